What follows belongs to an exercise in optimizing a design on an open flow for small area and a short achievable clock period; a production flow would make more cautious choices.
RTL that was checked went through simulation tests only; none was proved equivalent to the original.
Runs are listed by start time; runs that overlapped did not see each other's results, and the first one shown may already differ from the original design.
Some runs may be left out. An edit can pass the tests and still lose a function that they never use.
Function not checked in runs 4 to 9, 12 and 13: the RTL went through the layout flow alone.

==> flow/design.v <==
package mdu_pkg;
  typedef enum logic [3:0] {
    MDU_MULT  = 4'd1,
    MDU_MULTU = 4'd2,
    MDU_DIV   = 4'd3,
    MDU_DIVU  = 4'd4,
    MDU_MTHI  = 4'd5,
    MDU_MTLO  = 4'd6
  } mdu_op_e;
  typedef enum logic {
    S_IDLE = 1'b0,
    S_RUN  = 1'b1
  } mdu_state_e;
  localparam int unsigned MULT_CYCLES_DEF = 5;
  localparam int unsigned DIV_CYCLES_DEF  = 10;
endpackage
module mdu_arith (
  input  logic        sgn_i,
  input  logic [31:0] rs_i,
  input  logic [31:0] rt_i,
  output logic [63:0] prod_o,
  output logic [31:0] quo_o,
  output logic [31:0] rem_o
);
  logic signed [63:0] a_ext, b_ext, prod_s;
  logic               a_neg, b_neg;
  logic        [31:0] a_mag, b_mag, q_mag, r_mag;
  always_comb begin
    a_ext  = {{32{sgn_i & rs_i[31]}}, rs_i};
    b_ext  = {{32{sgn_i & rt_i[31]}}, rt_i};
    prod_s = a_ext * b_ext;
    prod_o = prod_s;
  end
  always_comb begin
    a_neg = sgn_i & rs_i[31];
    b_neg = sgn_i & rt_i[31];
    a_mag = a_neg ? (~rs_i + 32'd1) : rs_i;
    b_mag = b_neg ? (~rt_i + 32'd1) : rt_i;
    q_mag = 32'd0;
    r_mag = 32'd0;
    if (b_mag != 32'd0) begin
      q_mag = a_mag / b_mag;
      r_mag = a_mag % b_mag;
    end
    quo_o = (a_neg ^ b_neg) ? (~q_mag + 32'd1) : q_mag;
    rem_o = a_neg ? (~r_mag + 32'd1) : r_mag;
  end
endmodule
module mdu_ctrl #(
  parameter int unsigned MULT_CYCLES = mdu_pkg::MULT_CYCLES_DEF,
  parameter int unsigned DIV_CYCLES  = mdu_pkg::DIV_CYCLES_DEF
) (
  input  logic        clk,
  input  logic        reset,
  input  logic        start,
  input  logic [3:0]  op,
  input  logic [31:0] rs,
  input  logic [31:0] rt,
  input  logic        out_sel,
  input  logic        flush,
  output logic        busy,
  output logic [31:0] out
);
  mdu_pkg::mdu_state_e  state_q;
  logic [3:0]  cnt_q;
  logic        busy_q;
  logic        wr_q;
  logic [31:0] hi_q, lo_q;
  logic [31:0] hi_n_q, lo_n_q;
  logic        accept;
  logic        div_zero;
  logic [63:0] prod;
  logic [31:0] quo, rem;
  logic [31:0] out_d;
  mdu_arith u_arith (
    .sgn_i  ((op == mdu_pkg::MDU_MULT) || (op == mdu_pkg::MDU_DIV)),
    .rs_i   (rs),
    .rt_i   (rt),
    .prod_o (prod),
    .quo_o  (quo),
    .rem_o  (rem)
  );
  assign accept   = start & ~flush;
  assign div_zero = (rt == 32'd0);
  always_ff @(posedge clk) begin
    if (reset) begin
      state_q <= mdu_pkg::S_IDLE;
      cnt_q   <= 4'd0;
      busy_q  <= 1'b0;
      wr_q    <= 1'b0;
      hi_q    <= 32'd0;
      lo_q    <= 32'd0;
      hi_n_q  <= 32'd0;
      lo_n_q  <= 32'd0;
    end else begin
      case (state_q)
        mdu_pkg::S_IDLE: begin
          if (accept) begin
            case (op)
              mdu_pkg::MDU_MULT, mdu_pkg::MDU_MULTU: begin
                {hi_n_q, lo_n_q} <= prod;
                wr_q    <= 1'b1;
                cnt_q   <= 4'(MULT_CYCLES);
                busy_q  <= 1'b1;
                state_q <= mdu_pkg::S_RUN;
              end
              mdu_pkg::MDU_DIV, mdu_pkg::MDU_DIVU: begin
                hi_n_q  <= rem;
                lo_n_q  <= quo;
                wr_q    <= ~div_zero;
                cnt_q   <= 4'(DIV_CYCLES);
                busy_q  <= 1'b1;
                state_q <= mdu_pkg::S_RUN;
              end
              mdu_pkg::MDU_MTHI: hi_q <= rs;
              mdu_pkg::MDU_MTLO: lo_q <= rs;
              default: ;
            endcase
          end
        end
        mdu_pkg::S_RUN: begin
          cnt_q <= cnt_q - 4'd1;
          if (cnt_q <= 4'd1) begin
            if (wr_q) begin
              hi_q <= hi_n_q;
              lo_q <= lo_n_q;
            end
            busy_q  <= 1'b0;
            state_q <= mdu_pkg::S_IDLE;
          end
        end
        default: state_q <= mdu_pkg::S_IDLE;
      endcase
    end
  end
  always_comb begin
    out_d = out_sel ? lo_q : hi_q;
  end
  assign out  = out_d;
  assign busy = busy_q;
endmodule
==> flow/run.sh <==
#!/bin/bash
# synth_recipe.tcl (not shown) runs the flow's synth.tcl, then flattens the netlist and writes it again
# the make line also repeats each setting of config.mk as NAME=value (left out here)
make -C /OpenROAD-flow-scripts/flow DESIGN_CONFIG=/design/flow/config.mk WORK_HOME=/design/flow/orfs CLKGATE_MAP_FILE= SYNTH_SCRIPT=/design/flow/synth_recipe.tcl finish
==> flow/config.mk <==
export PLATFORM = sky130hd
export DESIGN_NAME = mdu_ctrl
export DESIGN_NICKNAME = mdu_ctrl
export VERILOG_FILES = /design/flow/design.v
export SDC_FILE = /design/flow/constraint.sdc
export NUM_CORES = 4
export LEC_CHECK = 0
export CAP_MARGIN = 20
export CORE_MARGIN = 2
export CORE_UTILIZATION = 40
export SLEW_MARGIN = 20
==> flow/constraint.sdc <==
create_clock -name core_clock -period 150.0 [get_ports {clk}]
set_input_delay 30.0000 -clock core_clock [delete_from_list [all_inputs] [get_ports {clk}]]
set_output_delay 30.0000 -clock core_clock [all_outputs]
set_load 0.01 [all_outputs]
==> run notes, run 1 <==
outcome finished clean; # port buffers about 110; gr usage total 0.367; cell count after synthesis approximately 10k; Worst R2R Start state_q; Setup crit end kind flip-flop; Max clock buf depth 2; Max Clk Rate between 7 and 8 MHz; area post-placement 82700 µm²; Final Max Tran Viols 0; RSZ-0062 raised after global routing false; grt ovf 0; final setup TNS 0 ns; pin count of the biggest net entering global routing 97; Initial Util 0.403; Avg Cell Area, Syn 7.69 µm²; Vias per Instance 6.11; Seq. cell area 2710 µm²; Req. time, crit path 150.31 ns; worst hold stages 2; Crit. Startpoint rt[0]; Seq/Total Area, Yosys 0.0344; Simple-Gate Fraction of Synth Area 0.211; Cell variety after synth 114; post-synthesis adder-cell area fraction 0.406; RD Place Congestion 1.07; post_cts resized 0; Die W 447 µm; shortest period the worst path allows ~130 ns; Routed WL per cell 29.1 µm; EDFF count, synth 0; CP peak stage delay 0.99 ns; Remaining DRCs 0; Top FF cell, synth dfxtp_1; filler instances 20.1k; Crit Path Max Fanout 45; Syn-to-layout area delta 6.20%; die height 447 µm; worst skew pair latency 0.45 ns; die area 200000 µm²; total setup buffers inserted after CTS 0; min-delay worst type flip-flop to flip-flop; critical path class input pin to flip-flop; footprint of the multi-input gates 69400 µm²; ys async rst share 0; Post-Route WL about 370000 µm; post-route ant nets 0; Yosys reg bits 135; Reg clk slew, reported paths 0.06 ns; largest family of logic cells by synthesized area adder cells; share of cells above drive strength 1 0.0592; max cap viols 0; # IOs ~110; global-route wire length before repair about 540000 µm; cells on worst reg2reg path 6; clk sink count 135; R2R Setup Slk ~150 ns; final core occ 0.428; slew at the pin closest to its max-slew limit 1.27 ns; FF-to-FF End hi_n_q[30]; Post-DP HPWL 294000 µm; post-synthesis mux area share 0.0147; hold path startpoint lo_n_q[6]; hold buffer count at CTS 0; hold path endpoint lo_n_q[6]; CTS tree done; post-synthesis compound-gate area fraction 0.182; vias in the first global route 78.0k; worst rel slew slack 0.145; synthesized net count 12.2k; CTS Buf Count 17; synth warn 2; XOR/XNOR Fraction of Synth Area 0.0638; fin crit share 0.871; Mapped Area a little under 80000 µm²; DR iter-0 viols 8437; CP Data Arrival Time 130.91 ns; clk_skew 0.0106 ns; final setup fails 0; Most common cell on crit path ha_1; root buffer cell clkbuf_16; design area 83400 µm²; CP max-delay cell o31ai_1; vias 77.5k; startpoint types input pin; row count 162; NumNets Final 12.0k; Hold Vio Cnt, Final 0; drt first pass iters 7; antenna violations before repair 29; Core ar. 195000 µm²; Max H-tree Level 4
==> critical path: cells and delay by family <==
| kind | cells | cell delay [ns] |
|---|---|---|
| AOI/OAI and AO/OA | 141 | 44.17 |
| and+or+nand+nor | 126 | 34.94 |
| adders and majority gates | 32 | 10.73 |
| buffers and inverters | 37 | 9.37 |
| muxes | 2 | 0.87 |
| xor gates and xnor gates | 1 | 0.36 |
==> Yosys cell counts, types with 38 or more instances <==
cell type / number / share of area
nand2_1: 1383 / 0.066
inv_1: 1292 / 0.062
fa_1: 1126 / 0.29
nor2_1: 777 / 0.037
ha_1: 749 / 0.12
a21oi_1: 624 / 0.040
clkbuf_1: 382 / 0.018
xnor2_1: 358 / 0.040
o21ai_0: 350 / 0.022
and2_1: 318 / 0.025
nor3_1: 216 / 0.014
xor2_1: 212 / 0.024
nand3_1: 199 / 0.013
a21o_1: 172 / 0.016
a211oi_1: 162 / 0.015
dfxtp_1: 135 / 0.034
o21a_1: 122 / 0.012
nand2b_1: 116 / 0.0092
buf_1: 113 / 0.0054
a31oi_1: 103 / 0.0082
nor2b_1: 84 / 0.0067
nand4_1: 81 / 0.0065
or3_1: 78 / 0.0062
o211ai_1: 77 / 0.0074
mux2_2: 71 / 0.010
o31ai_1: 68 / 0.0065
nor4_1: 57 / 0.0045
o21bai_1: 52 / 0.0050
and3_1: 51 / 0.0041
or2_2: 38 / 0.0030
==> worst max-delay path by stage <==
stage                 end  slack, ns  cells after the start
6_report       hi_n_q[24]      19.40                    339
3_5_place_dp   hi_n_q[24]      22.83                    342
4_1_cts        hi_n_q[24]      22.85                    340
5_1_grt        hi_n_q[24]      15.19                    341
3_3_place_gp   hi_n_q[24]      21.00                    343
2_1_floorplan  hi_n_q[31]      39.27                    369
==> routing by layer <==
metal / vias up / track usage / share of wire / routed length (µm)
met5: - / 0 / 0.00016 / 59
met4: 8 / 0.247 / 0.083 / 30800
met3: 1048 / 0.0533 / 0.077 / 28300
met2: 3806 / 0.593 / 0.45 / 167000
met1: 38755 / 0.455 / 0.39 / 143000
li1: 33836 / - / - / -
==> registers in the layout (all words and copies together) (netlist names) <==
signal / count
busy_q: 1
cnt_q: 4
hi_n_q: 32
hi_q: 32
lo_n_q: 32
lo_q: 32
state_q: 1
wr_q: 1
==> cell usage in the layout (no fill, tap or decap), types with 213 or more instances in the layout <==
cell / count
o21ai_0: 346
xnor2_1: 348
fa_1: 1126
nand2_1: 1383
inv_1: 1289
a21oi_1: 620
nor3_1: 213
buf_4: 229
ha_1: 749
nor2_1: 770
and2_1: 318
==> cell families (layout without fill, tap and decap cells) <==
kind of cell | after synthesis | after routing
other | 0 | 6
adders and majority gates | 1875 | 1875
muxes | 106 | 106
and+or+nand+nor | 3535 | 3535
AOI/OAI and AO/OA | 2168 | 2168
DFF | 135 | 135
buffers and inverters | 1818 | 1662
xor gates and xnor gates | 571 | 571
==> metrics by stage <==
| stage | worst slack (ns) | instances | hold slack, ns |
|---|---|---|---|
| after global placement | 21.00 | 12641 | 0.445 |
| after floorplan | 39.27 | 10208 | 0.432 |
| after global routing | 15.19 | 12679 | 0.479 |
| after detailed placement | 22.83 | 12645 | 0.450 |
| final | 19.40 | 12682 | 0.457 |
| after CTS | 22.85 | 12676 | 0.459 |
==> cell type report <==
cell class | count | share of cell area
Antenna cell | 6 | 0.000180
Sequential cell | 135 | 0.0325
Timing Repair Buffer | 335 | 0.0298
Tap cell | 2624 | 0.0394
Multi-Input combinational cell | 8255 | 0.832
Clock inverter | 10 | 0.00200
Clock buffer | 21 | 0.00566
Inverter | 1296 | 0.0583
Power of run 1 is not shown: default switching activity piles up to over one toggle a cycle in this logic, so the estimate is an artifact.
==> run 2, diff against run 1 <==
==> flow/design.v (replaced) <==
package mdu_pkg;
  typedef enum logic [3:0] {
    MDU_MULT  = 4'd1,
    MDU_MULTU = 4'd2,
    MDU_DIV   = 4'd3,
    MDU_DIVU  = 4'd4,
    MDU_MTHI  = 4'd5,
    MDU_MTLO  = 4'd6
  } mdu_op_e;
  typedef enum logic {
    S_IDLE = 1'b0,
    S_RUN  = 1'b1
  } mdu_state_e;
  localparam int unsigned MULT_CYCLES_DEF = 5;
  localparam int unsigned DIV_CYCLES_DEF  = 10;
endpackage
module mdu_booth_row (
  input  logic        ext_i,     
  input  logic [32:0] acc_i,
  input  logic [32:0] m_i,
  input  logic [2:0]  y_i,
  output logic [32:0] acc_o,
  output logic [1:0]  p_o
);
  logic        neg, one, two;
  logic [34:0] a, mx, mx2, b, s;
  assign neg = y_i[2];
  assign one = y_i[1] ^ y_i[0];
  assign two = (y_i[2] & ~y_i[1] & ~y_i[0]) | (~y_i[2] & y_i[1] & y_i[0]);
  assign a   = {ext_i, ext_i, acc_i};
  assign mx  = {m_i[32], m_i[32], m_i};
  assign mx2 = {m_i[32], m_i, 1'b0};
  assign b   = (({35{one}} & mx) | ({35{two}} & mx2)) ^ {35{neg}};
  genvar k;
  generate
    for (k = 0; k < 35; k++) begin : g_fa
      logic ci, co;
      if (k == 0) begin : g_first
        assign ci = neg;
      end else begin : g_next
        assign ci = g_fa[k-1].co;
      end
      assign s[k] = a[k] ^ b[k] ^ ci;
      assign co   = (a[k] & b[k]) | (a[k] & ci) | (b[k] & ci);
    end
  endgenerate
  assign acc_o = s[34:2];
  assign p_o   = s[1:0];
endmodule
module mdu_booth_step (
  input  logic        ext_i,
  input  logic [32:0] acc_i,
  input  logic [32:0] m_i,
  input  logic [6:0]  y_i,
  output logic [34:0] s0_o,
  output logic [32:0] acc_o,
  output logic [5:0]  p_o
);
  logic [32:0] a1, a2;
  mdu_booth_row u_r0 (.ext_i(ext_i), .acc_i(acc_i), .m_i(m_i), .y_i(y_i[2:0]), .acc_o(a1),    .p_o(p_o[1:0]));
  mdu_booth_row u_r1 (.ext_i(a1[32]), .acc_i(a1),   .m_i(m_i), .y_i(y_i[4:2]), .acc_o(a2),    .p_o(p_o[3:2]));
  mdu_booth_row u_r2 (.ext_i(a2[32]), .acc_i(a2),   .m_i(m_i), .y_i(y_i[6:4]), .acc_o(acc_o), .p_o(p_o[5:4]));
  assign s0_o = {a1, p_o[1:0]};
endmodule
module mdu_div_row (
  input  logic [31:0] r_i,
  input  logic        d_i,
  input  logic [31:0] x_i,
  input  logic        cin_i,
  output logic [31:0] r_o,
  output logic        q_o
);
  logic [32:0] p, t;
  assign p = {r_i, d_i};
  genvar k;
  generate
    for (k = 0; k < 32; k++) begin : g_fa
      logic ci, co;
      if (k == 0) begin : g_first
        assign ci = cin_i;
      end else begin : g_next
        assign ci = g_fa[k-1].co;
      end
      assign t[k] = p[k] ^ x_i[k] ^ ci;
      assign co   = (p[k] & x_i[k]) | (p[k] & ci) | (x_i[k] & ci);
    end
  endgenerate
  assign t[32] = ~(p[32] ^ g_fa[31].co);
  assign q_o = p[32] | g_fa[31].co;
  assign r_o = ({32{q_o}} & t[31:0]) | ({32{~q_o}} & p[31:0]);
endmodule
module mdu_div_step (
  input  logic [31:0] r_i,
  input  logic [2:0]  d_i,
  input  logic [31:0] x_i,
  input  logic        cin_i,
  output logic [31:0] r_o,
  output logic [2:0]  q_o
);
  logic [31:0] r1, r2;
  mdu_div_row u_r0 (.r_i(r_i), .d_i(d_i[2]), .x_i(x_i), .cin_i(cin_i), .r_o(r1),  .q_o(q_o[2]));
  mdu_div_row u_r1 (.r_i(r1),  .d_i(d_i[1]), .x_i(x_i), .cin_i(cin_i), .r_o(r2),  .q_o(q_o[1]));
  mdu_div_row u_r2 (.r_i(r2),  .d_i(d_i[0]), .x_i(x_i), .cin_i(cin_i), .r_o(r_o), .q_o(q_o[0]));
endmodule
module mdu_cneg (
  input  logic        en_i,
  input  logic [31:0] x_i,
  output logic [31:0] y_o
);
  genvar k;
  generate
    for (k = 0; k < 32; k++) begin : g_bit
      logic any_o;
      if (k == 0) begin : g_first
        assign y_o[k] = x_i[k];
        assign any_o  = x_i[k];
      end else begin : g_next
        assign y_o[k] = x_i[k] ^ (en_i & g_bit[k-1].any_o);
        assign any_o  = g_bit[k-1].any_o | x_i[k];
      end
    end
  endgenerate
endmodule
module mdu_ctrl #(
  parameter int unsigned MULT_CYCLES = mdu_pkg::MULT_CYCLES_DEF,
  parameter int unsigned DIV_CYCLES  = mdu_pkg::DIV_CYCLES_DEF
) (
  input  logic        clk,
  input  logic        reset,
  input  logic        start,
  input  logic [3:0]  op,
  input  logic [31:0] rs,
  input  logic [31:0] rt,
  input  logic        out_sel,
  input  logic        flush,
  output logic        busy,
  output logic [31:0] out
);
  logic        busy_q;
  logic [3:0]  cnt_q;
  logic        div_q;      
  logic        smul_q;     
  logic        wr_q;       
  logic        aneg_q;     
  logic        qneg_q;     
  logic        cin_q;      
  logic        yprev_q;    
  logic [32:0] x_q;        
  logic [32:0] a_q;        
  logic [31:0] q_q;        
  logic [31:0] hi_q, lo_q;
  logic        op_mul, op_div, op_smul, op_sdiv, accept;
  logic        aneg, bneg;
  logic        last, fin, hold, mmode;
  logic [32:0] x_d, acc_in, acc_o;
  logic [34:0] s0;
  logic [6:0]  y_in;
  logic [5:0]  p_o;
  logic        dq3;
  logic [31:0] r3, r4;
  logic [2:0]  dq_o;
  logic        neg_en;
  logic [31:0] neg_in, neg_out;
  assign op_mul  = (op == mdu_pkg::MDU_MULT) || (op == mdu_pkg::MDU_MULTU);
  assign op_div  = (op == mdu_pkg::MDU_DIV)  || (op == mdu_pkg::MDU_DIVU);
  assign op_smul = (op == mdu_pkg::MDU_MULT);
  assign op_sdiv = (op == mdu_pkg::MDU_DIV);
  assign accept  = start & ~flush & ~busy_q;
  assign aneg    = op_sdiv & rs[31];
  assign bneg    = op_sdiv & rt[31];
  assign last  = (cnt_q == 4'(MULT_CYCLES - 1));
  assign fin   = busy_q & (div_q ? (cnt_q == 4'(DIV_CYCLES - 1)) : last);
  assign hold  = cnt_q[3];
  assign mmode = busy_q ? ~div_q : ~op_div;
  assign x_d = busy_q ? x_q : {(op_smul | op_sdiv) & rt[31], rt};
  mdu_div_step u_div (
    .r_i   (a_q[31:0]),
    .d_i   (q_q[31:29]),
    .x_i   (x_q[31:0] ^ {32{cin_q}}),
    .cin_i (cin_q),
    .r_o   (r3),
    .q_o   (dq_o)
  );
  assign acc_in = ~busy_q ? 33'd0 : div_q ? {r3, q_q[28]} : a_q;
  assign y_in   = ~busy_q ? {rs[5:0] & {6{~op_div}}, 1'b0}
                : div_q ? {4'd0, cin_q, cin_q, ~cin_q}
                : last ? {{4{smul_q & q_q[1]}}, q_q[1:0], yprev_q}
                : {q_q[5:0], yprev_q};
  mdu_booth_step u_mul (
    .ext_i (acc_in[32] & ~div_q),
    .acc_i (acc_in),
    .m_i   (x_d),
    .y_i   (y_in),
    .s0_o  (s0),
    .acc_o (acc_o),
    .p_o   (p_o)
  );
  assign dq3 = ~s0[34];
  assign r4  = ({32{dq3}} & s0[31:0]) | ({32{~dq3}} & {r3[30:0], q_q[28]});
  assign neg_in = ~busy_q ? rs : ((div_q & cnt_q[0]) ? a_q[31:0] : q_q);
  assign neg_en = ~busy_q ? aneg : (cnt_q[0] ? aneg_q : qneg_q);
  mdu_cneg u_neg (.en_i(neg_en), .x_i(neg_in), .y_o(neg_out));
  always_ff @(posedge clk) begin
    x_q <= x_d;
    if (!busy_q) begin
      cnt_q   <= 4'd0;
      div_q   <= op_div;
      smul_q  <= op_smul;
      wr_q    <= (rt != 32'd0);
      aneg_q  <= aneg;
      qneg_q  <= aneg ^ bneg;
      cin_q   <= ~bneg;
    end else begin
      cnt_q   <= cnt_q + 4'd1;
    end
    yprev_q <= busy_q ? q_q[5] : rs[5];
    if (!busy_q || !div_q) begin
      a_q <= acc_o;
    end else if (!hold) begin
      a_q <= {1'b0, r4};
    end
    if (mmode) begin
      q_q <= {p_o, neg_out[31:6]};
    end else if (busy_q && !hold) begin
      q_q <= {q_q[27:0], dq_o, dq3};
    end else begin
      q_q <= neg_out;
    end
  end
  always_ff @(posedge clk) begin
    if (reset) begin
      busy_q <= 1'b0;
      hi_q   <= 32'd0;
      lo_q   <= 32'd0;
    end else if (!busy_q) begin
      busy_q <= accept & (op_mul | op_div);
      if (accept && op == mdu_pkg::MDU_MTHI) hi_q <= neg_out;
      if (accept && op == mdu_pkg::MDU_MTLO) lo_q <= neg_out;
    end else if (fin) begin
      busy_q <= 1'b0;
      if (!div_q) begin
        hi_q <= {acc_o[27:0], p_o[5:2]};
        lo_q <= {p_o[1:0], q_q[31:2]};
      end else if (wr_q) begin
        hi_q <= neg_out;
        lo_q <= q_q;
      end
    end
  end
  assign out  = out_sel ? lo_q : hi_q;
  assign busy = busy_q;
endmodule
--- a/flow/config.mk
+++ b/flow/config.mk
@@ -6,4 +6,5 @@
 export NUM_CORES = 4
 export LEC_CHECK = 0
+export ABC_AREA = 1
 export CAP_MARGIN = 20
 export CORE_MARGIN = 2
==> run notes, run 2 <==
Core ar. 42900 µm²; CP max-delay cell buf_2; Buf+Inv Stages, Crit Path 2; share of cells above drive strength 1 0.0557; cell taking the most area after synthesis fa_1; area post-placement 18700 µm²; synth warn 1; CTS Buf Count 17; antenna violations before repair 1; footprint of the multi-input gates 11700 µm²; Req. time, crit path 120.00 ns; Die W 212 µm; final setup TNS 0 ns; most common cell after layout, fill and taps aside nand2_1; min-delay worst type flip-flop to flip-flop; clk_skew between 0.01 and 0.015 ns; pin count of the biggest net entering global routing 64; worst skew pair latency between 0.4 and 0.5 ns; EDFF count, synth 39; total setup buffers inserted after CTS 0; Max H-tree Level 4; drt first pass iters 6; post_cts resized 0; RD Place Congestion 0.940; Final Max Tran Viols 0; filler instances 4391; Cell variety after synth 49; post-route ant nets 0; outcome finished clean; share of the synthesized area in the top cell type 0.218; CTS tree done; synth top area cells fa_1, dfxtp_1, nand2_1; Initial Util 0.403; final setup fails 0; CP peak stage delay 0.68 ns; Reg clk slew, reported paths 0.08 ns; Post-DP HPWL 45500 µm; critical path's top delay family buffers and inverters; Routed WL per cell 20.8 µm; DR iter-0 viols 1499; Mapped Area ~17000 µm²; gr usage total 0.279; # port buffers 105; worst rel slew slack 0.376; most frequent cells in the layout nand2_1, inv_1, o21ai_0, fa_1, a21oi_1; Seq. cell area around 3900 µm²; grt ovf 0; Seq/Total Area, Yosys 0.224; Syn-to-layout area delta 11.9%; CP Data Arrival Time 31.60 ns; most common cell in the netlist nand2_1; critical path class input pin to output port; ys async rst share 0; root buffer cell clkbuf_16; RSZ-0062 raised after global routing false; list of most frequent post-synthesis cells nand2_1, inv_1, o21ai_0; Yosys reg bits 174; hold buffer count at CTS 0; Max Clk Rate 16.2 MHz; Post-Route WL 60400 µm; final core occ 0.451; slew at the pin closest to its max-slew limit a little over 0.9 ns; Top FF cell, synth dfxtp_1; clk sink count 174; Vias per Instance 5.56; startpoint types input pin; design area 19300 µm²; die area about 45000 µm²; Hold Vio Cnt, Final 0; shortest period the worst path allows 61.60 ns; vias about 16k; die height 212 µm; Crit Path Max Fanout slightly below 60; Max clock buf depth 2; top flop regs a_q: 33 flops, x_q: 33 flops; fin crit share 0.411; synthesized net count 2559; max cap viols 0; Cell Chain, Critical Path buf_2 -> mux2_2 -> clkdlybuf4s50_1; Setup crit end kind output port; NumNets Final 2567; cell count after synthesis 2295; Avg Cell Area, Syn 7.53 µm²; # IOs 106; global-route wire length before repair 94700 µm; vias in the first global route 15.8k; row count between 70 and 80; Remaining DRCs 0
-- run 2: logic make-up (layout without fill, tap and decap cells) --
group,after synthesis,in the layout,share of synthesized area
buf+inv,452,473,0.100
other cells,0,1,0
fa+ha+maj,191,191,0.220
simple gates,686,686,0.161
flops,174,174,0.224
xor+xnor,165,165,0.0845
mux,10,10,0.00623
compound gates,617,617,0.204
-- run 2: metal layers --
metal / share of wire / routed length, µm / vias up / GRT usage
met5: 0.00012 / 7 / - / 0
met3: 0.067 / 4040 / 105 / 0.0455
met4: 0.040 / 2420 / 2 / 0.111
met2: 0.45 / 27300 / 629 / 0.437
met1: 0.44 / 26600 / 7868 / 0.384
li1: - / - / 7521 / -
-- run 2: worst reg2reg max path: cells and delay by family (launching register included) --
family                     cells  cell delay, ns
AOI/OAI and AO/OA              3            0.40
adders and majority gates    130           54.49
and+or+nand+nor                7            0.83
xor gates and xnor gates       4            1.08
buffers and inverters         17            2.26
DFF                            1            0.36
-- run 2: layout make-up --
| type | instances | share of cell area |
|---|---|---|
| inverter | 302 | 0.0588 |
| antenna | 1 | 0.000129 |
| tap | 585 | 0.0379 |
| clock inverter | 12 | 0.00569 |
| clock buffer | 20 | 0.0248 |
| sequential | 174 | 0.201 |
| multi-input combinational | 1669 | 0.605 |
| timing repair buffer | 139 | 0.0670 |
-- run 2: stage by stage --
step	hold WS [ns]	worst slack (ns)	std cells
floorplan	0.443	89.26	2295
global placement	0.457	88.47	2869
detailed placement	0.457	88.42	2869
CTS	0.470	88.41	2901
global route	0.480	88.07	2901
finish	0.469	88.40	2902
-- run 2: final timing paths --
kind,endpoint,cells past startpoint,slack (ns),from
min,hi_q[6],2,0.47,hi_q[6]
max reg2reg,a_q[31],161,90.33,cin_q
min reg2reg,hi_q[6],2,0.47,hi_q[6]
max,out[29],3,88.40,out_sel
Power of run 2 is not shown: the default activity estimate is doubtful for this run.
==> run 3, diff against run 2 <==
==> flow/flow/run.sh (new file) <==
#!/bin/bash
# Layout flow: the standard flow (standard.sh) with three changes:
#  - synthesis maps with flow/abc_area.script, an area-oriented ABC script,
#  - synthesis skips Yosys's early generic ABC pass (SYNTH_ARGS=-noabc), so
#    the full adders written in the RTL reach extract_fa as written,
#  - the port buffers are buf_1 cells.
# Every tool's output stays in the ORFS logs under orfs/logs; make's own output
# goes to flow_make.log.
set -euo pipefail
rm -rf scripts_local
cp -r "$FLOW_HOME/scripts" scripts_local
cp flow/abc_area.script scripts_local/abc_area.script
bash standard.sh SCRIPTS_DIR="$PWD/scripts_local" SYNTH_ARGS=-noabc \
  "BUFFER_PORTS_ARGS=-buffer_cell sky130_fd_sc_hd__buf_1" finish > flow_make.log 2>&1
==> flow/flow/abc_area.script (new file) <==
strash
&get -n
&st
&dch
&nf -R 1000
&put
strash
&get -n
&st
&dch
&nf -R 1000
&put
==> flow/standard.sh (new file) <==
#!/bin/bash
# synth_recipe.tcl (not shown) runs the flow's synth.tcl, then flattens the netlist and writes it again
# the make line also repeats each setting of config.mk as NAME=value (left out here)
make -C /OpenROAD-flow-scripts/flow DESIGN_CONFIG=/design/flow/config.mk WORK_HOME=/design/flow/orfs CLKGATE_MAP_FILE= SYNTH_SCRIPT=/design/flow/synth_recipe.tcl "${@:-finish}"
removed: flow/run.sh
==> run notes, run 3 <==
RSZ-0062 raised after global routing false; Avg Cell Area, Syn 9.45 µm²; max cap viols 0; # port buffers 105; cell count after synthesis around 1.7k; final setup TNS 0 ns; shortest period the worst path allows 62.44 ns; Max Clk Rate 16.0 MHz; Setup crit end a_q[31]; Initial Util 0.403; Syn-to-layout area delta 12.6%; Cell variety after synth 40; filler instances 3882; CP max-delay cell buf_4; # IOs 106; Reg clk slew, reported paths 0.07 ns; min-delay worst type flip-flop to flip-flop; R2R Setup Slk ~88 ns; critical path's top delay family adder cells; synth warn 1; Max H-tree Level 4; Die W 204 µm; die height 204 µm; dpl cells 2355; Post-Route WL between 50000 and 60000 µm; top flop regs a_q: 33 flops, x_q: 33 flops; share of the synthesized area in the top cell type 0.249; Worst R2R Start cin_q; synth top area cells fa_1, dfxtp_1, edfxtp_1; antenna violations before repair 2; Crit Path Max Fanout 37; fin crit share 0.416; final core occ 0.454; DR iter-0 viols roughly 1.3k; footprint of the multi-input gates roughly 12000 µm²; ys async rst share 0; vias ~14k; cells on worst reg2reg path 146; clk_skew 0.0175 ns; worst skew pair latency roughly 0.46 ns; global-route wire length before repair roughly 84000 µm; row count 73; worst rel slew slack 0.376; Most common cell on crit path fa_1; hold slack final 0.483 ns; post-route ant nets 0; NumNets Final about 2.1k; Buf+Inv Stages, Crit Path 5; synthesized net count about 2.0k; Routed WL per cell 22.4 µm; Final Max Tran Viols 0; outcome finished clean; Core ar. 39500 µm²; FF-to-FF End a_q[31]; die area 41400 µm²; Crit. Startpoint cin_q; CTS tree done; gr usage total 0.265; pin count of the biggest net entering global routing 66; Crit path depth 146; Req. time, crit path 150.29 ns; Setup crit end kind flip-flop; drt first pass iters 5; non-filler cells in the finished layout 2387; Yosys reg bits roughly 170; EDFF count, synth 39; startpoint types flip-flop; CTS Buf Count 17; grt ovf 0; root buffer cell clkbuf_16; list of most frequent post-synthesis cells fa_1, a21oi_1, nand2_1; most frequent cells in the layout fa_1, a21oi_1, nand2_1, o21ai_0, nor2_1; critical path class flip-flop to flip-flop; Seq. cell area about 3900 µm²; CP peak stage delay 0.52 ns; most common cell after layout, fill and taps aside fa_1; post_cts resized 0; Remaining DRCs 0; Top FF cell, synth dfxtp_1; clk sink count 174; slew at the pin closest to its max-slew limit about 0.93 ns; hold buffer count at CTS 0; Vias per Instance between 5 and 6; final setup fails 0; Max clock buf depth 2; vias in the first global route 13.9k; most common cell in the netlist fa_1; share of cells above drive strength 1 0.0489; cell taking the most area after synthesis fa_1; total setup buffers inserted after CTS 0; Mapped Area about 16000 µm²; CP Data Arrival Time 62.73 ns; Hold Vio Cnt, Final 0; Post-DP HPWL ~40000 µm; RD Place Congestion 0.944; Seq/Total Area, Yosys 0.243
==> run 3: changes by cell type after synthesis, moves of 18 or more <==
cell      change
a21oi_1      +18
inv_1       -288
nand2_1     -350
clkinv_1     +46
nand3_1      -21
mux2_1       +94
a221oi_1     -24
buf_1        -24
o21ai_0      -59
nor3_1       +23
nor2_1       +60
o22ai_1      -33
mux2i_1      +58
clkbuf_1    -116
==> run 3: cell type report <==
class	instances	area share
Multi-Input combinational cell	1461	0.667
Sequential cell	174	0.216
Timing Repair Buffer	145	0.0389
Tap cell	525	0.0366
Clock buffer	21	0.0262
Inverter	50	0.0105
Clock inverter	10	0.00412
Antenna cell	1	0.000139
==> run 3: how the worst min path moves through the flow <==
stage,startpoint,cells past startpoint,endpoint,slack (ns)
3_5_place_dp,hi_q[24],2,hi_q[24],0.47
3_3_place_gp,hi_q[19],2,hi_q[19],0.46
6_report,hi_q[24],2,hi_q[24],0.48
5_1_grt,hi_q[24],2,hi_q[24],0.51
4_1_cts,hi_q[24],2,hi_q[24],0.49
2_1_floorplan,hi_q[0],2,hi_q[0],0.45
==> run 3: metal layers <==
layer  track usage  share of wire
met2         0.413           0.46
met3        0.0499          0.080
met1         0.365           0.43
met5             0              0
met4        0.0980          0.033
==> run 3: logic make-up after synthesis <==
kind of cell               synth area share
AOI/OAI and AO/OA                     0.190
and+or+nand+nor                       0.105
adders and majority gates             0.254
DFF                                   0.243
xor gates and xnor gates             0.0907
muxes                                 0.105
buffers and inverters                0.0118
==> run 3: per-stage QoR <==
stage	setup slack, ns	area (µm²)
final	87.56	17900
after global routing	85.39	17900
after CTS	87.46	17900
after detailed placement	87.55	17400
after global placement	88.19	17400
after floorplan	85.30	15900
==> run 3: worst reg2reg max path: cells and delay by family (launching register included) <==
kind / cells / cell delay (ns)
buffers and inverters: 5 / 1.59
adders and majority gates: 133 / 58.16
AOI/OAI and AO/OA: 4 / 1.02
muxes: 3 / 1.11
DFF: 1 / 0.34
and+or+nand+nor: 1 / 0.08
Power of run 3 is not shown: the default activity estimate is doubtful for this run.
==> run 4, diff against run 3 <==
--- a/flow/design.v
+++ b/flow/design.v
@@ -17,4 +17,5 @@
 module mdu_booth_row (
   input  logic        ext_i,     
+  input  logic        cin_i,     
   input  logic [32:0] acc_i,
   input  logic [32:0] m_i,
@@ -37,5 +38,5 @@
       logic ci, co;
       if (k == 0) begin : g_first
-        assign ci = neg;
+        assign ci = neg | cin_i;
       end else begin : g_next
         assign ci = g_fa[k-1].co;
@@ -50,4 +51,5 @@
 module mdu_booth_step (
   input  logic        ext_i,
+  input  logic        cin_i,     
   input  logic [32:0] acc_i,
   input  logic [32:0] m_i,
@@ -58,7 +60,7 @@
 );
   logic [32:0] a1, a2;
-  mdu_booth_row u_r0 (.ext_i(ext_i), .acc_i(acc_i), .m_i(m_i), .y_i(y_i[2:0]), .acc_o(a1),    .p_o(p_o[1:0]));
-  mdu_booth_row u_r1 (.ext_i(a1[32]), .acc_i(a1),   .m_i(m_i), .y_i(y_i[4:2]), .acc_o(a2),    .p_o(p_o[3:2]));
-  mdu_booth_row u_r2 (.ext_i(a2[32]), .acc_i(a2),   .m_i(m_i), .y_i(y_i[6:4]), .acc_o(acc_o), .p_o(p_o[5:4]));
+  mdu_booth_row u_r0 (.ext_i(ext_i), .cin_i(cin_i), .acc_i(acc_i), .m_i(m_i), .y_i(y_i[2:0]), .acc_o(a1),    .p_o(p_o[1:0]));
+  mdu_booth_row u_r1 (.ext_i(a1[32]), .cin_i(1'b0), .acc_i(a1),   .m_i(m_i), .y_i(y_i[4:2]), .acc_o(a2),    .p_o(p_o[3:2]));
+  mdu_booth_row u_r2 (.ext_i(a2[32]), .cin_i(1'b0), .acc_i(a2),   .m_i(m_i), .y_i(y_i[6:4]), .acc_o(acc_o), .p_o(p_o[5:4]));
   assign s0_o = {a1, p_o[1:0]};
 endmodule
@@ -141,7 +143,5 @@
   logic        div_q;      
   logic        smul_q;     
-  logic        wr_q;       
   logic        aneg_q;     
-  logic        qneg_q;     
   logic        cin_q;      
   logic        yprev_q;    
@@ -151,4 +151,5 @@
   logic [31:0] hi_q, lo_q;
   logic        op_mul, op_div, op_smul, op_sdiv, accept;
+  logic        qneg, wr;
   logic        aneg, bneg;
   logic        last, fin, hold, mmode;
@@ -173,9 +174,12 @@
   assign hold  = cnt_q[3];
   assign mmode = busy_q ? ~div_q : ~op_div;
-  assign x_d = busy_q ? x_q : {(op_smul | op_sdiv) & rt[31], rt};
+  assign x_d = busy_q ? x_q
+             : {op_div | (op_smul & rt[31]), rt ^ {32{op_div & ~bneg}}};
+  assign qneg = aneg_q ^ ~cin_q;
+  assign wr   = ~(cin_q & (&x_q[31:0]));
   mdu_div_step u_div (
     .r_i   (a_q[31:0]),
     .d_i   (q_q[31:29]),
-    .x_i   (x_q[31:0] ^ {32{cin_q}}),
+    .x_i   (x_q[31:0]),
     .cin_i (cin_q),
     .r_o   (r3),
@@ -184,9 +188,10 @@
   assign acc_in = ~busy_q ? 33'd0 : div_q ? {r3, q_q[28]} : a_q;
   assign y_in   = ~busy_q ? {rs[5:0] & {6{~op_div}}, 1'b0}
-                : div_q ? {4'd0, cin_q, cin_q, ~cin_q}
+                : div_q ? 7'b0000001
                 : last ? {{4{smul_q & q_q[1]}}, q_q[1:0], yprev_q}
                 : {q_q[5:0], yprev_q};
   mdu_booth_step u_mul (
     .ext_i (acc_in[32] & ~div_q),
+    .cin_i (busy_q & div_q & cin_q),
     .acc_i (acc_in),
     .m_i   (x_d),
@@ -196,8 +201,8 @@
     .p_o   (p_o)
   );
-  assign dq3 = ~s0[34];
+  assign dq3 = ~s0[33];
   assign r4  = ({32{dq3}} & s0[31:0]) | ({32{~dq3}} & {r3[30:0], q_q[28]});
   assign neg_in = ~busy_q ? rs : ((div_q & cnt_q[0]) ? a_q[31:0] : q_q);
-  assign neg_en = ~busy_q ? aneg : (cnt_q[0] ? aneg_q : qneg_q);
+  assign neg_en = ~busy_q ? aneg : (cnt_q[0] ? aneg_q : qneg);
   mdu_cneg u_neg (.en_i(neg_en), .x_i(neg_in), .y_o(neg_out));
   always_ff @(posedge clk) begin
@@ -207,7 +212,5 @@
       div_q   <= op_div;
       smul_q  <= op_smul;
-      wr_q    <= (rt != 32'd0);
       aneg_q  <= aneg;
-      qneg_q  <= aneg ^ bneg;
       cin_q   <= ~bneg;
     end else begin
@@ -218,5 +221,5 @@
       a_q <= acc_o;
     end else if (!hold) begin
-      a_q <= {1'b0, r4};
+      a_q <= {acc_o[32], r4};    
     end
     if (mmode) begin
@@ -242,5 +245,5 @@
         hi_q <= {acc_o[27:0], p_o[5:2]};
         lo_q <= {p_o[1:0], q_q[31:2]};
-      end else if (wr_q) begin
+      end else if (wr) begin
         hi_q <= neg_out;
         lo_q <= q_q;
==> run notes, run 4 <==
outcome finished clean; Seq/Total Area, Yosys 0.239; Avg Cell Area, Syn 8.83 µm²; most frequent cells in the layout a21oi_1, nand2_1, nor2_1, o21ai_0, fa_1; Yosys reg bits 172; vias in the first global route 14.6k; antenna cells 0; share of the synthesized area in the top cell type 0.249; cells on worst reg2reg path about 150; list of most frequent post-synthesis cells a21oi_1, nand2_1, nor2_1; R2R Setup Slk ~87 ns; EDFF count, synth 37; NumNets Final 2237; RSZ-0062 raised after global routing false; critical path class flip-flop to flip-flop; Hold Vio Cnt, Final 0; critical path's top delay family adder cells; Remaining DRCs 0; grt ovf 0; drt first pass iters 8; Routed WL per cell 21.4 µm; top flop regs a_q: 33 flops, x_q: 33 flops; synthesized net count 2079; Reg clk slew, reported paths 0.08 ns; Vias per Instance 5.85; Max clock buf depth 2; CP Data Arrival Time 63.40 ns; Post-DP HPWL 40200 µm; worst hold stages 2; CP peak stage delay 0.54 ns; die height roughly 200 µm; share of cells above drive strength 1 0.0436; post-route ant nets 0; most common cell after layout, fill and taps aside a21oi_1; # port buffers roughly 110; hold path startpoint hi_q[6]; worst skew pair latency 0.47 ns; Setup crit end kind flip-flop; startpoint types flip-flop; filler instances 3955; Core ar. 39500 µm²; row count 73; DR iter-0 viols around 1.3k; final setup TNS 0 ns; Die W 204 µm; vias 14.6k; clk sink count 172; fin crit share 0.421; cell taking the most area after synthesis fa_1; FF-to-FF End a_q[31]; Syn-to-layout area delta 12.7%; Crit Path Max Fanout 33; most common cell in the netlist a21oi_1; total setup buffers inserted after CTS 0; synth warn 1; Req. time, crit path 150.32 ns; RD Place Congestion 0.933; Cell variety after synth 39; CTS Buf Count 17; max cap viols 0; clk_skew approximately 0.017 ns; antenna violations before repair 1; die area 41400 µm²; global-route wire length before repair 83900 µm; cell count after synthesis 1803; CP max-delay cell edfxtp_1; non-filler cells in the finished layout 2499; slew at the pin closest to its max-slew limit 0.981 ns; post_cts resized 0; Buf+Inv Stages, Crit Path 4; gr usage total 0.263; dpl cells 2467; hold buffer count at CTS 0; Final Max Tran Viols 0; ys async rst share 0; root buffer cell clkbuf_16; Max H-tree Level 4; # IOs between 100 and 150; Most common cell on crit path fa_1; shortest period the worst path allows 63.08 ns; Max Clk Rate 15.9 MHz; Worst R2R Start cin_q; Initial Util 0.403; pin count of the biggest net entering global routing about 110; Mapped Area 15900 µm²; Top FF cell, synth dfxtp_1; Post-Route WL 53500 µm; final setup fails 0; min-delay worst type flip-flop to flip-flop; synth top area cells fa_1, dfxtp_1, a21oi_1; worst rel slew slack 0.344; CTS tree done; hold path endpoint hi_q[6]
-- run 4: cell count changes after synthesis, sizes merged, moves of 5 or more --
cell    change
xnor2      +30
nor4        -5
nand2      +34
o21ai      +40
mux2i      -29
clkinv     +26
nor2       +66
a22oi      +61
nand4       +6
xor2       -59
mux2       -30
a21oi      +57
o22ai      -64
-- run 4: area by class of cell --
type	count	area, µm²	share of cell area
Multi-Input combinational cell	1555	11900	0.663
Tap cell	525	657	0.0366
Clock inverter	15	198	0.0110
Timing Repair Buffer	139	664	0.0370
Clock buffer	17	425	0.0237
Sequential cell	172	3820	0.213
Inverter	76	285	0.0159
-- run 4: cells by family after synthesis --
kind of cell	after synthesis	synth area share
xor+xnor	136	0.0748
mux	97	0.0660
flops	172	0.239
simple gates	492	0.124
buf+inv	76	0.0179
fa+ha+maj	203	0.253
compound gates	627	0.225
-- run 4: worst max path at each step --
stage | end | start | cells past startpoint | slack, ns
after floorplan | a_q[31] | cin_q | 145 | 87.07
after global placement | a_q[31] | cin_q | 147 | 87.33
after detailed placement | a_q[31] | cin_q | 147 | 86.92
after CTS | a_q[31] | cin_q | 147 | 86.74
after global routing | a_q[31] | cin_q | 147 | 84.87
final | a_q[31] | cin_q | 147 | 86.92
-- run 4: worst reg2reg max path, delay by kind of cell, from the launching register on --
kind	cells	cell delay [ns]
mux	3	1.14
simple gates	3	0.59
flops	1	0.54
compound gates	4	0.68
fa+ha+maj	133	58.85
buf+inv	4	1.09
-- run 4: per-layer routing --
layer,part of all wire,GRT usage,routed length (µm),up-vias
li1,-,-,-,6751
met1,0.44,0.364,23300,7147
met2,0.46,0.417,24400,626
met3,0.079,0.0423,4220,91
met4,0.029,0.0970,1540,2
met5,0.00030,0,16,-
-- run 4: through the flow --
stage	cell area, µm²	hold WS (ns)	util	worst slack (ns)
global placement	17300	0.446	0.438	87.33
detailed placement	17300	0.452	0.438	86.92
global route	18000	0.492	0.454	84.87
finish	18000	0.458	0.454	86.92
CTS	18000	0.462	0.454	86.74
floorplan	15900	0.422	-	87.07
Power of run 4 is left out: the tool's default activity adds up to more than one toggle a clock period on the data nets, which glitch-free logic cannot reach.
==> run 5, diff against run 4 <==
--- a/flow/design.v
+++ b/flow/design.v
@@ -50,18 +50,20 @@
 endmodule
 module mdu_booth_step (
-  input  logic        ext_i,
-  input  logic        cin_i,     
   input  logic [32:0] acc_i,
   input  logic [32:0] m_i,
   input  logic [6:0]  y_i,
-  output logic [34:0] s0_o,
+  input  logic        sel_i,
+  input  logic [32:0] acc2_i,
+  input  logic        cin2_i,
+  output logic [34:0] s2_o,
   output logic [32:0] acc_o,
   output logic [5:0]  p_o
 );
-  logic [32:0] a1, a2;
-  mdu_booth_row u_r0 (.ext_i(ext_i), .cin_i(cin_i), .acc_i(acc_i), .m_i(m_i), .y_i(y_i[2:0]), .acc_o(a1),    .p_o(p_o[1:0]));
-  mdu_booth_row u_r1 (.ext_i(a1[32]), .cin_i(1'b0), .acc_i(a1),   .m_i(m_i), .y_i(y_i[4:2]), .acc_o(a2),    .p_o(p_o[3:2]));
-  mdu_booth_row u_r2 (.ext_i(a2[32]), .cin_i(1'b0), .acc_i(a2),   .m_i(m_i), .y_i(y_i[6:4]), .acc_o(acc_o), .p_o(p_o[5:4]));
-  assign s0_o = {a1, p_o[1:0]};
+  logic [32:0] a1, a2, b2;
+  assign b2 = ({33{sel_i}} & acc2_i) | ({33{~sel_i}} & a2);
+  mdu_booth_row u_r0 (.ext_i(acc_i[32]), .cin_i(1'b0), .acc_i(acc_i), .m_i(m_i), .y_i(y_i[2:0]), .acc_o(a1), .p_o(p_o[1:0]));
+  mdu_booth_row u_r1 (.ext_i(a1[32]), .cin_i(1'b0), .acc_i(a1), .m_i(m_i), .y_i(y_i[4:2]), .acc_o(a2), .p_o(p_o[3:2]));
+  mdu_booth_row u_r2 (.ext_i(a2[32] & ~sel_i), .cin_i(cin2_i), .acc_i(b2), .m_i(m_i), .y_i(y_i[6:4]), .acc_o(acc_o), .p_o(p_o[5:4]));
+  assign s2_o = {acc_o, p_o[5:4]};
 endmodule
 module mdu_div_row (
@@ -155,5 +157,6 @@
   logic        last, fin, hold, mmode;
   logic [32:0] x_d, acc_in, acc_o;
-  logic [34:0] s0;
+  logic [34:0] s2;
+  logic        dsel;
   logic [6:0]  y_in;
   logic [5:0]  p_o;
@@ -186,21 +189,23 @@
     .q_o   (dq_o)
   );
-  assign acc_in = ~busy_q ? 33'd0 : div_q ? {r3, q_q[28]} : a_q;
+  assign dsel   = busy_q & div_q;
+  assign acc_in = busy_q ? a_q : 33'd0;
   assign y_in   = ~busy_q ? {rs[5:0] & {6{~op_div}}, 1'b0}
-                : div_q ? 7'b0000001
+                : div_q ? 7'b0010000
                 : last ? {{4{smul_q & q_q[1]}}, q_q[1:0], yprev_q}
                 : {q_q[5:0], yprev_q};
   mdu_booth_step u_mul (
-    .ext_i (acc_in[32] & ~div_q),
-    .cin_i (busy_q & div_q & cin_q),
     .acc_i (acc_in),
     .m_i   (x_d),
     .y_i   (y_in),
-    .s0_o  (s0),
+    .sel_i (dsel),
+    .acc2_i({r3, q_q[28]}),
+    .cin2_i(dsel & cin_q),
+    .s2_o  (s2),
     .acc_o (acc_o),
     .p_o   (p_o)
   );
-  assign dq3 = ~s0[33];
-  assign r4  = ({32{dq3}} & s0[31:0]) | ({32{~dq3}} & {r3[30:0], q_q[28]});
+  assign dq3 = ~s2[33];
+  assign r4  = ({32{dq3}} & s2[31:0]) | ({32{~dq3}} & {r3[30:0], q_q[28]});
   assign neg_in = ~busy_q ? rs : ((div_q & cnt_q[0]) ? a_q[31:0] : q_q);
   assign neg_en = ~busy_q ? aneg : (cnt_q[0] ? aneg_q : qneg);
==> run notes, run 5 <==
Mapped Area approximately 16000 µm²; design area 17900 µm²; fin crit share 0.408; Yosys reg bits 172; most common cell after layout, fill and taps aside a21oi_1; Vias per Instance about 6; area post-placement around 17000 µm²; most used routing layer met2; root buffer cell clkbuf_16; vias in the first global route approximately 14k; # port buffers 105; Routed WL per cell 22.6 µm; clk_skew 0.0233 ns; outcome finished clean; most frequent cells in the layout a21oi_1, fa_1, nor2_1, o21ai_0, dfxtp_1; EDFF count, synth 37; NumNets Final roughly 2.1k; DR iter-0 viols between 1k and 1.5k; cell count after synthesis 1692; total setup buffers inserted after CTS 0; Syn-to-layout area delta 12.9%; critical path class input pin to output port; global-route wire length before repair 84500 µm; Cell variety after synth 39; Reg clk slew, reported paths 0.07 ns; met1 GRT Util 0.359; final setup TNS 0 ns; grt ovf 0; synth warn 1; Setup crit end kind output port; list of most frequent post-synthesis cells a21oi_1, nor2_1, fa_1; Hold Vio Cnt, Final 0; routing usage on met2 0.417; CP peak stage delay approximately 0.64 ns; antenna violations before repair 0; die area 41300 µm²; gr usage total 0.266; vias 14.0k; slew at the pin closest to its max-slew limit 0.935 ns; RSZ-0062 raised after global routing false; hold buffer count at CTS 0; share of cells above drive strength 1 0.0483; shortest period the worst path allows 61.18 ns; critical path's top delay family buffers and inverters; top flop regs a_q: 33 flops, x_q: 33 flops; RD Place Congestion between 0.9 and 1; Core ar. 39500 µm²; Post-DP HPWL between 30000 and 40000 µm; GR Layer Usage met3 0.0567; Top FF cell, synth dfxtp_1; CTS Buf Count 17; CP max-delay cell clkbuf_2; Crit Path Max Fanout 32; post_cts resized 0; pin count of the biggest net entering global routing 73; max cap viols 0; Max H-tree Level 4; ys async rst share 0; antenna cells 0; startpoint types input pin; Max Clk Rate 16.3 MHz; share of the synthesized area in the top cell type 0.249; hold path startpoint hi_q[14]; Seq/Total Area, Yosys 0.240; worst skew pair latency 0.48 ns; synth top area cells fa_1, dfxtp_1, edfxtp_1; Post-Route WL 54100 µm; synthesized net count 1968; Remaining DRCs 0; # IOs between 100 and 150; min-delay worst type flip-flop to flip-flop; post-route ant nets 0; Crit. Startpoint out_sel; clk sink count roughly 170; most common cell in the netlist a21oi_1; Final Max Tran Viols 0; Max clock buf depth 2; row count 73; drt first pass iters 6; Initial Util 0.403; die height 203 µm; Worst R2R Start cin_q; Die W 203 µm; CP Data Arrival Time 31.18 ns; final setup fails 0; Avg Cell Area, Syn 9.39 µm²; Cell Chain, Critical Path clkbuf_2 -> mux2_1 -> buf_1; worst rel slew slack 0.371; CTS tree done; Req. time, crit path 120.00 ns; Buf+Inv Stages, Crit Path 2; cell taking the most area after synthesis fa_1
[run 5: cell types whose count changed after synthesis, moves of 32 or more]
cell / change
xor2_1: +33
a22oi_1: -34
and2_0: +32
nand2_1: -109
o21ai_0: -63
o22ai_1: +65
[run 5: per-layer routing]
| metal | routed length (µm) | vias up |
|---|---|---|
| met1 | 23400 | 6931 |
| li1 | - | 6420 |
| met2 | 24600 | 589 |
| met4 | 1750 | 0 |
| met3 | 4310 | 94 |
| met5 | 0 | - |
[run 5: logic make-up (layout without fill, tap and decap cells)]
family | after synthesis | after routing | synth area share
mux | 126 | 126 | 0.0867
compound gates | 567 | 567 | 0.206
xor+xnor | 167 | 167 | 0.0920
simple gates | 409 | 409 | 0.111
buf+inv | 48 | 219 | 0.0113
fa+ha+maj | 203 | 203 | 0.253
flops | 172 | 172 | 0.240
[run 5: path summary, 6_finish.rpt]
| check | end | slack [ns] | cells past startpoint |
|---|---|---|---|
| setup / recovery | out[30] | 88.82 | 3 |
| hold / removal | hi_q[14] | 0.48 | 2 |
| setup reg to reg | a_q[29] | 88.97 | 139 |
| hold reg to reg | hi_q[14] | 0.48 | 2 |
[run 5: metrics by stage]
stage	setup WS (ns)	instances	hold WS, ns	utilization
detailed placement	88.77	2357	0.469	0.439
CTS	88.77	2388	0.485	0.455
global placement	88.82	2357	0.461	0.439
finish	88.82	2388	0.484	0.455
floorplan	88.31	1692	0.447	-
global route	87.38	2388	0.503	0.455
[run 5: tightest hold or removal path: cells and delay by family (launching register included)]
kind	cells	cell delay, ns
compound gates	1	0.06
simple gates	1	0.07
flops	1	0.32
[run 5: final cells by class]
class                   count  area [µm²]
fillers                  3890       21500
multi-input cells        1472       12000
flip-flops and latches    172        3820
repair buffers            140         659
well taps                 525         657
clock buffers              21         493
inverters                  48         180
clock inverters            10         125
Power of run 5 is not shown: the default activity estimate is doubtful for this run.
==> run 6, diff against run 5 <==
--- a/flow/config.mk
+++ b/flow/config.mk
@@ -10,3 +10,6 @@
 export CORE_MARGIN = 2
 export CORE_UTILIZATION = 40
+export CTS_BUF_LIST = sky130_fd_sc_hd__clkbuf_4 sky130_fd_sc_hd__clkbuf_8
+export CTS_CLUSTER_DIAMETER = 100
+export CTS_CLUSTER_SIZE = 30
 export SLEW_MARGIN = 20
==> run notes, run 6 <==
R2R Setup Slk 89.06 ns; Seq/Total Area, Yosys 0.240; gr usage total 0.266; worst slack, placed 88.77 ns; CP max-delay cell clkbuf_2; Cell Chain, Critical Path clkbuf_2 -> mux2_1 -> buf_1; worst setup margin 88.81 ns; Reg clk slew, reported paths approximately 0.09 ns; Vias per Instance 5.88; die area 41300 µm²; clk_skew 0.0231 ns; startpoint types input pin; antenna cells 0; grt ovf 0; RSZ-0062 raised after global routing false; root buffer cell clkbuf_8; outcome finished clean; die height 203 µm; hold slack final 0.493 ns; CTS Buf Count 17; EDFF count, synth 37; Core ar. just under 40000 µm²; CTS tree done; design area around 18000 µm²; synthesized net count 1968; Crit Path Max Fanout 32; Final Max Tran Viols 0; Max clock buf depth 2; Buf+Inv Stages, Crit Path 2; synth warn 1; NumNets Final 2127; Remaining DRCs 0; share of cells above drive strength 1 0.0488; Req. time, crit path 120.00 ns; drt first pass iters 5; Setup crit end kind output port; most frequent cells in the layout a21oi_1, fa_1, nor2_1, o21ai_0, dfxtp_1; Die W 203 µm; slew at the pin closest to its max-slew limit between 0.8 and 0.9 ns; list of most frequent post-synthesis cells a21oi_1, nor2_1, fa_1; antenna violations before repair 0; final setup TNS 0 ns; cell taking the most area after synthesis fa_1; Worst R2R Start cin_q; Top FF cell, synth dfxtp_1; CP Data Arrival Time 31.19 ns; cell count after synthesis 1692; Crit. Startpoint out_sel; Max H-tree Level 4; vias 14.0k; global-route wire length before repair 84600 µm; most common cell after layout, fill and taps aside a21oi_1; worst rel slew slack 0.422; area post-placement 17300 µm²; CP peak stage delay 0.65 ns; Mapped Area 15900 µm²; hold buffer count at CTS 0; ys async rst share 0; max cap viols 0; most common cell in the netlist a21oi_1; RD Place Congestion about 0.91; # port buffers 105; Cell variety after synth 39; row count 73; Max Clk Rate ~16 MHz; min-delay worst type flip-flop to flip-flop; share of the synthesized area in the top cell type 0.249; Initial Util 0.403; Post-DP HPWL 39400 µm; Syn-to-layout area delta 11.8%; top flop regs a_q: 33 flops, x_q: 33 flops; synth top area cells fa_1, dfxtp_1, edfxtp_1; DR iter-0 viols 1290; worst skew pair latency 0.54 ns; final setup fails 0; hold path startpoint hi_q[21]; Post-Route WL approximately 54000 µm; Hold Vio Cnt, Final 0; # IOs 106; Yosys reg bits 172; Avg Cell Area, Syn 9.39 µm²; pin count of the biggest net entering global routing 73; total setup buffers inserted after CTS 0; fin crit share 0.408; Routed WL per cell roughly 23 µm; post_cts resized 0; critical path's top delay family buffers and inverters; clk sink count 172; critical path class input pin to output port; vias in the first global route 14.2k; post-route ant nets 0; shortest period the worst path allows approximately 60 ns
[run 6: cell counts after synthesis]
No cell type changed its count.
[run 6: cells by family (layout without fill, tap and decap cells)]
group	after synthesis	in the layout	synth area share
muxes	126	126	0.0867
xor gates and xnor gates	167	167	0.0920
DFF	172	172	0.240
buffers and inverters	48	219	0.0113
and+or+nand+nor	409	409	0.111
adders and majority gates	203	203	0.253
AOI/OAI and AO/OA	567	567	0.206
[run 6: worst min-delay path: cells and delay by family, from the launching register on]
family	cells	cell delay [ns]
AND/OR/NAND/NOR	1	0.07
flip-flops	1	0.33
AO/OA/AOI/OAI	1	0.06
[run 6: path summary, 6_finish.rpt]
check,depth (start not counted),end
max reg2reg,139,a_q[29]
min reg2reg,2,hi_q[21]
max,3,out[30]
min,2,hi_q[21]
[run 6: cell type report]
class                      count  area (µm²)
clock buffer                  19         255
sequential                   172        3820
multi-input combinational   1472       12000
tap                          525         657
fill                        3908       21700
clock inverter                12         185
inverter                      48         180
timing repair buffer         140         659
[run 6: through the flow]
stage | std cells | utilization
6_report | 2388 | 0.450
5_1_grt | 2388 | 0.450
4_1_cts | 2388 | 0.450
3_5_place_dp | 2357 | 0.439
3_3_place_gp | 2357 | 0.439
2_1_floorplan | 1692 | -
[run 6: layer usage]
layer  part of all wire  GRT usage  vias up  routed length (µm)
li1                   -          -     6412                   -
met1               0.43      0.365     6919               23300
met2               0.46      0.418      608               24700
met3              0.079     0.0494       92                4250
met4              0.030      0.101        0                1630
met5                  0          0        -                   0
Power of run 6 is not shown: the default activity estimate is doubtful for this run.
==> run 7, diff against run 6 <==
==> flow/config.mk (replaced) <==
export PLATFORM = sky130hd
export DESIGN_NAME = mdu_ctrl
export DESIGN_NICKNAME = mdu_ctrl
export VERILOG_FILES = /design/flow/design.v
export SDC_FILE = /design/flow/constraint.sdc
export NUM_CORES = 4
export LEC_CHECK = 0
export ABC_AREA = 1
export CAP_MARGIN = 0
export CORE_MARGIN = 2
export CORE_UTILIZATION = 40
export SLEW_MARGIN = 0
==> run notes, run 7 <==
drt first pass iters 6; # IOs 106; post-synthesis mux area share 0.0867; Yosys reg bits about 170; Hold Vio Cnt, Final 0; RD Place Congestion 0.910; Syn-to-layout area delta 12.9%; top flop regs a_q: 33 flops, x_q: 33 flops; Simple-Gate Fraction of Synth Area 0.111; Max Clk Rate around 16 MHz; Top FF cell, synth dfxtp_1; Max clock buf depth 2; NumNets Final 2127; grt ovf 0; post-synthesis adder-cell area fraction 0.253; Vias per Instance 5.88; RSZ-0062 raised after global routing false; worst slack, placed 88.77 ns; CP peak stage delay 0.64 ns; antenna violations before repair 0; cell taking the most area after synthesis fa_1; Setup crit end kind output port; filler instances about 3.9k; # port buffers between 100 and 150; hold path endpoint hi_q[14]; XOR/XNOR Fraction of Synth Area 0.0920; post-synthesis compound-gate area fraction 0.206; vias in the first global route 14.2k; Req. time, crit path 120.00 ns; Routed WL per cell 22.6 µm; final setup fails 0; most common cell in the netlist a21oi_1; synthesized net count 1968; worst hold stages 2; synth warn 1; critical path class input pin to output port; vias 14.0k; DR iter-0 viols 1267; Die W 203 µm; Initial Util 0.403; row count 73; synth top area cells fa_1, dfxtp_1, edfxtp_1; min-delay worst type flip-flop to flip-flop; Max H-tree Level 4; Cell Chain, Critical Path clkbuf_2 -> mux2_1 -> buf_1; FF-to-FF End a_q[29]; hold path startpoint hi_q[14]; post-route ant nets 0; Seq. cell area between 3000 and 4000 µm²; R2R Setup Slk 89.01 ns; EDFF count, synth 37; clk_skew 0.0232 ns; Core ar. between 30000 and 40000 µm²; share of the synthesized area in the top cell type 0.249; most common cell after layout, fill and taps aside a21oi_1; worst skew pair latency between 0.4 and 0.5 ns; footprint of the multi-input gates around 12000 µm²; root buffer cell clkbuf_16; Cell variety after synth 39; CP max-delay cell clkbuf_2; Reg clk slew, reported paths 0.07 ns; startpoint types input pin; post_cts resized 0; Remaining DRCs 0; largest family of logic cells by synthesized area adder cells; design area between 15000 and 20000 µm²; Mapped Area 15900 µm²; Crit Path Max Fanout 32; CP Data Arrival Time between 30 and 40 ns; most frequent cells in the layout a21oi_1, fa_1, nor2_1, o21ai_0, dfxtp_1; ys async rst share 0; die height 203 µm; fin crit share 0.408; final setup TNS 0 ns; Worst R2R Start cin_q; Seq/Total Area, Yosys 0.240; pin count of the biggest net entering global routing 73; Post-Route WL 54100 µm; Avg Cell Area, Syn around 9.4 µm²; max cap viols 0; slew at the pin closest to its max-slew limit roughly 1.2 ns; global-route wire length before repair 84500 µm; gr usage total 0.266; worst setup margin a little under 90 ns; final core occ 0.455; outcome finished clean; hold buffer count at CTS 0; clk sink count 172; die area 41300 µm²; Final Max Tran Viols 0; CTS Buf Count 17; total setup buffers inserted after CTS 0; Post-DP HPWL 39400 µm; CTS tree done; share of cells above drive strength 1 0.0478; cells on worst reg2reg path 139; cell count after synthesis 1692; list of most frequent post-synthesis cells a21oi_1, nor2_1, fa_1; shortest period the worst path allows 61.18 ns; worst rel slew slack 0.201; antenna cells 0; area post-placement 17300 µm²
-- run 7: changes by cell type in the layout (fill, tap and decap cells not counted) --
| cell | change |
|---|---|
| clkbuf_16 | +19 |
| clkbuf_8 | -17 |
| bufinv_16 | -2 |
| clkbuf_1 | +1 |
| clkbuf_4 | -1 |
| o21a_1 | +1 |
| o21a_2 | -1 |
-- run 7: cell type report --
class,count,area share
Tap cell,525,0.0366
Clock buffer,21,0.0275
Multi-Input combinational cell,1472,0.669
Inverter,48,0.0100
Clock inverter,10,0.00697
Sequential cell,172,0.213
Timing Repair Buffer,140,0.0368
-- run 7: worst max path at each step --
| stage | from | endpoint | slack [ns] | cells after the start |
|---|---|---|---|---|
| after global routing | cin_q | a_q[29] | 87.38 | 139 |
| final | out_sel | out[30] | 88.82 | 3 |
| after global placement | out_sel | out[30] | 88.82 | 3 |
| after floorplan | cin_q | a_q[10] | 88.31 | 138 |
| after CTS | out_sel | out[14] | 88.77 | 3 |
| after detailed placement | out_sel | out[14] | 88.77 | 3 |
-- run 7: critical path: cells and delay by family --
family   cells  cell delay, ns
buf+inv      2            0.77
mux          1            0.39
-- run 7: routing by layer --
metal  vias up  GRT usage  routed length [µm]
met5         -          0                   0
met1      6920      0.359               23200
met3        93     0.0567                4400
li1       6420          -                   -
met2       599      0.417               24700
met4         0      0.108                1750
-- run 7: through the flow --
stage                     std cells  hold slack (ns)
after floorplan                1692            0.447
after global placement         2357            0.461
after detailed placement       2357            0.469
after CTS                      2388            0.485
after global routing           2388            0.503
final                          2388            0.484
-- run 7: cells by family after synthesis --
logic type / after synthesis
flops: 172
compound gates: 567
simple gates: 409
fa+ha+maj: 203
xor+xnor: 167
buf+inv: 48
mux: 126
Power of run 7 is not shown: the default activity estimate is doubtful for this run.
==> run 8, diff against run 7 <==
--- a/flow/config.mk
+++ b/flow/config.mk
@@ -7,6 +7,10 @@
 export LEC_CHECK = 0
 export ABC_AREA = 1
-export CAP_MARGIN = 0
+export CAP_MARGIN = 20
 export CORE_MARGIN = 2
 export CORE_UTILIZATION = 40
-export SLEW_MARGIN = 0
+export CTS_BUF_LIST = sky130_fd_sc_hd__clkbuf_4 sky130_fd_sc_hd__clkbuf_8
+export CTS_CLUSTER_DIAMETER = 100
+export CTS_CLUSTER_SIZE = 20
+export GPL_TIMING_DRIVEN = 0
+export SLEW_MARGIN = 20
==> run notes, run 8 <==
Most common cell on crit path fa_1; most common cell after layout, fill and taps aside a21oi_1; post-synthesis mux area share 0.0867; Seq/Total Area, Yosys 0.240; Setup crit end kind flip-flop; NumNets Final 2122; Max Clk Rate 16.1 MHz; min-delay worst type flip-flop to flip-flop; synthesized net count a little under 2k; critical path's top delay family adder cells; hold path startpoint hi_q[25]; Simple-Gate Fraction of Synth Area 0.111; drt first pass iters 6; pin count of the biggest net entering global routing 67; vias in the first global route 14.0k; post-route ant nets 0; cells on worst reg2reg path between 100 and 150; largest family of logic cells by synthesized area adder cells; worst rel slew slack 0.411; antenna violations before repair 0; Top FF cell, synth dfxtp_1; cell taking the most area after synthesis fa_1; row count 73; post-synthesis compound-gate area fraction 0.206; most frequent cells in the layout a21oi_1, fa_1, nor2_1, o21ai_0, dfxtp_1; hold buffer count at CTS 0; synth top area cells fa_1, dfxtp_1, edfxtp_1; clk sink count 172; Die W around 200 µm; CP Data Arrival Time 62.25 ns; Reg clk slew, reported paths 0.10 ns; Core ar. 39500 µm²; DR iter-0 viols 1301; Yosys reg bits 172; top flop regs a_q: 33 flops, x_q: 33 flops; outcome finished clean; Mapped Area 15900 µm²; most common cell in the netlist a21oi_1; # IOs 106; FF-to-FF End a_q[30]; shortest period the worst path allows between 60 and 70 ns; list of most frequent post-synthesis cells a21oi_1, nor2_1, fa_1; share of cells above drive strength 1 0.0522; critical path class flip-flop to flip-flop; root buffer cell clkbuf_8; XOR/XNOR Fraction of Synth Area 0.0920; Seq. cell area ~3800 µm²; Remaining DRCs 0; post_cts resized 0; Post-Route WL 53000 µm; Vias per Instance about 5.9; Final Max Tran Viols 0; antenna cells 0; Initial Util 0.403; RD Place Congestion 0.905; Crit Path Max Fanout 32; Routed WL per cell 22.2 µm; die area 41300 µm²; total setup buffers inserted after CTS 0; final setup TNS 0 ns; share of the synthesized area in the top cell type 0.249; post-synthesis adder-cell area fraction 0.253; gr usage total 0.260; Max H-tree Level 4; Req. time, crit path 150.23 ns; Max clock buf depth 2; Buf+Inv Stages, Crit Path 4; CP peak stage delay roughly 0.67 ns; fin crit share 0.413; # port buffers about 110; die height approximately 200 µm; worst hold stages 2; Worst R2R Start cin_q; Hold Vio Cnt, Final 0; Syn-to-layout area delta 15.0%; Avg Cell Area, Syn 9.39 µm²; R2R Setup Slk 87.98 ns; footprint of the multi-input gates 12100 µm²; clk_skew 0.0218 ns; hold path endpoint hi_q[25]; ys async rst share 0; synth warn 1; Cell variety after synth 39; Post-DP HPWL slightly above 40000 µm; CTS Buf Count 17; max cap viols 0; global-route wire length before repair 83200 µm; vias 14.2k; cell count after synthesis 1692; filler instances 3801; final setup fails 0; worst skew pair latency ~0.52 ns; CP max-delay cell a211oi_4; EDFF count, synth 37; startpoint types flip-flop; slew at the pin closest to its max-slew limit 0.880 ns; RSZ-0062 raised after global routing false; CTS tree done; grt ovf 0
## run 8: cell counts after synthesis
Identical to the previous run, type by type.
## run 8: stage by stage
| step | util | setup slack, ns | instances | hold WS [ns] | area [µm²] |
|---|---|---|---|---|---|
| final | 0.463 | 87.98 | 2384 | 0.491 | 18300 |
| after global routing | 0.463 | 86.04 | 2384 | 0.511 | 18300 |
| after CTS | 0.463 | 87.80 | 2384 | 0.492 | 18300 |
| after detailed placement | 0.453 | 87.98 | 2352 | 0.469 | 17900 |
| after global placement | 0.429 | 81.61 | 2322 | 0.459 | 16900 |
| after floorplan | - | 88.31 | 1692 | 0.447 | 15900 |
## run 8: logic make-up after synthesis
logic type	Yosys count
flops	172
xor+xnor	167
mux	126
fa+ha+maj	203
buf+inv	48
simple gates	409
compound gates	567
## run 8: cell type report
class,count,share of cell area
Inverter,48,0.00992
Clock buffer,19,0.0143
Clock inverter,13,0.00842
Multi-Input combinational cell,1472,0.663
Tap cell,525,0.0359
Timing Repair Buffer,135,0.0591
Sequential cell,172,0.209
## run 8: worst max-delay path by stage
stage	from	endpoint	slack (ns)	cells past startpoint
after floorplan	cin_q	a_q[10]	88.31	138
after global placement	cin_q	a_q[21]	81.61	137
after detailed placement	cin_q	a_q[13]	87.98	141
after CTS	cin_q	a_q[30]	87.80	141
after global routing	cin_q	a_q[30]	86.04	141
final	cin_q	a_q[30]	87.98	141
## run 8: per-layer routing
metal,part of all wire,track usage,vias up
met3,0.069,0.0321,91
met1,0.43,0.358,7074
li1,-,-,6415
met2,0.47,0.422,598
met4,0.030,0.0938,0
met5,0,0,-
## run 8: worst min-delay path: stages, from the launching register on
cell and delay (ns):
dfxtp_1 0.33, a21oi_1 0.06, nor2_1 0.07
Power of run 8 is not shown: the default activity estimate is doubtful for this run.
==> run 9, diff against run 8 <==
--- a/flow/flow/run.sh
+++ b/flow/flow/run.sh
@@ -4,5 +4,7 @@
 #  - synthesis skips Yosys's early generic ABC pass (SYNTH_ARGS=-noabc), so
 #    the full adders written in the RTL reach extract_fa as written,
-#  - the port buffers are buf_1 cells.
+#  - the port buffers are buf_1 cells,
+#  - clock tree synthesis uses clkbuf_4/clkbuf_8, larger sink clusters and no
+#    dummy loads.
 # Every tool's output stays in the ORFS logs under orfs/logs; make's own output
 # goes to flow_make.log.
@@ -12,3 +14,5 @@
 cp flow/abc_area.script scripts_local/abc_area.script
 bash standard.sh SCRIPTS_DIR="$PWD/scripts_local" SYNTH_ARGS=-noabc \
-  "BUFFER_PORTS_ARGS=-buffer_cell sky130_fd_sc_hd__buf_1" finish > flow_make.log 2>&1
+  "BUFFER_PORTS_ARGS=-buffer_cell sky130_fd_sc_hd__buf_1" \
+  "CTS_ARGS=-sink_clustering_enable -repair_clock_nets -dont_use_dummy_load -buf_list {sky130_fd_sc_hd__clkbuf_4 sky130_fd_sc_hd__clkbuf_8} -sink_clustering_size 30 -sink_clustering_max_diameter 100" \
+  finish > flow_make.log 2>&1
--- a/flow/config.mk
+++ b/flow/config.mk
@@ -10,7 +10,3 @@
 export CORE_MARGIN = 2
 export CORE_UTILIZATION = 40
-export CTS_BUF_LIST = sky130_fd_sc_hd__clkbuf_4 sky130_fd_sc_hd__clkbuf_8
-export CTS_CLUSTER_DIAMETER = 100
-export CTS_CLUSTER_SIZE = 20
-export GPL_TIMING_DRIVEN = 0
 export SLEW_MARGIN = 20
==> run notes, run 9 <==
antenna violations before repair 0; fin crit share 0.408; die area 41300 µm²; worst slack, placed roughly 89 ns; # port buffers roughly 110; Top FF cell, synth dfxtp_1; filler instances 3923; most common cell in the netlist a21oi_1; worst rel slew slack 0.407; most frequent cells in the layout a21oi_1, fa_1, nor2_1, o21ai_0, dfxtp_1; cell taking the most area after synthesis fa_1; Post-Route WL 53900 µm; critical path's top delay family buffers and inverters; worst setup margin 88.81 ns; total setup buffers inserted after CTS 0; top flop regs a_q: 33 flops, x_q: 33 flops; shortest period the worst path allows 61.19 ns; hold buffer count at CTS 0; pin count of the biggest net entering global routing 73; Max clock buf depth 2; Routed WL per cell 22.7 µm; clk sink count 172; share of cells above drive strength 1 0.0416; footprint of the multi-input gates approximately 12000 µm²; startpoint types input pin; cell count after synthesis 1692; grt ovf 0; Initial Util 0.403; vias between 10k and 15k; vias in the first global route around 14k; root buffer cell clkbuf_8; Core ar. 39500 µm²; min-delay worst type flip-flop to flip-flop; Cell variety after synth 39; outcome finished clean; RSZ-0062 raised after global routing false; slew at the pin closest to its max-slew limit 0.882 ns; global-route wire length before repair 84700 µm; Mapped Area 15900 µm²; Crit Path Max Fanout 32; CTS tree done; CP Data Arrival Time 31.19 ns; CTS Buf Count 17; Cell Chain, Critical Path clkbuf_2 -> mux2_1 -> buf_1; Max Clk Rate 16.3 MHz; antenna cells 0; final setup fails 0; max cap viols 0; synth warn 1; Yosys reg bits 172; Syn-to-layout area delta 10.5%; drt first pass iters 6; worst skew pair latency 0.53 ns; RD Place Congestion 0.910; Max H-tree Level 4; Remaining DRCs 0; Final Max Tran Viols 0; CP max-delay cell clkbuf_2; # IOs 106; row count between 70 and 80; Buf+Inv Stages, Crit Path 2; post_cts resized 0; critical path class input pin to output port; Seq. cell area 3820 µm²; Avg Cell Area, Syn 9.39 µm²; share of the synthesized area in the top cell type 0.249; NumNets Final ~2.1k; EDFF count, synth 37; M1 WL roughly 24000 µm; Vias per Instance around 6; Reg clk slew, reported paths 0.07 ns; DR iter-0 viols 1184; metal3 WL roughly 4000 µm; synth top area cells fa_1, dfxtp_1, edfxtp_1; post-route ant nets 0; synthesized net count 1968; most common cell after layout, fill and taps aside a21oi_1; CP peak stage delay around 0.65 ns; Seq/Total Area, Yosys 0.240; top sig layer met4; gr usage total 0.266; list of most frequent post-synthesis cells a21oi_1, nor2_1, fa_1; wire length on met2 24800 µm; Die W 203 µm; Post-DP HPWL 39400 µm; die height 203 µm; ys async rst share 0; final setup TNS 0 ns; Setup crit end kind output port; clk_skew around 0.032 ns; Hold Vio Cnt, Final 0; Req. time, crit path 120.00 ns
==> run 9: cell counts after synthesis <==
Identical to the previous run, type by type.
==> run 9: metal layers <==
layer	global-route usage	up-vias
met3	0.0476	92
met4	0.100	0
met2	0.420	629
li1	-	6403
met1	0.365	7004
met5	0	-
==> run 9: layout make-up <==
| class | instances | area share |
|---|---|---|
| flip-flops and latches | 172 | 0.217 |
| clock buffers | 17 | 0.0133 |
| multi-input cells | 1472 | 0.684 |
| inverters | 48 | 0.0103 |
| well taps | 525 | 0.0374 |
| repair buffers | 140 | 0.0376 |
==> run 9: through the flow <==
| step | cells | hold WS (ns) | cell area (µm²) | utilization |
|---|---|---|---|---|
| 2_1_floorplan | 1692 | 0.447 | 15900 | - |
| 3_3_place_gp | 2357 | 0.461 | 17300 | 0.439 |
| 3_5_place_dp | 2357 | 0.469 | 17300 | 0.439 |
| 4_1_cts | 2374 | 0.492 | 17600 | 0.445 |
| 5_1_grt | 2374 | 0.508 | 17600 | 0.445 |
| 6_report | 2374 | 0.488 | 17600 | 0.445 |
==> run 9: final timing paths <==
check,end,slack [ns],cells after the start,from
max,out[14],88.81,3,out_sel
min,hi_q[21],0.49,2,hi_q[21]
max reg2reg,a_q[29],89.07,139,cin_q
min reg2reg,hi_q[21],0.49,2,hi_q[21]
==> run 9: worst register-to-register path, delay by kind of cell (launching register included) <==
kind                       cells  cell delay, ns
adders and majority gates    124           55.53
and+or+nand+nor                2            0.53
DFF                            1            0.58
buffers and inverters          5            1.78
muxes                          3            1.22
AOI/OAI and AO/OA              5            1.03
==> run 9: cells by family after synthesis <==
kind of cell | share of synthesized area
adder cells (fa/ha/maj) | 0.253
flip-flops | 0.240
XOR/XNOR | 0.0920
AND/OR/NAND/NOR | 0.111
buffers and inverters | 0.0113
AO/OA/AOI/OAI | 0.206
multiplexers | 0.0867
Power of run 9 is not shown: the default activity estimate is doubtful for this run.
==> run 10, diff against run 9 <==
--- a/flow/design.v
+++ b/flow/design.v
@@ -148,10 +148,11 @@
   logic        cin_q;      
   logic        yprev_q;    
-  logic [32:0] x_q;        
+  logic [31:0] x_q;        
+  logic        wr_q;       
   logic [32:0] a_q;        
   logic [31:0] q_q;        
   logic [31:0] hi_q, lo_q;
   logic        op_mul, op_div, op_smul, op_sdiv, accept;
-  logic        qneg, wr;
+  logic        qneg;
   logic        aneg, bneg;
   logic        last, fin, hold, mmode;
@@ -177,12 +178,11 @@
   assign hold  = cnt_q[3];
   assign mmode = busy_q ? ~div_q : ~op_div;
-  assign x_d = busy_q ? x_q
+  assign x_d = busy_q ? {div_q | (smul_q & x_q[31]), x_q}
              : {op_div | (op_smul & rt[31]), rt ^ {32{op_div & ~bneg}}};
   assign qneg = aneg_q ^ ~cin_q;
-  assign wr   = ~(cin_q & (&x_q[31:0]));
   mdu_div_step u_div (
     .r_i   (a_q[31:0]),
     .d_i   (q_q[31:29]),
-    .x_i   (x_q[31:0]),
+    .x_i   (x_q),
     .cin_i (cin_q),
     .r_o   (r3),
@@ -208,9 +208,13 @@
   assign dq3 = ~s2[33];
   assign r4  = ({32{dq3}} & s2[31:0]) | ({32{~dq3}} & {r3[30:0], q_q[28]});
-  assign neg_in = ~busy_q ? rs : ((div_q & cnt_q[0]) ? a_q[31:0] : q_q);
+  assign neg_in = ~busy_q ? rs : ((div_q & cnt_q[0]) ? x_q : q_q);
   assign neg_en = ~busy_q ? aneg : (cnt_q[0] ? aneg_q : qneg);
   mdu_cneg u_neg (.en_i(neg_en), .x_i(neg_in), .y_o(neg_out));
   always_ff @(posedge clk) begin
-    x_q <= x_d;
+    if (busy_q && div_q && hold && !cnt_q[0]) begin
+      x_q <= a_q[31:0];
+    end else begin
+      x_q <= x_d[31:0];
+    end
     if (!busy_q) begin
       cnt_q   <= 4'd0;
@@ -218,4 +222,5 @@
       smul_q  <= op_smul;
       aneg_q  <= aneg;
+      wr_q    <= (rt != 32'd0);
       cin_q   <= ~bneg;
     end else begin
@@ -225,5 +230,5 @@
     if (!busy_q || !div_q) begin
       a_q <= acc_o;
-    end else if (!hold) begin
+    end else begin
       a_q <= {acc_o[32], r4};    
     end
@@ -250,5 +255,5 @@
         hi_q <= {acc_o[27:0], p_o[5:2]};
         lo_q <= {p_o[1:0], q_q[31:2]};
-      end else if (wr) begin
+      end else if (wr_q) begin
         hi_q <= neg_out;
         lo_q <= q_q;
--- a/flow/flow/run.sh
+++ b/flow/flow/run.sh
@@ -1,4 +1,4 @@
 #!/bin/bash
-# Layout flow: the standard flow (standard.sh) with three changes:
+# Layout flow: the standard flow (standard.sh) with these changes:
 #  - synthesis maps with flow/abc_area.script, an area-oriented ABC script,
 #  - synthesis skips Yosys's early generic ABC pass (SYNTH_ARGS=-noabc), so
==> run notes, run 10 <==
cell count after synthesis 1709; Post-Route WL 54300 µm; Worst R2R Start cin_q; share of cells above drive strength 1 0.0418; most common cell in the netlist a21oi_1; worst rel slew slack 0.342; flip-flop count of the largest register after layout 33; most common cell after layout, fill and taps aside a21oi_1; clk sink count 172; NumNets Final approximately 2.1k; post-synthesis compound-gate area fraction 0.220; die height 202 µm; Cell variety after synth 40; Remaining DRCs 0; min-delay worst type flip-flop to flip-flop; R2R Setup Slk just under 90 ns; startpoint types input pin; Avg Cell Area, Syn approximately 9.2 µm²; post-synthesis adder-cell area fraction 0.257; Die W 202 µm; Syn-to-layout area delta 10.7%; footprint of the multi-input gates 12300 µm²; Top FF cell, synth dfxtp_1; Req. time, crit path around 120 ns; hold path startpoint hi_q[21]; # IOs around 110; row count slightly above 70; list of most frequent post-synthesis cells a21oi_1, nor2_1, fa_1; cell taking the most area after synthesis fa_1; FF-to-FF End a_q[28]; vias between 10k and 15k; worst skew pair latency 0.51 ns; Setup crit end kind output port; hold path endpoint hi_q[21]; Initial Util 0.406; drt first pass iters 5; share of the synthesized area in the top cell type 0.253; Seq/Total Area, Yosys 0.223; Seq. cell area 3500 µm²; final setup TNS 0 ns; worst hold stages 2; die area just over 40000 µm²; post-synthesis mux area share 0.0879; synth warn 1; Final Max Tran Viols 0; filler instances 3831; slew at the pin closest to its max-slew limit 0.984 ns; CP max-delay cell clkbuf_2; Hold Vio Cnt, Final 0; RSZ-0062 raised after global routing false; CP Data Arrival Time 31.18 ns; Max H-tree Level 4; Routed WL per cell around 23 µm; ys async rst share 0; outcome finished clean; critical path class input pin to output port; final setup fails 0; Max clock buf depth 2; EDFF count, synth 5; Crit Path Max Fanout 32; CP peak stage delay ~0.63 ns; hold buffer count at CTS 0; Simple-Gate Fraction of Synth Area 0.118; max cap viols 0; vias in the first global route roughly 14k; Yosys reg bits 172; post-route ant nets 0; gr usage total 0.271; pin count of the biggest net entering global routing 66; # port buffers ~110; synth top area cells fa_1, dfxtp_1, a21oi_1; XOR/XNOR Fraction of Synth Area 0.0927; Cell Chain, Critical Path clkbuf_2 -> mux2_1 -> buf_1; clk_skew 0.0303 ns; synthesized net count just under 2k; total setup buffers inserted after CTS 0; shortest period the worst path allows 61.18 ns; Post-DP HPWL 40200 µm; Reg clk slew, reported paths 0.06 ns; cells on worst reg2reg path 139; CTS Buf Count 17; DR iter-0 viols 1426; antenna violations before repair 0; Mapped Area 15700 µm²; global-route wire length before repair 86400 µm; RD Place Congestion 0.938; Core ar. 38600 µm²; most frequent cells in the layout a21oi_1, nor2_1, fa_1, dfxtp_1, o21ai_0; Reg with most FFs a_q; post_cts resized 0; CTS tree done; Max Clk Rate approximately 16 MHz; root buffer cell clkbuf_8; grt ovf 0; fin crit share 0.408; largest family of logic cells by synthesized area adder cells; Vias per Instance 6.06
## run 10: cell type report
type	instances	area share
multi-input combinational	1525	0.707
inverter	12	0.00259
clock buffer	17	0.0135
sequential	172	0.201
tap	518	0.0373
timing repair buffer	141	0.0384
antenna	1	0.000144
## run 10: worst max-delay path, delay by kind of cell
kind	cells	cell delay, ns
buffers and inverters	2	0.76
multiplexers	1	0.40
## run 10: routing by layer
| layer | wire length [µm] | vias up | global-route usage |
|---|---|---|---|
| li1 | - | 6514 | - |
| met1 | 24000 | 7256 | 0.383 |
| met2 | 24500 | 638 | 0.423 |
| met3 | 4830 | 62 | 0.0634 |
| met4 | 920 | 0 | 0.0604 |
| met5 | 0 | - | 0 |
## run 10: worst max-delay path by stage
stage                 start      end  slack (ns)  cells after the start
CTS                 out_sel   out[1]       88.79                      3
global route          cin_q  a_q[28]       87.22                    139
detailed placement  out_sel  out[21]       88.80                      3
finish              out_sel  out[17]       88.82                      3
global placement    out_sel  out[26]       88.84                      3
floorplan             cin_q  a_q[10]       88.44                    138
## run 10: cell families (layout without fill, tap and decap cells)
logic type / count (synthesis) / count (layout)
simple gates: 430 / 430
other cells: 0 / 1
compound gates: 600 / 600
xor+xnor: 166 / 166
mux: 126 / 126
buf+inv: 12 / 170
flops: 172 / 172
fa+ha+maj: 203 / 203
## run 10: through the flow
| stage | util | std cells | hold WS (ns) | setup WS (ns) | instance area (µm²) |
|---|---|---|---|---|---|
| 6_report | 0.449 | 2386 | 0.489 | 88.82 | 17400 |
| 3_5_place_dp | 0.443 | 2368 | 0.470 | 88.80 | 17100 |
| 2_1_floorplan | - | 1709 | 0.449 | 88.44 | 15700 |
| 4_1_cts | 0.449 | 2385 | 0.492 | 88.79 | 17400 |
| 5_1_grt | 0.449 | 2385 | 0.513 | 87.22 | 17400 |
| 3_3_place_gp | 0.443 | 2368 | 0.459 | 88.84 | 17100 |
Power of run 10 is not shown: the default activity estimate is doubtful for this run.
==> run 11, diff against run 10 <==
==> flow/flow/abc_area.script (replaced) <==
strash
&get -n
&st
&dch
&nf -R 1000
&put
strash
dch
amap
strash
dch
amap
==> run notes, run 11 <==
Crit. Startpoint out_sel; clk sink count 172; synth warn 1; final setup fails 0; Req. time, crit path between 100 and 150 ns; DR iter-0 viols 1929; # IOs 106; worst skew pair latency 0.51 ns; synth top area cells fa_1, dfxtp_1, o22ai_1; worst rel slew slack 0.317; antenna violations before repair 0; die area 40000 µm²; fin crit share 0.410; die height 200 µm; flip-flop count of the largest register after layout 33; root buffer cell clkbuf_8; most frequent cells in the layout o22ai_1, o21ai_0, nand2_1, fa_1, nor2_1; share of the synthesized area in the top cell type 0.258; global-route wire length before repair 91100 µm; Top FF cell, synth dfxtp_1; vias 16.2k; Initial Util 0.407; CP max-delay cell buf_1; Max Clk Rate around 16 MHz; Yosys reg bits 172; Final Max Tran Viols 0; total setup buffers inserted after CTS 0; Seq/Total Area, Yosys 0.227; vias in the first global route 15.6k; synthesized net count 2187; most common cell in the netlist o22ai_1; critical path class input pin to output port; worst setup margin 88.47 ns; Setup crit end kind output port; share of cells above drive strength 1 0.0372; antenna cells 0; shortest period the worst path allows 61.53 ns; list of most frequent post-synthesis cells o22ai_1, o21ai_0, nand2_1; worst slack, placed 88.47 ns; startpoint types input pin; # port buffers 105; Reg with most FFs a_q; CP peak stage delay about 0.40 ns; Remaining DRCs 0; Hold Vio Cnt, Final 0; Worst R2R Start cin_q; hold slack final 0.451 ns; Cell variety after synth 36; Post-DP HPWL 42600 µm; Post-Route WL 58700 µm; Vias per Instance 6.26; post_cts resized 0; hold buffer count at CTS 0; ys async rst share 0; most common cell after layout, fill and taps aside o22ai_1; grt ovf 0; Most common cell on crit path buf_1; cell taking the most area after synthesis fa_1; Mapped Area 15400 µm²; outcome finished clean; final setup TNS 0 ns; NumNets Final 2350; post-route ant nets 0; cell count after synthesis 1911; max cap viols 0; min-delay worst type flip-flop to flip-flop; EDFF count, synth 5; gr usage total 0.300; Cell Chain, Critical Path buf_1 -> clkinv_1 -> buf_4 -> o21ai_0 -> buf_1; Avg Cell Area, Syn 8.04 µm²; row count 71; Reg clk slew, reported paths 0.07 ns; RD Place Congestion 0.902; Die W 200 µm; hold path startpoint lo_q[18]; CTS tree done; Core ar. 37800 µm²; CTS Buf Count 17; Max H-tree Level 4; clk_skew 0.0256 ns; Syn-to-layout area delta 10.9%; RSZ-0062 raised after global routing false; Max clock buf depth 2; Routed WL per cell 22.7 µm; CP Data Arrival Time 31.53 ns; pin count of the biggest net entering global routing 72; slew at the pin closest to its max-slew limit around 1 ns; drt first pass iters 6; Crit Path Max Fanout 50
run 11: changes by cell type after synthesis, moves of 94 or more:
cell,change
a21oi_1,-120
xnor2_1,-113
mux2_1,-94
nand2_1,+154
o21ai_0,+141
clkinv_1,+171
o22ai_1,+190
run 11: routing by layer:
layer,global-route usage,vias up,wire (µm),part of all wire
li1,-,7394,-,-
met1,0.424,7823,25500,0.43
met2,0.466,847,26400,0.45
met3,0.0506,112,5270,0.090
met4,0.0996,0,1580,0.027
met5,0,-,0,0
run 11: cell families (layout without fill, tap and decap cells):
kind of cell / count (synthesis) / in the layout / share of synthesized area
AO/OA/AOI/OAI: 862 / 862 / 0.339
adder cells (fa/ha/maj): 203 / 203 / 0.262
buffers and inverters: 183 / 344 / 0.0447
flip-flops: 172 / 172 / 0.227
AND/OR/NAND/NOR: 491 / 491 / 0.127
run 11: path summary, 6_finish.rpt:
check	to	slack, ns	depth (start not counted)
setup / recovery	out[9]	88.47	5
hold / removal	lo_q[18]	0.45	2
setup reg to reg	a_q[12]	88.65	145
hold reg to reg	lo_q[18]	0.45	2
run 11: layout make-up:
| type | count | area [µm²] |
|---|---|---|
| fillers | 3870 | 20700 |
| clock buffers | 17 | 234 |
| inverters | 183 | 689 |
| multi-input cells | 1556 | 11300 |
| well taps | 511 | 639 |
| flip-flops and latches | 172 | 3490 |
| repair buffers | 144 | 696 |
run 11: through the flow:
stage | utilization | area [µm²] | std cells
after floorplan | - | 15400 | 1911
after global placement | 0.445 | 16800 | 2565
after detailed placement | 0.445 | 16800 | 2565
after CTS | 0.451 | 17000 | 2582
after global routing | 0.452 | 17000 | 2583
final | 0.452 | 17000 | 2583
run 11: critical path: cells and delay by family:
family	cells	cell delay (ns)
AOI/OAI and AO/OA	1	0.23
buffers and inverters	4	1.29
Power of run 11 is not shown: the default activity estimate is doubtful for this run.
==> run 12, diff against run 11 <==
--- a/flow/design.v
+++ b/flow/design.v
@@ -165,5 +165,5 @@
   logic [31:0] r3, r4;
   logic [2:0]  dq_o;
-  logic        neg_en;
+  logic        neg_en, nsel_rs, nsel_x, nsel_q;
   logic [31:0] neg_in, neg_out;
   assign op_mul  = (op == mdu_pkg::MDU_MULT) || (op == mdu_pkg::MDU_MULTU);
@@ -208,5 +208,8 @@
   assign dq3 = ~s2[33];
   assign r4  = ({32{dq3}} & s2[31:0]) | ({32{~dq3}} & {r3[30:0], q_q[28]});
-  assign neg_in = ~busy_q ? rs : ((div_q & cnt_q[0]) ? x_q : q_q);
+  assign nsel_rs = ~reset & ~busy_q;
+  assign nsel_x  = ~reset & busy_q & div_q & cnt_q[0];
+  assign nsel_q  = ~reset & busy_q & ~(div_q & cnt_q[0]);
+  assign neg_in  = ({32{nsel_rs}} & rs) | ({32{nsel_x}} & x_q) | ({32{nsel_q}} & q_q);
   assign neg_en = ~busy_q ? aneg : (cnt_q[0] ? aneg_q : qneg);
   mdu_cneg u_neg (.en_i(neg_en), .x_i(neg_in), .y_o(neg_out));
@@ -244,19 +247,23 @@
     if (reset) begin
       busy_q <= 1'b0;
-      hi_q   <= 32'd0;
-      lo_q   <= 32'd0;
     end else if (!busy_q) begin
       busy_q <= accept & (op_mul | op_div);
-      if (accept && op == mdu_pkg::MDU_MTHI) hi_q <= neg_out;
-      if (accept && op == mdu_pkg::MDU_MTLO) lo_q <= neg_out;
     end else if (fin) begin
       busy_q <= 1'b0;
-      if (!div_q) begin
-        hi_q <= {acc_o[27:0], p_o[5:2]};
-        lo_q <= {p_o[1:0], q_q[31:2]};
-      end else if (wr_q) begin
-        hi_q <= neg_out;
-        lo_q <= q_q;
-      end
+    end
+  end
+  always_ff @(posedge clk) begin
+    if (reset || (!busy_q && accept && op == mdu_pkg::MDU_MTHI) ||
+        (fin && div_q && wr_q)) begin
+      hi_q <= neg_out;
+    end else if (fin && !div_q) begin
+      hi_q <= {acc_o[27:0], p_o[5:2]};
+    end
+    if (reset || (!busy_q && accept && op == mdu_pkg::MDU_MTLO)) begin
+      lo_q <= neg_out;
+    end else if (fin && !div_q) begin
+      lo_q <= {p_o[1:0], q_q[31:2]};
+    end else if (fin && wr_q) begin
+      lo_q <= q_q;
     end
   end
==> run notes, run 12 <==
Cell variety after synth 33; synth warn 1; FF-to-FF End a_q[30]; CP peak stage delay roughly 0.80 ns; Mapped Area between 15000 and 20000 µm²; vias in the first global route 14.4k; Top FF cell, synth dfxtp_1; most common cell in the netlist o21ai_0; hold buffer count at CTS 0; gr usage total 0.286; worst rel slew slack 0.232; Seq/Total Area, Yosys 0.271; outcome finished clean; ys async rst share 0; Post-Route WL 56100 µm; shortest period the worst path allows 62.87 ns; synthesized net count between 1.5k and 2k; Syn-to-layout area delta 11.4%; post-route ant nets 0; area post-placement roughly 17000 µm²; die height 199 µm; cell taking the most area after synthesis fa_1; final setup TNS 0 ns; Reg with most FFs a_q; Max Clk Rate 15.9 MHz; design area 17000 µm²; vias between 10k and 15k; Initial Util 0.405; post_cts resized 0; hold path endpoint x_q[0]; final core occ 0.452; hold slack final between 0.5 and 0.6 ns; fin crit share 0.419; Reg clk slew, reported paths 0.11 ns; RD Place Congestion 0.926; CTS tree done; root buffer cell clkbuf_8; # IOs around 110; CTS Buf Count 17; Final Max Tran Viols 0; EDFF count, synth 69; clk sink count ~170; synth top area cells fa_1, edfxtp_1, dfxtp_1; min-delay worst type flip-flop to flip-flop; R2R Setup Slk 87.13 ns; antenna cells 0; final setup fails 0; clk_skew 0.0402 ns; Buf+Inv Stages, Crit Path 10; Vias per Instance roughly 6.3; cells on worst reg2reg path between 100 and 150; startpoint types flip-flop; Yosys reg bits about 170; drt first pass iters 9; Crit. Startpoint cin_q; Crit Path Max Fanout 61; list of most frequent post-synthesis cells o21ai_0, o22ai_1, fa_1; grt ovf 0; slew at the pin closest to its max-slew limit 1.14 ns; # port buffers 105; critical path's top delay family adder cells; die area 39700 µm²; share of the synthesized area in the top cell type 0.260; row count 71; share of cells above drive strength 1 0.0424; flip-flop count of the largest register after layout 33; DR iter-0 viols 1849; CP Data Arrival Time 63.27 ns; Die W around 200 µm; most common cell after layout, fill and taps aside o21ai_0; Max clock buf depth 2; Req. time, crit path 150.40 ns; RSZ-0062 raised after global routing false; pin count of the biggest net entering global routing 70; critical path class flip-flop to flip-flop; hold path startpoint a_q[0]; worst skew pair latency 0.52 ns; total setup buffers inserted after CTS 0; Remaining DRCs 0; CP max-delay cell clkinv_1; Most common cell on crit path fa_1; Setup crit end kind flip-flop; global-route wire length before repair 85600 µm; Hold Vio Cnt, Final 0; Core ar. 37600 µm²; antenna violations before repair 0; Worst R2R Start cin_q; Max H-tree Level 4; Avg Cell Area, Syn between 8 and 9 µm²; NumNets Final 2143; Post-DP HPWL 40500 µm; max cap viols 0; Routed WL per cell 23.6 µm; worst hold stages 2; most frequent cells in the layout o21ai_0, o22ai_1, fa_1, nor2_1, nand2_1; cell count after synthesis 1703
[run 12: cell count changes in the layout (fill, tap and decap cells not counted), moves of 28 or more]
cell / before / now
a211oi_1: 29 / 1
a21oi_1: 124 / 94
a221oi_1: 41 / 3
a22o_1: 1 / 35
clkinv_1: 181 / 139
dfxtp_1: 166 / 102
edfxtp_1: 5 / 69
nand2_1: 245 / 184
o21ai_0: 281 / 245
o22ai_1: 287 / 225
[run 12: cell families (layout without fill, tap and decap cells)]
group | Yosys count | in the layout | share of synthesized area
flops | 172 | 172 | 0.271
simple gates | 422 | 422 | 0.111
compound gates | 766 | 766 | 0.319
buf+inv | 140 | 302 | 0.0345
fa+ha+maj | 203 | 203 | 0.264
[run 12: cell type report]
cell class                 instances  area, µm²
timing repair buffer             145        722
tap                              511        639
clock buffer                      17        234
fill                            3702      20600
multi-input combinational       1391      10700
inverter                         140        526
sequential                       172       4140
[run 12: per-layer routing]
metal | up-vias | wire (µm) | track usage
li1 | 6790 | - | -
met1 | 7252 | 23800 | 0.393
met2 | 815 | 25100 | 0.446
met3 | 112 | 5310 | 0.0576
met4 | 0 | 1830 | 0.104
met5 | - | 0 | 0
[run 12: worst max-delay path by stage]
stage	to	slack, ns	cells past startpoint
final	a_q[30]	87.13	148
after global routing	a_q[30]	85.11	148
after CTS	a_q[31]	86.96	145
after detailed placement	a_q[31]	87.10	145
after global placement	a_q[31]	87.42	145
after floorplan	a_q[10]	84.95	144
[run 12: worst register-to-register path: cells and delay by family (launching register included)]
kind / cells / cell delay [ns]
AO/OA/AOI/OAI: 8 / 1.58
flip-flops: 1 / 0.56
adder cells (fa/ha/maj): 127 / 56.12
AND/OR/NAND/NOR: 3 / 1.06
buffers and inverters: 10 / 3.47
[run 12: through the flow]
step,worst slack (ns),cells
floorplan,84.95,1703
global placement,87.42,2357
detailed placement,87.10,2358
CTS,86.96,2375
global route,85.11,2376
finish,87.13,2376
Power of run 12 is not shown: the default activity estimate is doubtful for this run.
==> run 13, diff against run 12 <==
--- a/flow/flow/run.sh
+++ b/flow/flow/run.sh
@@ -14,5 +14,5 @@
 cp flow/abc_area.script scripts_local/abc_area.script
 bash standard.sh SCRIPTS_DIR="$PWD/scripts_local" SYNTH_ARGS=-noabc \
-  "BUFFER_PORTS_ARGS=-buffer_cell sky130_fd_sc_hd__buf_1" \
+  "BUFFER_PORTS_ARGS=-buffer_cell sky130_fd_sc_hd__buf_1" SETUP_SLACK_MARGIN=88.7 \
   "CTS_ARGS=-sink_clustering_enable -repair_clock_nets -dont_use_dummy_load -buf_list {sky130_fd_sc_hd__clkbuf_4 sky130_fd_sc_hd__clkbuf_8} -sink_clustering_size 30 -sink_clustering_max_diameter 100" \
   finish > flow_make.log 2>&1
==> run notes, run 13 <==
outcome finished clean; RSZ-0062 raised after global routing false; # port buffers 105; CTS tree done; min-delay worst type flip-flop to flip-flop; shortest period the worst path allows just over 60 ns; ys async rst share 0; cell count after synthesis about 1.7k; Initial Util 0.405; share of cells above drive strength 1 0.0539; most frequent cells in the layout o21ai_0, o22ai_1, fa_1, nor2_1, nand2_1; Vias per Instance 6.31; EDFF count, synth 69; Max Clk Rate 16.4 MHz; # IOs between 100 and 150; fin crit share 0.408; cells on worst reg2reg path 146; Core ar. 37600 µm²; list of most frequent post-synthesis cells o21ai_0, o22ai_1, fa_1; row count 71; final setup TNS 0 ns; root buffer cell clkbuf_8; NumNets Final 2153; Setup crit end kind output port; hold buffer count at CTS 0; Post-Route WL 56400 µm; CTS Buf Count 17; clk sink count between 150 and 200; worst skew pair latency 0.50 ns; antenna cells 0; R2R Setup Slk slightly above 90 ns; DR iter-0 viols 1871; Final Max Tran Viols 0; Remaining DRCs 0; Reg clk slew, reported paths 0.10 ns; die height 199 µm; synth top area cells fa_1, edfxtp_1, dfxtp_1; flip-flop count of the largest register after layout 33; Post-DP HPWL 41100 µm; most common cell in the netlist o21ai_0; clk_skew 0.0301 ns; Max H-tree Level 4; synthesized net count 1979; Max clock buf depth 2; synth warn 1; max cap viols 0; Req. time, crit path 120.00 ns; Reg with most FFs a_q; drt first pass iters 7; Top FF cell, synth dfxtp_1; die area 39700 µm²; pin count of the biggest net entering global routing 70; final setup fails 0; RD Place Congestion 0.897; slew at the pin closest to its max-slew limit 1.03 ns; critical path class input pin to output port; most common cell after layout, fill and taps aside o21ai_0; Routed WL per cell 23.6 µm; Cell variety after synth 33; global-route wire length before repair 85500 µm; Crit Path Max Fanout 33; Mapped Area 15200 µm²; hold slack final 0.522 ns; antenna violations before repair 0; Yosys reg bits 172; worst hold stages 1; Syn-to-layout area delta 12.7%; Die W 199 µm; vias around 15k; vias in the first global route between 10k and 15k; startpoint types input pin; Hold Vio Cnt, Final 0; Avg Cell Area, Syn roughly 8.9 µm²; gr usage total 0.285; Seq/Total Area, Yosys 0.271; worst rel slew slack 0.310; grt ovf 0; share of the synthesized area in the top cell type 0.260; post-route ant nets 0; cell taking the most area after synthesis fa_1; CP Data Arrival Time slightly above 30 ns
[run 13: area by class of cell]
| type | instances | area (µm²) |
|---|---|---|
| Clock buffer | 17 | 234 |
| Fill cell | 3739 | 20400 |
| Inverter | 140 | 592 |
| Multi-Input combinational cell | 1391 | 10700 |
| Sequential cell | 172 | 4140 |
| Tap cell | 511 | 639 |
| Timing Repair Buffer | 153 | 816 |
| Timing Repair inverter | 2 | 13.8 |
[run 13: path summary, 6_finish.rpt]
check | end | startpoint
max reg2reg | a_q[30] | cin_q
max | out[8] | out_sel
min reg2reg | cnt_q[3] | cnt_q[3]
min | cnt_q[3] | cnt_q[3]
[run 13: worst max-delay path, cell delays in order]
cell	delay, ns
buf_1	0.08
buf_4	0.35
clkinv_4	0.30
a22o_1	0.28
buf_1	0.13
[run 13: logic make-up (layout without fill, tap and decap cells)]
family,after synthesis,count (layout),synth area share
adders and majority gates,203,203,0.264
AOI/OAI and AO/OA,766,766,0.319
buffers and inverters,140,312,0.0345
DFF,172,172,0.271
and+or+nand+nor,422,422,0.111
[run 13: repair_timing]
item,4_1_cts,5_1_grt
setup endpoints to repair,63,34
gates cloned,0,3
resized for setup,5,25
setup buffers,0,11
pin swaps,0,2
[run 13: routing by layer]
layer	wire [µm]	vias up	part of all wire	track usage
li1	-	6804	-	-
met1	23200	7263	0.41	0.396
met2	25700	868	0.46	0.451
met3	5650	111	0.10	0.0478
met4	1800	0	0.032	0.0992
met5	0	-	0	0
[run 13: stage by stage]
| step | cells | util | instance area, µm² | worst slack (ns) |
|---|---|---|---|---|
| detailed placement | 2354 | 0.444 | 16700 | 87.88 |
| CTS | 2371 | 0.451 | 16900 | 88.81 |
| global placement | 2353 | 0.444 | 16700 | 88.16 |
| finish | 2386 | 0.457 | 17200 | 88.84 |
| global route | 2386 | 0.457 | 17200 | 88.64 |
| floorplan | 1703 | - | 15300 | 88.96 |
Power of run 13 is not shown: the default activity estimate is doubtful for this run.
==> run 14, diff against run 13 <==
--- a/flow/design.v
+++ b/flow/design.v
@@ -22,5 +22,6 @@
   input  logic [2:0]  y_i,
   output logic [32:0] acc_o,
-  output logic [1:0]  p_o
+  output logic [1:0]  p_o,
+  output logic        c33_o      
 );
   logic        neg, one, two;
@@ -48,4 +49,5 @@
   assign acc_o = s[34:2];
   assign p_o   = s[1:0];
+  assign c33_o = g_fa[32].co;
 endmodule
 module mdu_booth_step (
@@ -57,12 +59,14 @@
   input  logic        cin2_i,
   output logic [34:0] s2_o,
+  output logic        c33_o,     
   output logic [32:0] acc_o,
   output logic [5:0]  p_o
 );
   logic [32:0] a1, a2, b2;
+  logic        c33_0, c33_1;
   assign b2 = ({33{sel_i}} & acc2_i) | ({33{~sel_i}} & a2);
-  mdu_booth_row u_r0 (.ext_i(acc_i[32]), .cin_i(1'b0), .acc_i(acc_i), .m_i(m_i), .y_i(y_i[2:0]), .acc_o(a1), .p_o(p_o[1:0]));
-  mdu_booth_row u_r1 (.ext_i(a1[32]), .cin_i(1'b0), .acc_i(a1), .m_i(m_i), .y_i(y_i[4:2]), .acc_o(a2), .p_o(p_o[3:2]));
-  mdu_booth_row u_r2 (.ext_i(a2[32] & ~sel_i), .cin_i(cin2_i), .acc_i(b2), .m_i(m_i), .y_i(y_i[6:4]), .acc_o(acc_o), .p_o(p_o[5:4]));
+  mdu_booth_row u_r0 (.ext_i(acc_i[32]), .cin_i(1'b0), .acc_i(acc_i), .m_i(m_i), .y_i(y_i[2:0]), .acc_o(a1), .p_o(p_o[1:0]), .c33_o(c33_0));
+  mdu_booth_row u_r1 (.ext_i(a1[32]), .cin_i(1'b0), .acc_i(a1), .m_i(m_i), .y_i(y_i[4:2]), .acc_o(a2), .p_o(p_o[3:2]), .c33_o(c33_1));
+  mdu_booth_row u_r2 (.ext_i(a2[32] & ~sel_i), .cin_i(cin2_i), .acc_i(b2), .m_i(m_i), .y_i(y_i[6:4]), .acc_o(acc_o), .p_o(p_o[5:4]), .c33_o(c33_o));
   assign s2_o = {acc_o, p_o[5:4]};
 endmodule
@@ -159,5 +163,5 @@
   logic [32:0] x_d, acc_in, acc_o;
   logic [34:0] s2;
-  logic        dsel;
+  logic        dsel, c33;
   logic [6:0]  y_in;
   logic [5:0]  p_o;
@@ -203,8 +207,9 @@
     .cin2_i(dsel & cin_q),
     .s2_o  (s2),
+    .c33_o (c33),
     .acc_o (acc_o),
     .p_o   (p_o)
   );
-  assign dq3 = ~s2[33];
+  assign dq3 = c33;
   assign r4  = ({32{dq3}} & s2[31:0]) | ({32{~dq3}} & {r3[30:0], q_q[28]});
   assign nsel_rs = ~reset & ~busy_q;
--- a/flow/flow/run.sh
+++ b/flow/flow/run.sh
@@ -14,5 +14,5 @@
 cp flow/abc_area.script scripts_local/abc_area.script
 bash standard.sh SCRIPTS_DIR="$PWD/scripts_local" SYNTH_ARGS=-noabc \
-  "BUFFER_PORTS_ARGS=-buffer_cell sky130_fd_sc_hd__buf_1" SETUP_SLACK_MARGIN=88.7 \
+  "BUFFER_PORTS_ARGS=-buffer_cell sky130_fd_sc_hd__buf_1" SETUP_SLACK_MARGIN=89.3 \
   "CTS_ARGS=-sink_clustering_enable -repair_clock_nets -dont_use_dummy_load -buf_list {sky130_fd_sc_hd__clkbuf_4 sky130_fd_sc_hd__clkbuf_8} -sink_clustering_size 30 -sink_clustering_max_diameter 100" \
   finish > flow_make.log 2>&1
==> run notes, run 14 <==
DR iter-0 viols 1783; grt ovf 0; RSZ-0062 raised after global routing true; post-route ant nets 0; die area 39700 µm²; vias in the first global route 14.1k; Syn-to-layout area delta 14.3%; NumNets Final between 2k and 2.5k; drt first pass iters 9; final setup TNS 0 ns; # port buffers 105; ys async rst share 0; CTS Buf Count 17; startpoint types input pin; antenna violations before repair 1; Core ar. 37700 µm²; dpl cells 2351; list of most frequent post-synthesis cells o22ai_1, nor2_1, fa_1; most common cell in the netlist o22ai_1; global-route wire length before repair between 80000 and 90000 µm; Hold Vio Cnt, Final 0; Reg with most FFs a_q; Cell variety after synth 35; clk_skew 0.0253 ns; Final Max Tran Viols 0; Remaining DRCs 0; most common cell after layout, fill and taps aside o22ai_1; Setup crit end kind output port; synthesized net count 1973; die height 199 µm; Yosys reg bits 172; worst skew pair latency just under 0.5 ns; Post-DP HPWL 40600 µm; EDFF count, synth 69; outcome finished clean; Die W about 200 µm; cell taking the most area after synthesis fa_1; share of cells above drive strength 1 0.0744; non-filler cells in the finished layout about 2.4k; Mapped Area 15300 µm²; flip-flop count of the largest register after layout 33; # IOs 106; synth top area cells fa_1, edfxtp_1, dfxtp_1; synth warn 1; antenna cells 0; Reg clk slew, reported paths 0.08 ns; Initial Util 0.405; final setup fails 0; fin crit share 0.405; hold buffer count at CTS 0; shortest period the worst path allows 60.76 ns; Post-Route WL 56800 µm; Crit Path Max Fanout 6; Req. time, crit path 120.00 ns; R2R Setup Slk 90.93 ns; share of the synthesized area in the top cell type 0.260; RD Place Congestion roughly 0.93; Max clock buf depth 2; most frequent cells in the layout o22ai_1, nor2_1, fa_1, o21ai_0, nand2_1; Avg Cell Area, Syn between 8 and 9 µm²; row count 71; worst rel slew slack 0.320; gr usage total 0.287; Max Clk Rate 16.5 MHz; Top FF cell, synth dfxtp_1; Seq/Total Area, Yosys 0.271; min-delay worst type flip-flop to flip-flop; max cap viols 0; slew at the pin closest to its max-slew limit 1.01 ns; Routed WL per cell 23.7 µm; Max H-tree Level 4; CTS tree done; cell count after synthesis 1697; root buffer cell clkbuf_8; pin count of the biggest net entering global routing 72; Vias per Instance approximately 6.3; critical path class input pin to output port; vias 15.1k; CP Data Arrival Time between 30 and 40 ns; filler instances 3758; clk sink count roughly 170
==> run 14: cell count changes after synthesis, moves of 33 or more <==
| cell | previous run | this run |
|---|---|---|
| o21ai_0 | 246 | 160 |
| nor2_1 | 194 | 254 |
| a21oi_1 | 97 | 137 |
| clkinv_1 | 140 | 104 |
| nand2_1 | 184 | 150 |
| o22ai_1 | 226 | 259 |
==> run 14: area by class of cell <==
cell class / instances / area [µm²] / share of cell area
flip-flops and latches: 172 / 4140 / 0.237
multi-input cells: 1421 / 10900 / 0.625
repair inverters: 2 / 21.3 / 0.00122
repair buffers: 166 / 1080 / 0.0617
clock buffers: 17 / 234 / 0.0134
inverters: 104 / 435 / 0.0250
well taps: 511 / 639 / 0.0366
==> run 14: metrics by stage <==
stage	utilization	setup slack, ns	area, µm²	hold slack (ns)
after floorplan	-	89.46	15300	0.457
after CTS	0.456	89.24	17200	0.516
after detailed placement	0.444	88.44	16700	0.504
after global placement	0.444	88.43	16700	0.500
after global routing	0.463	89.23	17400	0.549
final	0.463	89.24	17400	0.512
==> run 14: final timing paths <==
| kind | end | from | cells after the start |
|---|---|---|---|
| worst max register to register | a_q[31] | cin_q | 141 |
| worst max-delay path | out[11] | out_sel | 5 |
| worst min-delay path | cnt_q[2] | cnt_q[2] | 1 |
| worst min register to register | cnt_q[2] | cnt_q[2] | 1 |
==> run 14: critical path, cell delays in order <==
cell	delay, ns
buf_12	0.11
buf_12	0.15
buf_4	0.15
a22o_1	0.21
clkbuf_2	0.13
==> run 14: what timing repair did <==
action,CTS,global route
endpoints found under the setup margin,66,66
setup buffers,5,13
resized for setup,21,43
pin swaps,1,1
hold endpoints to repair,0,0
gates cloned,3,3
==> run 14: kinds of logic (layout without fill, tap and decap cells) <==
kind of cell	after synthesis	in the layout	synth area share
AND/OR/NAND/NOR	467	467	0.125
flip-flops	172	172	0.271
buffers and inverters	104	289	0.0256
adder cells (fa/ha/maj)	203	203	0.264
AO/OA/AOI/OAI	751	751	0.315
==> run 14: routing by layer <==
layer	wire length, µm	vias up	GRT usage
met4	1820	2	0.103
li1	-	6858	-
met5	14	-	0
met3	5660	116	0.0635
met1	23500	7266	0.394
met2	25700	811	0.445
Power of run 14 is not shown: the default activity estimate is doubtful for this run.
==> run 15, diff against run 14 <==
--- a/flow/flow/run.sh
+++ b/flow/flow/run.sh
@@ -14,5 +14,5 @@
 cp flow/abc_area.script scripts_local/abc_area.script
 bash standard.sh SCRIPTS_DIR="$PWD/scripts_local" SYNTH_ARGS=-noabc \
-  "BUFFER_PORTS_ARGS=-buffer_cell sky130_fd_sc_hd__buf_1" SETUP_SLACK_MARGIN=89.3 \
+  "BUFFER_PORTS_ARGS=-buffer_cell sky130_fd_sc_hd__buf_1" \
   "CTS_ARGS=-sink_clustering_enable -repair_clock_nets -dont_use_dummy_load -buf_list {sky130_fd_sc_hd__clkbuf_4 sky130_fd_sc_hd__clkbuf_8} -sink_clustering_size 30 -sink_clustering_max_diameter 100" \
   finish > flow_make.log 2>&1
==> run notes, run 15 <==
flip-flop count of the largest register after layout 33; shortest period the worst path allows 61.79 ns; post-synthesis adder-cell area fraction 0.264; Hold Vio Cnt, Final 0; Routed WL per cell between 20 and 25 µm; Initial Util 0.405; cell count after synthesis 1697; EDFF count, synth 69; post-synthesis compound-gate area fraction 0.315; Top FF cell, synth dfxtp_1; # port buffers ~110; startpoint types input pin; post-synthesis mux area share 0; XOR/XNOR Fraction of Synth Area 0; synth top area cells fa_1, edfxtp_1, dfxtp_1; root buffer cell clkbuf_8; drt first pass iters 9; # IOs 106; global-route wire length before repair 85700 µm; Cell variety after synth 35; die height 199 µm; largest family of logic cells by synthesized area compound AO/OA/AOI/OAI gates; outcome finished clean; non-filler cells in the finished layout 2371; Crit Path Max Fanout 33; dpl cells 2353; final setup fails 0; synth warn 1; Die W 199 µm; share of the synthesized area in the top cell type 0.260; final setup TNS 0 ns; DR iter-0 viols 1753; Yosys reg bits 172; Reg with most FFs a_q; post_cts resized 0; grt ovf 0; hold buffer count at CTS 0; min-delay worst type flip-flop to flip-flop; Core ar. 37700 µm²; post-route ant nets 0; pin count of the biggest net entering global routing 72; most common cell in the netlist o22ai_1; Remaining DRCs 0; fin crit share 0.412; clk sink count 172; CTS tree done; Seq/Total Area, Yosys 0.271; vias 15.1k; Max clock buf depth 2; CTS Buf Count 17; Post-DP HPWL 40700 µm; Post-Route WL 55600 µm; Mapped Area ~15000 µm²; share of cells above drive strength 1 0.0430; hold slack final between 0.5 and 0.6 ns; Vias per Instance 6.37; Simple-Gate Fraction of Synth Area 0.125; Syn-to-layout area delta 11.2%; most common cell after layout, fill and taps aside o22ai_1; Setup crit end kind output port; RSZ-0062 raised after global routing false; clk_skew roughly 0.028 ns; most frequent cells in the layout o22ai_1, nor2_1, fa_1, o21ai_0, nand2_1; filler instances roughly 3.7k; Reg clk slew, reported paths 0.10 ns; antenna violations before repair 1; synthesized net count 1973; gr usage total 0.285; Req. time, crit path 120.00 ns; max cap viols 0; critical path class input pin to output port; Max Clk Rate 16.2 MHz; ys async rst share 0; Final Max Tran Viols 0; worst skew pair latency 0.51 ns; cell taking the most area after synthesis fa_1; slew at the pin closest to its max-slew limit 0.987 ns; NumNets Final 2137; total setup buffers inserted after CTS 0; worst rel slew slack 0.338; Avg Cell Area, Syn 9.00 µm²; row count 71; CP Data Arrival Time 31.79 ns; list of most frequent post-synthesis cells o22ai_1, nor2_1, fa_1; die area 39700 µm²; final core occ 0.451; Max H-tree Level 4; vias in the first global route 14.5k; RD Place Congestion 0.906
-- run 15: kinds of logic (layout without fill, tap and decap cells) --
family / after synthesis / count (layout)
buffers and inverters: 104 / 266
AO/OA/AOI/OAI: 751 / 751
AND/OR/NAND/NOR: 467 / 467
adder cells (fa/ha/maj): 203 / 203
flip-flops: 172 / 172
other: 0 / 1
-- run 15: routing by layer --
layer,vias to the layer above,global-route usage,part of all wire
met5,-,0,0
met2,787,0.448,0.46
met3,130,0.0493,0.087
li1,6830,-,-
met4,0,0.118,0.039
met1,7357,0.388,0.42
-- run 15: worst paths after layout --
check | start | endpoint | slack (ns) | cells past startpoint
worst min-delay path | a_q[0] | x_q[0] | 0.51 | 2
worst max-delay path | out_sel | out[30] | 88.21 | 5
worst min register to register | a_q[0] | x_q[0] | 0.51 | 2
worst max register to register | cin_q | a_q[31] | 89.10 | 142
-- run 15: area by class of cell --
class                   count  area [µm²]  share of cell area
inverters                 104         390              0.0230
well taps                 511         639              0.0377
diodes                      1        2.50            0.000147
clock buffers              17         234              0.0138
multi-input cells        1421       10900               0.641
repair buffers            145         694              0.0409
flip-flops and latches    172        4140               0.244
-- run 15: critical path, cell delays in order --
cell      delay, ns
buf_1          0.06
buf_4          0.31
clkinv_1       0.77
a22o_1         0.48
buf_1          0.15
-- run 15: metrics by stage --
step / cell area [µm²] / setup slack [ns]
after floorplan: 15300 / 85.79
after global routing: 17000 / 87.22
after global placement: 16700 / 88.26
final: 17000 / 88.21
after detailed placement: 16700 / 88.13
after CTS: 17000 / 88.13
Power of run 15 is not shown: the default activity estimate is doubtful for this run.
==> run 16, diff against run 15 <==
--- a/flow/flow/run.sh
+++ b/flow/flow/run.sh
@@ -14,5 +14,5 @@
 cp flow/abc_area.script scripts_local/abc_area.script
 bash standard.sh SCRIPTS_DIR="$PWD/scripts_local" SYNTH_ARGS=-noabc \
-  "BUFFER_PORTS_ARGS=-buffer_cell sky130_fd_sc_hd__buf_1" \
+  "BUFFER_PORTS_ARGS=-buffer_cell sky130_fd_sc_hd__buf_1" SETUP_SLACK_MARGIN=88.6 \
   "CTS_ARGS=-sink_clustering_enable -repair_clock_nets -dont_use_dummy_load -buf_list {sky130_fd_sc_hd__clkbuf_4 sky130_fd_sc_hd__clkbuf_8} -sink_clustering_size 30 -sink_clustering_max_diameter 100" \
   finish > flow_make.log 2>&1
==> run notes, run 16 <==
final setup fails 0; Die W between 150 and 200 µm; Seq/Total Area, Yosys 0.271; list of most frequent post-synthesis cells o22ai_1, nor2_1, fa_1; synth top area cells fa_1, edfxtp_1, dfxtp_1; RSZ-0062 raised after global routing true; row count 71; vias 14.9k; min-delay worst type flip-flop to flip-flop; worst hold stages 1; pin count of the biggest net entering global routing 72; Initial Util 0.405; CTS tree done; FF-to-FF End a_q[31]; Max clock buf depth 2; critical path class input pin to output port; drt first pass iters 9; synth warn 1; Reg clk slew, reported paths approximately 0.08 ns; DR iter-0 viols roughly 1.8k; share of the synthesized area in the top cell type 0.260; Syn-to-layout area delta 11.7%; Req. time, crit path 120.00 ns; shortest period the worst path allows 61.01 ns; filler instances 3793; Final Max Tran Viols 0; fin crit share 0.407; antenna violations before repair 3; # port buffers 105; hold path endpoint cnt_q[2]; ys async rst share 0; Setup crit end kind output port; Crit. Startpoint out_sel; clk sink count between 150 and 200; Vias per Instance between 6 and 7; Cell variety after synth 35; most common cell after layout, fill and taps aside o22ai_1; cells on worst reg2reg path 141; outcome finished clean; antenna cells 0; slew at the pin closest to its max-slew limit 1.07 ns; Crit Path Max Fanout 33; share of cells above drive strength 1 0.0477; die height roughly 200 µm; max cap viols 0; root buffer cell clkbuf_8; hold buffer count at CTS 0; startpoint types input pin; # IOs 106; NumNets Final 2142; most frequent cells in the layout o22ai_1, nor2_1, fa_1, o21ai_0, nand2_1; vias in the first global route about 15k; synthesized net count 1973; Avg Cell Area, Syn 9.00 µm²; Remaining DRCs 0; R2R Setup Slk 90.18 ns; flip-flop count of the largest register after layout 33; hold path startpoint cnt_q[2]; Core ar. 37700 µm²; EDFF count, synth 69; Worst R2R Start cin_q; worst rel slew slack 0.280; gr usage total 0.284; Hold Vio Cnt, Final 0; die area ~40000 µm²; CTS Buf Count 17; Post-Route WL 55200 µm; Max Clk Rate around 16 MHz; Yosys reg bits 172; grt ovf 0; RD Place Congestion 0.944; cell count after synthesis around 1.7k; post-route ant nets 0; clk_skew approximately 0.036 ns; CP Data Arrival Time 31.01 ns; most common cell in the netlist o22ai_1; Mapped Area 15300 µm²; Routed WL per cell 23.3 µm; final setup TNS 0 ns; Post-DP HPWL 40700 µm; global-route wire length before repair 85600 µm; Reg with most FFs a_q; cell taking the most area after synthesis fa_1; worst skew pair latency about 0.48 ns; Top FF cell, synth dfxtp_1; Max H-tree Level 4
-- run 16: worst max path at each step --
| stage | endpoint | slack, ns | cells after the start |
|---|---|---|---|
| after floorplan | a_q[31] | 88.95 | 138 |
| after global placement | out[30] | 88.23 | 5 |
| after detailed placement | out[30] | 88.16 | 5 |
| after CTS | out[30] | 88.62 | 5 |
| after global routing | a_q[31] | 88.52 | 141 |
| final | out[30] | 88.99 | 5 |
-- run 16: worst max-delay path, cell delays in order --
cell,delay (ns)
buf_1,0.07
buf_4,0.33
inv_4,0.21
a22o_1,0.25
buf_1,0.12
-- run 16: kinds of logic after synthesis --
family | synth area share
AOI/OAI and AO/OA | 0.315
adders and majority gates | 0.264
buffers and inverters | 0.0256
DFF | 0.271
and+or+nand+nor | 0.125
-- run 16: stage by stage --
stage | utilization | setup WS, ns | std cells | hold WS, ns | area (µm²)
floorplan | - | 88.95 | 1697 | 0.457 | 15300
global placement | 0.444 | 88.23 | 2353 | 0.489 | 16700
detailed placement | 0.444 | 88.16 | 2353 | 0.500 | 16700
CTS | 0.451 | 88.62 | 2370 | 0.523 | 17000
global route | 0.453 | 88.52 | 2375 | 0.552 | 17000
finish | 0.453 | 88.99 | 2375 | 0.525 | 17000
-- run 16: repair_timing --
action,4_1_cts,5_1_grt
gates cloned,0,0
gates resized for setup,1,8
setup endpoints to repair,32,66
endpoints found under the hold margin,0,0
setup buffers,0,5
-- run 16: metal layers --
metal	vias to the layer above	global-route usage	wire [µm]
li1	6836	-	-
met1	7213	0.388	23000
met2	759	0.456	25700
met3	95	0.0604	5250
met4	6	0.0793	1250
met5	-	0	40
-- run 16: cell type report --
type                       instances  area [µm²]  area share
tap                              511         639      0.0375
inverter                         104         398      0.0233
multi-input combinational       1421       10900       0.639
sequential                       172        4140       0.243
clock buffer                      17         234      0.0137
timing repair buffer             150         744      0.0437
Power of run 16 is not shown: the default activity estimate is doubtful for this run.
==> run 17, diff against run 16 <==
--- a/flow/design.v
+++ b/flow/design.v
@@ -170,4 +170,6 @@
   logic [2:0]  dq_o;
   logic        neg_en, nsel_rs, nsel_x, nsel_q;
+  logic        hsel_n, hsel_m, hsel_h, lsel_n, lsel_m, lsel_q, lsel_h;
+  logic [31:0] hi_d, lo_d;
   logic [31:0] neg_in, neg_out;
   assign op_mul  = (op == mdu_pkg::MDU_MULT) || (op == mdu_pkg::MDU_MULTU);
@@ -258,18 +260,18 @@
     end
   end
+  assign hsel_n = reset | (~busy_q & accept & (op == mdu_pkg::MDU_MTHI)) | (fin & div_q & wr_q);
+  assign hsel_m = ~reset & fin & ~div_q;
+  assign hsel_h = ~hsel_n & ~hsel_m;
+  assign lsel_n = reset | (~busy_q & accept & (op == mdu_pkg::MDU_MTLO));
+  assign lsel_m = ~reset & fin & ~div_q;
+  assign lsel_q = ~reset & fin & div_q & wr_q;
+  assign lsel_h = ~lsel_n & ~lsel_m & ~lsel_q;
+  assign hi_d = ({32{hsel_n}} & neg_out) | ({32{hsel_m}} & {acc_o[27:0], p_o[5:2]})
+              | ({32{hsel_h}} & hi_q);
+  assign lo_d = ({32{lsel_n}} & neg_out) | ({32{lsel_m}} & {p_o[1:0], q_q[31:2]})
+              | ({32{lsel_q}} & q_q) | ({32{lsel_h}} & lo_q);
   always_ff @(posedge clk) begin
-    if (reset || (!busy_q && accept && op == mdu_pkg::MDU_MTHI) ||
-        (fin && div_q && wr_q)) begin
-      hi_q <= neg_out;
-    end else if (fin && !div_q) begin
-      hi_q <= {acc_o[27:0], p_o[5:2]};
-    end
-    if (reset || (!busy_q && accept && op == mdu_pkg::MDU_MTLO)) begin
-      lo_q <= neg_out;
-    end else if (fin && !div_q) begin
-      lo_q <= {p_o[1:0], q_q[31:2]};
-    end else if (fin && wr_q) begin
-      lo_q <= q_q;
-    end
+    hi_q <= hi_d;
+    lo_q <= lo_d;
   end
   assign out  = out_sel ? lo_q : hi_q;
==> run notes, run 17 <==
Req. time, crit path between 100 and 150 ns; Initial Util 0.407; cells on worst reg2reg path 144; row count 70; synthesized net count around 2.0k; Cell variety after synth 37; fin crit share 0.408; # IOs 106; hold path endpoint lo_q[0]; CP peak stage delay between 0.2 and 0.3 ns; die area 38900 µm²; Vias per Instance 6.43; Top FF cell, synth dfxtp_1; met1 GRT Util 0.408; share of cells above drive strength 1 0.0466; most common cell in the netlist o22ai_1; max cap viols 0; routing usage on met2 0.475; outcome finished clean; antenna violations before repair 2; worst skew pair latency 0.50 ns; Max Clk Rate 16.3 MHz; R2R Setup Slk around 90 ns; final setup fails 0; Die W 197 µm; Buf+Inv Stages, Crit Path 5; flip-flop count of the largest register after layout 33; worst rel slew slack 0.221; most common cell after layout, fill and taps aside o22ai_1; Final Max Tran Viols 0; global-route wire length before repair ~89000 µm; drt first pass iters 8; filler instances 3698; CTS tree done; FF-to-FF End a_q[31]; dpl cells 2378; slew at the pin closest to its max-slew limit 1.17 ns; list of most frequent post-synthesis cells o22ai_1, nor2_1, fa_1; cell taking the most area after synthesis fa_1; DR iter-0 viols around 1.9k; GR Layer Usage met3 0.0586; share of the synthesized area in the top cell type 0.265; most used routing layer met2; Syn-to-layout area delta 11.9%; RSZ-0062 raised after global routing false; Worst R2R Start cin_q; Max H-tree Level 4; Reg clk slew, reported paths 0.08 ns; CP max-delay cell buf_6; startpoint types input pin; Most common cell on crit path buf_1; CP Data Arrival Time approximately 31 ns; Seq/Total Area, Yosys 0.234; ys async rst share 0; cell count after synthesis 1767; Reg with most FFs a_q; synth top area cells fa_1, dfxtp_1, o22ai_1; Setup crit end kind output port; Core ar. around 37000 µm²; # port buffers 105; Remaining DRCs 0; Post-DP HPWL around 43000 µm; Max clock buf depth 2; clk sink count around 170; RD Place Congestion about 0.94; vias in the first global route 14.9k; Cell Chain, Critical Path buf_1 -> buf_6 -> clkinv_4 -> buf_16 -> o22ai_1 -> buf_1; Avg Cell Area, Syn 8.45 µm²; clk_skew 0.0304 ns; Crit Path Max Fanout 33; hold path startpoint lo_q[0]; EDFF count, synth 5; non-filler cells in the finished layout 2403; pin count of the biggest net entering global routing 72; worst hold stages 2; NumNets Final 2211; final setup TNS 0 ns; post-route ant nets 0; most frequent cells in the layout o22ai_1, nor2_1, fa_1, o21ai_0, nand2_1; root buffer cell clkbuf_8; synth warn 1; Routed WL per cell 24.0 µm; vias 15.5k; shortest period the worst path allows approximately 60 ns; critical path class input pin to output port; die height 197 µm; Yosys reg bits 172; Hold Vio Cnt, Final 0; critical path's top delay family buffers and inverters; Post-Route WL 57800 µm; gr usage total 0.300; CTS Buf Count 17; grt ovf 0; Mapped Area 14900 µm²; min-delay worst type flip-flop to flip-flop
[run 17: cell types whose count changed after synthesis, moves of 23 or more]
| cell | before | now |
|---|---|---|
| o21ai_0 | 160 | 183 |
| a221o_1 | 0 | 30 |
| a22o_1 | 42 | 15 |
| clkinv_1 | 104 | 148 |
| o32ai_1 | 43 | 15 |
| dfxtp_1 | 103 | 167 |
| nor2_1 | 254 | 210 |
| edfxtp_1 | 69 | 5 |
| nand2_1 | 150 | 176 |
| o22ai_1 | 259 | 287 |
[run 17: worst max path at each step]
stage | depth (start not counted) | from | slack (ns) | end
floorplan | 139 | cin_q | 88.62 | a_q[31]
global placement | 5 | out_sel | 87.69 | out[25]
detailed placement | 6 | out_sel | 88.16 | out[1]
CTS | 6 | out_sel | 88.62 | out[1]
global route | 144 | cin_q | 88.61 | a_q[31]
finish | 6 | out_sel | 88.75 | out[1]
[run 17: what timing repair did]
action | in CTS | in global routing
hold buffers | 0 | 0
setup buffers | 0 | 6
gates resized for setup | 3 | 13
endpoints found under the setup margin | 45 | 38
pin swaps | 0 | 1
[run 17: worst reg2reg max path: cells and delay by family (launching register included)]
| kind | cells | cell delay, ns |
|---|---|---|
| AO/OA/AOI/OAI | 7 | 1.38 |
| adder cells (fa/ha/maj) | 127 | 55.77 |
| buffers and inverters | 9 | 1.69 |
| flip-flops | 1 | 0.44 |
| AND/OR/NAND/NOR | 1 | 0.18 |
[run 17: stage by stage]
step,utilization,area [µm²],setup WS (ns),hold slack [ns]
floorplan,-,15000,88.62,0.442
global placement,0.445,16300,87.69,0.454
detailed placement,0.446,16400,88.16,0.465
CTS,0.452,16600,88.62,0.477
global route,0.455,16700,88.61,0.515
finish,0.455,16700,88.75,0.476
[run 17: area by class of cell]
class	count	area, µm²	area share
multi-input combinational	1447	11000	0.661
sequential	172	3490	0.209
timing repair buffer	149	777	0.0465
tap	468	586	0.0351
inverter	148	568	0.0340
clock buffer	17	234	0.0140
antenna	2	5.00	0.000300
[run 17: logic make-up after synthesis]
logic type / after synthesis / share of synthesized area
AND/OR/NAND/NOR: 450 / 0.123
flip-flops: 172 / 0.234
buffers and inverters: 148 / 0.0372
AO/OA/AOI/OAI: 794 / 0.336
adder cells (fa/ha/maj): 203 / 0.270
[run 17: layer usage]
metal	part of all wire	wire length [µm]
met5	0	0
met4	0.032	1830
met1	0.42	24100
met3	0.096	5520
met2	0.46	26300
Power of run 17 is not shown: the default activity estimate is doubtful for this run.
==> run 18, diff against run 17 <==
--- a/flow/flow/run.sh
+++ b/flow/flow/run.sh
@@ -15,4 +15,4 @@
 bash standard.sh SCRIPTS_DIR="$PWD/scripts_local" SYNTH_ARGS=-noabc \
   "BUFFER_PORTS_ARGS=-buffer_cell sky130_fd_sc_hd__buf_1" SETUP_SLACK_MARGIN=88.6 \
-  "CTS_ARGS=-sink_clustering_enable -repair_clock_nets -dont_use_dummy_load -buf_list {sky130_fd_sc_hd__clkbuf_4 sky130_fd_sc_hd__clkbuf_8} -sink_clustering_size 30 -sink_clustering_max_diameter 100" \
+  "CTS_ARGS=-sink_clustering_enable -repair_clock_nets -dont_use_dummy_load -buf_list {sky130_fd_sc_hd__clkbuf_4 sky130_fd_sc_hd__clkbuf_8} -sink_clustering_size 40 -sink_clustering_max_diameter 160" \
   finish > flow_make.log 2>&1
==> run notes, run 18 <==
DR iter-0 viols 1875; Initial Util 0.407; Avg Cell Area, Syn 8.45 µm²; pin count of the biggest net entering global routing 72; slew at the pin closest to its max-slew limit 1.17 ns; final core occ 0.455; Seq/Total Area, Yosys 0.234; EDFF count, synth 5; # IOs between 100 and 150; ys async rst share 0; CP Data Arrival Time 31.25 ns; worst setup margin 88.75 ns; Max Clk Rate 16.3 MHz; Vias per Instance 6.43; antenna violations before repair 2; list of most frequent post-synthesis cells o22ai_1, nor2_1, fa_1; Req. time, crit path 120.00 ns; grt ovf 0; synthesized net count 2043; RD Place Congestion approximately 0.94; worst slack, placed roughly 88 ns; Core ar. 36700 µm²; Reg with most FFs a_q; fin crit share 0.408; max cap viols 0; hold buffer count at CTS 0; CTS tree done; filler instances ~3.7k; RSZ-0062 raised after global routing false; gr usage total 0.300; Reg clk slew, reported paths 0.08 ns; Post-Route WL about 58000 µm; Yosys reg bits 172; root buffer cell clkbuf_8; final setup TNS 0 ns; vias 15.5k; startpoint types input pin; Setup crit end kind output port; Top FF cell, synth dfxtp_1; Final Max Tran Viols 0; Routed WL per cell ~24 µm; Die W 197 µm; outcome finished clean; Max H-tree Level 4; worst rel slew slack 0.221; min-delay worst type flip-flop to flip-flop; Max clock buf depth 2; die area 38900 µm²; drt first pass iters 8; Crit Path Max Fanout 33; flip-flop count of the largest register after layout 33; die height 197 µm; cell count after synthesis 1767; # port buffers approximately 110; most frequent cells in the layout o22ai_1, nor2_1, fa_1, o21ai_0, nand2_1; worst skew pair latency roughly 0.5 ns; most common cell in the netlist o22ai_1; global-route wire length before repair 89300 µm; Post-DP HPWL 42500 µm; clk sink count 172; row count 70; clk_skew 0.0304 ns; post-route ant nets 0; most common cell after layout, fill and taps aside o22ai_1; NumNets Final 2211; share of the synthesized area in the top cell type 0.265; final setup fails 0; CTS Buf Count 17; Mapped Area 14900 µm²; Remaining DRCs 0; Syn-to-layout area delta 11.9%; shortest period the worst path allows approximately 60 ns; Cell variety after synth 37; cell taking the most area after synthesis fa_1; vias in the first global route about 15k; Hold Vio Cnt, Final 0; synth top area cells fa_1, dfxtp_1, o22ai_1; critical path class input pin to output port; share of cells above drive strength 1 0.0466; synth warn 1
## run 18: cell counts after synthesis
Identical to the previous run, type by type.
## run 18: path summary, 6_finish.rpt
check,startpoint,cells past startpoint,slack [ns],endpoint
worst max register to register,cin_q,144,90.46,a_q[31]
worst min-delay path,lo_q[0],2,0.48,lo_q[0]
worst min register to register,lo_q[0],2,0.48,lo_q[0]
worst max-delay path,out_sel,6,88.75,out[1]
## run 18: metrics by stage
step	std cells	hold WS [ns]	instance area, µm²
6_report	2403	0.476	16700
3_5_place_dp	2378	0.465	16400
3_3_place_gp	2377	0.454	16300
4_1_cts	2395	0.477	16600
2_1_floorplan	1767	0.442	15000
5_1_grt	2401	0.515	16700
## run 18: worst max-delay path, stage by stage
cell	delay [ns]
buf_1	0.09
buf_6	0.29
clkinv_4	0.23
buf_16	0.21
o22ai_1	0.21
buf_1	0.18
## run 18: cells by family (layout without fill, tap and decap cells)
group,count (synthesis),in the layout,share of synthesized area
fa+ha+maj,203,203,0.270
compound gates,794,794,0.336
other cells,0,2,0
buf+inv,148,314,0.0372
simple gates,450,450,0.123
flops,172,172,0.234
## run 18: layout make-up
| cell class | instances | area, µm² | share of cell area |
|---|---|---|---|
| well taps | 468 | 586 | 0.0351 |
| repair buffers | 149 | 777 | 0.0465 |
| inverters | 148 | 568 | 0.0340 |
| diodes | 2 | 5.00 | 0.000300 |
| multi-input cells | 1447 | 11000 | 0.661 |
| flip-flops and latches | 172 | 3490 | 0.209 |
| clock buffers | 17 | 234 | 0.0140 |
## run 18: per-layer routing
| metal | vias up | share of wire | global-route usage |
|---|---|---|---|
| met3 | 105 | 0.096 | 0.0586 |
| met2 | 765 | 0.46 | 0.475 |
| met1 | 7556 | 0.42 | 0.408 |
| met5 | - | 0 | 0 |
| met4 | 0 | 0.032 | 0.109 |
| li1 | 7027 | - | - |
## run 18: what timing repair did
item	4_1_cts	5_1_grt
cloned	0	0
gates resized for setup	3	13
setup buffers	0	6
pin swaps	0	1
endpoints found under the setup margin	45	38
Power of run 18 is not shown: the default activity estimate is doubtful for this run.
==> run 19, diff against run 18 <==
--- a/flow/flow/run.sh
+++ b/flow/flow/run.sh
@@ -14,5 +14,5 @@
 cp flow/abc_area.script scripts_local/abc_area.script
 bash standard.sh SCRIPTS_DIR="$PWD/scripts_local" SYNTH_ARGS=-noabc \
-  "BUFFER_PORTS_ARGS=-buffer_cell sky130_fd_sc_hd__buf_1" SETUP_SLACK_MARGIN=88.6 \
-  "CTS_ARGS=-sink_clustering_enable -repair_clock_nets -dont_use_dummy_load -buf_list {sky130_fd_sc_hd__clkbuf_4 sky130_fd_sc_hd__clkbuf_8} -sink_clustering_size 40 -sink_clustering_max_diameter 160" \
+  "BUFFER_PORTS_ARGS=-buffer_cell sky130_fd_sc_hd__buf_1" SETUP_SLACK_MARGIN=88.95 \
+  "CTS_ARGS=-sink_clustering_enable -repair_clock_nets -dont_use_dummy_load -buf_list {sky130_fd_sc_hd__clkbuf_4 sky130_fd_sc_hd__clkbuf_8} -sink_clustering_size 30 -sink_clustering_max_diameter 100" \
   finish > flow_make.log 2>&1
==> run notes, run 19 <==
outcome finished clean; footprint of the multi-input gates ~11000 µm²; Vias per Instance 6.40; Seq. cell area 3490 µm²; CP Data Arrival Time 30.93 ns; Hold Vio Cnt, Final 0; Mapped Area 14900 µm²; XOR/XNOR Fraction of Synth Area 0; Simple-Gate Fraction of Synth Area 0.123; Yosys reg bits 172; final setup fails 0; Initial Util 0.407; final core occ 0.459; antenna cells 0; Final Max Tran Viols 0; Syn-to-layout area delta 12.7%; final setup TNS 0 ns; Die W 197 µm; Post-DP HPWL 42300 µm; max cap viols 0; Routed WL per cell 23.9 µm; post-synthesis adder-cell area fraction 0.270; cell taking the most area after synthesis fa_1; Crit. Startpoint out_sel; Max H-tree Level 4; clk sink count 172; root buffer cell clkbuf_8; cells on worst reg2reg path 143; synthesized net count 2043; M1 WL 24700 µm; cell count after synthesis 1767; min-delay worst type flip-flop to flip-flop; most common cell in the netlist o22ai_1; CTS Buf Count 17; NumNets Final about 2.2k; antenna violations before repair 1; worst skew pair latency ~0.52 ns; vias in the first global route 14.7k; hold buffer count at CTS 0; most frequent cells in the layout o22ai_1, nor2_1, fa_1, o21ai_0, nand2_1; drt first pass iters 7; Post-Route WL roughly 57000 µm; Worst R2R Start cin_q; top sig layer met4; gr usage total 0.299; Reg with most FFs a_q; Crit Path Max Fanout 21; clk_skew 0.0367 ns; Max Clk Rate 16.4 MHz; FF-to-FF End a_q[31]; wire length on met2 25900 µm; flip-flop count of the largest register after layout 33; shortest period the worst path allows around 61 ns; R2R Setup Slk 90.85 ns; metal3 WL 5220 µm; Top FF cell, synth dfxtp_1; Seq/Total Area, Yosys 0.234; Avg Cell Area, Syn 8.45 µm²; # port buffers 105; Remaining DRCs 0; Req. time, crit path 120.00 ns; synth warn 1; worst rel slew slack 0.317; Reg clk slew, reported paths 0.08 ns; Setup crit end kind output port; EDFF count, synth 5; die height 197 µm; slew at the pin closest to its max-slew limit roughly 1.0 ns; pin count of the biggest net entering global routing 71; share of the synthesized area in the top cell type 0.265; global-route wire length before repair 89100 µm; startpoint types input pin; grt ovf 0; # IOs 106; post-synthesis mux area share 0; CTS tree done; Max clock buf depth 2; Core ar. 36700 µm²; post-synthesis compound-gate area fraction 0.336; filler instances 3678; RD Place Congestion 0.908; Setup crit end out[3]; vias ~15k; fin crit share 0.406; DR iter-0 viols 1753; post-route ant nets 0; Cell variety after synth 37; largest family of logic cells by synthesized area compound AO/OA/AOI/OAI gates; hold slack final 0.467 ns; critical path class input pin to output port; RSZ-0062 raised after global routing false; row count 70; most common cell after layout, fill and taps aside o22ai_1; synth top area cells fa_1, dfxtp_1, o22ai_1; share of cells above drive strength 1 0.0505; ys async rst share 0; list of most frequent post-synthesis cells o22ai_1, nor2_1, fa_1; die area 38900 µm²
==> run 19: critical path: stages <==
cell and delay [ns]:
buf_2 0.15, buf_12 0.14, clkinv_8 0.09, buf_16 0.17, o22ai_1 0.19, buf_1 0.18
==> run 19: worst min-delay path by stage <==
stage	from	depth (start not counted)	slack [ns]	to
2_1_floorplan	lo_q[0]	2	0.44	lo_q[0]
3_3_place_gp	lo_q[0]	2	0.45	lo_q[0]
3_5_place_dp	lo_q[0]	2	0.46	lo_q[0]
4_1_cts	lo_q[2]	2	0.47	lo_q[2]
5_1_grt	lo_q[2]	2	0.50	lo_q[2]
6_report	lo_q[2]	2	0.47	lo_q[2]
==> run 19: logic make-up after synthesis <==
| family | Yosys count |
|---|---|
| adder cells (fa/ha/maj) | 203 |
| buffers and inverters | 148 |
| AO/OA/AOI/OAI | 794 |
| flip-flops | 172 |
| AND/OR/NAND/NOR | 450 |
==> run 19: repair_timing <==
action | in CTS | in global routing
pin swaps | 0 | 1
hold endpoints to repair | 0 | 0
gates resized for setup | 10 | 15
cloned | 1 | 1
endpoints found under the setup margin | 60 | 39
setup buffers | 0 | 9
==> run 19: final cells by class <==
cell class / instances / share of cell area
Tap cell: 468 / 0.0348
Inverter: 148 / 0.0347
Sequential cell: 172 / 0.208
Clock buffer: 17 / 0.0139
Timing Repair Buffer: 155 / 0.0531
Multi-Input combinational cell: 1447 / 0.656
==> run 19: metal layers <==
| metal | GRT usage | vias to the layer above |
|---|---|---|
| met5 | 0 | - |
| met4 | 0.0977 | 0 |
| met3 | 0.0592 | 87 |
| met2 | 0.466 | 785 |
| met1 | 0.418 | 7498 |
| li1 | - | 7025 |
==> run 19: through the flow <==
| stage | area (µm²) | worst slack (ns) | instances |
|---|---|---|---|
| final | 16800 | 89.07 | 2407 |
| after global routing | 16800 | 88.91 | 2407 |
| after CTS | 16700 | 88.94 | 2396 |
| after detailed placement | 16400 | 88.19 | 2378 |
| after global placement | 16300 | 87.62 | 2377 |
| after floorplan | 15000 | 89.05 | 1767 |
Power of run 19 is not shown: the default activity estimate is doubtful for this run.
==> run 20, diff against run 19 <==
==> flow/flow/run.sh (replaced) <==
#!/bin/bash
# Layout flow: the standard flow (standard.sh, the ORFS make flow) with
# these changes:
#  - synthesis maps with flow/abc_area.script, an area-oriented ABC script,
#  - synthesis skips Yosys's early generic ABC pass (SYNTH_ARGS=-noabc), so
#    the full adders written in the RTL reach extract_fa as written,
#  - the port buffers are buf_1 cells,
#  - clock tree synthesis uses clkbuf_4/clkbuf_8, larger sink clusters and no
#    dummy loads,
#  - repair_timing aims for 88.6 ns of setup slack (SETUP_SLACK_MARGIN), which
#    shortens the few longest register-to-register paths.
# The clock, the SDC and the rest of the flow are the standard ones.
# Every tool's output stays in its ORFS log under orfs/logs/; make's own output
# goes to flow_make.log in this folder.
set -euo pipefail
rm -rf scripts_local
cp -r "$FLOW_HOME/scripts" scripts_local
cp flow/abc_area.script scripts_local/abc_area.script
bash standard.sh SCRIPTS_DIR="$PWD/scripts_local" SYNTH_ARGS=-noabc \
  "BUFFER_PORTS_ARGS=-buffer_cell sky130_fd_sc_hd__buf_1" SETUP_SLACK_MARGIN=88.6 \
  "CTS_ARGS=-sink_clustering_enable -repair_clock_nets -dont_use_dummy_load -buf_list {sky130_fd_sc_hd__clkbuf_4 sky130_fd_sc_hd__clkbuf_8} -sink_clustering_size 30 -sink_clustering_max_diameter 100" \
  finish > flow_make.log 2>&1
==> run notes, run 20 <==
outcome finished clean; Max Clk Rate 16.3 MHz; ys async rst share 0; EDFF count, synth 5; worst skew pair latency 0.50 ns; synth warn 1; Crit Path Max Fanout 33; row count 70; grt ovf 0; synthesized net count 2043; Req. time, crit path 120.00 ns; Post-Route WL 57800 µm; Syn-to-layout area delta 11.9%; drt first pass iters 8; routing usage on met2 0.475; RSZ-0062 raised after global routing false; critical path class input pin to output port; global-route wire length before repair approximately 89000 µm; Post-DP HPWL roughly 43000 µm; pin count of the biggest net entering global routing 72; # port buffers 105; Setup crit end kind output port; Routed WL per cell between 20 and 25 µm; vias in the first global route around 15k; post-route ant nets 0; Hold Vio Cnt, Final 0; most common cell in the netlist o22ai_1; cell taking the most area after synthesis fa_1; Vias per Instance 6.43; share of the synthesized area in the top cell type 0.265; CTS tree done; RD Place Congestion 0.940; synth top area cells fa_1, dfxtp_1, o22ai_1; Reg with most FFs a_q; most common cell after layout, fill and taps aside o22ai_1; root buffer cell clkbuf_8; most frequent cells in the layout o22ai_1, nor2_1, fa_1, o21ai_0, nand2_1; NumNets Final approximately 2.2k; min-delay worst type flip-flop to flip-flop; Top FF cell, synth dfxtp_1; final setup fails 0; shortest period the worst path allows 61.25 ns; die area 38900 µm²; Reg clk slew, reported paths 0.08 ns; Mapped Area 14900 µm²; # IOs around 110; Core ar. 36700 µm²; Final Max Tran Viols 0; final setup TNS 0 ns; Seq/Total Area, Yosys 0.234; Initial Util 0.407; Avg Cell Area, Syn 8.45 µm²; Remaining DRCs 0; clk_skew 0.0304 ns; CTS Buf Count 17; startpoint types input pin; GR Layer Usage met3 0.0586; Max clock buf depth 2; list of most frequent post-synthesis cells o22ai_1, nor2_1, fa_1; slew at the pin closest to its max-slew limit about 1.2 ns; met1 GRT Util 0.408; vias 15.5k; fin crit share 0.408; Cell variety after synth 37; Yosys reg bits 172; antenna violations before repair 2; worst rel slew slack 0.221; gr usage total 0.300; clk sink count 172; die height 197 µm; DR iter-0 viols 1875; max cap viols 0; share of cells above drive strength 1 0.0466; flip-flop count of the largest register after layout 33; Die W slightly below 200 µm; cell count after synthesis between 1.5k and 2k; most used routing layer met2; Max H-tree Level 4; CP Data Arrival Time roughly 31 ns
run 20: worst max-delay path, cell delays in order:
cell and delay, ns:
buf_1 0.09, buf_6 0.29, clkinv_4 0.23, buf_16 0.21, o22ai_1 0.21, buf_1 0.18
run 20: final timing paths:
check                           startpoint  endpoint  slack [ns]  cells after the start
worst max-delay path               out_sel    out[1]       88.75                      6
worst min-delay path               lo_q[0]   lo_q[0]        0.48                      2
worst max register to register       cin_q   a_q[31]       90.46                    144
worst min register to register     lo_q[0]   lo_q[0]        0.48                      2
run 20: timing repair:
item,4_1_cts,5_1_grt
gates resized for setup,3,13
hold buffers,0,0
pin swaps,0,1
setup endpoints to repair,45,38
setup buffers,0,6
cloned,0,0
run 20: layout make-up:
cell class | count | area [µm²]
Fill cell | 3698 | 20000
Multi-Input combinational cell | 1447 | 11000
Sequential cell | 172 | 3490
Timing Repair Buffer | 149 | 777
Tap cell | 468 | 586
Inverter | 148 | 568
Clock buffer | 17 | 234
Antenna cell | 2 | 5.00
run 20: cell families after synthesis:
| logic type | Yosys count | share of synthesized area |
|---|---|---|
| AOI/OAI and AO/OA | 794 | 0.336 |
| and+or+nand+nor | 450 | 0.123 |
| adders and majority gates | 203 | 0.270 |
| DFF | 172 | 0.234 |
| buffers and inverters | 148 | 0.0372 |
run 20: per-stage QoR:
| stage | hold WS (ns) | std cells | setup slack [ns] | util | cell area [µm²] |
|---|---|---|---|---|---|
| 2_1_floorplan | 0.442 | 1767 | 88.62 | - | 15000 |
| 3_3_place_gp | 0.454 | 2377 | 87.69 | 0.445 | 16300 |
| 3_5_place_dp | 0.465 | 2378 | 88.16 | 0.446 | 16400 |
| 4_1_cts | 0.477 | 2395 | 88.62 | 0.452 | 16600 |
| 5_1_grt | 0.515 | 2401 | 88.61 | 0.455 | 16700 |
| 6_report | 0.476 | 2403 | 88.75 | 0.455 | 16700 |
run 20: per-layer routing:
layer	part of all wire	routed length, µm
met1	0.42	24100
met2	0.46	26300
met3	0.096	5520
met4	0.032	1830
met5	0	0
Power of run 20 is not shown: the default activity estimate is doubtful for this run.

==> static timing again, ports no longer ideal <==
Ports are ideal in the flow. The routed layouts listed here were re-timed in OpenROAD.
Step 1: set_driving_cell puts a clkbuf_16 on clk and a buf_2 on each other input, an assumption about the parent block.
Step 2 times the ports against the registers' clock, not the clock port: input delays grow and output delays shrink by t, the midpoint of the rising clock arrivals with the driver on.
Three values: no drivers, after step 1, after step 2; two values: the first two.
run	t (ns)	setup slack, ns	worst setup path at the end	cell pins on the clock port's net
run 1	0.528	19.398 / 19.457 / 18.929	input to register	1
run 2	0.521	88.403 / 88.380 / 88.380	input to output	1
run 3	0.499	87.557 / 87.557 / 87.557	register to register	1
run 4	0.514	86.917 / 86.917 / 86.917	register to register	1
run 5	0.520	88.815 / 88.792 / 88.792	input to output	1
run 6	0.572	88.809 / 88.786 / 88.786	input to output	1
run 7	0.520	88.815 / 88.792 / 88.792	input to output	1
run 8	0.564	87.977 / 87.977 / 87.977	register to register	1
run 9	0.554	88.806 / 88.783 / 88.783	input to output	1
run 10	0.544	88.819 / 88.797 / 88.797	input to output	1
run 11	0.542	88.473 / 88.449 / 88.449	input to output	1
run 12	0.547	87.129 / 87.129 / 87.129	register to register	1
run 13	0.538	88.844 / 88.815 / 88.815	input to output	1
run 14	0.534	89.240 / 89.191 / 89.191	input to output	1
run 15	0.545	88.209 / 88.179 / 88.179	input to output	1
run 16	0.516	88.991 / 88.969 / 88.969	input to output	1
run 17	0.540	88.753 / 88.730 / 88.730	input to output	1
run 18	0.540	88.753 / 88.730 / 88.730	input to output	1
run 19	0.544	89.073 / 89.052 / 89.052	input to output	1
run 20	0.540	88.753 / 88.730 / 88.730	input to output	1
After both steps setup and hold are still met in every run listed. For run 1, which loses most, drivers alone change the setup slack by +0.059 ns; drivers and shift together by -0.469 ns.
